This design comes from an exercise in tuning for small area on the open sky130 flow, not from production work. RTL that was checked went through simulation tests only; none was proved equivalent to the original. The runs stand in the order in which they began. Some may have run side by side, so a run need not build on the results above it, and the first need not be the original design. Some runs may be left out. An edit can pass the tests and still lose a function that they never use. The RTL of runs 5 and 6 was laid out without a check of its function. No activity file was given, so power comes from the tool's default toggle rates. No driver is modelled on the clock port, so clocking that relies on it looks cheaper here than on a real chip.

<file path="flow/config.mk">
export PLATFORM = sky130hd
export DESIGN_NAME = rv_core
export DESIGN_NICKNAME = rv_core
export VERILOG_FILES = /design/flow/design.v
export SDC_FILE = /design/flow/constraint.sdc
export NUM_CORES = 4
export LEC_CHECK = 0
export CAP_MARGIN = 20
export CORE_MARGIN = 2
export CORE_UTILIZATION = 40
export SLEW_MARGIN = 20
</file>
<file path="flow/constraint.sdc">
create_clock -name core_clock -period 10.0 [get_ports {clk}]
set_input_delay 2.0000 -clock core_clock [delete_from_list [all_inputs] [get_ports {clk}]]
set_output_delay 2.0000 -clock core_clock [all_outputs]
set_load 0.01 [all_outputs]
</file>
<file path="flow/design.v">
`timescale 1ns/1ns
package rv_pkg;
    localparam int XLEN        = 32;
    localparam int REG_ADDR_W  = 5;
    localparam int DMEM_WORDS  = 64;
    localparam int DMEM_ADDR_W = $clog2(DMEM_WORDS);
    typedef logic [XLEN-1:0]       word_t;
    typedef logic [REG_ADDR_W-1:0] reg_addr_t;
    typedef enum logic [6:0] {
        OP_REG    = 7'b0110011,
        OP_IMM    = 7'b0010011,
        OP_LOAD   = 7'b0000011,
        OP_STORE  = 7'b0100011,
        OP_BRANCH = 7'b1100011
    } opcode_e;
    typedef enum logic [3:0] {
        ALU_ADD = 4'd0,
        ALU_SUB = 4'd1,
        ALU_AND = 4'd2,
        ALU_OR  = 4'd3,
        ALU_XOR = 4'd4,
        ALU_SLT = 4'd5,
        ALU_SLL = 4'd6,
        ALU_SRL = 4'd7
    } alu_op_e;
    localparam word_t NOP_INSTR = 32'h0000_0013;
endpackage
`timescale 1ns/1ns
module fetch_stage (
    input  logic          clk,
    input  logic          reset,
    input  logic          stall,
    input  logic          redirect,
    input  rv_pkg::word_t redirect_pc,
    output rv_pkg::word_t instr_addr,
    input  rv_pkg::word_t instr_data,
    output rv_pkg::word_t id_pc,
    output rv_pkg::word_t id_instr
);
    rv_pkg::word_t pc;
    assign instr_addr = pc;
    always_ff @(posedge clk) begin
        if (reset) begin
            pc       <= '0;
            id_pc    <= '0;
            id_instr <= rv_pkg::NOP_INSTR;
        end else if (redirect) begin
            pc       <= redirect_pc;
            id_instr <= rv_pkg::NOP_INSTR;
        end else if (!stall) begin
            pc       <= pc + 32'd4;
            id_pc    <= pc;
            id_instr <= instr_data;
        end
    end
endmodule
`timescale 1ns/1ns
module decode_stage (
    input  logic          clk,
    input  logic          reset,
    input  rv_pkg::word_t id_pc,
    input  rv_pkg::word_t id_instr,
    input  logic          redirect,
    output logic          stall,
    input  rv_pkg::reg_addr_t result_wb_rd,
    input  logic              result_wb_reg_write,
    input  rv_pkg::word_t     result_wb_data,
    output logic              ex_valid,
    output rv_pkg::word_t     ex_pc,
    output rv_pkg::reg_addr_t ex_rd,
    output rv_pkg::reg_addr_t ex_rs1_addr,
    output rv_pkg::reg_addr_t ex_rs2_addr,
    output rv_pkg::word_t     ex_rs1_val,
    output rv_pkg::word_t     ex_rs2_val,
    output rv_pkg::word_t     ex_imm,
    output rv_pkg::alu_op_e   ex_alu_op,
    output logic              ex_use_imm,
    output logic              ex_reg_write,
    output logic              ex_mem_read,
    output logic              ex_mem_write,
    output logic              ex_branch_ne
);
    rv_pkg::word_t     regs [2**rv_pkg::REG_ADDR_W];
    logic [6:0]        opcode;
    rv_pkg::alu_op_e   alu_op;
    rv_pkg::reg_addr_t rd;
    rv_pkg::reg_addr_t rs1_addr;
    rv_pkg::reg_addr_t rs2_addr;
    rv_pkg::word_t     rs1_val;
    rv_pkg::word_t     rs2_val;
    rv_pkg::word_t     imm;
    logic [2:0]        funct3;
    logic              known;
    logic              use_imm;
    logic              reg_write;
    logic              mem_read;
    logic              mem_write;
    logic              valid_next;
    function automatic rv_pkg::alu_op_e funct_alu(input logic [2:0] f3, input logic sub);
        case (f3)
            3'b000:  funct_alu = sub ? rv_pkg::ALU_SUB : rv_pkg::ALU_ADD;
            3'b001:  funct_alu = rv_pkg::ALU_SLL;
            3'b010:  funct_alu = rv_pkg::ALU_SLT;
            3'b100:  funct_alu = rv_pkg::ALU_XOR;
            3'b101:  funct_alu = rv_pkg::ALU_SRL;
            3'b110:  funct_alu = rv_pkg::ALU_OR;
            3'b111:  funct_alu = rv_pkg::ALU_AND;
            default: funct_alu = rv_pkg::ALU_ADD;
        endcase
    endfunction
    assign opcode   = id_instr[6:0];
    assign rd       = id_instr[11:7];
    assign funct3   = id_instr[14:12];
    assign rs1_addr = id_instr[19:15];
    assign rs2_addr = id_instr[24:20];
    always_comb begin
        known     = 1'b1;
        use_imm   = 1'b0;
        reg_write = 1'b0;
        mem_read  = 1'b0;
        mem_write = 1'b0;
        alu_op    = rv_pkg::ALU_ADD;
        imm       = {{20{id_instr[31]}}, id_instr[31:20]};
        case (opcode)
            rv_pkg::OP_REG: begin
                reg_write = 1'b1;
                alu_op    = funct_alu(funct3, id_instr[30]);
            end
            rv_pkg::OP_IMM: begin
                reg_write = 1'b1;
                use_imm   = 1'b1;
                alu_op    = funct_alu(funct3, 1'b0);
            end
            rv_pkg::OP_LOAD: begin
                reg_write = 1'b1;
                mem_read  = 1'b1;
                use_imm   = 1'b1;
            end
            rv_pkg::OP_STORE: begin
                mem_write = 1'b1;
                use_imm   = 1'b1;
                imm       = {{20{id_instr[31]}}, id_instr[31:25], id_instr[11:7]};
            end
            rv_pkg::OP_BRANCH: begin
                alu_op = rv_pkg::ALU_SUB;
                imm    = {{19{id_instr[31]}}, id_instr[31], id_instr[7],
                          id_instr[30:25], id_instr[11:8], 1'b0};
            end
            default: known = 1'b0;
        endcase
    end
    assign valid_next = known && !(reg_write && rd == '0);
    always_ff @(posedge clk) begin
        if (reset) begin
            for (int i = 0; i < 2**rv_pkg::REG_ADDR_W; i++) begin
                regs[i] <= '0;
            end
        end else if (result_wb_reg_write && result_wb_rd != '0) begin
            regs[result_wb_rd] <= result_wb_data;
        end
    end
    assign rs1_val = (rs1_addr == '0) ? '0 :
                     (result_wb_reg_write && result_wb_rd == rs1_addr) ? result_wb_data :
                     regs[rs1_addr];
    assign rs2_val = (rs2_addr == '0) ? '0 :
                     (result_wb_reg_write && result_wb_rd == rs2_addr) ? result_wb_data :
                     regs[rs2_addr];
    assign stall = ex_valid && ex_mem_read && ex_rd != '0 &&
                   (ex_rd == rs1_addr || ex_rd == rs2_addr);
    always_ff @(posedge clk) begin
        if (reset || redirect || stall) begin
            ex_valid     <= 1'b0;
            ex_reg_write <= 1'b0;
            ex_mem_read  <= 1'b0;
            ex_mem_write <= 1'b0;
        end else begin
            ex_valid     <= valid_next;
            ex_reg_write <= reg_write;
            ex_mem_read  <= mem_read;
            ex_mem_write <= mem_write;
        end
    end
    always_ff @(posedge clk) begin
        ex_pc        <= id_pc;
        ex_rd        <= rd;
        ex_rs1_addr  <= rs1_addr;
        ex_rs2_addr  <= rs2_addr;
        ex_rs1_val   <= rs1_val;
        ex_rs2_val   <= rs2_val;
        ex_imm       <= imm;
        ex_alu_op    <= alu_op;
        ex_use_imm   <= use_imm;
        ex_branch_ne <= funct3[0];
    end
endmodule
`timescale 1ns/1ns
module execute_stage (
    input  logic          clk,
    input  logic          reset,
    input  logic              ex_valid,
    input  rv_pkg::word_t     ex_pc,
    input  rv_pkg::reg_addr_t ex_rd,
    input  rv_pkg::reg_addr_t ex_rs1_addr,
    input  rv_pkg::reg_addr_t ex_rs2_addr,
    input  rv_pkg::word_t     ex_rs1_val,
    input  rv_pkg::word_t     ex_rs2_val,
    input  rv_pkg::word_t     ex_imm,
    input  rv_pkg::alu_op_e   ex_alu_op,
    input  logic              ex_use_imm,
    input  logic              ex_reg_write,
    input  logic              ex_mem_read,
    input  logic              ex_mem_write,
    input  logic              ex_branch_ne,
    input  rv_pkg::reg_addr_t fwd_mem_rd,
    input  logic              fwd_mem_reg_write,
    input  rv_pkg::word_t     fwd_mem_result,
    input  rv_pkg::reg_addr_t fwd_wb_rd,
    input  logic              fwd_wb_reg_write,
    input  rv_pkg::word_t     fwd_wb_data,
    output logic              mb_valid,
    output rv_pkg::reg_addr_t mb_rd,
    output logic              mb_reg_write,
    output logic              mb_mem_read,
    output logic              mb_mem_write,
    output rv_pkg::word_t     mb_result,
    output rv_pkg::word_t     mb_store_data,
    output logic          redirect,
    output rv_pkg::word_t redirect_pc
);
    rv_pkg::word_t op_a;
    rv_pkg::word_t rs2_fwd;
    rv_pkg::word_t op_b;
    rv_pkg::word_t alu_result;
    logic          is_branch;
    logic          equal;
    logic          take;
    function automatic rv_pkg::word_t pick_operand(input rv_pkg::reg_addr_t addr,
                                                   input rv_pkg::word_t reg_val);
        if (addr != '0 && fwd_mem_reg_write && fwd_mem_rd == addr) begin
            pick_operand = fwd_mem_result;
        end else if (addr != '0 && fwd_wb_reg_write && fwd_wb_rd == addr) begin
            pick_operand = fwd_wb_data;
        end else begin
            pick_operand = reg_val;
        end
    endfunction
    assign op_a    = pick_operand(ex_rs1_addr, ex_rs1_val);
    assign rs2_fwd = pick_operand(ex_rs2_addr, ex_rs2_val);
    assign op_b    = ex_use_imm ? ex_imm : rs2_fwd;
    always_comb begin
        case (ex_alu_op)
            rv_pkg::ALU_ADD: alu_result = op_a + op_b;
            rv_pkg::ALU_SUB: alu_result = op_a - op_b;
            rv_pkg::ALU_AND: alu_result = op_a & op_b;
            rv_pkg::ALU_OR:  alu_result = op_a | op_b;
            rv_pkg::ALU_XOR: alu_result = op_a ^ op_b;
            rv_pkg::ALU_SLT: alu_result = {31'b0, $signed(op_a) < $signed(op_b)};
            rv_pkg::ALU_SLL: alu_result = op_a << op_b[4:0];
            rv_pkg::ALU_SRL: alu_result = op_a >> op_b[4:0];
            default:         alu_result = op_a + op_b;
        endcase
    end
    assign is_branch = ex_valid && !ex_reg_write && !ex_mem_write;
    assign equal     = (op_a == rs2_fwd);
    assign take      = is_branch && (ex_branch_ne ? !equal : equal);
    always_ff @(posedge clk) begin
        if (reset || redirect) begin
            mb_valid     <= 1'b0;
            mb_reg_write <= 1'b0;
            mb_mem_read  <= 1'b0;
            mb_mem_write <= 1'b0;
            redirect     <= 1'b0;
        end else begin
            mb_valid     <= ex_valid;
            mb_reg_write <= ex_valid && ex_reg_write;
            mb_mem_read  <= ex_valid && ex_mem_read;
            mb_mem_write <= ex_valid && ex_mem_write;
            redirect     <= take;
        end
    end
    always_ff @(posedge clk) begin
        mb_rd         <= ex_rd;
        mb_result     <= alu_result;
        mb_store_data <= rs2_fwd;
        redirect_pc   <= ex_pc + ex_imm;
    end
endmodule
`timescale 1ns/1ns
module memory_writeback (
    input  logic              clk,
    input  logic              reset,
    input  logic              mb_valid,
    input  rv_pkg::reg_addr_t mb_rd,
    input  logic              mb_reg_write,
    input  logic              mb_mem_read,
    input  logic              mb_mem_write,
    input  rv_pkg::word_t     mb_result,
    input  rv_pkg::word_t     mb_store_data,
    output rv_pkg::reg_addr_t result_mem_rd,
    output logic              result_mem_reg_write,
    output rv_pkg::word_t     result_mem_result,
    output rv_pkg::reg_addr_t result_wb_rd,
    output logic              result_wb_reg_write,
    output rv_pkg::word_t     result_wb_data,
    output logic              wb_valid,
    output rv_pkg::reg_addr_t wb_rd,
    output rv_pkg::word_t     wb_data
);
    rv_pkg::word_t                   dmem [rv_pkg::DMEM_WORDS];
    logic [rv_pkg::DMEM_ADDR_W-1:0]  word_idx;
    rv_pkg::word_t                   load_data;
    logic                            wb_write;
    logic                            wb_is_load;
    rv_pkg::word_t                   wb_result;
    rv_pkg::word_t                   wb_load_data;
    assign word_idx  = mb_result[rv_pkg::DMEM_ADDR_W+1:2];
    assign load_data = dmem[word_idx];
    always_ff @(posedge clk) begin
        if (reset) begin
            for (int i = 0; i < rv_pkg::DMEM_WORDS; i++) begin
                dmem[i] <= '0;
            end
        end else if (mb_valid && mb_mem_write) begin
            dmem[word_idx] <= mb_store_data;
        end
    end
    assign result_mem_rd        = mb_rd;
    assign result_mem_reg_write = mb_reg_write && !mb_mem_read;
    assign result_mem_result    = mb_result;
    always_ff @(posedge clk) begin
        if (reset) begin
            wb_write <= 1'b0;
        end else begin
            wb_write <= mb_valid && mb_reg_write;
        end
    end
    always_ff @(posedge clk) begin
        wb_rd        <= mb_rd;
        wb_is_load   <= mb_mem_read;
        wb_result    <= mb_result;
        wb_load_data <= load_data;
    end
    assign wb_data  = wb_is_load ? wb_load_data : wb_result;
    assign wb_valid = wb_write && wb_rd != '0;
    assign result_wb_rd        = wb_rd;
    assign result_wb_reg_write = wb_write;
    assign result_wb_data      = wb_data;
endmodule
`timescale 1ns/1ns
module rv_core (
    input  logic              clk,
    input  logic              reset,
    output rv_pkg::word_t     instr_addr,
    input  rv_pkg::word_t     instr_data,
    output logic              wb_valid,
    output rv_pkg::reg_addr_t wb_rd,
    output rv_pkg::word_t     wb_data
);
    logic          stall;
    logic          redirect;
    rv_pkg::word_t redirect_pc;
    rv_pkg::word_t id_pc;
    rv_pkg::word_t id_instr;
    logic              ex_valid;
    rv_pkg::word_t     ex_pc;
    rv_pkg::reg_addr_t ex_rd;
    rv_pkg::reg_addr_t ex_rs1_addr;
    rv_pkg::reg_addr_t ex_rs2_addr;
    rv_pkg::word_t     ex_rs1_val;
    rv_pkg::word_t     ex_rs2_val;
    rv_pkg::word_t     ex_imm;
    rv_pkg::alu_op_e   ex_alu_op;
    logic              ex_use_imm;
    logic              ex_reg_write;
    logic              ex_mem_read;
    logic              ex_mem_write;
    logic              ex_branch_ne;
    logic              mb_valid;
    rv_pkg::reg_addr_t mb_rd;
    logic              mb_reg_write;
    logic              mb_mem_read;
    logic              mb_mem_write;
    rv_pkg::word_t     mb_result;
    rv_pkg::word_t     mb_store_data;
    rv_pkg::reg_addr_t res_mem_rd;
    logic              res_mem_reg_write;
    rv_pkg::word_t     res_mem_result;
    rv_pkg::reg_addr_t res_wb_rd;
    logic              res_wb_reg_write;
    rv_pkg::word_t     res_wb_data;
    fetch_stage i_fetch (
        .clk         (clk),
        .reset       (reset),
        .stall       (stall),
        .redirect    (redirect),
        .redirect_pc (redirect_pc),
        .instr_addr  (instr_addr),
        .instr_data  (instr_data),
        .id_pc       (id_pc),
        .id_instr    (id_instr)
    );
    decode_stage i_decode (
        .clk      (clk),
        .reset    (reset),
        .id_pc    (id_pc),
        .id_instr (id_instr),
        .redirect (redirect),
        .stall    (stall),
        .result_wb_rd          (res_wb_rd),
        .result_wb_reg_write   (res_wb_reg_write),
        .result_wb_data        (res_wb_data),
        .ex_valid              (ex_valid),
        .ex_pc                 (ex_pc),
        .ex_rd                 (ex_rd),
        .ex_rs1_addr           (ex_rs1_addr),
        .ex_rs2_addr           (ex_rs2_addr),
        .ex_rs1_val            (ex_rs1_val),
        .ex_rs2_val            (ex_rs2_val),
        .ex_imm                (ex_imm),
        .ex_alu_op             (ex_alu_op),
        .ex_use_imm            (ex_use_imm),
        .ex_reg_write          (ex_reg_write),
        .ex_mem_read           (ex_mem_read),
        .ex_mem_write          (ex_mem_write),
        .ex_branch_ne          (ex_branch_ne)
    );
    execute_stage i_execute (
        .clk         (clk),
        .reset       (reset),
        .ex_valid              (ex_valid),
        .ex_pc                 (ex_pc),
        .ex_rd                 (ex_rd),
        .ex_rs1_addr           (ex_rs1_addr),
        .ex_rs2_addr           (ex_rs2_addr),
        .ex_rs1_val            (ex_rs1_val),
        .ex_rs2_val            (ex_rs2_val),
        .ex_imm                (ex_imm),
        .ex_alu_op             (ex_alu_op),
        .ex_use_imm            (ex_use_imm),
        .ex_reg_write          (ex_reg_write),
        .ex_mem_read           (ex_mem_read),
        .ex_mem_write          (ex_mem_write),
        .ex_branch_ne          (ex_branch_ne),
        .fwd_mem_rd            (res_mem_rd),
        .fwd_mem_reg_write     (res_mem_reg_write),
        .fwd_mem_result        (res_mem_result),
        .fwd_wb_rd             (res_wb_rd),
        .fwd_wb_reg_write      (res_wb_reg_write),
        .fwd_wb_data           (res_wb_data),
        .mb_valid              (mb_valid),
        .mb_rd                 (mb_rd),
        .mb_reg_write          (mb_reg_write),
        .mb_mem_read           (mb_mem_read),
        .mb_mem_write          (mb_mem_write),
        .mb_result             (mb_result),
        .mb_store_data         (mb_store_data),
        .redirect    (redirect),
        .redirect_pc (redirect_pc)
    );
    memory_writeback i_mem_wb (
        .clk      (clk),
        .reset    (reset),
        .mb_valid              (mb_valid),
        .mb_rd                 (mb_rd),
        .mb_reg_write          (mb_reg_write),
        .mb_mem_read           (mb_mem_read),
        .mb_mem_write          (mb_mem_write),
        .mb_result             (mb_result),
        .mb_store_data         (mb_store_data),
        .result_mem_rd         (res_mem_rd),
        .result_mem_reg_write  (res_mem_reg_write),
        .result_mem_result     (res_mem_result),
        .result_wb_rd          (res_wb_rd),
        .result_wb_reg_write   (res_wb_reg_write),
        .result_wb_data        (res_wb_data),
        .wb_valid (wb_valid),
        .wb_rd    (wb_rd),
        .wb_data  (wb_data)
    );
endmodule
</file>
<file path="flow/run.sh">
#!/bin/bash
# synth_recipe.tcl (not shown) runs the flow's synth.tcl, then flattens the netlist and writes it again
# the make line also repeats each setting of config.mk as NAME=value (left out here)
make -C /OpenROAD-flow-scripts/flow DESIGN_CONFIG=/design/flow/config.mk WORK_HOME=/design/flow/orfs CLKGATE_MAP_FILE= SYNTH_SCRIPT=/design/flow/synth_recipe.tcl finish
</file>
==> results of run 1 <==
==> power by group through the flow <==
stage / combinational, W / sequential (W) / clock (W)
floorplan: 0.00471 / 0.0170 / 0
global placement: 0.00957 / 0.0174 / 0
detailed placement: 0.00961 / 0.0175 / 0
CTS: 0.00964 / 0.0172 / 0.0140
global route: 0.0101 / 0.0172 / 0.0146
finish: 0.00995 / 0.0172 / 0.0139
==> routing by layer <==
metal | global-route usage | up-vias | share of wire
li1 | - | 45700 | -
met1 | 0.378 | 56700 | 0.38
met2 | 0.435 | 6740 | 0.45
met3 | 0.0673 | 1286 | 0.11
met4 | 0.153 | 34 | 0.063
met5 | 0 | - | 0.00044
==> through the flow <==
step / total power, W / instances / hold WS (ps) / setup slack (ps)
3_5_place_dp: 0.0271 / 17100 / 335 / 3530
4_1_cts: 0.0408 / 17800 / 345 / 3510
5_1_grt: 0.0418 / 17800 / 353 / 3050
6_report: 0.0411 / 17800 / 347 / 3450
3_3_place_gp: 0.0270 / 17100 / 335 / 3480
2_1_floorplan: 0.0217 / 12400 / 329 / 4750
==> cell usage after synthesis, types with 151 or more instances <==
cell         n  area (um^2)
a211oi_1   170         1280
a21oi_1    300         1500
a22oi_1    885         6640
and2_1    2066        12900
buf_1      151          567
clkbuf_1  1015         3810
dfxtp_1    416         8330
edfxtp_1  3072        92200
mux2i_1    203         2030
mux4_2     640        14400
nand2_1    263          987
nor2_1    1316         4940
==> registers in the layout, indices dropped and copies added, names as in the netlist, 3 cells and up, named ones only <==
| name | count |
|---|---|
| i_mem_wb.wb_result | 32 |
| i_execute.mb_store_data | 32 |
| i_mem_wb.dmem | 2048 |
| i_decode.ex_rs2_addr | 5 |
| i_decode.ex_alu_op | 3 |
| i_execute.mb_result | 32 |
| i_fetch.id_pc | 32 |
| i_decode.ex_rd | 5 |
| i_decode.ex_pc | 32 |
| i_execute.redirect_pc | 32 |
| i_decode.regs | 1024 |
| i_decode.ex_imm | 13 |
| i_decode.ex_rs1_val | 32 |
| i_decode.ex_rs2_val | 32 |
| i_fetch.id_instr | 32 |
| i_execute.mb_rd | 5 |
| i_fetch.pc | 32 |
| i_mem_wb.wb_load_data | 32 |
| i_mem_wb.wb_rd | 5 |
| i_decode.ex_rs1_addr | 5 |
==> worst min path at each step <==
stage | from | endpoint | slack (ps)
3_3_place_gp | i_fetch.id_pc[13] | i_decode.ex_pc[13] | 340
5_1_grt | i_fetch.id_pc[12] | i_decode.ex_pc[12] | 350
4_1_cts | i_fetch.id_pc[12] | i_decode.ex_pc[12] | 340
6_report | i_fetch.id_pc[12] | i_decode.ex_pc[12] | 350
2_1_floorplan | i_execute.mb_result[2] | i_mem_wb.wb_result[2] | 330
3_5_place_dp | i_fetch.id_pc[15] | i_decode.ex_pc[15] | 330
==> layout make-up <==
| type | instances | share of cell area |
|---|---|---|
| Clock buffer | 488 | 0.0563 |
| Sequential cell | 3488 | 0.549 |
| Multi-Input combinational cell | 7579 | 0.321 |
| Clock inverter | 200 | 0.0100 |
| Timing Repair Buffer | 489 | 0.0231 |
| Tap cell | 5428 | 0.0370 |
| Antenna cell | 18 | 0.000246 |
| Inverter | 154 | 0.00319 |
==> critical path, stage by stage (launching register included) <==
cell and delay (ps):
dfxtp_4 440, buf_4 800, mux2i_4 340, buf_4 530, inv_1 130, mux2i_1 170, o21ai_0 180, mux2_2 430
ha_1 440, nor4_1 680, o21ai_0 230, a311oi_1 380, a211o_1 190, a221o_1 230, nor2_1 160, o41ai_1 500
o21ai_0 200, xnor2_1 210, o211ai_1 110
==> cells by family after synthesis <==
| kind of cell | after synthesis | share of synthesized area |
|---|---|---|
| AO/OA/AOI/OAI | 2150 | 0.0945 |
| adder cells (fa/ha/maj) | 132 | 0.0102 |
| XOR/XNOR | 160 | 0.00856 |
| buffers and inverters | 1372 | 0.0325 |
| flip-flops | 3488 | 0.614 |
| other | 1 | 0.0000229 |
| multiplexers | 876 | 0.103 |
| AND/OR/NAND/NOR | 4229 | 0.137 |
==> results.toml, run 1 <==
[status]
status = "complete, no violations"

[setup_path]
required_ps = 10790
end_kind = "flip-flop"
crit_fanout = 35
crit_type = "reg -> reg"
cp-start-kind = "flip-flop"
reg2regPathDepth = 18
r2r-end = "i_execute.mb_result[22]"
cp-startpoint = "i_mem_wb.wb_is_load"
regToRegSetupSlack_ps = 3450
endpoint = "i_execute.mb_result[22]"
rr_startpoint = "i_mem_wb.wb_is_load"
worstPathArrival_ps = 7340

[place]
place_area_um2 = 171000
gp_congestion = 0.982
dp_hpwl_um = 364000
io_buffers = 103

[power_and_ir_drop]
power_frac_clock = 0.339
p_int_w = 0.0268
p_sw_w = 0.0143
seqPwrFrac = 0.419
switching_share = 0.347
power_frac_comb = 0.242
p_leak_nw = 64.2
power_density_nw_per_um2 = 224
ir_worst_vdd_uv = 263

[global_routing]
grt_overflow = 0
grt_pass1_wl_um = 844000
grt_antenna_before_repair = 56
grt_max_degree = 105
grt_usage = 0.285
grt_pass1_vias = 108000

[floorplan]
dieArea_um2 = 414000
ioPinCount = 104
chipWidth_um = 644
initial_core_util = 0.402
core_um2 = 407000
rows = 234
die_h_um = 644

[timing]
fin_skew_ps = 122
worst_pin_slew_ps = 1330
fmax_mhz = 153
tns_ps = 0
finalMaxSlewViolations = 0
maxSlewHeadroom = 0.107
finalCritPeriodShare = 0.655
setup_viol = 0
hold_viol = 0
rsz0062_at_grt = "false"
period_needed_ps = 6550

[clocking]
cts_tree = "built"
ctsRootBufferMaster = "clkbuf_16"
clkSinkCount = 3488
clkSlewWorstSetupHoldPaths_ps = 60
clk_latency_ps = 1010
ctsHoldBuffers = 0
htreeDepth = 5
cts.path.max_buffers = 4
cts_resized = 0
cts_buffers = 378
post_cts_buffers = 0

[detailed_routing]
viasPerCell = 6.19
vias = 110000
routed_wl_um = 606000
ant_nets = 0
wl_per_cell_um = 34.0
first_iter_violations = 15700
route.detailed.drc = 0
dr.pass1.iters = 6

[yosys]
synth_warnings = 4
seq_area_frac_synth = 0.614
syn_avg_cell_area_um2 = 13.2
synth-edff-count = 3072
async_flop_share = 0
ys.flop_type = "edfxtp_1"
syn_area_um2 = 164000
ys_ff_latch = 3488
synthCells = 12400
post_synth_num_cell_types = 102

[min_path]
holdPathStages = 0
min_path_type = "reg -> reg"

[finish]
post-route-cell-area_um2 = 183000
finalNetCount = 12300
final_cell_mix = "3,072 x edfxtp_1, 2,065 x and2_1, 1,252 x nor2_1, 885 x a22oi_1, 640 x mux4_2"
finalCoreUtilization = 0.451
seqCellArea_um2 = 101000
multiInputGateArea_um2 = 59000
final_common_cell = "edfxtp_1"
layout-drive-gt1-share = 0.159
area.growth.synth_to_final_pct = 12.1
fillCellCount = 35900

[flow_run]
drv_cap = 0
==> run 2, diff against run 1 <==
==> flow/design.v (replaced) <==
`timescale 1ns/1ns
package rv_pkg;
    localparam int XLEN        = 32;
    localparam int REG_ADDR_W  = 5;
    localparam int DMEM_WORDS  = 64;
    localparam int DMEM_ADDR_W = $clog2(DMEM_WORDS);
    typedef logic [XLEN-1:0]       word_t;
    typedef logic [REG_ADDR_W-1:0] reg_addr_t;
    typedef enum logic [6:0] {
        OP_REG    = 7'b0110011,
        OP_IMM    = 7'b0010011,
        OP_LOAD   = 7'b0000011,
        OP_STORE  = 7'b0100011,
        OP_BRANCH = 7'b1100011
    } opcode_e;
    typedef enum logic [3:0] {
        ALU_ADD = 4'd0,
        ALU_SUB = 4'd1,
        ALU_AND = 4'd2,
        ALU_OR  = 4'd3,
        ALU_XOR = 4'd4,
        ALU_SLT = 4'd5,
        ALU_SLL = 4'd6,
        ALU_SRL = 4'd7
    } alu_op_e;
    localparam word_t NOP_INSTR = 32'h0000_0013;
endpackage
`timescale 1ns/1ns
`timescale 1ns/1ns
`timescale 1ns/1ns
`timescale 1ns/1ns
`timescale 1ns/1ns
module rv_core (
    input  logic        clk,
    input  logic        reset,
    output logic [31:0] instr_addr,
    input  logic [31:0] instr_data,
    output logic        wb_valid,
    output logic [4:0]  wb_rd,
    output logic [31:0] wb_data
);
    logic [2:0]  phase;
    logic        rot;       
    logic        clr;       
    logic [9:0]  pc;        
    logic [31:0] T;         
    logic [7:0]  X;         
    logic        carry;
    logic        flag;
    logic        wbv;
    logic [4:0]  wbrd;
    logic [31*32-1:0] rf;   
    logic [64*32-1:0] dm;
    logic [6:0] opc;
    logic [4:0] rd, rs1, rs2;
    logic [2:0] f3;
    assign opc = instr_data[6:0];
    assign rd  = instr_data[11:7];
    assign f3  = instr_data[14:12];
    assign rs1 = instr_data[19:15];
    assign rs2 = instr_data[24:20];
    logic is_r, is_i, is_ld, is_st, is_br, is_alu;
    logic op_sll, op_srl, op_slt, op_sub, two_rot, wr_rd;
    assign is_r   = (opc == 7'b0110011);
    assign is_i   = (opc == 7'b0010011);
    assign is_ld  = (opc == 7'b0000011);
    assign is_st  = (opc == 7'b0100011);
    assign is_br  = (opc == 7'b1100011);
    assign is_alu = is_r | is_i;
    assign op_sll = is_alu & (f3 == 3'b001);
    assign op_srl = is_alu & (f3 == 3'b101);
    assign op_slt = is_alu & (f3 == 3'b010);
    assign op_sub = (is_r & (f3 == 3'b000) & instr_data[30]) | op_slt;
    assign two_rot = op_sll | op_srl | op_slt | is_ld | is_st;
    assign wr_rd  = (is_alu | is_ld) & (rd != 5'd0);
    logic [31:0] imm;
    logic [3:0]  I;
    assign imm = is_st ? {{20{instr_data[31]}}, instr_data[31:25], instr_data[11:7]}
                       : {{20{instr_data[31]}}, instr_data[31:20]};
    assign I = imm[{phase, 2'b00} +: 4];
    logic [31:0][3:0] rhead;
    logic [63:0][3:0] mhead;
    always_comb begin
        rhead[0] = 4'd0;
        for (int k = 1; k < 32; k++) rhead[k] = rf[(k-1)*32 +: 4];
        for (int k = 0; k < 64; k++) mhead[k] = dm[k*32 +: 4];
    end
    logic [4:0] baddr;
    logic [3:0] A, B, M, OPB;
    assign baddr = (op_sll & rot) ? rd : rs2;
    assign A   = rhead[rs1];
    assign B   = rhead[baddr];
    assign M   = mhead[X[7:2]];
    assign OPB = is_r ? B : I;
    logic [3:0] bb, sum;
    logic       cin, cout;
    assign bb  = op_sub ? ~OPB : OPB;
    assign cin = (phase == 3'd0) ? op_sub : carry;
    assign {cout, sum} = {1'b0, A} + {1'b0, bb} + {4'd0, cin};
    logic lt, neq, acc, taken;
    assign lt    = (A[3] ^ OPB[3]) ? A[3] : sum[3];
    assign neq   = (A != B);
    assign acc   = ((phase == 3'd0) ? 1'b0 : flag) | neq;
    assign taken = is_br & (acc ^ ~f3[0]);
    logic [4:0]  s, t;
    logic [31:0] V;
    logic [63:0] VV;
    logic [3:0]  rot4, sh;
    logic [5:0]  pos;
    assign s   = {(phase == 3'd1 && !rot) ? OPB[0] : X[4], X[3:0]};
    assign t   = op_sll ? (5'd0 - s) : s;
    assign V   = {T[31:4], op_sll ? A : T[3:0]};
    assign VV  = {V, V};
    assign rot4 = VV[t +: 4];
    assign pos = {1'b0, phase, 2'b00};
    always_comb begin
        for (int i = 0; i < 4; i++) begin
            if (op_sll) sh[i] = rot4[i] & ((pos + 6'(i)) >= {1'b0, s});
            else        sh[i] = rot4[i] & ((pos + 6'(i) + {1'b0, s}) <= 6'd31);
        end
    end
    logic [3:0] R;
    always_comb begin
        if (is_ld)                R = M;
        else if (is_st)           R = B;
        else if (op_sll | op_srl) R = sh;
        else if (op_slt)          R = {3'b000, flag & (phase == 3'd0)};
        else begin
            case (f3)
                3'b100:  R = A ^ OPB;
                3'b110:  R = A | OPB;
                3'b111:  R = A & OPB;
                default: R = sum;
            endcase
        end
    end
    logic rd_time, reg_we, mem_we;
    logic [3:0] W;
    always_comb begin
        if (op_sll)                   rd_time = rot ? (phase == 3'd0) : (phase != 3'd0);
        else if (two_rot)             rd_time = rot;
        else                          rd_time = !rot;
    end
    assign reg_we = wr_rd & rd_time;
    assign mem_we = is_st & rot;
    assign W = clr ? 4'd0 : R;
    genvar g;
    generate
        for (g = 1; g < 32; g++) begin : g_rf
            logic we;
            assign we = clr | (reg_we & (rd == 5'(g)));
            always_ff @(posedge clk)
                rf[(g-1)*32 +: 32] <= {we ? W : rf[(g-1)*32 +: 4], rf[(g-1)*32+4 +: 28]};
        end
        for (g = 0; g < 64; g++) begin : g_dm
            logic we;
            assign we = clr | (mem_we & (X[7:2] == 6'(g)));
            always_ff @(posedge clk)
                dm[g*32 +: 32] <= {we ? W : dm[g*32 +: 4], dm[g*32+4 +: 28]};
        end
    endgenerate
    logic [3:0] ttail;
    assign ttail = ((op_sll | op_srl) & !rot) ? A :
                   (op_sll & rot & (phase != 3'd0)) ? B : R;
    logic last;
    assign last = (phase == 3'd7) & (rot | ~two_rot) & ~clr;
    logic [9:0] pc_next;
    assign pc_next = pc + (taken ? {instr_data[7], instr_data[30:25], instr_data[11:9]} : 10'd1);
    always_ff @(posedge clk) begin
        T    <= {ttail, T[31:4]};
        wbrd <= rd;
        carry <= cout;
        if (is_br)               flag <= acc;
        else if (phase == 3'd7)  flag <= lt;
        if (!rot && phase == 3'd0) X[3:0] <= (is_ld | is_st) ? sum : OPB;
        if (!rot && phase == 3'd1) X[7:4] <= (is_ld | is_st) ? sum : OPB;
    end
    always_ff @(posedge clk) begin
        if (reset) begin
            phase <= 3'd0;
            rot   <= 1'b0;
            clr   <= 1'b1;
            pc    <= 10'd0;
            wbv   <= 1'b0;
        end else begin
            phase <= phase + 3'd1;
            wbv   <= last & wr_rd;
            if (clr) begin
                if (phase == 3'd7) clr <= 1'b0;
            end else begin
                if (phase == 3'd7) rot <= two_rot & ~rot;
                if (last) pc <= pc_next;
            end
        end
    end
    assign instr_addr = {20'd0, pc, 2'b00};
    assign wb_valid   = wbv;
    assign wb_rd      = wbrd;
    assign wb_data    = T;
endmodule
==> run 2 against run 1 <==
Net effect: sequential power fell by 27%; synthesized cell count fell by 58%; cell count fell by 54%; first-iteration DRC count fell by 86%; sequential share of layout area rose by 14 points; combinational power fell by 89%; non-clock buffer count fell by 356; design area fell by 51%; die area fell by 52%; clock power fell by 22%; critical endpoint is now pc[9]; largest power group unchanged; highest routed layer unchanged.
==> results.toml, run 2 <==
[status]
status = "complete, no violations"

[yosys]
ys_ff_latch = 3103
ys.flop_type = "dfxtp_1"
synth_top_cells_by_count = "3,094 x dfxtp_1, 479 x nor2_1, 347 x mux2i_1"
synth_warnings = 1
synth_top_area_share = 0.800
syn_area_um2 = 77400
seq_area_frac_synth = 0.804
synthCells = 5244
synth.most_common_cell = "dfxtp_1"
syn_avg_cell_area_um2 = 14.8
synthSimpleGateAreaFrac = 0.0520
synth_compound_area_frac = 0.0417
synth_area_leaders = "dfxtp_1 80%, mux2i_1 4.5%, mux4_2 3.0%"
synth_comb_area_leader = "multiplexers"
async_flop_share = 0
synth_mux_area_frac = 0.0778
synth_adder_area_share = 0.00698
synth_xor_area_frac = 0.00260
yosys.area.top_type = "dfxtp_1"
synth-edff-count = 9
post_synth_num_cell_types = 81

[timing]
tns_ps = 0
hold_viol = 0
period_needed_ps = 8310
fmax_mhz = 120
setup_viol = 0
rsz0062_at_grt = "false"
maxSlewHeadroom = 0.278
worst_pin_slew_ps = 1050
finalCritPeriodShare = 0.831
fin_skew_ps = 83.4
finalMaxSlewViolations = 0

[global_routing]
grt_max_degree = 91
grt_usage = 0.162
grt_pass1_wl_um = 239000
grt_antenna_before_repair = 6
grt_overflow = 0
grt_pass1_vias = 37300

[setup_path]
crit_slowest_cell = "or3b_1"
worstPathArrival_ps = 9040
path_cells = "clkdlybuf4s50_1, or3b_1, o31ai_2, nand2_1, o2111ai_1, o2111ai_1, nor4_4, xnor2_1, or4_4, or4b_4, nand2_4, and2_1, ha_1, a21o_1, a21oi_1, o21bai_1, a21oi_1, o21bai_1, a21oi_1, o21bai_1, a21oi_1, nor3_1, mux2i_1, nand4bb_1"
cp-start-kind = "input port"
crit_type = "in -> reg"
cp-startpoint = "instr_data[3]"
cp_common_cell = "a21oi_1"
cpPeakStageDelay_ps = 700
crit_fanout = 13
rr_startpoint = "rot"
end_kind = "flip-flop"
required_ps = 10740

[finish]
layout-drive-gt1-share = 0.118
finalCoreUtilization = 0.470
final_cell_mix = "3,093 x dfxtp_1, 477 x nor2_1, 346 x mux2i_1, 307 x clkbuf_16, 129 x nand2_1"
largest_register_ff_count = 2048
area.growth.synth_to_final_pct = 16.9
final_common_cell = "dfxtp_1"
regMostFlops = "dm"
reg_top3 = "dm x2048, rf x992, T x32"
finalNetCount = 5548

[floorplan]
chipWidth_um = 444
initial_core_util = 0.402
core_um2 = 192000
ioPinCount = 104
rows = 161
die_h_um = 444
dieArea_um2 = 197000

[clocking]
clkSinkCount = 3103
cts_buffers = 303
htreeDepth = 5
post_cts_buffers = 0
cts_tree = "built"
cts.path.max_buffers = 4
ctsRootBufferMaster = "clkbuf_16"
clkSlewWorstSetupHoldPaths_ps = 60
clk_latency_ps = 930
ctsHoldBuffers = 0
cts_resized = 0

[detailed_routing]
vias = 37500
route.detailed.drc = 0
first_iter_violations = 2190
wl_per_cell_um = 19.5
viasPerCell = 4.56
dr.pass1.iters = 6
routed_wl_um = 160000
ant_nets = 0

[power_and_ir_drop]
ir_worst_vdd_uv = 167
power_density_nw_per_um2 = 269
p_leak_nw = 34.8

[min_path]
min_path_type = "reg -> reg"
min_from = "dm[455]"

[place]
dp_hpwl_um = 104000
io_buffers = 81
gp_congestion = 0.886

[flow_run]
drv_cap = 0
-- run 2: cell count changes after synthesis, sizes merged, moves of 115 or more --
cell    previous run  this run
and2            2068        12
mux4             640       103
inv              152        37
nand2            264       130
buf              203        72
a22oi            885        10
dfxtp            416      3094
nor2            1317       479
mux2i            204       347
edfxtp          3072         9
a21oi            301       102
clkbuf          1015       157
-- run 2: path summary, 6_finish.rpt --
check	slack, ps	to	cells past startpoint
min reg2reg	270	dm[451]	0
max reg2reg	3090	pc[9]	24
max	1690	pc[9]	24
min	270	dm[451]	0
-- run 2: logic make-up after synthesis --
family                   Yosys count
AND/OR/NAND/NOR                  878
flip-flops                      3103
adder cells (fa/ha/maj)           41
XOR/XNOR                          23
buffers and inverters            267
AO/OA/AOI/OAI                    461
other                              1
multiplexers                     470
-- run 2: power by group --
group | switching (W) | internal (W)
logic | 0.000694 | 0.000356
registers | 0.0000981 | 0.0124
clock network | 0.00440 | 0.00636
-- run 2: critical path: cells and delay by family --
| family | cells | cell delay, ps |
|---|---|---|
| AO/OA/AOI/OAI | 11 | 2520 |
| XOR/XNOR | 1 | 150 |
| adder cells (fa/ha/maj) | 1 | 240 |
| buffers and inverters | 1 | 440 |
| multiplexers | 1 | 210 |
| AND/OR/NAND/NOR | 9 | 3460 |
-- run 2: cell type report --
class	instances	area, um^2
Clock inverter	89	820
Sequential cell	3103	62200
Multi-Input combinational cell	1895	14200
Inverter	38	143
Tap cell	2526	3160
Timing Repair Buffer	133	1200
Fill cell	16400	102000
Antenna cell	5	12.5
Clock buffer	423	8730
-- run 2: metal layers --
metal  global-route usage  up-vias  wire length (um)
li1                     -    18000                 -
met1                0.208    18400             72000
met2                0.268      789             76700
met3               0.0305      309              6240
met4               0.0633        2              5470
met5                    0        -                 6
-- run 2: through the flow --
step	setup slack (ps)	std cells	area (um^2)	total power (W)	hold WS (ps)
finish	1690	8212	90500	0.0243	270
global route	1320	8210	90500	0.0252	276
CTS	1810	8207	90500	0.0246	265
detailed placement	893	7695	80900	0.0139	312
global placement	1120	7695	80900	0.0139	310
floorplan	2620	5265	77500	0.0133	310
==> run 3, diff against run 2 <==
--- a/flow/config.mk
+++ b/flow/config.mk
@@ -7,5 +7,8 @@
 export LEC_CHECK = 0
+export ABC_AREA = 1
 export CAP_MARGIN = 20
 export CORE_MARGIN = 2
-export CORE_UTILIZATION = 40
+export CORE_UTILIZATION = 70
+export CTS_BUF_LIST = sky130_fd_sc_hd__clkbuf_4
+export CTS_CLUSTER_SIZE = 14
 export SLEW_MARGIN = 20
==> run 3 against run 2 <==
Net effect: still clean; die area down 43%; worst setup slack gained 1100 ps; sequential share of layout area rose by 2.7 points; clock power is 13% lower; routed wire length up 0.91%; cell count increased by 5.1%; maximum frequency increased by 15%; register-to-register slack better by 920 ps; power down 5.0%; flip-flop and latch count unchanged; design area decreased by 3.8%; largest cell class unchanged.
==> results.toml, run 3 <==
[status]
status = "complete, no violations"

[setup_path]
worstPathArrival_ps = 8440
end_kind = "flip-flop"
rr_startpoint = "X[0]"
reg2regPathDepth = 20
path_depth = 27
regToRegSetupSlack_ps = 4010
crit_fanout = 49
crit_buf_inv = 4
crit_type = "in -> reg"
critPathTopFamily = "simple AND/OR/NAND/NOR gates"
cp-start-kind = "input port"
r2r-end = "dm[1084]"
crit_slowest_cell = "o21ai_2"
cpPeakStageDelay_ps = 850
required_ps = 11220
cp_common_cell = "nand2_1"

[yosys]
post_synth_num_cell_types = 48
synth_warnings = 1
synth-edff-count = 9
synth_top_cells_by_count = "3,094 x dfxtp_1, 1,129 x nand2_1, 594 x nand3_1"
synth_area_leaders = "dfxtp_1 81%, nand2_1 5.5%, nand3_1 3.9%"
synth.most_common_cell = "dfxtp_1"
yosys.area.top_type = "dfxtp_1"
seq_area_frac_synth = 0.813
synthCells = 6142
syn_avg_cell_area_um2 = 12.5
async_flop_share = 0
synth_top_area_share = 0.809
syn_area_um2 = 76500
ys.flop_type = "dfxtp_1"
ys_ff_latch = 3103

[detailed_routing]
routed_wl_um = 162000
route.detailed.drc = 0
ant_nets = 0
viasPerCell = 5.15
met2_length_um = 72900
wl_met1_um = 73200
first_iter_violations = 3959
wl_per_cell_um = 18.8
dr.pass1.iters = 6
route.top_layer_used = "met5"
vias = 44500
wl_met3_um = 11300

[clocking]
clkSinkCount = 3103
cts.path.max_buffers = 4
ctsHoldBuffers = 0
cts_resized = 0
htreeDepth = 6
clk_latency_ps = 1310
clkSlewWorstSetupHoldPaths_ps = 60
cts_buffers = 689
ctsRootBufferMaster = "clkbuf_4"
post_cts_buffers = 0
cts_tree = "built"

[timing]
worst_slack_ps = 2780
finalMaxSlewViolations = 0
fmax_mhz = 139
hold_viol = 0
finalCritPeriodShare = 0.722
maxSlewHeadroom = 0.112
rsz0062_at_grt = "false"
tns_ps = 0
worst_pin_slew_ps = 1320
setup_viol = 0
fin_skew_ps = 110
period_needed_ps = 7220

[finish]
final_common_cell = "dfxtp_1"
finalNetCount = 6835
fillCellCount = 6165
final_cell_mix = "3,094 x dfxtp_1, 1,129 x nand2_1, 1,012 x clkbuf_4, 594 x nand3_1, 285 x inv_1"
area.growth.synth_to_final_pct = 13.7
largest_register_ff_count = 2048
reg_top3 = "dm x2048, rf x992, T x32"
regMostFlops = "dm"
layout-drive-gt1-share = 0.159

[floorplan]
chipWidth_um = 335
dieArea_um2 = 112000
core_um2 = 109000
die_h_um = 335
rows = 121
initial_core_util = 0.704
ioPinCount = 104

[global_routing]
grt_pass1_wl_um = 247000
grt_antenna_before_repair = 6
grt_pass1_vias = 44900
grt_max_degree = 190
grt_usage = 0.290
grt_overflow = 0

[min_path]
min_from = "rf[658]"
min_to = "rf[654]"
min_path_type = "reg -> reg"
holdPathStages = 0

[flow_run]
drv_cap = 0

[power_and_ir_drop]
power_density_nw_per_um2 = 265
ir_worst_vdd_uv = 240
power_w = 0.0231
p_leak_nw = 37.6

[place]
dp_hpwl_um = 98400
io_buffers = 81
dp_slack_ps = 1660
gp_congestion = 0.929
## run 3: cell count changes in the layout (fill, tap and decap cells not counted), sizes merged, moves of 36 or more
| cell | delta |
|---|---|
| a211oi | -100 |
| a21o | -36 |
| a21oi | +37 |
| a22oi | +120 |
| clkbuf | +589 |
| clkinv | +36 |
| inv | +253 |
| mux2i | -347 |
| mux4 | -103 |
| nand2 | +1010 |
| nand3 | +555 |
| nor2 | -325 |
| nor3 | -68 |
| o21ai | +130 |
## run 3: metal layers
layer | GRT usage | vias up
li1 | - | 21300
met1 | 0.402 | 21200
met2 | 0.439 | 1661
met3 | 0.0697 | 343
met4 | 0.123 | 4
met5 | 0 | -
## run 3: where the power goes
group / switching, W / leakage (nW) / internal (W)
clock: 0.00444 / 5.09 / 0.00500
sequential: 0.0000817 / 25.0 / 0.0125
combinational: 0.000803 / 7.49 / 0.000297
## run 3: area by class of cell
class	instances	area [um^2]	area share
Timing Repair Buffer	123	1170	0.0135
Clock inverter	125	932	0.0107
Multi-Input combinational cell	2550	12200	0.141
Clock buffer	1012	7600	0.0873
Inverter	294	1110	0.0128
Tap cell	1414	1770	0.0203
Sequential cell	3103	62200	0.715
Antenna cell	10	25.0	0.000287
## run 3: kinds of logic after synthesis
| family | Yosys count | synth area share |
|---|---|---|
| xor gates and xnor gates | 13 | 0.00149 |
| and+or+nand+nor | 1942 | 0.108 |
| AOI/OAI and AO/OA | 533 | 0.0417 |
| adders and majority gates | 40 | 0.00693 |
| other | 1 | 0.0000490 |
| buffers and inverters | 510 | 0.0290 |
| DFF | 3103 | 0.813 |
## run 3: metrics by stage
step | instance area [um^2] | hold slack [ps] | std cells | utilization
after global placement | 78500 | 309 | 7484 | 0.722
after floorplan | 76600 | 310 | 6163 | -
after detailed placement | 78500 | 312 | 7484 | 0.722
after global routing | 87000 | 241 | 8628 | 0.801
after CTS | 87000 | 242 | 8621 | 0.801
final | 87100 | 243 | 8631 | 0.801
## run 3: how the worst max path moves through the flow
stage	from	end
2_1_floorplan	instr_data[3]	pc[9]
3_3_place_gp	instr_data[12]	dm[1055]
4_1_cts	instr_data[12]	rf[223]
3_5_place_dp	instr_data[12]	dm[511]
5_1_grt	instr_data[12]	pc[9]
6_report	instr_data[12]	dm[511]
==> run 4, diff against run 3 <==
--- a/flow/config.mk
+++ b/flow/config.mk
@@ -11,4 +11,4 @@
 export CORE_UTILIZATION = 70
-export CTS_BUF_LIST = sky130_fd_sc_hd__clkbuf_4
-export CTS_CLUSTER_SIZE = 14
+export CTS_BUF_LIST = sky130_fd_sc_hd__clkbuf_8
+export CTS_CLUSTER_SIZE = 24
 export SLEW_MARGIN = 20
==> run 4 against run 3 <==
Net effect: still clean; cell count down 4.7%; worst setup slack worse by 310 ps; core utilization down 0.22 points; clock power down 2%; sequential power about the same; flip-flop and latch count unchanged; synthesized cell count unchanged; routed wire length up 1.2%; die area unchanged; register-to-register slack worse by 60 ps; highest routed layer unchanged.
==> results.toml, run 4 <==
[global_routing]
grt_usage = 0.290
grt_pass1_vias = 42900
grt_pass1_wl_um = 246000
grt_antenna_before_repair = 6
grt_max_degree = 190
grt_overflow = 0

[finish]
finalCoreUtilization = 0.799
fillCellCount = 5876
layout-drive-gt1-share = 0.0979
regMostFlops = "dm"
final_cell_mix = "3,094 x dfxtp_1, 1,129 x nand2_1, 594 x nand3_1, 521 x clkbuf_8, 440 x inv_1"
area.growth.synth_to_final_pct = 13.4
largest_register_ff_count = 2048
finalNetCount = 6574
reg_top3 = "dm x2048, rf x992, T x32"
final_common_cell = "dfxtp_1"

[power_and_ir_drop]
ir_worst_vdd_uv = 248
power_density_nw_per_um2 = 264
p_leak_nw = 37.4

[setup_path]
cp_common_cell = "nand2_1"
required_ps = 10910
path_depth = 27
rr_startpoint = "rot"
regToRegSetupSlack_ps = 3950
crit_type = "in -> reg"
crit_fanout = 49
critPathTopFamily = "simple AND/OR/NAND/NOR gates"
worstPathArrival_ps = 8440
crit_buf_inv = 4
r2r-end = "rf[863]"
cp-start-kind = "input port"
crit_slowest_cell = "o21ai_2"
endpoint = "rf[863]"
reg2regPathDepth = 24
cp-startpoint = "instr_data[12]"
end_kind = "flip-flop"
cpPeakStageDelay_ps = 820

[clocking]
clkSlewWorstSetupHoldPaths_ps = 70
cts_resized = 0
ctsRootBufferMaster = "clkbuf_8"
clkSinkCount = 3103
htreeDepth = 5
ctsHoldBuffers = 0
cts.path.max_buffers = 4
post_cts_buffers = 0
cts_tree = "built"
cts_buffers = 428
clk_latency_ps = 1020

[yosys]
syn_avg_cell_area_um2 = 12.5
yosys.area.top_type = "dfxtp_1"
synth_adder_area_share = 0.00693
synth_comb_area_leader = "simple AND/OR/NAND/NOR gates"
synthCells = 6142
synth_top_cells_by_count = "3,094 x dfxtp_1, 1,129 x nand2_1, 594 x nand3_1"
post_synth_num_cell_types = 48
seq_area_frac_synth = 0.813
synth_top_area_share = 0.809
synth.most_common_cell = "dfxtp_1"
synth_xor_area_frac = 0.00149
ys.flop_type = "dfxtp_1"
synth_area_leaders = "dfxtp_1 81%, nand2_1 5.5%, nand3_1 3.9%"
syn_area_um2 = 76500
async_flop_share = 0
synth-edff-count = 9
synth_warnings = 1
synth_compound_area_frac = 0.0417
synthSimpleGateAreaFrac = 0.108
synth_mux_area_frac = 0
ys_ff_latch = 3103

[place]
io_buffers = 81
dp_hpwl_um = 98400
gp_congestion = 0.929

[detailed_routing]
wl_per_cell_um = 19.9
routed_wl_um = 164000
first_iter_violations = 4326
vias = 43300
dr.pass1.iters = 8
ant_nets = 0
viasPerCell = 5.26
route.detailed.drc = 0

[timing]
fin_skew_ps = 82.5
finalMaxSlewViolations = 0
hold_viol = 0
setup_viol = 0
holdWs_ps = 264
rsz0062_at_grt = "false"
period_needed_ps = 7530
worst_pin_slew_ps = 1220
finalCritPeriodShare = 0.753
maxSlewHeadroom = 0.177
fmax_mhz = 133
tns_ps = 0

[floorplan]
ioPinCount = 104
core_um2 = 109000
initial_core_util = 0.704
dieArea_um2 = 112000
chipWidth_um = 335
die_h_um = 335
rows = 121

[min_path]
min_path_type = "reg -> reg"

[flow_run]
drv_cap = 0

[status]
status = "complete, no violations"
[run 4: worst min-delay path by stage]
stage	start	endpoint	cells after the start
final	dm[1885]	dm[1881]	0
after global routing	dm[1885]	dm[1881]	0
after CTS	rf[185]	rf[181]	0
after detailed placement	dm[1427]	dm[1423]	0
after global placement	rf[855]	rf[851]	0
after floorplan	dm[4]	dm[0]	0
[run 4: logic make-up (layout without fill, tap and decap cells)]
logic type,Yosys count,in the layout
flip-flops,3103,3103
AO/OA/AOI/OAI,533,533
other,1,27
buffers and inverters,510,1150
adder cells (fa/ha/maj),40,40
AND/OR/NAND/NOR,1942,1942
XOR/XNOR,13,13
[run 4: layout make-up]
type / count / area, um^2 / area share
Antenna cell: 5 / 12.5 / 0.000144
Clock buffer: 521 / 7170 / 0.0826
Clock inverter: 212 / 1130 / 0.0130
Inverter: 294 / 1110 / 0.0128
Multi-Input combinational cell: 2550 / 12200 / 0.141
Sequential cell: 3103 / 62200 / 0.717
Tap cell: 1414 / 1770 / 0.0204
Timing Repair Buffer: 123 / 1170 / 0.0135
[run 4: through the flow]
stage	std cells	total power, W	setup slack (ps)	area [um^2]
final	8222	0.0229	2470	86800
after global routing	8218	0.0237	2110	86800
after CTS	8217	0.0231	2670	86800
after detailed placement	7484	0.0139	1660	78500
after global placement	7484	0.0139	1860	78500
after floorplan	6163	0.0135	3810	76600
[run 4: metal layers]
metal	GRT usage	routed length, um
met3	0.0523	10700
met2	0.451	74000
met5	0	21
met1	0.412	74200
met4	0.105	4880
[run 4: report_power, final]
part	switching, W	total (W)	internal, W	leakage, nW
Clock	0.00438	0.00925	0.00488	4.88
Combinational	0.000807	0.00110	0.000297	7.49
Sequential	0.0000833	0.0126	0.0125	25.0
Total	0.00527	0.0229	0.0177	37.4
==> run 5, diff against run 4 <==
--- a/flow/design.v
+++ b/flow/design.v
@@ -52,2 +52,4 @@
     logic [31*32-1:0] rf;   
+    logic L, hp;
+    assign hp = (phase == 3'd7) ? L : ~L;
     logic [64*32-1:0] dm;
@@ -83,3 +85,3 @@
     always_comb begin
-        rhead[0] = 4'd0;
+        rhead[0] = {4{hp}};
         for (int k = 1; k < 32; k++) rhead[k] = rf[(k-1)*32 +: 4];
@@ -90,5 +92,5 @@
     assign baddr = (op_sll & rot) ? rd : rs2;
-    assign A   = rhead[rs1];
-    assign B   = rhead[baddr];
-    assign M   = mhead[X[7:2]];
+    assign A   = rhead[rs1] ^ {4{hp}};
+    assign B   = rhead[baddr] ^ {4{hp}};
+    assign M   = mhead[X[7:2]] ^ {4{hp}};
     assign OPB = is_r ? B : I;
@@ -137,3 +139,2 @@
     logic rd_time, reg_we, mem_we;
-    logic [3:0] W;
     always_comb begin
@@ -143,5 +144,14 @@
     end
-    assign reg_we = wr_rd & rd_time;
-    assign mem_we = is_st & rot;
-    assign W = clr ? 4'd0 : R;
+    assign reg_we = wr_rd & rd_time & ~clr;
+    assign mem_we = is_st & rot & ~clr;
+    logic [3:0] Wq;
+    logic [4:0] rdq;
+    logic       rwq, mwq, clrq;
+    always_ff @(posedge clk) begin
+        Wq   <= (clr ? 4'd0 : R) ^ {4{~(L ^ (phase == 3'd7))}};
+        rdq  <= rd;
+        rwq  <= reg_we;
+        mwq  <= mem_we;
+        clrq <= clr;
+    end
     genvar g;
@@ -150,5 +160,7 @@
             logic we;
-            assign we = clr | (reg_we & (rd == 5'(g)));
+            logic [31:0] r;
+            assign we = clrq | (rwq & (rdq == 5'(g)));
             always_ff @(posedge clk)
-                rf[(g-1)*32 +: 32] <= {we ? W : rf[(g-1)*32 +: 4], rf[(g-1)*32+4 +: 28]};
+                r <= {r[3:0], ~(we ? Wq : r[31:28]), r[27:4]};
+            assign rf[(g-1)*32 +: 32] = r;
         end
@@ -156,5 +168,7 @@
             logic we;
-            assign we = clr | (mem_we & (X[7:2] == 6'(g)));
+            logic [31:0] r;
+            assign we = clrq | (mwq & (X[7:2] == 6'(g)));
             always_ff @(posedge clk)
-                dm[g*32 +: 32] <= {we ? W : dm[g*32 +: 4], dm[g*32+4 +: 28]};
+                r <= {r[3:0], ~(we ? Wq : r[31:28]), r[27:4]};
+            assign dm[g*32 +: 32] = r;
         end
@@ -184,4 +198,6 @@
             wbv   <= 1'b0;
+            L     <= 1'b0;
         end else begin
             phase <= phase + 3'd1;
+            L     <= L ^ (phase == 3'd7);
             wbv   <= last & wr_rd;
--- a/flow/config.mk
+++ b/flow/config.mk
@@ -10,5 +10,5 @@
 export CORE_MARGIN = 2
-export CORE_UTILIZATION = 70
-export CTS_BUF_LIST = sky130_fd_sc_hd__clkbuf_8
-export CTS_CLUSTER_SIZE = 24
+export CORE_UTILIZATION = 40
+export CTS_CLUSTER_DIAMETER = 100
+export CTS_CLUSTER_SIZE = 30
 export SLEW_MARGIN = 20
==> run 5 against run 4 <==
Net effect: global-route usage down 13 points; die area rose by 70%; non-clock buffer count is 8 lower; area after synthesis is 2.2% lower; critical endpoint is now pc[9].
==> results.toml, run 5 <==
[clocking]
clkSinkCount = 3111
cts_resized = 0
cts_buffers = 116
htreeDepth = 3
ctsHoldBuffers = 0
clkSlewWorstSetupHoldPaths_ps = 110
ctsRootBufferMaster = "clkbuf_16"
clk_latency_ps = 820
cts_tree = "built"
cts.path.max_buffers = 3
post_cts_buffers = 0

[yosys]
synth_top_area_share = 0.830
synth-edff-count = 9
synth.most_common_cell = "dfxtp_1"
synthCells = 5685
synth_top_cells_by_count = "3,102 x dfxtp_1, 898 x nand2_1, 481 x o21ai_0"
yosys.area.top_type = "dfxtp_1"
ys_ff_latch = 3111
synth_area_leaders = "dfxtp_1 83%, nand2_1 4.5%, o21ai_0 3.2%"
ys.flop_type = "dfxtp_1"
syn_avg_cell_area_um2 = 13.2
synth_warnings = 1
async_flop_share = 0
post_synth_num_cell_types = 51
syn_area_um2 = 74800
seq_area_frac_synth = 0.833

[global_routing]
use_met1 = 0.225
met3_usage = 0.0200
grt_busiest_layer = "met2"
grt_pass1_wl_um = 227000
grt_antenna_before_repair = 3
grt_max_degree = 67
grt_usage = 0.157
grt_pass1_vias = 35600
grt_overflow = 0
grtUsageMet2 = 0.247

[floorplan]
die_h_um = 437
chipWidth_um = 437
initial_core_util = 0.403
ioPinCount = 104
dieArea_um2 = 191000
rows = 158
core_um2 = 186000

[place]
io_buffers = 81
gp_congestion = 0.886
dp_hpwl_um = 99900

[detailed_routing]
first_iter_violations = 3230
routed_wl_um = 152000
viasPerCell = 4.51
ant_nets = 0
route.detailed.drc = 0
wl_per_cell_um = 18.5
vias = 37200
dr.pass1.iters = 5

[finish]
final_common_cell = "dfxtp_1"
reg_top3 = "g_dm.r x2048, g_rf.r x992, T x32"
finalCoreUtilization = 0.439
n_antenna_cell = 0
area.growth.synth_to_final_pct = 8.97
layout-drive-gt1-share = 0.0365
regMostFlops = "g_dm.r"
largest_register_ff_count = 2048
finalNetCount = 5834
final_cell_mix = "3,102 x dfxtp_1, 898 x nand2_1, 481 x o21ai_0, 270 x nand3_1, 145 x inv_1"

[power_and_ir_drop]
p_leak_nw = 31.4
ir_worst_vdd_uv = 215
power_w = 0.0196
power_density_nw_per_um2 = 240

[setup_path]
cpPeakStageDelay_ps = 580
required_ps = 10740
worstPathArrival_ps = 7670
crit_slowest_cell = "nand2_2"
cp-start-kind = "input port"
crit_type = "in -> reg"
cp_common_cell = "nand2_1"
crit_fanout = 56
end_kind = "flip-flop"

[timing]
fmax_mhz = 144
period_needed_ps = 6920
maxSlewHeadroom = 0.225
tns_ps = 0
rsz0062_at_grt = "false"
finalCritPeriodShare = 0.692
fin_skew_ps = 111
worst_pin_slew_ps = 1160
finalMaxSlewViolations = 0
hold_viol = 0
setup_viol = 0

[status]
status = "complete, no violations"

[min_path]
min_path_type = "reg -> reg"

[flow_run]
drv_cap = 0
run 5: cell types whose count changed in the layout (fill, tap and decap cells not counted), moves of 16 or more:
cell,previous run,this run
clkbuf_8,521,0
a21boi_0,0,33
nand3_1,594,270
inv_1,440,145
o211ai_1,34,17
nor2_1,148,112
a21oi_1,138,57
nand2_1,1129,898
nor4_1,18,2
clkinv_2,34,2
o21ai_0,180,481
clkbuf_16,0,116
o21ai_1,3,69
run 5: path summary, 6_finish.rpt:
kind         depth (start not counted)      startpoint  slack, ps        endpoint
max reg2reg                         38        phase[0]       4090           pc[9]
min reg2reg                          0  g_dm[36].r[27]        230  g_dm[36].r[23]
min                                  0  g_dm[36].r[27]        230  g_dm[36].r[23]
max                                 40   instr_data[1]       3080           pc[9]
run 5: stage by stage:
| step | setup slack (ps) | hold slack, ps | instance area, um^2 | instances |
|---|---|---|---|---|
| after floorplan | 4060 | 310 | 74900 | 5706 |
| after global placement | 2220 | 309 | 78400 | 8121 |
| after detailed placement | 2240 | 312 | 78400 | 8121 |
| after CTS | 3080 | 230 | 81500 | 8252 |
| after global routing | 2420 | 242 | 81600 | 8253 |
| final | 3080 | 231 | 81600 | 8253 |
run 5: cell type report:
class                           instances  area, um^2
Tap cell                             2480        3100
Clock buffer                          118        2910
Clock inverter                         13         263
Timing Repair Buffer                  115        1070
Inverter                              157         602
Fill cell                           16700      104000
Sequential cell                      3111       62400
Multi-Input combinational cell       2259       11200
run 5: per-layer routing:
metal | part of all wire | vias to the layer above
met2 | 0.44 | 760
met4 | 0.030 | 0
met5 | 0 | -
met3 | 0.039 | 209
li1 | - | 18400
met1 | 0.49 | 17900
run 5: cells by family (layout without fill, tap and decap cells):
family / Yosys count / in the layout / share of synthesized area
other: 1 / 22 / 0.0000501
xor gates and xnor gates: 17 / 17 / 0.00199
and+or+nand+nor: 1321 / 1321 / 0.0724
DFF: 3111 / 3111 / 0.833
adders and majority gates: 40 / 40 / 0.00709
buffers and inverters: 336 / 403 / 0.0188
muxes: 1 / 1 / 0.000134
AOI/OAI and AO/OA: 858 / 858 / 0.0662
run 5: power breakdown:
group	total, W	internal (W)	leakage (nW)	switching [W]
Clock	0.00564	0.00214	1.54	0.00351
Combinational	0.000902	0.000299	4.77	0.000603
Sequential	0.0130	0.0128	25.1	0.000201
run 5: critical path: cells and delay by family:
kind	cells	cell delay, ps
adder cells (fa/ha/maj)	1	320
AND/OR/NAND/NOR	27	3260
XOR/XNOR	1	180
buffers and inverters	5	690
AO/OA/AOI/OAI	6	1190
==> run 6, diff against run 5 <==
--- a/flow/config.mk
+++ b/flow/config.mk
@@ -10,3 +10,3 @@
 export CORE_MARGIN = 2
-export CORE_UTILIZATION = 40
+export CORE_UTILIZATION = 65
 export CTS_CLUSTER_DIAMETER = 100
==> run 6 against run 5 <==
Net effect: still clean on timing, DRC and antenna; register-to-register slack worse by 50 ps; clock skew fell by 77 ps; synthesized cell count unchanged; power fell by 0.86%; critical path type unchanged.
==> results.toml, run 6 <==
[setup_path]
crit_type = "in -> reg"
r2r-end = "pc[9]"
cp-startpoint = "instr_data[12]"
crit_fanout = 21
cp_common_cell = "nand2_1"
worstPathArrival_ps = 7870
required_ps = 10690
cpPeakStageDelay_ps = 840
cp-start-kind = "input port"
crit_slowest_cell = "o21ai_2"
regToRegSetupSlack_ps = 4040
endpoint = "pc[9]"
end_kind = "flip-flop"
reg2regPathDepth = 37
rr_startpoint = "phase[0]"

[global_routing]
grt_antenna_before_repair = 7
grt_pass1_vias = 35300
grt_usage = 0.248
grt_max_degree = 69
grt_overflow = 0
grt_pass1_wl_um = 219000

[clocking]
cts_buffers = 114
clk_latency_ps = 760
post_cts_buffers = 0
cts_resized = 0
htreeDepth = 3
cts.path.max_buffers = 3
clkSlewWorstSetupHoldPaths_ps = 120
clkSinkCount = 3111
cts_tree = "built"
ctsHoldBuffers = 0
ctsRootBufferMaster = "clkbuf_16"

[finish]
reg_top3 = "g_dm.r x2048, g_rf.r x992, T x32"
final_cell_mix = "3,102 x dfxtp_1, 898 x nand2_1, 481 x o21ai_0, 270 x nand3_1, 145 x inv_1"
area.growth.synth_to_final_pct = 7.18
largest_register_ff_count = 2048
fillCellCount = 7851
layout-drive-gt1-share = 0.0354
finalCoreUtilization = 0.702
regMostFlops = "g_dm.r"
final_common_cell = "dfxtp_1"
finalNetCount = 5832

[yosys]
syn_avg_cell_area_um2 = 13.2
yosys.area.top_type = "dfxtp_1"
synth_top_cells_by_count = "3,102 x dfxtp_1, 898 x nand2_1, 481 x o21ai_0"
synth_warnings = 1
synthCells = 5685
synth.most_common_cell = "dfxtp_1"
post_synth_num_cell_types = 51
synth_area_leaders = "dfxtp_1 83%, nand2_1 4.5%, o21ai_0 3.2%"
syn_area_um2 = 74800
synth-edff-count = 9
seq_area_frac_synth = 0.833
ys_ff_latch = 3111
ys.flop_type = "dfxtp_1"
async_flop_share = 0
synth_top_area_share = 0.830

[detailed_routing]
routed_wl_um = 147000
viasPerCell = 5.16
dr.pass1.iters = 5
wl_per_cell_um = 20.2
ant_nets = 0
route.detailed.drc = 0
first_iter_violations = 3608
vias = 37600

[timing]
setup_viol = 0
maxSlewHeadroom = 0.230
fin_skew_ps = 33.9
tns_ps = 0
worst_slack_ps = 2820
worst_pin_slew_ps = 1130
finalMaxSlewViolations = 0
period_needed_ps = 7180
finalCritPeriodShare = 0.718
hold_viol = 0
rsz0062_at_grt = "false"
fmax_mhz = 139

[place]
gp_congestion = 0.958
io_buffers = 81
dp_hpwl_um = 92900
dp_slack_ps = 2170

[floorplan]
dieArea_um2 = 118000
die_h_um = 343
chipWidth_um = 343
initial_core_util = 0.655
core_um2 = 114000
rows = 124
ioPinCount = 104

[power_and_ir_drop]
power_w = 0.0194
ir_worst_vdd_uv = 218
p_leak_nw = 31.4
power_density_nw_per_um2 = 242

[flow_run]
drv_cap = 0

[status]
status = "complete, no violations"

[min_path]
min_path_type = "reg -> reg"
run 6: cell counts after synthesis:
Identical to the previous run, type by type.
run 6: final cells by class:
cell class | count | area, um^2 | share of cell area
clock inverter | 10 | 159 | 0.00198
inverter | 157 | 602 | 0.00750
timing repair buffer | 115 | 1100 | 0.0137
sequential | 3111 | 62400 | 0.778
antenna | 4 | 10.0 | 0.000125
clock buffer | 116 | 2860 | 0.0357
multi-input combinational | 2259 | 11200 | 0.140
tap | 1512 | 1890 | 0.0236
run 6: through the flow:
step / hold WS, ps / cell area [um^2] / instances
final: 319 / 80200 / 7284
after detailed placement: 312 / 77200 / 7153
after global placement: 309 / 77200 / 7153
after floorplan: 310 / 74900 / 5706
after global routing: 324 / 80200 / 7280
after CTS: 318 / 80200 / 7279
run 6: cells by family (layout without fill, tap and decap cells):
kind of cell / Yosys count / count (layout) / synth area share
and+or+nand+nor: 1321 / 1321 / 0.0724
adders and majority gates: 40 / 40 / 0.00709
DFF: 3111 / 3111 / 0.833
muxes: 1 / 1 / 0.000134
buffers and inverters: 336 / 398 / 0.0188
xor gates and xnor gates: 17 / 17 / 0.00199
other: 1 / 26 / 0.0000501
AOI/OAI and AO/OA: 858 / 858 / 0.0662
run 6: power by group:
group	internal, W	total [W]	switching [W]
sequential	0.0128	0.0130	0.000198
combinational	0.000301	0.000886	0.000585
clock	0.00209	0.00549	0.00341
run 6: per-layer routing:
layer / GRT usage / vias up / share of wire
met5: 0 / - / 0
li1: - / 18400 / -
met1: 0.402 / 18000 / 0.52
met4: 0.0534 / 0 / 0.020
met2: 0.349 / 979 / 0.40
met3: 0.0399 / 205 / 0.056
run 6: worst min-delay path by stage:
| stage | start | end | slack (ps) | cells past startpoint |
|---|---|---|---|---|
| 3_5_place_dp | g_dm[30].r[11] | g_dm[30].r[7] | 310 | 0 |
| 4_1_cts | g_dm[48].r[12] | g_dm[48].r[8] | 320 | 0 |
| 6_report | g_rf[8].r[19] | g_rf[8].r[15] | 320 | 0 |
| 3_3_place_gp | g_rf[2].r[27] | g_rf[2].r[23] | 310 | 0 |
| 2_1_floorplan | g_dm[0].r[4] | g_dm[0].r[0] | 310 | 0 |
| 5_1_grt | g_dm[52].r[11] | g_dm[52].r[7] | 320 | 0 |
run 6: worst max-delay path: cells and delay by family:
| kind | cells | cell delay (ps) |
|---|---|---|
| adders and majority gates | 1 | 330 |
| xor gates and xnor gates | 1 | 190 |
| AOI/OAI and AO/OA | 7 | 1760 |
| buffers and inverters | 5 | 1140 |
| and+or+nand+nor | 23 | 2430 |
==> run 7, diff against run 6 <==
--- a/flow/design.v
+++ b/flow/design.v
@@ -108,3 +108,2 @@
     logic [31:0] V;
-    logic [63:0] VV;
     logic [3:0]  rot4, sh;
@@ -114,4 +113,13 @@
     assign V   = {T[31:4], op_sll ? A : T[3:0]};
-    assign VV  = {V, V};
-    assign rot4 = VV[t +: 4];
+    logic [18:0] S4;
+    logic [10:0] S3;
+    logic [6:0]  S2;
+    logic [4:0]  S1;
+    always_comb begin
+        for (int k = 0; k < 19; k++) S4[k] = t[4] ? V[(k + 16) % 32] : V[k];
+        for (int k = 0; k < 11; k++) S3[k] = t[3] ? S4[k + 8] : S4[k];
+        for (int k = 0; k < 7; k++)  S2[k] = t[2] ? S3[k + 4] : S3[k];
+        for (int k = 0; k < 5; k++)  S1[k] = t[1] ? S2[k + 2] : S2[k];
+        for (int k = 0; k < 4; k++)  rot4[k] = t[0] ? S1[k + 1] : S1[k];
+    end
     assign pos = {1'b0, phase, 2'b00};
==> run 7 against run 6 <==
Net effect: still clean; combinational power fell by 8.4%; routed wire length fell by 1.7%; sequential power barely moved; power fell by 0.22%; design area fell by 0.38%; register-to-register slack got worse by 300 ps; flip-flop and latch count did not move; synthesized cell count fell by 2.9%; first-iteration DRC count fell by 11%; clock skew fell by 1.8 ps; area after synthesis fell by 0.45%; largest cell class unchanged; highest routed layer unchanged.
==> results.toml, run 7 <==
[status]
status = "complete, no violations"

[yosys]
synth_top_cells_by_count = "3,102 x dfxtp_1, 771 x nand2_1, 479 x o21ai_0"
synth_top_area_share = 0.833
async_flop_share = 0
synth_warnings = 1
syn_area_um2 = 74500
post_synth_num_cell_types = 63
ys.flop_type = "dfxtp_1"
synth-edff-count = 9
synthCells = 5521
yosys.area.top_type = "dfxtp_1"
synth_area_leaders = "dfxtp_1 83%, nand2_1 3.9%, o21ai_0 3.2%"
seq_area_frac_synth = 0.837
ys_ff_latch = 3111
syn_avg_cell_area_um2 = 13.5
synth.most_common_cell = "dfxtp_1"

[global_routing]
grt_max_degree = 69
grt_pass1_vias = 35000
grt_overflow = 0
grt_usage = 0.246
grt_pass1_wl_um = 216000
grt_antenna_before_repair = 7

[detailed_routing]
routed_wl_um = 145000
viasPerCell = 5.13
route.detailed.drc = 0
first_iter_violations = 3224
ant_nets = 0
vias = 36600
dr.pass1.iters = 7
wl_per_cell_um = 20.3

[finish]
largest_register_ff_count = 2048
final_common_cell = "dfxtp_1"
regMostFlops = "g_dm.r"
area.growth.synth_to_final_pct = 7.25
post-route-cell-area_um2 = 79900
finalNetCount = 5678
layout-drive-gt1-share = 0.0413
final_cell_mix = "3,102 x dfxtp_1, 770 x nand2_1, 479 x o21ai_0, 162 x nand3_1, 131 x a22oi_1"
reg_top3 = "g_dm.r x2048, g_rf.r x992, T x32"

[timing]
finalCritPeriodShare = 0.761
setup_viol = 0
maxSlewHeadroom = 0.321
tns_ps = 0
period_needed_ps = 7610
worst_pin_slew_ps = 1020
fin_skew_ps = 32.2
finalMaxSlewViolations = 0
hold_viol = 0
rsz0062_at_grt = "false"
fmax_mhz = 131

[clocking]
clkSinkCount = 3111
cts.path.max_buffers = 3
ctsRootBufferMaster = "clkbuf_16"
ctsHoldBuffers = 0
cts_buffers = 114
post_cts_buffers = 0
clk_latency_ps = 760
clkSlewWorstSetupHoldPaths_ps = 110
cts_resized = 0
cts_tree = "built"
htreeDepth = 3

[setup_path]
critPathTopFamily = "buffers and inverters"
crit_type = "in -> reg"
rr_startpoint = "phase[1]"
worstPathArrival_ps = 8250
crit_fanout = 68
required_ps = 10640
cp_common_cell = "nor2_1"
crit_buf_inv = 7
r2r-end = "pc[9]"
cpPeakStageDelay_ps = 900
cp-start-kind = "input port"
reg2regPathDepth = 34
end_kind = "flip-flop"
regToRegSetupSlack_ps = 3740
crit_slowest_cell = "clkinv_2"

[min_path]
min_path_type = "reg -> reg"
min_to = "g_dm[56].r[19]"
min_from = "g_dm[56].r[23]"
holdPathStages = 0

[floorplan]
rows = 124
initial_core_util = 0.653
dieArea_um2 = 117000
core_um2 = 114000
ioPinCount = 104
die_h_um = 343
chipWidth_um = 343

[power_and_ir_drop]
ir_worst_vdd_uv = 198
p_leak_nw = 31.2
power_density_nw_per_um2 = 242

[place]
gp_congestion = 0.911
dp_hpwl_um = 91900
place_area_um2 = 76800
io_buffers = 81

[flow_run]
drv_cap = 0
==> run 7: where the power goes <==
group          leakage [nW]  switching [W]  total, W  internal, W
logic                  4.53       0.000530  0.000812     0.000282
registers              25.1       0.000201    0.0130       0.0128
clock network          1.50        0.00340   0.00552      0.00212
total                  31.2        0.00413    0.0194       0.0152
==> run 7: area by class of cell <==
class	instances	area, um^2
Tap cell	1512	1890
Inverter	146	566
Fill cell	7822	34100
Clock inverter	8	154
Timing Repair Buffer	114	1070
Multi-Input combinational cell	2117	10900
Sequential cell	3111	62400
Antenna cell	3	7.51
Clock buffer	119	2910
==> run 7: stage by stage <==
stage | power [W] | hold WS [ps] | util | instances | worst slack [ps]
after floorplan | 0.0137 | 310 | - | 5542 | 3830
final | 0.0194 | 306 | 0.701 | 7130 | 2390
after CTS | 0.0195 | 314 | 0.701 | 7127 | 2610
after global placement | 0.0141 | 309 | 0.674 | 7000 | 1900
after global routing | 0.0200 | 316 | 0.701 | 7127 | 1880
after detailed placement | 0.0141 | 312 | 0.674 | 7000 | 1820
==> run 7: cell families (layout without fill, tap and decap cells) <==
group	Yosys count	in the layout	share of synthesized area
xor gates and xnor gates	24	24	0.00302
adders and majority gates	40	40	0.00712
AOI/OAI and AO/OA	915	915	0.0715
and+or+nand+nor	1115	1115	0.0630
muxes	1	1	0.000134
other	1	25	0.0000503
DFF	3111	3111	0.837
buffers and inverters	314	387	0.0182
==> run 7: worst max-delay path by stage <==
stage	start	to	slack (ps)	depth (start not counted)
floorplan	instr_data[3]	pc[8]	3830	33
global placement	instr_data[12]	pc[9]	1900	36
detailed placement	instr_data[12]	pc[9]	1820	36
CTS	instr_data[12]	pc[9]	2610	36
global route	instr_data[15]	pc[9]	1880	33
finish	instr_data[15]	pc[9]	2390	32
==> run 7: per-layer routing <==
layer	up-vias	share of wire	global-route usage
met2	693	0.44	0.377
met3	188	0.042	0.0289
met1	17700	0.50	0.377
met4	0	0.021	0.0556
li1	18000	-	-
met5	-	0	0
==> run 7: worst register-to-register path: cells and delay by family, from the launching register on <==
family / cells / cell delay, ps
compound gates: 8 / 1300
xor+xnor: 3 / 910
fa+ha+maj: 3 / 850
buf+inv: 6 / 1130
flops: 1 / 480
simple gates: 14 / 1510
==> run 8, diff against run 7 <==
==> flow/flow/run.sh (new file) <==
#!/bin/bash
# Own layout flow: the standard flow (standard.sh) with two changes.
#  1. Synthesis: the standard flow's own synthesis script, with ABC's mapping script
#     replaced by flow/area.abc (area-oriented). Registers are untouched.
#  2. CTS: larger sink clusters and no dummy loads.
# Each tool's output goes to its own log in this folder and in orfs/logs.
set -euo pipefail
W=$PWD
{ cat "$W/flow/abc_override.tcl"; cat "$W/synth_recipe.tcl"; } > "$W/my_synth.tcl"
export MY_ABC_SCRIPT="$W/flow/area.abc"
export CTS_ARGS="-sink_clustering_enable -repair_clock_nets -dont_use_dummy_load -sink_clustering_size 30 -sink_clustering_max_diameter 100"
bash "$W/standard.sh" SYNTH_SCRIPT="$W/my_synth.tcl" finish > "$W/standard.log" 2>&1
==> flow/flow/abc_override.tcl (new file) <==
# Replace the script of every ABC run with flow/area.abc (area-oriented mapping,
# no buffering or sizing: the layout flow repairs drive strengths later).
proc abc {args} {
  set i [lsearch -exact $args -script]
  if {$i >= 0} { set args [lreplace $args $i [expr {$i + 1}] -script $::env(MY_ABC_SCRIPT)] }
  set j [lsearch -exact $args -D]
  if {$j >= 0} { set args [lreplace $args $j [expr {$j + 1}]] }
  yosys abc {*}$args
}
==> flow/flow/area.abc (new file) <==
strash
balance
rewrite
refactor
balance
rewrite
rewrite -z
balance
refactor -z
rewrite -z
balance
dch -f
amap
topo
==> flow/standard.sh (new file) <==
#!/bin/bash
# synth_recipe.tcl (not shown) runs the flow's synth.tcl, then flattens the netlist and writes it again
# the make line also repeats each setting of config.mk as NAME=value (left out here)
make -C /OpenROAD-flow-scripts/flow DESIGN_CONFIG=/design/flow/config.mk WORK_HOME=/design/flow/orfs CLKGATE_MAP_FILE= SYNTH_SCRIPT=/design/flow/synth_recipe.tcl "${@:-finish}"
--- a/flow/config.mk
+++ b/flow/config.mk
@@ -11,4 +11,2 @@
 export CORE_UTILIZATION = 65
-export CTS_CLUSTER_DIAMETER = 100
-export CTS_CLUSTER_SIZE = 30
 export SLEW_MARGIN = 20
removed: flow/run.sh
==> run 8 against run 7 <==
Net effect: area after synthesis down 3.4%; critical path depth up 2; cell count is 10% lower; via count shrank 5.9%; count of clock-buffer cells in the layout decreased by 4; maximum frequency shrank 16%.
==> results.toml, run 8 <==
[setup_path]
crit_slowest_cell = "clkdlybuf4s50_1"
worstPathArrival_ps = 9670
cp-start-kind = "input port"
critPathTopFamily = "compound AO/OA/AOI/OAI gates"
crit_buf_inv = 10
crit_type = "in -> reg"
required_ps = 10620
cpPeakStageDelay_ps = 480
end_kind = "flip-flop"
crit_fanout = 56

[clocking]
htreeDepth = 3
clkSlewWorstSetupHoldPaths_ps = 100
clk_latency_ps = 750
cts.path.max_buffers = 3
ctsRootBufferMaster = "clkbuf_16"
cts_tree = "built"
clkSinkCount = 3111
cts_buffers = 115
post_cts_buffers = 0

[timing]
worst_pin_slew_ps = 1070
rsz0062_at_grt = "false"
worst_slack_ps = 946
fmax_mhz = 110
maxSlewHeadroom = 0.289
finalCritPeriodShare = 0.905
period_needed_ps = 9050
finalMaxSlewViolations = 0
tns_ps = 0
hold_viol = 0
setup_viol = 0
fin_skew_ps = 83.5
holdWs_ps = 260

[yosys]
ys.flop_type = "dfxtp_1"
post_synth_num_cell_types = 45
synth_area_leaders = "dfxtp_1 86%, o22ai_1 3.9%, o21ai_0 1.1%"
synth_warnings = 1
synthCells = 4684
syn_avg_cell_area_um2 = 15.4
synth.most_common_cell = "dfxtp_1"
ys_ff_latch = 3111
synth-edff-count = 9
yosys.area.top_type = "dfxtp_1"
async_flop_share = 0
synth_top_area_share = 0.863
synth_top_cells_by_count = "3,102 x dfxtp_1, 453 x o22ai_1, 186 x clkinv_1"
syn_area_um2 = 71900
seq_area_frac_synth = 0.867

[floorplan]
chipWidth_um = 337
core_um2 = 110000
die_h_um = 337
ioPinCount = 104
initial_core_util = 0.653
dieArea_um2 = 113000
rows = 122

[detailed_routing]
first_iter_violations = 2873
viasPerCell = 5.37
vias = 34400
ant_nets = 0
dr.pass1.iters = 6
route.detailed.drc = 0
routed_wl_um = 141000
wl_per_cell_um = 22.1

[global_routing]
grt_max_degree = 69
grt_usage = 0.248
grt_pass1_wl_um = 208000
grt_overflow = 0
grt_pass1_vias = 33200
grt_antenna_before_repair = 1

[finish]
final_cell_mix = "3,098 x dfxtp_1, 451 x o22ai_1, 180 x clkinv_1, 156 x o21ai_0, 115 x clkbuf_16"
finalNetCount = 4990
layout-drive-gt1-share = 0.0346
n_antenna_cell = 0
regMostFlops = "g_dm.r"
largest_register_ff_count = 2048
final_common_cell = "dfxtp_1"
area.growth.synth_to_final_pct = 8.10
reg_top3 = "g_dm.r x2048, g_rf.r x992, T x32"

[place]
dp_slack_ps = -199
dp_hpwl_um = 88400
gp_congestion = 0.927
io_buffers = 81

[power_and_ir_drop]
power_w = 0.0191
power_density_nw_per_um2 = 246
p_leak_nw = 30.2
ir_worst_vdd_uv = 242

[min_path]
min_path_type = "reg -> reg"

[status]
status = "complete, no violations"

[flow_run]
drv_cap = 0
-- run 8: worst paths after layout --
path / to / slack [ps] / cells after the start / from
max: Wq[1] / 950 / 34 / instr_data[12]
min: g_rf[16].r[10] / 260 / 0 / g_rf[16].r[14]
max reg2reg: Wq[1] / 2980 / 28 / rot
min reg2reg: g_rf[16].r[10] / 260 / 0 / g_rf[16].r[14]
-- run 8: timing repair --
item                                    in CTS  in global routing
resized for setup                            0                  4
endpoints found under the hold margin        0                  0
hold buffers                                 0                  0
endpoints found under the setup margin       0                  9
-- run 8: per-layer routing --
metal / vias up / GRT usage / share of wire
met3: 256 / 0.0308 / 0.045
li1: 16600 / - / -
met4: 0 / 0.0907 / 0.038
met2: 880 / 0.389 / 0.45
met5: - / 0 / 0
met1: 16600 / 0.356 / 0.47
-- run 8: where the power goes --
part           internal [W]  switching [W]
Sequential           0.0128       0.000188
Combinational      0.000269       0.000481
Clock               0.00207        0.00334
-- run 8: worst register-to-register path, delay by kind of cell (launching register included) --
kind	cells	cell delay, ps
DFF	1	440
buffers and inverters	6	1670
and+or+nand+nor	7	1010
AOI/OAI and AO/OA	15	3790
-- run 8: logic make-up (layout without fill, tap and decap cells) --
logic type,Yosys count,after routing,synth area share
other,1,22,0.0000521
AOI/OAI and AO/OA,1013,1013,0.0946
buffers and inverters,208,417,0.0120
adders and majority gates,40,40,0.00737
DFF,3111,3111,0.867
and+or+nand+nor,311,311,0.0192
-- run 8: cell type report --
| type | instances | area, um^2 |
|---|---|---|
| tap | 1488 | 1860 |
| multi-input combinational | 1386 | 8850 |
| timing repair buffer | 116 | 1080 |
| sequential | 3111 | 62400 |
| clock buffer | 115 | 2880 |
| fill | 7417 | 32400 |
| inverter | 186 | 713 |
-- run 8: per-stage QoR --
step / utilization / cells / instance area [um^2]
finish: 0.706 / 6402 / 77800
global route: 0.706 / 6402 / 77800
CTS: 0.706 / 6402 / 77800
detailed placement: 0.679 / 6287 / 74900
global placement: 0.679 / 6287 / 74900
floorplan: - / 4705 / 72100
==> run 9, diff against run 8 <==
--- a/flow/flow/run.sh
+++ b/flow/flow/run.sh
@@ -10,3 +10,3 @@
 export MY_ABC_SCRIPT="$W/flow/area.abc"
-export CTS_ARGS="-sink_clustering_enable -repair_clock_nets -dont_use_dummy_load -sink_clustering_size 30 -sink_clustering_max_diameter 100"
+export CTS_ARGS="-sink_clustering_enable -repair_clock_nets -dont_use_dummy_load -sink_clustering_size 20 -sink_clustering_max_diameter 60 -buf_list sky130_fd_sc_hd__clkbuf_8"
 bash "$W/standard.sh" SYNTH_SCRIPT="$W/my_synth.tcl" finish > "$W/standard.log" 2>&1
==> run 9 against run 8 <==
Net effect: core utilization is 0.40 points lower; clock power shrank 9.4%; sequential share of layout area is 0.46 points higher; power decreased by 2.7%; cell count rose by 1.0%; critical path type unchanged; largest cell class unchanged; highest routed layer unchanged.
==> results.toml, run 9 <==
[setup_path]
cp_common_cell = "clkinv_1"
path_depth = 33
crit_buf_inv = 10
regToRegSetupSlack_ps = 2700
critPathTopFamily = "compound AO/OA/AOI/OAI gates"
crit_type = "in -> reg"
cp-start-kind = "input port"
worstPathArrival_ps = 9860
reg2regPathDepth = 27
required_ps = 10670
crit_fanout = 37
cpPeakStageDelay_ps = 480
end_kind = "flip-flop"
crit_slowest_cell = "clkdlybuf4s50_1"

[detailed_routing]
dr.pass1.iters = 6
first_iter_violations = 2751
wl_per_cell_um = 21.5
ant_nets = 0
route.detailed.drc = 0
vias = 34700
viasPerCell = 5.36
routed_wl_um = 139000

[power_and_ir_drop]
power_frac_clock = 0.263
ir_worst_vdd_uv = 195
p_leak_nw = 30.0
power_frac_comb = 0.040
switching_share = 0.213
p_int_w = 0.0147
power_density_nw_per_um2 = 241
p_sw_w = 0.00396
seqPwrFrac = 0.697

[finish]
area.growth.synth_to_final_pct = 7.48
finalCoreUtilization = 0.702
final_common_cell = "dfxtp_1"
layout-drive-gt1-share = 0.0462
fillCellCount = 7522
largest_register_ff_count = 2048
final_cell_mix = "3,098 x dfxtp_1, 451 x o22ai_1, 182 x clkinv_1, 177 x clkbuf_8, 156 x o21ai_0"
seqCellArea_um2 = 62400
regMostFlops = "g_dm.r"
post-route-cell-area_um2 = 77300
reg_top3 = "g_dm.r x2048, g_rf.r x992, T x32"
finalNetCount = 5052
multiInputGateArea_um2 = 8850

[yosys]
synthCells = 4684
yosys.area.top_type = "dfxtp_1"
ys.flop_type = "dfxtp_1"
synth_xor_area_frac = 0
async_flop_share = 0
syn_area_um2 = 71900
synthSimpleGateAreaFrac = 0.0192
synth_compound_area_frac = 0.0945
synth_comb_area_leader = "compound AO/OA/AOI/OAI gates"
synth-edff-count = 9
ys_ff_latch = 3111
synth_top_cells_by_count = "3,102 x dfxtp_1, 453 x o22ai_1, 186 x clkinv_1"
syn_avg_cell_area_um2 = 15.4
post_synth_num_cell_types = 45
synth_warnings = 1
synth.most_common_cell = "dfxtp_1"
synth_area_leaders = "dfxtp_1 86%, o22ai_1 3.9%, o21ai_0 1.1%"
seq_area_frac_synth = 0.867
synth_top_area_share = 0.863
synth_mux_area_frac = 0
synth_adder_area_share = 0.00737

[place]
dp_hpwl_um = 88400
io_buffers = 81
gp_congestion = 0.927
place_area_um2 = 74900

[timing]
finalMaxSlewViolations = 0
setup_viol = 0
maxSlewHeadroom = 0.268
fin_skew_ps = 101
rsz0062_at_grt = "false"
holdWs_ps = 252
fmax_mhz = 109
hold_viol = 0
finalCritPeriodShare = 0.919
worst_pin_slew_ps = 1100
period_needed_ps = 9190

[flow_run]
drv_cap = 0

[clocking]
clkSinkCount = 3111
cts.path.max_buffers = 3
htreeDepth = 4
cts_tree = "built"
clk_latency_ps = 880
ctsHoldBuffers = 0
ctsRootBufferMaster = "clkbuf_8"
clkSlewWorstSetupHoldPaths_ps = 110
cts_buffers = 177

[floorplan]
initial_core_util = 0.653
chipWidth_um = 337
die_h_um = 337
ioPinCount = 104
core_um2 = 110000
dieArea_um2 = 113000
rows = 122

[global_routing]
grt_overflow = 0
grt_max_degree = 69
grt_pass1_vias = 33400
grt_pass1_wl_um = 206000
grt_antenna_before_repair = 2
grt_usage = 0.245

[min_path]
holdPathStages = 0
min_path_type = "reg -> reg"

[status]
status = "complete, no violations"
[run 9: cell counts after synthesis]
No cell type changed its count.
[run 9: repair_timing]
item                       in CTS  in global routing
setup endpoints to repair       0                  8
setup buffers                   0                  0
gates resized for setup         0                  1
[run 9: metal layers]
metal,up-vias,global-route usage,routed length [um],share of wire
met5,-,0,0,0
met4,0,0.0956,5190,0.037
met3,271,0.0372,6390,0.046
met2,895,0.378,61900,0.45
met1,16800,0.352,65500,0.47
li1,16700,-,-,-
[run 9: kinds of logic (layout without fill, tap and decap cells)]
| family | count (synthesis) | count (layout) |
|---|---|---|
| other | 1 | 26 |
| AND/OR/NAND/NOR | 311 | 311 |
| buffers and inverters | 208 | 479 |
| AO/OA/AOI/OAI | 1013 | 1013 |
| flip-flops | 3111 | 3111 |
| adder cells (fa/ha/maj) | 40 | 40 |
[run 9: path summary, 6_finish.rpt]
check,startpoint,end
setup reg to reg,rot,T[29]
hold / removal,g_rf[1].r[25],g_rf[1].r[21]
hold reg to reg,g_rf[1].r[25],g_rf[1].r[21]
setup / recovery,instr_data[12],T[29]
[run 9: power by group through the flow]
| stage | logic [W] | registers [W] | clock network [W] |
|---|---|---|---|
| 2_1_floorplan | 0.000362 | 0.0132 | 0 |
| 3_3_place_gp | 0.000735 | 0.0132 | 0 |
| 3_5_place_dp | 0.000741 | 0.0133 | 0 |
| 4_1_cts | 0.000745 | 0.0130 | 0.00503 |
| 5_1_grt | 0.000804 | 0.0130 | 0.00549 |
| 6_report | 0.000748 | 0.0130 | 0.00490 |
[run 9: metrics by stage]
| step | worst slack (ps) | std cells | TNS (ps) | power [W] |
|---|---|---|---|---|
| after global routing | 50.0 | 6466 | 0 | 0.0193 |
| after detailed placement | -199 | 6287 | -821 | 0.0140 |
| after global placement | 151 | 6287 | 0 | 0.0140 |
| after floorplan | 43.3 | 4705 | 0 | 0.0136 |
| final | 814 | 6468 | 0 | 0.0186 |
| after CTS | 700 | 6464 | 0 | 0.0187 |
[run 9: area by class of cell]
class | count | area share
tap | 1488 | 0.0241
timing repair buffer | 116 | 0.0140
clock buffer | 177 | 0.0315
antenna | 4 | 0.000129
sequential | 3111 | 0.807
multi-input combinational | 1386 | 0.115
inverter | 186 | 0.00911
[run 9: worst reg2reg max path, delay by kind of cell (launching register included)]
kind                   cells  cell delay (ps)
AOI/OAI and AO/OA         16             4010
buffers and inverters      6             1850
DFF                        1              430
and+or+nand+nor            5              810
==> run 10, diff against run 9 <==
--- a/flow/flow/run.sh
+++ b/flow/flow/run.sh
@@ -5,2 +5,3 @@
 #  2. CTS: larger sink clusters and no dummy loads.
+#  3. Port buffers: the smallest buffer cell.
 # Each tool's output goes to its own log in this folder and in orfs/logs.
@@ -10,2 +11,3 @@
 export MY_ABC_SCRIPT="$W/flow/area.abc"
+export BUFFER_PORTS_ARGS="-buffer_cell sky130_fd_sc_hd__buf_1"
 export CTS_ARGS="-sink_clustering_enable -repair_clock_nets -dont_use_dummy_load -sink_clustering_size 20 -sink_clustering_max_diameter 60 -buf_list sky130_fd_sc_hd__clkbuf_8"
==> run 10 against run 9 <==
Net effect: still clean on timing, DRC and antenna; sequential power barely moved; clock skew down 6.0 ps; combinational power is 9.1% lower; count of clock-buffer cells in the layout up 1; highest routed layer unchanged.
==> results.toml, run 10 <==
[status]
status = "complete, no violations"

[yosys]
synth_area_leaders = "dfxtp_1 86%, o22ai_1 3.9%, o21ai_0 1.1%"
syn_area_um2 = 71900
synth.most_common_cell = "dfxtp_1"
synth_adder_area_share = 0.00737
synthCells = 4684
ys.flop_type = "dfxtp_1"
synth_compound_area_frac = 0.0945
synth_xor_area_frac = 0
synth_warnings = 1
synth_comb_area_leader = "compound AO/OA/AOI/OAI gates"
synth_mux_area_frac = 0
synthSimpleGateAreaFrac = 0.0192
synth_top_area_share = 0.863
yosys.area.top_type = "dfxtp_1"
synth_top_cells_by_count = "3,102 x dfxtp_1, 453 x o22ai_1, 186 x clkinv_1"
seq_area_frac_synth = 0.867
synth-edff-count = 9
ys_ff_latch = 3111
async_flop_share = 0
post_synth_num_cell_types = 45
syn_avg_cell_area_um2 = 15.4

[finish]
largest_register_ff_count = 2048
finalNetCount = 5051
post-route-cell-area_um2 = 76800
final_common_cell = "dfxtp_1"
finalCoreUtilization = 0.697
reg_top3 = "g_dm.r x2048, g_rf.r x992, T x32"
regMostFlops = "g_dm.r"
final_cell_mix = "3,098 x dfxtp_1, 451 x o22ai_1, 182 x clkinv_1, 178 x clkbuf_8, 157 x o21ai_0"
area.growth.synth_to_final_pct = 6.77
layout-drive-gt1-share = 0.0460

[detailed_routing]
vias = 34700
viasPerCell = 5.37
routed_wl_um = 138000
first_iter_violations = 2377
wl_per_cell_um = 21.4
dr.pass1.iters = 6
route.detailed.drc = 0
ant_nets = 0

[place]
io_buffers = 81
gp_congestion = 0.912
dp_slack_ps = -174
dp_hpwl_um = 88600
place_area_um2 = 74400

[floorplan]
dieArea_um2 = 113000
initial_core_util = 0.653
core_um2 = 110000
chipWidth_um = 337
die_h_um = 337
rows = 122
ioPinCount = 104

[min_path]
min_path_type = "reg -> reg"
min_from = "g_rf[16].r[23]"

[global_routing]
grt_max_degree = 69
grt_antenna_before_repair = 1
grt_usage = 0.244
grt_pass1_wl_um = 206000
grt_overflow = 0
grt_pass1_vias = 33500

[setup_path]
cp-startpoint = "instr_data[12]"
required_ps = 10760
cpPeakStageDelay_ps = 630
end_kind = "flip-flop"
cp-start-kind = "input port"
critPathTopFamily = "compound AO/OA/AOI/OAI gates"
crit_fanout = 37
crit_type = "in -> reg"
worstPathArrival_ps = 10120
rr_startpoint = "rot"
crit_slowest_cell = "clkinv_1"
crit_buf_inv = 8
cp_common_cell = "clkinv_1"

[timing]
hold_viol = 0
fmax_mhz = 107
rsz0062_at_grt = "false"
worst_pin_slew_ps = 1140
finalMaxSlewViolations = 0
worst_slack_ps = 642
setup_viol = 0
fin_skew_ps = 95.0
period_needed_ps = 9360
holdWs_ps = 268
finalCritPeriodShare = 0.936
maxSlewHeadroom = 0.242

[clocking]
post_cts_buffers = 0
cts_tree = "built"
cts.path.max_buffers = 3
ctsHoldBuffers = 0
clkSinkCount = 3111
ctsRootBufferMaster = "clkbuf_8"
cts_resized = 0
clkSlewWorstSetupHoldPaths_ps = 110
cts_buffers = 178
htreeDepth = 4
clk_latency_ps = 890

[power_and_ir_drop]
power_frac_comb = 0.037
p_sw_w = 0.00396
seqPwrFrac = 0.699
power_density_nw_per_um2 = 242
ir_worst_vdd_uv = 191
p_leak_nw = 29.8
switching_share = 0.214
p_int_w = 0.0146
power_frac_clock = 0.264
power_w = 0.0186

[flow_run]
drv_cap = 0
## run 10: logic make-up after synthesis
logic type,count (synthesis)
AOI/OAI and AO/OA,1013
buffers and inverters,208
DFF,3111
adders and majority gates,40
other,1
and+or+nand+nor,311
## run 10: path summary, 6_finish.rpt
kind	end	slack, ps	cells past startpoint
worst min-delay path	g_rf[16].r[19]	270	0
worst min register to register	g_rf[16].r[19]	270	0
worst max register to register	Wq[1]	2060	28
worst max-delay path	Wq[1]	640	33
## run 10: area by class of cell
type | instances | area [um^2]
multi-input cells | 1386 | 8850
repair buffers | 114 | 567
inverters | 186 | 704
well taps | 1488 | 1860
flip-flops and latches | 3111 | 62400
clock buffers | 178 | 2450
diodes | 1 | 2.50
fillers | 7573 | 33400
## run 10: stage by stage
stage                     TNS [ps]  std cells
final                            0       6464
after detailed placement      -690       6285
after global placement           0       6285
after global routing             0       6464
after floorplan                  0       4705
after CTS                        0       6463
## run 10: power groups by stage
stage | clock network, W | registers (W) | logic [W]
after global placement | 0 | 0.0132 | 0.000664
after global routing | 0.00549 | 0.0130 | 0.000735
after detailed placement | 0 | 0.0133 | 0.000669
after floorplan | 0 | 0.0132 | 0.000362
after CTS | 0.00504 | 0.0130 | 0.000673
final | 0.00491 | 0.0130 | 0.000680
## run 10: layer usage
layer	global-route usage	share of wire
met1	0.346	0.47
met2	0.379	0.45
met3	0.0378	0.046
met4	0.0975	0.037
met5	0	0
==> run 11, diff against run 10 <==
--- a/flow/design.v
+++ b/flow/design.v
@@ -109,3 +109,2 @@
     logic [3:0]  rot4, sh;
-    logic [5:0]  pos;
     assign s   = {(phase == 3'd1 && !rot) ? OPB[0] : X[4], X[3:0]};
@@ -124,9 +123,17 @@
     end
-    assign pos = {1'b0, phase, 2'b00};
+    logic [3:0] qp;
+    logic       le7, le6, pge, pgt;
+    logic [3:0] keep;
+    assign qp  = {1'b0, s[4:2]} + {1'b0, phase};
+    assign le7 = ~qp[3];
+    assign le6 = ~qp[3] & (qp[2:0] != 3'd7);
+    assign pge = (phase >= s[4:2]);
+    assign pgt = (phase >  s[4:2]);
     always_comb begin
         for (int i = 0; i < 4; i++) begin
-            if (op_sll) sh[i] = rot4[i] & ((pos + 6'(i)) >= {1'b0, s});
-            else        sh[i] = rot4[i] & ((pos + 6'(i) + {1'b0, s}) <= 6'd31);
-        end
-    end
+            if (op_sll) keep[i] = (2'(i) >= s[1:0]) ? pge : pgt;
+            else        keep[i] = ((3'(i) + {1'b0, s[1:0]}) >= 3'd4) ? le6 : le7;
+        end
+    end
+    assign sh = rot4 & keep;
     logic [3:0] R;
==> run 11 against run 10 <==
Net effect: sequential share of layout area up 0.058 points; core utilization rose by 0.53 points; critical endpoint is now T[29]; critical path type unchanged; count of clock-buffer cells in the layout down 1; clock power about the same; via count is 0.42% lower; non-clock buffer count increased by 2; synthesized cell count fell by 0.64%; combinational power is 4.7% higher.
==> results.toml, run 11 <==
[finish]
finalCoreUtilization = 0.702
largest_register_ff_count = 2048
reg_top3 = "g_dm.r x2048, g_rf.r x992, T x32"
finalNetCount = 5021
area.growth.synth_to_final_pct = 6.81
regMostFlops = "g_dm.r"
post-route-cell-area_um2 = 76800
final_cell_mix = "3,098 x dfxtp_1, 456 x o22ai_1, 181 x clkinv_1, 177 x clkbuf_8, 159 x o21ai_0"
final_common_cell = "dfxtp_1"
layout-drive-gt1-share = 0.0469
stdcell_count = 6426

[power_and_ir_drop]
p_int_w = 0.0146
p_leak_nw = 29.7
power_frac_comb = 0.038
power_density_nw_per_um2 = 242
seqPwrFrac = 0.698
switching_share = 0.214
power_frac_clock = 0.264
power_w = 0.0186
p_sw_w = 0.00398
ir_worst_vdd_uv = 173

[setup_path]
required_ps = 10810
reg2regPathDepth = 28
cp-start-kind = "input port"
cp_common_cell = "clkinv_1"
end_kind = "flip-flop"
crit_slowest_cell = "o21ai_2"
crit_type = "in -> reg"
cpPeakStageDelay_ps = 640
worstPathArrival_ps = 9820
crit_fanout = 37

[yosys]
synth-edff-count = 9
post_synth_num_cell_types = 45
syn_avg_cell_area_um2 = 15.4
async_flop_share = 0
syn_area_um2 = 71900
seq_area_frac_synth = 0.868
ys.flop_type = "dfxtp_1"
yosys.area.top_type = "dfxtp_1"
synthCells = 4654
synth_area_leaders = "dfxtp_1 86%, o22ai_1 4.0%, o21ai_0 1.1%"
synth_warnings = 1
synth_top_area_share = 0.864
synth.most_common_cell = "dfxtp_1"
ys_ff_latch = 3111
synth_top_cells_by_count = "3,102 x dfxtp_1, 458 x o22ai_1, 186 x clkinv_1"

[timing]
fmax_mhz = 111
finalMaxSlewViolations = 0
rsz0062_at_grt = "false"
finalCritPeriodShare = 0.901
maxSlewHeadroom = 0.260
worst_pin_slew_ps = 1100
fin_skew_ps = 71.8
hold_viol = 0
setup_viol = 0
period_needed_ps = 9010
holdWs_ps = 260

[floorplan]
initial_core_util = 0.658
die_h_um = 337
ioPinCount = 104
dieArea_um2 = 113000
core_um2 = 109000
chipWidth_um = 337
rows = 121

[detailed_routing]
wl_met3_um = 6960
viasPerCell = 5.38
ant_nets = 0
wl_met1_um = 64900
first_iter_violations = 2816
dr.pass1.iters = 8
route.top_layer_used = "met5"
met2_length_um = 62000
routed_wl_um = 138000
route.detailed.drc = 0
wl_per_cell_um = 21.6
vias = 34500

[clocking]
cts_tree = "built"
clk_latency_ps = 840
clkSinkCount = 3111
cts.path.max_buffers = 3
clkSlewWorstSetupHoldPaths_ps = 120
htreeDepth = 4
cts_buffers = 177
ctsRootBufferMaster = "clkbuf_8"

[min_path]
min_path_type = "reg -> reg"
holdPathStages = 0

[flow_run]
drv_cap = 0

[global_routing]
grt_usage = 0.243
grt_pass1_wl_um = 204000
grt_max_degree = 69
grt_overflow = 0
grt_antenna_before_repair = 4
grt_pass1_vias = 33200

[status]
status = "complete, no violations"

[place]
gp_congestion = 0.915
place_area_um2 = 74300
dp_cells = 6245
io_buffers = 81
dp_hpwl_um = 87400
-- run 11: cell types whose count changed in the layout (fill, tap and decap cells not counted), sizes merged, moves of 5 or more --
cell    delta
nand2     -17
a21oi     -13
nor2       -9
o22a       +8
a221o      +7
a311oi     +5
o22ai      +5
-- run 11: final cells by class --
cell class	instances	area, um^2
Antenna cell	4	10.0
Clock buffer	177	2440
Fill cell	7501	32500
Inverter	186	706
Multi-Input combinational cell	1356	8780
Sequential cell	3111	62400
Tap cell	1476	1850
Timing Repair Buffer	116	607
-- run 11: power by group through the flow --
stage	sequential (W)	combinational (W)	clock (W)
after floorplan	0.0132	0.000379	0
after global placement	0.0132	0.000691	0
after detailed placement	0.0133	0.000697	0
after CTS	0.0130	0.000701	0.00502
after global routing	0.0130	0.000761	0.00545
final	0.0130	0.000712	0.00490
-- run 11: worst paths after layout --
check	from	endpoint	slack [ps]
min	g_dm[56].r[19]	g_dm[56].r[15]	260
max	instr_data[12]	T[29]	990
min reg2reg	g_dm[56].r[19]	g_dm[56].r[15]	260
max reg2reg	rot	T[29]	2560
-- run 11: metal layers --
| metal | vias up | track usage |
|---|---|---|
| li1 | 16700 | - |
| met1 | 16600 | 0.345 |
| met2 | 983 | 0.381 |
| met3 | 266 | 0.0366 |
| met4 | 4 | 0.0943 |
| met5 | - | 0 |
-- run 11: stage by stage --
| stage | TNS [ps] | setup slack [ps] |
|---|---|---|
| after floorplan | 0 | 67.2 |
| after global placement | -278 | -108 |
| after detailed placement | -2250 | -384 |
| after CTS | 0 | 583 |
| after global routing | 0 | 273 |
| final | 0 | 989 |
-- run 11: timing repair --
action                                  CTS  global route
gates resized for setup                   0             1
endpoints found under the setup margin    0             1
setup buffers                             0             0
hold buffers                              0             0
-- run 11: logic make-up after synthesis --
kind of cell,after synthesis,synth area share
flip-flops,3111,0.868
adder cells (fa/ha/maj),39,0.00721
AO/OA/AOI/OAI,1016,0.0956
buffers and inverters,208,0.0120
AND/OR/NAND/NOR,279,0.0174
other,1,0.0000522
-- run 11: critical path: cells and delay by family --
kind | cells | cell delay [ps]
AO/OA/AOI/OAI | 18 | 4220
buffers and inverters | 9 | 2120
AND/OR/NAND/NOR | 6 | 1460
==> run 12, diff against run 11 <==
--- a/flow/config.mk
+++ b/flow/config.mk
@@ -10,3 +10,3 @@
 export CORE_MARGIN = 2
-export CORE_UTILIZATION = 65
+export CORE_UTILIZATION = 72
 export SLEW_MARGIN = 20
==> run 12 against run 11 <==
Net effect: count of clock-buffer cells in the layout shrank 1; critical path depth grew 1; maximum frequency up 1.5%; flip-flop and latch count stayed put; sequential power about the same; critical path type unchanged; critical endpoint unchanged.
==> results.toml, run 12 <==
[finish]
final_common_cell = "dfxtp_1"
seqCellArea_um2 = 62400
largest_register_ff_count = 2048
post-route-cell-area_um2 = 76500
multiInputGateArea_um2 = 8770
fillCellCount = 5549
area.growth.synth_to_final_pct = 6.39
layout-drive-gt1-share = 0.0459
final_cell_mix = "3,098 x dfxtp_1, 456 x o22ai_1, 181 x clkinv_1, 176 x clkbuf_8, 159 x o21ai_0"
regMostFlops = "g_dm.r"
finalNetCount = 5018
reg_top3 = "g_dm.r x2048, g_rf.r x992, T x32"

[timing]
tns_ps = 0
finalMaxSlewViolations = 0
finalCritPeriodShare = 0.888
worst_pin_slew_ps = 1170
fmax_mhz = 113
holdWs_ps = 258
fin_skew_ps = 80.8
setup_viol = 0
hold_viol = 0
maxSlewHeadroom = 0.209
rsz0062_at_grt = "false"
period_needed_ps = 8880

[yosys]
synth-edff-count = 9
syn_area_um2 = 71900
ys.flop_type = "dfxtp_1"
synthCells = 4654
syn_avg_cell_area_um2 = 15.4
synth_area_leaders = "dfxtp_1 86%, o22ai_1 4.0%, o21ai_0 1.1%"
synth.most_common_cell = "dfxtp_1"
async_flop_share = 0
ys_ff_latch = 3111
seq_area_frac_synth = 0.868
synth_top_area_share = 0.864
synth_warnings = 1
post_synth_num_cell_types = 45
synth_top_cells_by_count = "3,102 x dfxtp_1, 458 x o22ai_1, 186 x clkinv_1"
yosys.area.top_type = "dfxtp_1"

[setup_path]
regToRegSetupSlack_ps = 2680
worstPathArrival_ps = 9580
cpPeakStageDelay_ps = 480
cp_common_cell = "clkinv_1"
crit_fanout = 37
required_ps = 10700
end_kind = "flip-flop"
crit_slowest_cell = "o21ai_0"
crit_type = "in -> reg"
cp-start-kind = "input port"

[floorplan]
chipWidth_um = 320
die_h_um = 320
rows = 115
initial_core_util = 0.728
dieArea_um2 = 102000
core_um2 = 98700
ioPinCount = 104

[detailed_routing]
wl_per_cell_um = 22.4
routed_wl_um = 140000
dr.pass1.iters = 9
vias = 35200
first_iter_violations = 3200
ant_nets = 0
viasPerCell = 5.64
route.detailed.drc = 0

[clocking]
ctsHoldBuffers = 0
cts_buffers = 176
cts.path.max_buffers = 3
cts_resized = 0
ctsRootBufferMaster = "clkbuf_8"
cts_tree = "built"
clk_latency_ps = 900
clkSlewWorstSetupHoldPaths_ps = 110
post_cts_buffers = 0
clkSinkCount = 3111
htreeDepth = 4

[global_routing]
grt_usage = 0.273
grt_overflow = 0
grt_antenna_before_repair = 7
grt_pass1_wl_um = 208000
grt_pass1_vias = 34800
grt_max_degree = 62

[place]
place_area_um2 = 74000
gp_congestion = 0.911
dp_hpwl_um = 88600
io_buffers = 81

[power_and_ir_drop]
power_density_nw_per_um2 = 243
ir_worst_vdd_uv = 203
p_leak_nw = 29.7

[flow_run]
drv_cap = 0

[min_path]
min_path_type = "reg -> reg"

[status]
status = "complete, no violations"
run 12: worst paths after layout:
kind,start,end,cells after the start
hold / removal,g_rf[17].r[22],g_rf[17].r[18],0
setup / recovery,instr_data[12],T[29],34
hold reg to reg,g_rf[17].r[22],g_rf[17].r[18],0
setup reg to reg,rot,T[29],29
run 12: cells by family after synthesis:
group           synth area share
compound gates            0.0956
fa+ha+maj                0.00721
buf+inv                   0.0120
flops                      0.868
other cells            0.0000522
simple gates              0.0174
run 12: power by group:
group	leakage [nW]	total [W]	switching (W)	internal, W
registers	25.1	0.0130	0.000192	0.0128
clock network	1.27	0.00489	0.00330	0.00159
logic	3.32	0.000703	0.000485	0.000218
run 12: metal layers:
metal  up-vias  routed length, um  GRT usage
li1      16600                  -          -
met1     16900              63100      0.383
met2      1194              62600      0.424
met3       401               7900     0.0443
met4         0               6240      0.128
met5         -                  0          0
run 12: critical path, delay by kind of cell:
kind                   cells  cell delay [ps]
AO/OA/AOI/OAI             18             4370
buffers and inverters     10             2230
AND/OR/NAND/NOR            6              920
run 12: per-stage QoR:
step           setup WS (ps)  utilization  cells  total power, W
2_1_floorplan           67.2            -   4675          0.0136
3_3_place_gp             498        0.750   6054          0.0139
3_5_place_dp             357        0.750   6054          0.0139
4_1_cts                 1280        0.774   6230          0.0187
5_1_grt                  507        0.775   6232          0.0192
6_report                1120        0.775   6236          0.0186
run 12: cell type report:
class | count | share of cell area
Sequential cell | 3111 | 0.816
Inverter | 186 | 0.00923
Tap cell | 1287 | 0.0211
Antenna cell | 6 | 0.000196
Timing Repair Buffer | 114 | 0.00725
Multi-Input combinational cell | 1356 | 0.115
Clock buffer | 176 | 0.0317
==> run 13, diff against run 12 <==
--- a/flow/flow/run.sh
+++ b/flow/flow/run.sh
@@ -3,3 +3,4 @@
 #  1. Synthesis: the standard flow's own synthesis script, with ABC's mapping script
-#     replaced by flow/area.abc (area-oriented). Registers are untouched.
+#     replaced by flow/area.abc (area-oriented), and adders left to ABC
+#     (no extract_fa). Registers are untouched.
 #  2. CTS: larger sink clusters and no dummy loads.
--- a/flow/flow/abc_override.tcl
+++ b/flow/flow/abc_override.tcl
@@ -9 +9,3 @@
 }
+# Leave adders to ABC instead of mapping them to full/half-adder cells first.
+proc extract_fa {args} { puts "extract_fa skipped" }
==> run 13 against run 12 <==
Net effect: global-route usage down 0.15 points; non-clock buffer count up 3; power down 0.61%; hold slack worse by 20 ps; via count up 0.14%; flip-flop and latch count unchanged; clock power about the same; critical path depth up 2; die area down 0.42%; synthesized cell count up 0.21%.
==> results.toml, run 13 <==
[status]
status = "complete, no violations"

[global_routing]
grt_usage = 0.272
grt_overflow = 0
grt_pass1_wl_um = 206000
grt_max_degree = 77
grt_pass1_vias = 34000
grt_antenna_before_repair = 3

[setup_path]
crit_slowest_cell = "a2111oi_0"
crit_type = "in -> reg"
path_depth = 36
worstPathArrival_ps = 9630
regToRegSetupSlack_ps = 2600
reg2regPathDepth = 32
end_kind = "flip-flop"
cpPeakStageDelay_ps = 610
crit_fanout = 60
required_ps = 10800
cp-start-kind = "input port"
crit_buf_inv = 9
critPathTopFamily = "compound AO/OA/AOI/OAI gates"
cp_common_cell = "nor2_1"

[detailed_routing]
vias = 35200
first_iter_violations = 3276
route.detailed.drc = 0
viasPerCell = 5.64
dr.pass1.iters = 9
routed_wl_um = 139000
wl_per_cell_um = 22.3
ant_nets = 0

[floorplan]
chipWidth_um = 319
core_um2 = 98400
die_h_um = 319
rows = 115
initial_core_util = 0.727
dieArea_um2 = 102000
ioPinCount = 104

[yosys]
synth_warnings = 1
synthCells = 4664
yosys.area.top_type = "dfxtp_1"
syn_avg_cell_area_um2 = 15.3
seq_area_frac_synth = 0.871
ys.flop_type = "dfxtp_1"
synth.most_common_cell = "dfxtp_1"
synth-edff-count = 9
post_synth_num_cell_types = 42
synth_top_cells_by_count = "3,102 x dfxtp_1, 446 x o22ai_1, 172 x clkinv_1"
synth_area_leaders = "dfxtp_1 87%, o22ai_1 3.9%, o21ai_0 1.1%"
synth_top_area_share = 0.868
async_flop_share = 0
ys_ff_latch = 3111
syn_area_um2 = 71600

[power_and_ir_drop]
switching_share = 0.211
seqPwrFrac = 0.704
ir_worst_vdd_uv = 199
power_frac_comb = 0.032
power_w = 0.0185
p_int_w = 0.0146
p_sw_w = 0.00389
power_density_nw_per_um2 = 242
power_frac_clock = 0.264
p_leak_nw = 29.4

[finish]
reg_top3 = "g_dm.r x2048, g_rf.r x992, T x32"
fillCellCount = 5602
layout-drive-gt1-share = 0.0460
regMostFlops = "g_dm.r"
post-route-cell-area_um2 = 76200
area.growth.synth_to_final_pct = 6.47
final_cell_mix = "3,098 x dfxtp_1, 444 x o22ai_1, 176 x clkbuf_8, 169 x clkinv_1, 160 x o21ai_0"
finalNetCount = 4992
stdcell_count = 6245
final_common_cell = "dfxtp_1"
largest_register_ff_count = 2048

[clocking]
htreeDepth = 4
ctsRootBufferMaster = "clkbuf_8"
post_cts_buffers = 0
clkSinkCount = 3111
cts_resized = 0
clkSlewWorstSetupHoldPaths_ps = 120
cts.path.max_buffers = 3
ctsHoldBuffers = 0
clk_latency_ps = 900
cts_tree = "built"
cts_buffers = 176

[timing]
rsz0062_at_grt = "false"
finalCritPeriodShare = 0.884
tns_ps = 0
maxSlewHeadroom = 0.278
fin_skew_ps = 135
setup_viol = 0
hold_viol = 0
finalMaxSlewViolations = 0
fmax_mhz = 113
worst_pin_slew_ps = 1080
period_needed_ps = 8840

[place]
io_buffers = 81
dp_cells = 6067
dp_hpwl_um = 88500
place_area_um2 = 73800
gp_congestion = 0.930

[flow_run]
drv_cap = 0

[min_path]
holdPathStages = 0
min_path_type = "reg -> reg"
[run 13: worst paths after layout]
| kind | startpoint | to |
|---|---|---|
| setup / recovery | instr_data[3] | Wq[2] |
| hold / removal | g_rf[20].r[6] | g_rf[20].r[2] |
| setup reg to reg | phase[0] | Wq[2] |
| hold reg to reg | g_rf[20].r[6] | g_rf[20].r[2] |
[run 13: logic make-up after synthesis]
group | Yosys count | synth area share
buffers and inverters | 194 | 0.0113
AO/OA/AOI/OAI | 1041 | 0.0976
other | 1 | 0.0000524
AND/OR/NAND/NOR | 317 | 0.0195
flip-flops | 3111 | 0.871
[run 13: power by group through the flow]
stage | Clock [W] | Combinational [W] | Sequential [W]
after detailed placement | 0 | 0.000579 | 0.0133
final | 0.00487 | 0.000596 | 0.0130
after global placement | 0 | 0.000574 | 0.0133
after floorplan | 0 | 0.000320 | 0.0132
after CTS | 0.00496 | 0.000582 | 0.0130
after global routing | 0.00538 | 0.000633 | 0.0130
[run 13: layout make-up]
cell class | count | area, um^2 | area share
Inverter | 172 | 659 | 0.00865
Timing Repair Buffer | 117 | 588 | 0.00772
Antenna cell | 2 | 5.00 | 0.0000657
Sequential cell | 3111 | 62400 | 0.819
Multi-Input combinational cell | 1380 | 8520 | 0.112
Tap cell | 1287 | 1610 | 0.0211
Clock buffer | 176 | 2420 | 0.0318
[run 13: stage by stage]
step                      setup WS [ps]  hold WS, ps  utilization
after global routing                356          259        0.774
after CTS                          1330          230        0.774
after global placement              609          310        0.750
after floorplan                     189          310            -
final                              1160          238        0.774
after detailed placement            402          312        0.750
[run 13: metal layers]
metal	vias to the layer above	part of all wire	global-route usage	routed length (um)
met2	1200	0.45	0.425	63100
met1	16900	0.45	0.380	62700
met4	2	0.047	0.132	6560
li1	16700	-	-	-
met3	344	0.050	0.0365	7010
met5	-	0.000093	0	13
==> run 14, diff against run 13 <==
==> flow/flow/run.sh (replaced) <==
#!/bin/bash
# Own layout flow: the standard flow (standard.sh) with these changes.
#  1. Synthesis: the standard flow's own synthesis script, with ABC's mapping script
#     replaced by flow/area.abc (area-oriented), and adders left to ABC
#     (no extract_fa). Registers are untouched.
#  2. Port buffers: the smallest buffer cell.
#  3. CTS: clkbuf_8 sink clusters and no dummy loads. The clusters start
#     large; if the finished layout's largest flip-flop clock-pin slew is
#     above SLEW_OK_PS, CTS and routing are redone with smaller clusters.
# Each tool's output goes to its own log in this folder and in orfs/logs.
set -euo pipefail
W=$PWD
SLEW_OK_PS=116
{ cat "$W/flow/abc_override.tcl"; cat "$W/synth_recipe.tcl"; } > "$W/my_synth.tcl"
export MY_ABC_SCRIPT="$W/flow/area.abc"
export BUFFER_PORTS_ARGS="-buffer_cell sky130_fd_sc_hd__buf_1"
export RES="$W/orfs/results/$FLOW_PLATFORM/rv_core/base"
export LIB="$FLOW_HOME/platforms/$FLOW_PLATFORM/lib/sky130_fd_sc_hd__tt_025C_1v80.lib"
CTS_BASE="-sink_clustering_enable -repair_clock_nets -dont_use_dummy_load -buf_list sky130_fd_sc_hd__clkbuf_8"
LADDER=("-sink_clustering_size 20 -sink_clustering_max_diameter 60"
        "-sink_clustering_size 16 -sink_clustering_max_diameter 50"
        "-sink_clustering_size 12 -sink_clustering_max_diameter 40")
for i in 0 1 2; do
  export CTS_ARGS="$CTS_BASE ${LADDER[$i]}"
  if [[ $i -gt 0 ]]; then
    bash "$W/standard.sh" SYNTH_SCRIPT="$W/my_synth.tcl" clean_cts clean_route clean_finish > "$W/clean_$i.log" 2>&1
  fi
  bash "$W/standard.sh" SYNTH_SCRIPT="$W/my_synth.tcl" finish > "$W/standard_$i.log" 2>&1
  openroad -no_init -exit "$W/flow/clk_slew.tcl" > "$W/clk_slew_$i.log" 2>&1 || true
  slew=$(awk '/^CLKSLEW_PS/ {print $2}' "$W/clk_slew_$i.log")
  echo "attempt $i: CTS_ARGS=$CTS_ARGS clock-pin slew ${slew:-unknown} ps"
  if [[ -n "$slew" ]] && awk -v s="$slew" -v ok="$SLEW_OK_PS" 'BEGIN { exit !(s <= ok) }'; then
    break
  fi
done
==> flow/flow/clk_slew.tcl (new file) <==
# Largest slew at any flip-flop clock pin of the finished layout, in ps,
# with the parasitics ORFS extracted in its finish step.
set R $::env(RES)
read_liberty $::env(LIB)
read_db $R/6_final.odb
read_sdc $R/6_final.sdc
read_spef $R/6_final.spef
set mx 0
foreach p [get_pins -hierarchical */CLK] {
  set s [get_property $p slew_max]
  if {$s > $mx} { set mx $s }
}
puts "CLKSLEW_PS [expr {$mx * 1000.0}]"
==> run 14 against run 13 <==
Net effect: still clean on timing, DRC and antenna; hold slack improved by 12 ps; combinational power is essentially flat; sequential power barely moved; worst setup slack worse by 5.3 ps; count of clock-buffer cells in the layout increased by 40; register-to-register slack barely moved; global-route usage up 0.66 points; power rose by 2.4%; largest cell class unchanged; largest power group unchanged; highest routed layer unchanged.
==> results.toml, run 14 <==
[detailed_routing]
vias = 35400
route.detailed.drc = 0
dr.pass1.iters = 9
routed_wl_um = 142000
wl_per_cell_um = 22.6
first_iter_violations = 3500
ant_nets = 0
viasPerCell = 5.64

[setup_path]
worstPathArrival_ps = 9620
required_ps = 10780
end_kind = "flip-flop"
crit_type = "in -> reg"
crit_fanout = 60
cp-start-kind = "input port"
crit_slowest_cell = "a2111oi_0"
cp_common_cell = "nor2_1"
cpPeakStageDelay_ps = 570

[yosys]
syn_area_um2 = 71600
synth_top_cells_by_count = "3,102 x dfxtp_1, 446 x o22ai_1, 172 x clkinv_1"
synth.most_common_cell = "dfxtp_1"
synth_warnings = 1
seq_area_frac_synth = 0.871
yosys.area.top_type = "dfxtp_1"
syn_avg_cell_area_um2 = 15.3
synth-edff-count = 9
synthCells = 4664
post_synth_num_cell_types = 42
synth_area_leaders = "dfxtp_1 87%, o22ai_1 3.9%, o21ai_0 1.1%"
ys.flop_type = "dfxtp_1"
synth_top_area_share = 0.868
ys_ff_latch = 3111
async_flop_share = 0

[finish]
regMostFlops = "g_dm.r"
largest_register_ff_count = 2048
seqCellArea_um2 = 62400
finalNetCount = 5032
final_cell_mix = "3,098 x dfxtp_1, 444 x o22ai_1, 216 x clkbuf_8, 169 x clkinv_1, 160 x o21ai_0"
multiInputGateArea_um2 = 8520
layout-drive-gt1-share = 0.0536
reg_top3 = "g_dm.r x2048, g_rf.r x992, T x32"
post-route-cell-area_um2 = 76700
final_common_cell = "dfxtp_1"
finalCoreUtilization = 0.780
fillCellCount = 5473
area.growth.synth_to_final_pct = 7.24

[timing]
finalCritPeriodShare = 0.884
rsz0062_at_grt = "false"
tns_ps = 0
worst_pin_slew_ps = 1070
setup_viol = 0
hold_viol = 0
period_needed_ps = 8840
fmax_mhz = 113
fin_skew_ps = 93.1
finalMaxSlewViolations = 0
maxSlewHeadroom = 0.283
holdWs_ps = 250

[power_and_ir_drop]
ir_worst_vdd_uv = 197
power_density_nw_per_um2 = 246
p_leak_nw = 29.7

[clocking]
clkSlewWorstSetupHoldPaths_ps = 90
post_cts_buffers = 0
htreeDepth = 4
cts_tree = "built"
ctsHoldBuffers = 0
ctsRootBufferMaster = "clkbuf_8"
cts_resized = 0
cts_buffers = 216
clkSinkCount = 3111
clk_latency_ps = 920
cts.path.max_buffers = 3

[min_path]
min_path_type = "reg -> reg"

[floorplan]
initial_core_util = 0.727
chipWidth_um = 319
dieArea_um2 = 102000
ioPinCount = 104
rows = 115
die_h_um = 319
core_um2 = 98400

[global_routing]
grt_pass1_vias = 34900
grt_usage = 0.279
grt_max_degree = 77
grt_antenna_before_repair = 2
grt_overflow = 0
grt_pass1_wl_um = 211000

[status]
status = "complete, no violations"

[place]
dp_hpwl_um = 88500
place_area_um2 = 73800
io_buffers = 81
gp_congestion = 0.930

[flow_run]
drv_cap = 0
run 14: changes by cell type in the layout (fill, tap and decap cells not counted), sizes merged:
cell / previous run / this run
clkbuf: 177 / 217
diode: 2 / 4
run 14: final timing paths:
path,from,to,slack (ps),cells after the start
setup / recovery,instr_data[3],Wq[2],1160,36
hold / removal,g_dm[11].r[9],g_dm[11].r[5],250,0
setup reg to reg,rot,Wq[2],2610,30
hold reg to reg,g_dm[11].r[9],g_dm[11].r[5],250,0
run 14: critical path: cells and delay by family:
kind                   cells  cell delay (ps)
buffers and inverters      9             1930
AND/OR/NAND/NOR           10             1370
AO/OA/AOI/OAI             17             4320
run 14: power by group:
part           internal [W]  leakage (nW)  switching, W
Sequential           0.0128          25.2      0.000193
Clock               0.00193          1.55       0.00339
Combinational      0.000177          3.03      0.000420
Total                0.0149          29.7       0.00401
run 14: cells by family after synthesis:
logic type,count (synthesis),share of synthesized area
AND/OR/NAND/NOR,317,0.0195
buffers and inverters,194,0.0113
AO/OA/AOI/OAI,1041,0.0976
other,1,0.0000524
flip-flops,3111,0.871
run 14: per-stage QoR:
stage	worst slack, ps	power, W	cells
4_1_cts	1330	0.0190	6283
5_1_grt	342	0.0195	6285
3_3_place_gp	609	0.0138	6067
6_report	1160	0.0189	6287
2_1_floorplan	189	0.0135	4685
3_5_place_dp	402	0.0138	6067
run 14: layout make-up:
cell class                 instances  area share
timing repair buffer             117     0.00766
clock buffer                     216      0.0387
antenna                            4    0.000130
sequential                      3111       0.813
tap                             1287      0.0210
multi-input combinational       1380       0.111
inverter                         172     0.00859
run 14: per-layer routing:
layer,wire length [um],vias up,global-route usage
met5,7,-,0
met4,7430,2,0.146
met3,7800,384,0.0424
met2,64500,1309,0.436
met1,62700,17000,0.381
li1,-,16800,-
==> run 15, diff against run 14 <==
--- a/flow/flow/run.sh
+++ b/flow/flow/run.sh
@@ -12,3 +12,3 @@
 W=$PWD
-SLEW_OK_PS=116
+SLEW_OK_PS=118
 { cat "$W/flow/abc_override.tcl"; cat "$W/synth_recipe.tcl"; } > "$W/my_synth.tcl"
@@ -20,5 +20,7 @@
 LADDER=("-sink_clustering_size 20 -sink_clustering_max_diameter 60"
+        "-sink_clustering_size 18 -sink_clustering_max_diameter 55"
+        "-sink_clustering_size 17 -sink_clustering_max_diameter 50"
         "-sink_clustering_size 16 -sink_clustering_max_diameter 50"
         "-sink_clustering_size 12 -sink_clustering_max_diameter 40")
-for i in 0 1 2; do
+for i in 0 1 2 3 4; do
   export CTS_ARGS="$CTS_BASE ${LADDER[$i]}"
--- a/flow/config.mk
+++ b/flow/config.mk
@@ -10,3 +10,3 @@
 export CORE_MARGIN = 2
-export CORE_UTILIZATION = 72
+export CORE_UTILIZATION = 65
 export SLEW_MARGIN = 20
==> run 15 against run 14 <==
Net effect: clock skew fell by 24 ps; area after synthesis unchanged; die area up 11%; maximum frequency fell by 3.8%; design area shrank 0.18%; core utilization fell by 7.7 points; first-iteration DRC count decreased by 24%; non-clock buffer count increased by 3; clock power decreased by 4.7%; power is 1.4% lower; critical path type unchanged; largest power group unchanged.
==> results.toml, run 15 <==
[status]
status = "complete, no violations"

[setup_path]
critPathTopFamily = "compound AO/OA/AOI/OAI gates"
crit_buf_inv = 8
crit_type = "in -> reg"
required_ps = 10740
crit_slowest_cell = "a2111oi_0"
worstPathArrival_ps = 9930
crit_fanout = 33
end_kind = "flip-flop"
cpPeakStageDelay_ps = 670
cp-start-kind = "input port"

[timing]
finalCritPeriodShare = 0.919
fmax_mhz = 109
finalMaxSlewViolations = 0
setup_viol = 0
rsz0062_at_grt = "false"
tns_ps = 0
maxSlewHeadroom = 0.143
fin_skew_ps = 69.1
worst_pin_slew_ps = 1270
hold_viol = 0
period_needed_ps = 9190

[global_routing]
grt_overflow = 0
grt_max_degree = 66
grt_antenna_before_repair = 6
grt_usage = 0.242
grt_pass1_vias = 33400
grt_pass1_wl_um = 203000

[power_and_ir_drop]
power_density_nw_per_um2 = 243
p_sw_w = 0.00393
ir_worst_vdd_uv = 206
p_leak_nw = 29.6
power_frac_clock = 0.272
seqPwrFrac = 0.696
switching_share = 0.211
power_frac_comb = 0.032
p_int_w = 0.0147

[floorplan]
die_h_um = 336
chipWidth_um = 336
core_um2 = 109000
initial_core_util = 0.657
ioPinCount = 104
rows = 121
dieArea_um2 = 113000

[yosys]
synth_top_area_share = 0.868
synth_adder_area_share = 0
synthSimpleGateAreaFrac = 0.0195
syn_avg_cell_area_um2 = 15.3
synth_warnings = 1
synth_area_leaders = "dfxtp_1 87%, o22ai_1 3.9%, o21ai_0 1.1%"
synth-edff-count = 9
synth_xor_area_frac = 0
synth.most_common_cell = "dfxtp_1"
async_flop_share = 0
synthCells = 4664
ys_ff_latch = 3111
yosys.area.top_type = "dfxtp_1"
post_synth_num_cell_types = 42
ys.flop_type = "dfxtp_1"
synth_compound_area_frac = 0.0976
seq_area_frac_synth = 0.871
syn_area_um2 = 71600
synth_top_cells_by_count = "3,102 x dfxtp_1, 446 x o22ai_1, 172 x clkinv_1"
synth_mux_area_frac = 0
synth_comb_area_leader = "compound AO/OA/AOI/OAI gates"

[clocking]
cts.path.max_buffers = 3
ctsRootBufferMaster = "clkbuf_8"
clk_latency_ps = 870
cts_resized = 0
cts_tree = "built"
clkSlewWorstSetupHoldPaths_ps = 100
cts_buffers = 194
clkSinkCount = 3111
ctsHoldBuffers = 0
htreeDepth = 4
post_cts_buffers = 0

[place]
gp_congestion = 0.884
io_buffers = 81
dp_cells = 6197
dp_hpwl_um = 87100

[finish]
final_cell_mix = "3,098 x dfxtp_1, 444 x o22ai_1, 194 x clkbuf_8, 169 x clkinv_1, 160 x o21ai_0"
largest_register_ff_count = 2048
multiInputGateArea_um2 = 8520
finalNetCount = 5013
final_common_cell = "dfxtp_1"
area.growth.synth_to_final_pct = 7.05
seqCellArea_um2 = 62400
stdcell_count = 6394
fillCellCount = 7285
regMostFlops = "g_dm.r"
layout-drive-gt1-share = 0.0500
reg_top3 = "g_dm.r x2048, g_rf.r x992, T x32"

[min_path]
min_path_type = "reg -> reg"

[detailed_routing]
dr.pass1.iters = 7
routed_wl_um = 137000
ant_nets = 0
wl_per_cell_um = 21.4
vias = 34600
viasPerCell = 5.41
first_iter_violations = 2649
route.detailed.drc = 0

[flow_run]
drv_cap = 0
## run 15: cell counts after synthesis
No cell type changed its count.
## run 15: path summary, 6_finish.rpt
path / start / end / slack, ps / depth (start not counted)
setup reg to reg: rot / Wq[2] / 2100 / 31
hold / removal: g_rf[15].r[26] / g_rf[15].r[22] / 260 / 0
hold reg to reg: g_rf[15].r[26] / g_rf[15].r[22] / 260 / 0
setup / recovery: instr_data[12] / Wq[2] / 810 / 34
## run 15: metrics by stage
step / utilization / setup WS (ps) / hold slack, ps / power (W) / instance area [um^2]
floorplan: - / 189 / 310 / 0.0135 / 71700
global placement: 0.678 / 247 / 309 / 0.0138 / 73900
detailed placement: 0.678 / 142 / 312 / 0.0139 / 73900
CTS: 0.703 / 1050 / 250 / 0.0188 / 76600
global route: 0.703 / 86.7 / 257 / 0.0193 / 76600
finish: 0.703 / 812 / 259 / 0.0186 / 76600
## run 15: kinds of logic after synthesis
group	Yosys count
other cells	1
buf+inv	194
compound gates	1041
flops	3111
simple gates	317
## run 15: final cells by class
type,instances,area share
Multi-Input combinational cell,1380,0.111
Inverter,172,0.00861
Clock buffer,194,0.0349
Tap cell,1414,0.0231
Sequential cell,3111,0.814
Antenna cell,3,0.0000980
Timing Repair Buffer,120,0.00781
## run 15: metal layers
layer  wire length (um)  global-route usage  part of all wire
met1              64700               0.343              0.47
met2              60400               0.371              0.44
met3               5860              0.0367             0.043
met4               5950               0.113             0.043
met5                 13                   0          0.000095
## run 15: power groups by stage
stage / clock network, W / logic (W) / registers, W
final: 0.00507 / 0.000599 / 0.0130
after global routing: 0.00566 / 0.000643 / 0.0130
after CTS: 0.00520 / 0.000593 / 0.0130
after detailed placement: 0 / 0.000590 / 0.0133
after global placement: 0 / 0.000585 / 0.0133
after floorplan: 0 / 0.000320 / 0.0132
==> run 16, diff against run 15 <==
--- a/flow/config.mk
+++ b/flow/config.mk
@@ -10,3 +10,3 @@
 export CORE_MARGIN = 2
-export CORE_UTILIZATION = 65
+export CORE_UTILIZATION = 72
 export SLEW_MARGIN = 20
==> run 16 against run 15 <==
Net effect: combinational power barely moved; cell count down 2.0%; sequential power hardly changed; worst setup slack better by 170 ps; still clean; non-clock buffer count decreased by 3; power barely moved; core utilization grew 7.4 points; clock skew rose by 17 ps; via count is 2.2% higher; hold slack got worse by 0.99 ps; critical path type unchanged; flip-flop and latch count stayed put; clock power barely moved.
==> results.toml, run 16 <==
[status]
status = "complete, no violations"

[setup_path]
regToRegSetupSlack_ps = 2410
crit_fanout = 60
rr_startpoint = "phase[0]"
crit_slowest_cell = "a2111oi_0"
cp-startpoint = "instr_data[3]"
required_ps = 10750
end_kind = "flip-flop"
cpPeakStageDelay_ps = 610
worstPathArrival_ps = 9760
cp-start-kind = "input port"
cp_common_cell = "nor2_1"
crit_buf_inv = 9
critPathTopFamily = "compound AO/OA/AOI/OAI gates"
crit_type = "in -> reg"

[detailed_routing]
wl_per_cell_um = 22.5
ant_nets = 0
vias = 35300
route.detailed.drc = 0
first_iter_violations = 3467
routed_wl_um = 141000
dr.pass1.iters = 9
viasPerCell = 5.64

[finish]
largest_register_ff_count = 2048
post-route-cell-area_um2 = 76400
reg_top3 = "g_dm.r x2048, g_rf.r x992, T x32"
final_common_cell = "dfxtp_1"
area.growth.synth_to_final_pct = 6.81
finalNetCount = 5010
regMostFlops = "g_dm.r"
final_cell_mix = "3,098 x dfxtp_1, 444 x o22ai_1, 194 x clkbuf_8, 169 x clkinv_1, 160 x o21ai_0"
layout-drive-gt1-share = 0.0495

[place]
dp_hpwl_um = 88500
gp_congestion = 0.930
io_buffers = 81
place_area_um2 = 73800

[min_path]
min_path_type = "reg -> reg"
min_from = "g_rf[20].r[21]"

[yosys]
async_flop_share = 0
ys.flop_type = "dfxtp_1"
synth_warnings = 1
syn_avg_cell_area_um2 = 15.3
synth-edff-count = 9
post_synth_num_cell_types = 42
ys_ff_latch = 3111
synth.most_common_cell = "dfxtp_1"
synthCells = 4664
yosys.area.top_type = "dfxtp_1"
syn_area_um2 = 71600
synth_top_area_share = 0.868
seq_area_frac_synth = 0.871
synth_top_cells_by_count = "3,102 x dfxtp_1, 446 x o22ai_1, 172 x clkinv_1"
synth_area_leaders = "dfxtp_1 87%, o22ai_1 3.9%, o21ai_0 1.1%"

[timing]
maxSlewHeadroom = 0.258
rsz0062_at_grt = "false"
setup_viol = 0
fmax_mhz = 111
tns_ps = 0
hold_viol = 0
period_needed_ps = 9010
finalCritPeriodShare = 0.901
fin_skew_ps = 85.8
worst_pin_slew_ps = 1100
finalMaxSlewViolations = 0

[global_routing]
grt_max_degree = 77
grt_overflow = 0
grt_pass1_wl_um = 207000
grt_pass1_vias = 34300
grt_antenna_before_repair = 3
grt_usage = 0.274

[floorplan]
core_um2 = 98400
initial_core_util = 0.727
chipWidth_um = 319
rows = 115
die_h_um = 319
ioPinCount = 104
dieArea_um2 = 102000

[clocking]
cts_tree = "built"
post_cts_buffers = 0
htreeDepth = 4
cts_buffers = 194
cts_resized = 0
ctsRootBufferMaster = "clkbuf_8"
clkSinkCount = 3111
cts.path.max_buffers = 3
clkSlewWorstSetupHoldPaths_ps = 100
clk_latency_ps = 900
ctsHoldBuffers = 0

[flow_run]
drv_cap = 0

[power_and_ir_drop]
ir_worst_vdd_uv = 208
p_leak_nw = 29.6
power_density_nw_per_um2 = 244
## run 16: changes by cell type in the layout (fill, tap and decap cells not counted)
cell	before	now
buf_12	0	1
buf_4	39	35
diode_2	3	2
## run 16: area by class of cell
class                           instances  area [um^2]
Timing Repair Buffer                  117          588
Fill cell                            5554        22000
Sequential cell                      3111        62400
Antenna cell                            2         5.00
Clock buffer                          194         2670
Multi-Input combinational cell       1380         8520
Tap cell                             1287         1610
Inverter                              172          659
## run 16: logic make-up after synthesis
kind of cell	count (synthesis)	share of synthesized area
AOI/OAI and AO/OA	1041	0.0976
buffers and inverters	194	0.0113
DFF	3111	0.871
other	1	0.0000524
and+or+nand+nor	317	0.0195
## run 16: through the flow
step                power [W]  hold WS, ps   util  worst slack, ps  std cells
floorplan              0.0135          310      -              189       4685
global placement       0.0138          310  0.750              609       6067
detailed placement     0.0138          312  0.750              402       6067
CTS                    0.0187          261  0.777             1250       6261
global route           0.0193          261  0.777              284       6263
finish                 0.0187          258  0.777              986       6263
## run 16: final timing paths
path | endpoint | cells after the start
max | Wq[2] | 36
min | g_rf[20].r[17] | 0
max reg2reg | Wq[2] | 32
min reg2reg | g_rf[20].r[17] | 0
## run 16: power by group
group          switching (W)  total, W  internal (W)  leakage [nW]
Sequential          0.000191    0.0130        0.0128          25.2
Clock                0.00334   0.00508       0.00174          1.39
Combinational       0.000420  0.000597      0.000177          3.03
Total                0.00395    0.0187        0.0147          29.6
## run 16: layer usage
layer / GRT usage / part of all wire
met3: 0.0399 / 0.051
met1: 0.380 / 0.44
met2: 0.430 / 0.46
met4: 0.129 / 0.048
met5: 0 / 0.000092
==> run 17, diff against run 16 <==
--- a/flow/flow/run.sh
+++ b/flow/flow/run.sh
@@ -19,3 +19,3 @@
 CTS_BASE="-sink_clustering_enable -repair_clock_nets -dont_use_dummy_load -buf_list sky130_fd_sc_hd__clkbuf_8"
-LADDER=("-sink_clustering_size 20 -sink_clustering_max_diameter 60"
+LADDER=("-sink_clustering_size 20 -sink_clustering_max_diameter 50"
         "-sink_clustering_size 18 -sink_clustering_max_diameter 55"
==> run 17 against run 16 <==
Net effect: largest power group unchanged; critical path depth unchanged; routed wire length is 0.96% lower; hold slack got worse by 18 ps; non-clock buffer count is the same; critical path type unchanged; critical endpoint unchanged; cell count fell by 0.18%.
==> results.toml, run 17 <==
[floorplan]
chipWidth_um = 319
die_h_um = 319
dieArea_um2 = 102000
ioPinCount = 104
core_um2 = 98400
rows = 115
initial_core_util = 0.727

[clocking]
cts.path.max_buffers = 3
ctsRootBufferMaster = "clkbuf_8"
cts_tree = "built"
cts_buffers = 181
post_cts_buffers = 0
cts_resized = 0
htreeDepth = 4
clkSlewWorstSetupHoldPaths_ps = 110
ctsHoldBuffers = 0
clkSinkCount = 3111
clk_latency_ps = 880

[power_and_ir_drop]
power_w = 0.0185
p_leak_nw = 29.5
power_density_nw_per_um2 = 243
ir_worst_vdd_uv = 184

[finish]
largest_register_ff_count = 2048
area.growth.synth_to_final_pct = 6.57
final_common_cell = "dfxtp_1"
layout-drive-gt1-share = 0.0470
finalNetCount = 4997
finalCoreUtilization = 0.775
fillCellCount = 5574
final_cell_mix = "3,098 x dfxtp_1, 444 x o22ai_1, 181 x clkbuf_8, 169 x clkinv_1, 160 x o21ai_0"
reg_top3 = "g_dm.r x2048, g_rf.r x992, T x32"
regMostFlops = "g_dm.r"

[yosys]
ys.flop_type = "dfxtp_1"
synth_warnings = 1
synthCells = 4664
syn_avg_cell_area_um2 = 15.3
seq_area_frac_synth = 0.871
ys_ff_latch = 3111
syn_area_um2 = 71600
yosys.area.top_type = "dfxtp_1"
synth_area_leaders = "dfxtp_1 87%, o22ai_1 3.9%, o21ai_0 1.1%"
synth.most_common_cell = "dfxtp_1"
post_synth_num_cell_types = 42
synth_top_cells_by_count = "3,102 x dfxtp_1, 446 x o22ai_1, 172 x clkinv_1"
synth-edff-count = 9
synth_top_area_share = 0.868
async_flop_share = 0

[detailed_routing]
routed_wl_um = 140000
viasPerCell = 5.63
wl_per_cell_um = 22.3
route.detailed.drc = 0
dr.pass1.iters = 6
ant_nets = 0
first_iter_violations = 3192
vias = 35200

[timing]
worst_pin_slew_ps = 1090
tns_ps = 0
maxSlewHeadroom = 0.266
worst_slack_ps = 1010
finalMaxSlewViolations = 0
fin_skew_ps = 105
finalCritPeriodShare = 0.899
setup_viol = 0
period_needed_ps = 8990
fmax_mhz = 111
rsz0062_at_grt = "false"
hold_viol = 0

[status]
status = "complete, no violations"

[global_routing]
grt_max_degree = 77
grt_antenna_before_repair = 5
grt_pass1_vias = 34000
grt_overflow = 0
grt_usage = 0.272
grt_pass1_wl_um = 206000

[min_path]
min_path_type = "reg -> reg"

[setup_path]
cp_common_cell = "nor2_1"
required_ps = 10730
crit_type = "in -> reg"
cpPeakStageDelay_ps = 610
critPathTopFamily = "compound AO/OA/AOI/OAI gates"
crit_buf_inv = 9
worstPathArrival_ps = 9730
crit_fanout = 60
cp-start-kind = "input port"
crit_slowest_cell = "a2111oi_0"
end_kind = "flip-flop"

[place]
dp_hpwl_um = 88500
io_buffers = 81
gp_congestion = 0.930
dp_slack_ps = 402

[flow_run]
drv_cap = 0
run 17: cell counts after synthesis:
No cell type changed its count.
run 17: cell type report:
| type | count | area [um^2] | share of cell area |
|---|---|---|---|
| Antenna cell | 4 | 10.0 | 0.000131 |
| Timing Repair Buffer | 117 | 588 | 0.00771 |
| Sequential cell | 3111 | 62400 | 0.818 |
| Inverter | 172 | 659 | 0.00865 |
| Multi-Input combinational cell | 1380 | 8520 | 0.112 |
| Clock buffer | 181 | 2490 | 0.0327 |
| Tap cell | 1287 | 1610 | 0.0211 |
run 17: metal layers:
metal / global-route usage / vias up / share of wire / wire length (um)
li1: - / 16700 / - / -
met1: 0.380 / 16900 / 0.45 / 62800
met2: 0.427 / 1234 / 0.45 / 63400
met3: 0.0369 / 354 / 0.049 / 6800
met4: 0.129 / 4 / 0.047 / 6570
met5: 0 / - / 0.00016 / 23
run 17: final timing paths:
check | slack [ps] | cells after the start | endpoint | start
worst max-delay path | 1010 | 36 | Wq[2] | instr_data[3]
worst min-delay path | 240 | 0 | g_rf[2].r[8] | g_rf[2].r[12]
worst max register to register | 2570 | 32 | Wq[2] | phase[0]
worst min register to register | 240 | 0 | g_rf[2].r[8] | g_rf[2].r[12]
run 17: logic make-up (layout without fill, tap and decap cells):
kind of cell           after synthesis  in the layout  synth area share
AO/OA/AOI/OAI                     1041           1041            0.0976
AND/OR/NAND/NOR                    317            317            0.0195
flip-flops                        3111           3111             0.871
other                                1             26         0.0000524
buffers and inverters              194            470            0.0113
run 17: report_power, final:
part / switching [W] / internal, W / total (W)
Sequential: 0.000190 / 0.0128 / 0.0130
Clock: 0.00329 / 0.00163 / 0.00492
Combinational: 0.000419 / 0.000177 / 0.000595
Total: 0.00390 / 0.0146 / 0.0185
run 17: metrics by stage:
| step | instance area, um^2 | cells | hold slack (ps) |
|---|---|---|---|
| after CTS | 76300 | 6248 | 240 |
| after global placement | 73800 | 6067 | 310 |
| after floorplan | 71700 | 4685 | 310 |
| after detailed placement | 73800 | 6067 | 312 |
| after global routing | 76300 | 6251 | 239 |
| final | 76300 | 6252 | 241 |

[what the ideal ports hide]
The results above use ideal ports. As a check the final layouts listed here were re-extracted and re-timed, cells and wires unchanged. Step 1 sets driving cells, clkbuf_16 on the clock port and buf_2 on the other inputs (assumed; they add their load-dependent delay and slew). Step 2 moves the port delays by t, midway between the first and last clock arrival at a register: inputs arrive t later, outputs are due t later. That takes back most of the time a late clock gives input paths. Slacks: ideal / step 1 / step 2; pairs: ideal / step 1.
| run | shift t [ns] | setup WS [ns] | worst hold slack (ns) | pins driven straight from the clock port |
|---|---|---|---|---|
| run 1 | 1.059 | 3.451 / 3.451 / 3.451 | 0.347 / 0.347 / 0.347 | 1 |
| run 2 | 0.962 | 1.692 / 1.748 / 0.786 | 0.270 / 0.270 / 0.270 | 1 |
| run 3 | 1.324 | 2.783 / 2.826 / 1.502 | 0.243 / 0.243 / 0.243 | 1 |
| run 4 | 1.054 | 2.473 / 2.523 / 1.469 | 0.264 / 0.264 / 0.264 | 1 |
| run 5 | 0.849 | 3.077 / 3.132 / 2.283 | 0.231 / 0.231 / 0.231 | 1 |
| run 6 | 0.814 | 2.819 / 2.824 / 2.010 | 0.319 / 0.319 / 0.319 | 1 |
| run 7 | 0.814 | 2.394 / 2.447 / 1.634 | 0.306 / 0.306 / 0.306 | 1 |
| run 8 | 0.779 | 0.946 / 0.969 / 0.190 | 0.260 / 0.260 / 0.260 | 1 |
| run 9 | 0.900 | 0.814 / 0.835 / -0.065 | 0.252 / 0.252 / 0.252 | 1 |
| run 10 | 0.912 | 0.642 / 0.675 / -0.237 | 0.268 / 0.268 / 0.268 | 1 |
| run 11 | 0.895 | 0.989 / 1.009 / 0.114 | 0.260 / 0.260 / 0.260 | 1 |
| run 12 | 0.924 | 1.119 / 1.138 / 0.214 | 0.258 / 0.258 / 0.258 | 1 |
| run 13 | 0.898 | 1.163 / 1.207 / 0.308 | 0.238 / 0.238 / 0.238 | 1 |
| run 14 | 0.921 | 1.157 / 1.202 / 0.281 | 0.250 / 0.250 / 0.250 | 1 |
| run 15 | 0.909 | 0.812 / 0.841 / -0.068 | 0.259 / 0.259 / 0.259 | 1 |
| run 16 | 0.912 | 0.986 / 1.030 / 0.117 | 0.258 / 0.258 / 0.258 | 1 |
| run 17 | 0.900 | 1.006 / 1.051 / 0.151 | 0.241 / 0.241 / 0.241 | 1 |
With both steps, setup timing fails in run 9, run 10 and run 15, where it was met with ideal ports. The setup slack of run 3, which loses most, moves by +0.043 ns with the drivers and by -1.281 ns with both steps.
